From an optimization exercise on the open Yosys and OpenROAD flow, aimed at small area; shortcuts taken in it are not production practice.
RTL that was checked went through simulation tests only; none was proved equivalent to the original.
The runs stand in the order in which they began. Some may have run side by side, so a run need not build on the results above it, and the first need not be the original design.
Not every run is shown, and edits may drop behaviour that the tests do not exercise.
For run 1, only the layout was checked, not whether the RTL still works.
Power and IR drop assume default switching activity.

## run.sh

```bash
#!/bin/bash
# synth_recipe.tcl (not shown) runs the flow's synth.tcl, then flattens the netlist and writes it again
# the make line also repeats each setting of config.mk as NAME=value (left out here)
make -C /OpenROAD-flow-scripts/flow DESIGN_CONFIG=/design/flow/config.mk WORK_HOME=/design/flow/orfs CLKGATE_MAP_FILE= SYNTH_SCRIPT=/design/flow/synth_recipe.tcl finish
```

## config.mk

```make
export PLATFORM = sky130hd
export DESIGN_NAME = rs_syndrome_calc
export DESIGN_NICKNAME = rs_syndrome_calc
export VERILOG_FILES = /design/flow/design.v
export SDC_FILE = /design/flow/constraint.sdc
export NUM_CORES = 4
export LEC_CHECK = 0
export CAP_MARGIN = 20
export CORE_MARGIN = 2
export CORE_UTILIZATION = 40
export SLEW_MARGIN = 20
```

## constraint.sdc

```tcl
create_clock -name core_clock -period 6.0 [get_ports {clk}]
set_input_delay 1.2000 -clock core_clock [delete_from_list [all_inputs] [get_ports {clk}]]
set_output_delay 1.2000 -clock core_clock [all_outputs]
set_load 0.01 [all_outputs]
```

## design.v

```verilog
`default_nettype none
package rs_syndrome_calc_pkg;
   localparam int          N         = 255;
   localparam int          K         = 223;
   localparam int          NSYM      = N - K;
   localparam logic [8:0]  PRIM_POLY = 9'h11d;
   localparam logic [7:0]  LAST_SLOT = 8'(N - 1);
   function automatic logic [7:0] gf2_8_add(input logic [7:0] a, input logic [7:0] b);
      gf2_8_add = a ^ b;
   endfunction
   function automatic logic [7:0] gf2_8_mul(input logic [7:0] a, input logic [7:0] b);
      logic [7:0] p;
      logic [7:0] t;
      integer     i;
      p = 8'h00;
      t = a;
      for (i = 0; i < 8; i = i + 1) begin
         if (b[i]) p = p ^ t;
         t = t[7] ? ((t << 1) ^ PRIM_POLY[7:0]) : (t << 1);
      end
      gf2_8_mul = p;
   endfunction
   function automatic logic [7:0] alpha_pow(input int e);
      logic [7:0] v;
      v = 8'h01;
      for (int i = 0; i < e; i++) v = gf2_8_mul(v, 8'h02);
      alpha_pow = v;
   endfunction
endpackage
`default_nettype wire
`default_nettype none
module rs_synd_cell
#(
   parameter logic [7:0] COEF = 8'h02
) (
   input  logic       clk,
   input  logic       rst,
   input  logic       i_en,
   input  logic       i_first,
   input  logic [7:0] i_data,
   output logic [7:0] o_acc_next
);
   logic [7:0] r_acc;
   logic [7:0] w_scaled;
   assign w_scaled   = i_first ? 8'h00 : rs_syndrome_calc_pkg::gf2_8_mul(r_acc, COEF);
   assign o_acc_next = rs_syndrome_calc_pkg::gf2_8_add(w_scaled, i_data);
   always_ff @(posedge clk or posedge rst) begin
      if (rst)       r_acc <= 8'h00;
      else if (i_en) r_acc <= o_acc_next;
   end
endmodule
`default_nettype wire
`default_nettype none
module rs_syndrome_calc
(
   input  logic         clk,
   input  logic         rst,
   input  logic         din_valid,
   input  logic         din_sof,
   input  logic [7:0]   data_in,
   output logic         synd_valid,
   input  logic         synd_ready,
   output logic [255:0] syndromes,
   output logic         synd_err,
   output logic         overrun,
   output logic         sync_err
);
   logic [7:0]   r_cnt;
   logic [255:0] r_synd;
   logic         r_valid;
   logic         r_err;
   logic         r_overrun;
   logic         r_sync_err;
   logic [7:0]   w_slot;
   logic         w_first;
   logic         w_last;
   logic         w_sync;
   logic         w_load;
   logic         w_drop;
   logic [255:0] w_acc_next;
   assign w_slot  = (din_valid && din_sof) ? 8'd0 : r_cnt;
   assign w_first = (w_slot == 8'd0);
   assign w_last  = din_valid && (w_slot == rs_syndrome_calc_pkg::LAST_SLOT);
   assign w_sync  = din_valid && din_sof && (r_cnt != 8'd0);
   assign w_load  = w_last && (!r_valid || synd_ready);
   assign w_drop  = w_last && r_valid && !synd_ready;
   genvar j;
   generate
      for (j = 1; j <= rs_syndrome_calc_pkg::NSYM; j++) begin : g_cell
         rs_synd_cell #(
            .COEF (rs_syndrome_calc_pkg::alpha_pow(j))
         ) u_cell (
            .clk        (clk),
            .rst        (rst),
            .i_en       (din_valid),
            .i_first    (w_first),
            .i_data     (data_in),
            .o_acc_next (w_acc_next[8*j-1 -: 8])
         );
      end
   endgenerate
   always_ff @(posedge clk or posedge rst) begin
      if (rst) begin
         r_cnt      <= 8'd0;
         r_synd     <= '0;
         r_valid    <= 1'b0;
         r_err      <= 1'b0;
         r_overrun  <= 1'b0;
         r_sync_err <= 1'b0;
      end else begin
         if (din_valid)
            r_cnt <= (w_slot == rs_syndrome_calc_pkg::LAST_SLOT) ? 8'd0 : w_slot + 8'd1;
         r_sync_err <= w_sync;
         r_overrun  <= w_drop;
         if (w_load) begin
            r_synd  <= w_acc_next;
            r_err   <= |w_acc_next;
            r_valid <= 1'b1;
         end else if (r_valid && synd_ready) begin
            r_valid <= 1'b0;
         end
      end
   end
   assign synd_valid = r_valid;
   assign syndromes  = r_synd;
   assign synd_err   = r_err;
   assign overrun    = r_overrun;
   assign sync_err   = r_sync_err;
endmodule
`default_nettype wire
```

==> results of run 1 <==
-- critical path: stages --
cell and delay (ns):
clkdlybuf4s50_1 0.48, nand2_1 0.11, nand2_1 0.16, ha_1 0.22, or3b_1 0.47, o21ai_4 0.87, buf_4 0.33, nor2_1 0.07
xnor2_1 0.21, nand4_1 0.21, or4_1 0.45, or4_1 0.57, and4bb_1 0.27, a31oi_1 0.07
-- logic make-up (layout without fill, tap and decap cells) --
group	Yosys count	after routing	synth area share
AOI/OAI and AO/OA	824	824	0.1501
xor gates and xnor gates	711	711	0.2191
adders and majority gates	3	3	0.001219
buffers and inverters	316	539	0.04047
DFF	524	524	0.4259
muxes	31	31	0.01052
other	0	2	0
and+or+nand+nor	1107	1107	0.1527
-- metal layers --
layer | track usage | wire length [um] | vias up
met3 | 0.05668 | 8943 | 215
met2 | 0.4139 | 48220 | 1006
met1 | 0.3931 | 48860 | 12680
met5 | 0 | 22 | -
li1 | - | - | 12150
met4 | 0.1038 | 4354 | 4
-- cell usage in the layout, fill, tap and decap left out, types with 61 or more instances in the layout --
| master | count |
|---|---|
| dfrtp_1 | 524 |
| clkdlybuf4s50_1 | 263 |
| o21ai_0 | 306 |
| a21oi_1 | 305 |
| clkbuf_16 | 61 |
| nor2_1 | 446 |
| nand2_1 | 446 |
| buf_4 | 120 |
| xor2_1 | 189 |
| xnor2_1 | 484 |
-- power by group through the flow --
stage	sequential, mW	combinational [mW]	clock, mW
final	5.79	17.3	3.91
after global routing	5.94	18.3	4.10
after CTS	5.76	17.0	3.96
after detailed placement	5.81	16.9	0
after global placement	5.80	16.8	0
after floorplan	5.18	11.3	0
-- sequential cells by signal, summed over array words and instances, names as in the netlist --
register and flops:
r_valid 1, r_synd 256, r_err 1, r_overrun 1, r_cnt 8, r_sync_err 1
g_cell.u_cell.r_acc 256
-- worst paths after layout --
path / start / endpoint / slack (ns) / cells past startpoint
max: din_sof / r_err / 0.81 / 14
min: r_synd[98] / r_synd[98] / 0.48 / 2
max reg2reg: r_cnt[0] / r_err / 1.59 / 12
min reg2reg: r_synd[98] / r_synd[98] / 0.48 / 2
max in group asynchronous: rst / r_synd[27] / 3.54 / 3
min in group asynchronous: rst / r_synd[85] / 1.02 / 2
-- cell type report --
class	instances	area, um^2
flip-flops and latches	524	13110
clock buffers	76	1653
well taps	1030	1289
multi-input cells	2676	16460
inverters	30	116.4
repair buffers	402	3855
diodes	2	5.005
clock inverters	31	414.1
fillers	7371	39180
==> results.tsv, run 1 <==
metric	value	unit
status	complete, no violations	
synth_area_leaders	dfrtp_1, xnor2_1, nand2_1	
layout_setup_ws	0.8061	ns
cp.arrival	5.71	ns
yosysTopAreaCell	dfrtp_1	
fin_crit	5.194	ns
dr.pass1.iters	6	
fp.coreArea	0.07608	mm^2
routabilityCongestion	0.9716	
yosysTopAreaCellShare	0.4259	
syn_area	0.03079	mm^2
final_util	0.4851	
grt_pass1_vias	24730	
worst_pin_slew	1.102	ns
yosysWarningCount	33	
die_y	281.4	um
grt_overflow	0	
wl_per_cell	23.14	um
drt-total-wl	110.4	mm
async_flop_share	1.000	
final_hold_viol_count	0	
numCtsBuffers	58	
fin_crit_sh	0.8657	
io_buffers	272	
placed_area	0.03482	mm^2
crit_fanout	26	
syn_to_final_growth	19.84	%
yosysUniqueCellTypes	79	
p_total	26.96	mW
via_per_inst	5.460	
track_usage	0.2763	
cts_resized	0	
maxSlewViolCount	0	
final-setup-viol-count	0	
synthFlopType	dfrtp_1	
cts_root_buf	clkbuf_16	
yosysMostFrequentCell	dfrtp_1	
skew	0.01527	ns
grt_max_degree	239	
startpoint_type	primary input	
power_frac_comb	0.640	
clock_latency	0.63	ns
ir_drop	0.0003637	V
ctsLongestPathBuffers	3	
netlist_instances	3516	
tns	0	ns
rows	101	
drt_iter0_markers	2579	
p_leak	14.98	nW
postSynthRegisterBits	524	
clkSlewWorstSetupHoldPaths	0.07	ns
finalInstanceArea	0.03690	mm^2
pwr-share-clk	0.145	
p_sw	13.46	mW
dp.cells	4662	
grt_pass1_wl	164.2	mm
hold-worst-slack	0.4775	ns
vias	26050	
fp.dieW	281.4	um
syn_avg_cell_area	8.757	um^2
nets	3708	
grt_setup_unrepaired	no	
p_per_area	730.6	mW/mm^2
cts_tree	built	
hpwl	80.16	mm
slew_headroom	0.2585	
start_util	0.4047	
die_area	0.07921	mm^2
cts.sinks	524	
fin_cells	4771	
seq_power_share	0.215	
synth-edff-count	0	
ant_nets	0	
drc	0	
maxCapViolations	0	
io_pins	273	
swShare	0.4994	
synth_nets	3532	
cp-end-kind	flip-flop	
p_int	13.50	mW
hold_buffers	0	
antenna_found_initial	2	
max_freq	192.5	MHz
layout-drive-gt1-share	0.07141	
pre_cts_ws	0.2114	ns
critPathKind	in -> reg	
seq_area_frac_synth	0.4259	
hold_path_class	reg -> reg	
postCtsSetupBuffers	0	
yosys-top-cells-count	dfrtp_1, xnor2_1, nand2_1, nor2_1	
cp.required	6.51	ns
htreeDepth	2	
==> run 2: changes to the inputs <==
--- a/design.v
+++ b/design.v
@@ -35,5 +35,4 @@
 ) (
    input  logic       clk,
-   input  logic       rst,
    input  logic       i_en,
    input  logic       i_first,
@@ -45,7 +44,6 @@
    assign w_scaled   = i_first ? 8'h00 : rs_syndrome_calc_pkg::gf2_8_mul(r_acc, COEF);
    assign o_acc_next = rs_syndrome_calc_pkg::gf2_8_add(w_scaled, i_data);
-   always_ff @(posedge clk or posedge rst) begin
-      if (rst)       r_acc <= 8'h00;
-      else if (i_en) r_acc <= o_acc_next;
+   always_ff @(posedge clk) begin
+      if (i_en) r_acc <= o_acc_next;
    end
 endmodule
@@ -69,5 +67,4 @@
    logic [255:0] r_synd;
    logic         r_valid;
-   logic         r_err;
    logic         r_overrun;
    logic         r_sync_err;
@@ -92,5 +89,4 @@
          ) u_cell (
             .clk        (clk),
-            .rst        (rst),
             .i_en       (din_valid),
             .i_first    (w_first),
@@ -103,7 +99,5 @@
       if (rst) begin
          r_cnt      <= 8'd0;
-         r_synd     <= '0;
          r_valid    <= 1'b0;
-         r_err      <= 1'b0;
          r_overrun  <= 1'b0;
          r_sync_err <= 1'b0;
@@ -114,6 +108,4 @@
          r_overrun  <= w_drop;
          if (w_load) begin
-            r_synd  <= w_acc_next;
-            r_err   <= |w_acc_next;
             r_valid <= 1'b1;
          end else if (r_valid && synd_ready) begin
@@ -122,7 +114,10 @@
       end
    end
+   always_ff @(posedge clk) begin
+      if (w_load) r_synd <= w_acc_next;
+   end
    assign synd_valid = r_valid;
    assign syndromes  = r_synd;
-   assign synd_err   = r_err;
+   assign synd_err   = |r_synd;
    assign overrun    = r_overrun;
    assign sync_err   = r_sync_err;
==> run 2 against run 1 <==
- still clean on timing, DRC and antenna
- worst hold slack better by 0.12 ns
- clock-buffer cell count is 12 lower
- non-clock buffer count is 110 lower
- die area is 22% lower
- critical endpoint is now synd_err
- largest cell class is now flip-flops and latches
- largest power group unchanged
==> results.tsv, run 2 <==
metric	value	unit
status	complete, no violations	
worst_pin_slew	1.067	ns
critPathKind	reg -> out	
yosysTopAreaCell	edfxtp_1	
htreeDepth	2	
io_pins	273	
dp.cells	2637	
yosysMostFrequentCell	edfxtp_1	
ir_drop	0.0002554	V
async_flop_share	0.02103	
pre_cts_ws	1.472	ns
final-setup-viol-count	0	
startpoint_type	flip-flop	
numCtsBuffers	57	
skew	0.02837	ns
vias	13500	
cp.arrival	3.56	ns
fin_cells	2742	
most-common-layout-cells	edfxtp_1, xnor2_1, clkdlybuf4s50_1	
maxSlewViolCount	0	
cp_slowest_cell	nor4_1	
cts.sinks	523	
cts_resized	0	
syn_to_final_growth	22.92	%
dr.pass1.iters	4	
netlist_instances	1637	
cts_tree	built	
r2r-start	r_cnt[1]	
grt_pass1_vias	13860	
clock_latency	0.62	ns
fp.dieW	249.1	um
yosysTopAreaCellShare	0.6399	
clkSlewWorstSetupHoldPaths	0.06	ns
fp.coreArea	0.05924	mm^2
drt-total-wl	59.49	mm
final_common_cell	edfxtp_1	
synth_comb_area_leader	XOR/XNOR gates	
drc	0	
cp_cell_sequence	nor4_1 -> nand4_1 -> nor4_2 -> nand4_1 -> clkdlybuf4s50_1	
io_buffers	272	
seq_area_frac_synth	0.6513	
postSynthRegisterBits	523	
muxShareOfSynthArea	0.0008852	
cp-end-kind	output pin	
fill_cells	5092	
synth_area_leaders	edfxtp_1, xnor2_1, xor2_1	
fin_crit	4.764	ns
yosysWarningCount	33	
critPathTopFamily	simple AND/OR/NAND/NOR gates	
nets	1939	
ctsLongestPathBuffers	3	
max_freq	209.9	MHz
timing.critical_path.mode_cell	nand4_1	
antennaDiodeCount	0	
synth-edff-count	512	
hp-start	r_cnt[2]	
finalInstanceArea	0.02953	mm^2
grt_max_degree	130	
syn_area	0.02403	mm^2
final_hold_viol_count	0	
setup.worst_path.start	r_synd[65]	
routabilityCongestion	0.8152	
cp.required	4.80	ns
synth_nets	1653	
grt_pass1_wl	88.82	mm
reg.largest.list	g_cell.u_cell.r_acc (256), r_synd (256), r_cnt (8)	
grt_overflow	0	
p_leak	10.38	nW
yosysUniqueCellTypes	44	
antenna_found_initial	0	
slew_headroom	0.2818	
synth-adder-area-share	0.001562	
layout_setup_ws	1.236	ns
slowest_delay	0.93	ns
ff_latch_area	0.01565	mm^2
syn_avg_cell_area	14.68	um^2
tns	0	ns
die_y	249.1	um
ant_nets	0	
start_util	0.4056	
die_area	0.06205	mm^2
postCtsSetupBuffers	0	
multi_input_area	0.008045	mm^2
crit_buf_inv	1	
crit_fanout	2	
maxCapViolations	0	
drt_iter0_markers	907	
track_usage	0.1898	
p_per_area	678.7	mW/mm^2
hold_path_class	reg -> reg	
grt_setup_unrepaired	no	
yosys.area_share.simple	0.06910	
layout-drive-gt1-share	0.06094	
rows	89	
via_per_inst	4.925	
synthFlopType	edfxtp_1	
synth_xor_area_frac	0.2564	
fin_crit_sh	0.7941	
wl_per_cell	21.70	um
placed_area	0.02763	mm^2
synth_compound_area_frac	0.006457	
hpwl	37.88	mm
cts_root_buf	clkbuf_16	
hold_buffers	0	
yosys-top-cells-count	edfxtp_1, xnor2_1, nand2_1	
run 2: cell count changes after synthesis, moves of 226 or more:
cell | before | now
edfxtp_1 | 0 | 512
a21oi_1 | 306 | 3
nor2_1 | 446 | 45
nand2_1 | 446 | 220
dfrtp_1 | 524 | 11
o21ai_0 | 306 | 1
run 2: logic make-up after synthesis:
| kind of cell | Yosys count |
|---|---|
| buf+inv | 75 |
| simple gates | 368 |
| compound gates | 19 |
| fa+ha+maj | 3 |
| xor+xnor | 647 |
| flops | 523 |
| mux | 2 |
run 2: metal layers:
metal | global-route usage | part of all wire | up-vias
met1 | 0.2641 | 0.46 | 6799
met2 | 0.3055 | 0.47 | 334
met5 | 0 | 0 | -
li1 | - | - | 6278
met4 | 0.05645 | 0.026 | 0
met3 | 0.03323 | 0.047 | 93
run 2: worst min-delay path, stage by stage (launching register included):
cell	delay, ns
dfrtp_1	0.41
inv_1	0.07
o22ai_1	0.07
run 2: cell type report:
cell class	count	area share
flip-flops and latches	523	0.5299
multi-input cells	1039	0.2724
repair buffers	292	0.09947
clock buffers	64	0.04918
well taps	773	0.03275
clock inverters	41	0.01504
inverters	10	0.001271
run 2: final timing paths:
path                       depth (start not counted)  slack (ns)          to
max                                                5        1.24    synd_err
min                                                2        0.59    r_cnt[2]
max reg2reg                                        7        3.00  r_synd[21]
min reg2reg                                        2        0.59    r_cnt[2]
max in group asynchronous                          2        4.81    r_cnt[1]
min in group asynchronous                          2        0.89     r_valid
run 2: per-stage QoR:
stage               hold WS, ns  utilization  power [mW]
floorplan                0.5471            -       14.99
global placement         0.5878       0.4664       16.42
detailed placement       0.5861       0.4664       16.54
CTS                      0.5972       0.4984       20.25
global route             0.6316       0.4985       21.44
finish                   0.5927       0.4985       20.05
run 2: where the power goes:
group | switching [mW] | total, mW | internal, mW
clock | 1.45 | 3.57 | 2.12
sequential | 0.879 | 7.55 | 6.67
combinational | 4.45 | 8.92 | 4.47
==> run 3: changes to the inputs <==
--- a/config.mk
+++ b/config.mk
@@ -8,4 +8,5 @@
 export CAP_MARGIN = 20
 export CORE_MARGIN = 2
-export CORE_UTILIZATION = 40
+export CORE_UTILIZATION = 60
+export CTS_BUF_LIST = sky130_fd_sc_hd__clkbuf_4 sky130_fd_sc_hd__clkbuf_8
 export SLEW_MARGIN = 20
==> run 3 against run 2 <==
- combinational power down 0.8%
- final area decreased by 2.3%
- non-clock buffer count shrank 2
- maximum frequency rose by 0.28%
- largest power group unchanged
==> results.tsv, run 3 <==
metric	value	unit
status	complete, no violations	
netlist_instances	1637	
final_common_cell	edfxtp_1	
crit_buf_inv	1	
synth-edff-count	512	
path_depth	5	
cp.required	4.80	ns
cp-end-kind	output pin	
skew	0.02328	ns
io_pins	273	
final_util	0.7280	
die_area	0.04166	mm^2
p_per_area	671.9	mW/mm^2
max_freq	210.5	MHz
hpwl	34.41	mm
htreeDepth	3	
drt-total-wl	55.71	mm
synth_area_leaders	edfxtp_1, xnor2_1, xor2_1	
fp.coreArea	0.03964	mm^2
vias	13870	
numCtsBuffers	83	
rows	73	
ir_drop	0.0003279	V
slew_headroom	0.3397	
grt_setup_unrepaired	no	
layout-drive-gt1-share	0.08109	
ctsLongestPathBuffers	3	
syn_avg_cell_area	14.68	um^2
rr_endpoint	r_synd[140]	
cp_slowest_cell	nor4_1	
slowest_delay	0.86	ns
grt_max_degree	176	
grt_overflow	0	
crit_fanout	2	
antenna_found_initial	0	
hold_buffers	0	
track_usage	0.2727	
critPathKind	reg -> out	
via_per_inst	5.470	
seq_area_frac_synth	0.6513	
yosys-top-cells-count	edfxtp_1, xnor2_1, nand2_1	
syn_area	0.02403	mm^2
synthFlopType	edfxtp_1	
grt_pass1_vias	13920	
yosysUniqueCellTypes	44	
async_flop_share	0.02103	
nets	1963	
maxSlewViolCount	0	
maxCapViolations	0	
p_total	19.39	mW
postCtsSetupBuffers	0	
ant_nets	0	
dr.pass1.iters	5	
startpoint_type	flip-flop	
worst_pin_slew	0.9904	ns
fin_crit	4.751	ns
cts.sinks	523	
grt_pass1_wl	84.46	mm
clkSlewWorstSetupHoldPaths	0.06	ns
routabilityCongestion	0.8487	
most-common-layout-cells	edfxtp_1, xnor2_1, clkdlybuf4s50_1	
final_hold_viol_count	0	
fp.dieW	204.1	um
drc	0	
reg.largest.list	g_cell.u_cell.r_acc (256), r_synd (256), r_cnt (8)	
die_y	204.1	um
r2r_cells	7	
clock_latency	0.64	ns
cts_resized	0	
cp_cell_sequence	nor4_1 -> nand4_1 -> nor4_1 -> nand4_1 -> clkdlybuf4s50_1	
hold_path_class	reg -> reg	
setup.worst_path.start	r_synd[73]	
synth_nets	1653	
tns	0	ns
setup.worst_path.end	synd_err	
antennaDiodeCount	0	
r2r-start	r_cnt[1]	
hold-worst-slack	0.6216	ns
drt_iter0_markers	1001	
fin_crit_sh	0.7918	
critPathTopFamily	simple AND/OR/NAND/NOR gates	
p_leak	10.30	nW
yosysMostFrequentCell	edfxtp_1	
cts_tree	built	
start_util	0.6061	
postSynthRegisterBits	523	
cp.arrival	3.55	ns
yosysWarningCount	33	
io_buffers	272	
cts_root_buf	clkbuf_8	
yosysTopAreaCellShare	0.6399	
r2r_slack	2.99	ns
yosysTopAreaCell	edfxtp_1	
final-setup-viol-count	0	
wl_per_cell	21.98	um
syn_to_final_growth	20.09	%
-- run 3: cell types whose count changed in the layout (fill, tap and decap cells not counted), moves of 4 or more --
cell | before | now
clkbuf_8 | 0 | 87
clkbuf_16 | 57 | 0
clkbuf_4 | 0 | 26
bufinv_16 | 9 | 2
clkbuf_1 | 7 | 0
clkinv_2 | 7 | 12
buf_12 | 8 | 4
clkinv_1 | 15 | 19
-- run 3: cell families after synthesis --
group / count (synthesis) / share of synthesized area
AOI/OAI and AO/OA: 19 / 0.006457
xor gates and xnor gates: 647 / 0.2564
adders and majority gates: 3 / 0.001562
buffers and inverters: 75 / 0.01427
DFF: 523 / 0.6513
muxes: 2 / 0.0008852
and+or+nand+nor: 368 / 0.06910
-- run 3: report_power, final --
group          total, mW  internal [mW]  switching, mW
Clock               2.97           1.59           1.38
Sequential          7.56           6.68          0.889
Combinational       8.85           4.45           4.40
-- run 3: routing by layer --
layer  up-vias  track usage  share of wire
met5         -            0              0
met4         0      0.08954          0.021
met3        70      0.04911          0.070
met2       533       0.4218           0.47
met1      6935       0.3960           0.44
li1       6329            -              -
-- run 3: worst min-delay path by stage --
stage	to	slack, ns	cells past startpoint	start
floorplan	r_cnt[2]	0.55	2	r_cnt[2]
global route	r_cnt[2]	0.65	2	r_cnt[2]
CTS	r_cnt[7]	0.62	2	r_cnt[7]
finish	r_cnt[7]	0.62	2	r_cnt[7]
detailed placement	r_cnt[7]	0.61	2	r_cnt[7]
global placement	r_cnt[2]	0.60	2	r_cnt[2]
-- run 3: area by class of cell --
cell class / instances / area [um^2]
flip-flops and latches: 523 / 15650
fillers: 2696 / 10780
multi-input cells: 1039 / 8039
repair buffers: 290 / 2873
clock buffers: 113 / 1393
well taps: 525 / 656.9
clock inverters: 35 / 207.7
inverters: 10 / 37.54
-- run 3: stage by stage --
stage	setup slack [ns]	instances	cell area, um^2
5_1_grt	1.194	2535	28860
3_3_place_gp	1.754	2387	27260
3_5_place_dp	1.614	2387	27260
4_1_cts	1.248	2535	28860
6_report	1.249	2535	28860
2_1_floorplan	0.2133	1637	24030
-- run 3: worst min-delay path, stage by stage (launching register included) --
cell and delay, ns:
dfrtp_1 0.42, inv_1 0.10, o2bb2ai_1 0.06
==> run 4: changes to the inputs <==
==> flow/run.sh (new file) <==
#!/bin/bash
# Standard ORFS layout with three changes to how it is made:
#  - port buffers use the smallest buffer (buf_1) instead of the one buffer_ports picks;
#  - CTS uses small clock buffers and inserts no dummy load cells.
# Every tool's output goes to flow_make.log in the work folder (ORFS keeps its own
# per-step logs under orfs/logs/).
set -euo pipefail
export BUFFER_PORTS_ARGS="-buffer_cell sky130_fd_sc_hd__buf_1"
export CTS_ARGS="-sink_clustering_enable -repair_clock_nets -dont_use_dummy_load -buf_list {sky130_fd_sc_hd__clkbuf_4 sky130_fd_sc_hd__clkbuf_8}"
bash standard.sh finish > flow_make.log 2>&1
==> standard.sh (new file) <==
#!/bin/bash
# synth_recipe.tcl (not shown) runs the flow's synth.tcl, then flattens the netlist and writes it again
# the make line also repeats each setting of config.mk as NAME=value (left out here)
make -C /OpenROAD-flow-scripts/flow DESIGN_CONFIG=/design/flow/config.mk WORK_HOME=/design/flow/orfs CLKGATE_MAP_FILE= SYNTH_SCRIPT=/design/flow/synth_recipe.tcl "${@:-finish}"
--- a/config.mk
+++ b/config.mk
@@ -8,5 +8,4 @@
 export CAP_MARGIN = 20
 export CORE_MARGIN = 2
-export CORE_UTILIZATION = 60
-export CTS_BUF_LIST = sky130_fd_sc_hd__clkbuf_4 sky130_fd_sc_hd__clkbuf_8
+export CORE_UTILIZATION = 40
 export SLEW_MARGIN = 20
removed: run.sh
==> run 4 against run 3 <==
- total power down 1.7%
- area after synthesis unchanged
- critical path type unchanged
- clock-buffer cell count down 24
- maximum frequency up 6.5%
- cell count up 7.8%
- die area up 49%
- critical endpoint unchanged
- register-to-register slack worse by 0.07 ns
==> results.tsv, run 4 <==
metric	value	unit
status	complete, no violations	
io_buffers	272	
p_total	19.05	mW
crit_fanout	2	
wl_met3	3.747	mm
cts.sinks	523	
track_usage	0.1891	
fp.dieW	249.1	um
fin_crit_sh	0.7436	
seq_power_share	0.397	
syn_avg_cell_area	14.68	um^2
wl_per_cell	21.80	um
rows	89	
async_flop_share	0.02103	
routabilityCongestion	0.7996	
grt_pass1_wl	87.58	mm
wl_met2	27.52	mm
layout_setup_ws	1.539	ns
hold_path_class	in -> async	
syn_to_final_growth	13.22	%
dr.pass1.iters	7	
yosysWarningCount	33	
grt_max_degree	130	
cts_tree	built	
yosysTopAreaCell	edfxtp_1	
drc	0	
power_frac_comb	0.468	
fill_cells	5295	
cp-end-kind	output pin	
clock_latency	0.66	ns
final-setup-viol-count	0	
p_sw	6.619	mW
synth_nets	1653	
grt_overflow	0	
p_int	12.43	mW
yosysUniqueCellTypes	44	
critPathKind	reg -> out	
nets	1975	
final_hold_viol_count	0	
swShare	0.3474	
skew	0.06058	ns
cp.arrival	3.26	ns
maxCapViolations	0	
maxSlewViolCount	0	
p_per_area	700.4	mW/mm^2
synth_area_leaders	edfxtp_1, xnor2_1, xor2_1	
tns	0	ns
cp.required	4.80	ns
ctsLongestPathBuffers	3	
hold_buffers	0	
cts_resized	0	
m1WireLength	26.72	mm
max_freq	224.1	MHz
worst_pin_slew	1.037	ns
layout-drive-gt1-share	0.06643	
slew_headroom	0.3086	
startpoint_type	flip-flop	
drt-total-wl	59.56	mm
cts_root_buf	clkbuf_8	
drt_iter0_markers	924	
die_area	0.06205	mm^2
via_per_inst	4.987	
fp.coreArea	0.05924	mm^2
die_y	249.1	um
netlist_instances	1637	
p_leak	9.397	nW
postCtsSetupBuffers	0	
multi_input_area	0.008045	mm^2
routed.top_layer	met4	
synthFlopType	edfxtp_1	
start_util	0.4056	
final_common_cell	edfxtp_1	
htreeDepth	3	
clkSlewWorstSetupHoldPaths	0.06	ns
final_util	0.4592	
synth-edff-count	512	
r2r_cells	7	
postSynthRegisterBits	523	
most-common-layout-cells	edfxtp_1, xnor2_1, buf_1	
numCtsBuffers	89	
syn_area	0.02403	mm^2
pre_cts_ws	1.852	ns
ir_drop	0.0002289	V
fin_crit	4.461	ns
ff_latch_area	0.01565	mm^2
grt_setup_unrepaired	no	
ant_nets	0	
reg.largest.list	g_cell.u_cell.r_acc (256), r_synd (256), r_cnt (8)	
antenna_found_initial	1	
io_pins	273	
seq_area_frac_synth	0.6513	
grt_pass1_vias	13870	
pwr-share-clk	0.136	
vias	13620	
yosysMostFrequentCell	edfxtp_1	
yosys-top-cells-count	edfxtp_1, xnor2_1, nand2_1	
yosysTopAreaCellShare	0.6399	
hpwl	37.86	mm
run 4: cell counts after synthesis:
No cell type changed its count.
run 4: logic make-up (layout without fill, tap and decap cells):
| group | Yosys count | count (layout) | synth area share |
|---|---|---|---|
| AOI/OAI and AO/OA | 19 | 19 | 0.006457 |
| xor gates and xnor gates | 647 | 647 | 0.2564 |
| adders and majority gates | 3 | 3 | 0.001562 |
| buffers and inverters | 75 | 395 | 0.01427 |
| DFF | 523 | 523 | 0.6513 |
| muxes | 2 | 2 | 0.0008852 |
| other | 0 | 2 | 0 |
| and+or+nand+nor | 368 | 368 | 0.06910 |
run 4: final cells by class:
class	count	share of cell area
Antenna cell	2	0.0001840
Clock buffer	89	0.04503
Sequential cell	523	0.5753
Tap cell	773	0.03555
Timing Repair Buffer	296	0.04687
Inverter	10	0.001380
Multi-Input combinational cell	1039	0.2957
run 4: path summary, 6_finish.rpt:
path | start | to | slack, ns
min | rst | r_cnt[6] | 0.51
max | r_synd[154] | synd_err | 1.54
min in group core_clock | r_cnt[2] | r_cnt[2] | 0.59
max reg2reg | r_cnt[1] | r_synd[151] | 2.92
min reg2reg | r_cnt[2] | r_cnt[2] | 0.59
max in group asynchronous | rst | r_cnt[7] | 5.17
run 4: power by group through the flow:
| stage | combinational, mW | clock (mW) | sequential [mW] |
|---|---|---|---|
| 2_1_floorplan | 7.60 | 0 | 7.38 |
| 3_3_place_gp | 8.78 | 0 | 7.61 |
| 3_5_place_dp | 8.90 | 0 | 7.61 |
| 4_1_cts | 9.00 | 2.68 | 7.57 |
| 5_1_grt | 9.89 | 2.81 | 7.69 |
| 6_report | 8.91 | 2.58 | 7.56 |
run 4: worst max-delay path, stage by stage, from the launching register on:
cell and delay, ns:
edfxtp_1 0.48, nor4_1 0.47, nand4_1 0.25, nor4_1 0.79, nand4_1 0.38, buf_1 0.22
run 4: metrics by stage:
stage,instance area [um^2],hold WS (ns),std cells
floorplan,24030,0.5471,1637
global placement,25960,0.5851,2640
detailed placement,25970,0.5899,2641
CTS,27200,0.4637,2730
global route,27200,0.5213,2732
finish,27200,0.5082,2732
run 4: metal layers:
metal	track usage	vias to the layer above
li1	-	6295
met1	0.2626	6822
met2	0.2926	419
met3	0.03950	88
met4	0.07229	0
met5	0	-
==> run 5: changes to the inputs <==
--- a/flow/run.sh
+++ b/flow/run.sh
@@ -7,4 +7,4 @@
 set -euo pipefail
 export BUFFER_PORTS_ARGS="-buffer_cell sky130_fd_sc_hd__buf_1"
-export CTS_ARGS="-sink_clustering_enable -repair_clock_nets -dont_use_dummy_load -buf_list {sky130_fd_sc_hd__clkbuf_4 sky130_fd_sc_hd__clkbuf_8}"
+export CTS_ARGS="-sink_clustering_enable -repair_clock_nets -dont_use_dummy_load -sink_clustering_size 30 -sink_clustering_max_diameter 120 -buf_list {sky130_fd_sc_hd__clkbuf_8 sky130_fd_sc_hd__clkbuf_16}"
 bash standard.sh finish > flow_make.log 2>&1
==> run 5 against run 4 <==
- still clean
- combinational power about the same
- via count decreased by 2.8%
- clock-buffer cell count decreased by 68
- flip-flop and latch count stayed put
- critical endpoint unchanged
- largest cell class unchanged
- largest power group unchanged
==> results.tsv, run 5 <==
metric	value	unit
start_util	0.4056	
postSynthRegisterBits	523	
cp-end-kind	output pin	
m1WireLength	26.49	mm
die_y	249.1	um
cp.arrival	3.21	ns
hold_buffers	0	
vias	13240	
io_buffers	272	
antennaDiodeCount	0	
rr_endpoint	r_synd[151]	
drc	0	
drt_iter0_markers	1008	
fp.dieW	249.1	um
clkSlewWorstSetupHoldPaths	0.12	ns
fin_crit	4.406	ns
yosysWarningCount	33	
hpwl	37.86	mm
critPathKind	reg -> out	
synthFlopType	edfxtp_1	
dr.pass1.iters	5	
grt_pass1_wl	85.68	mm
antenna_found_initial	0	
grt_max_degree	130	
syn_to_final_growth	10.29	%
yosysTopAreaCellShare	0.6399	
p_leak	9.016	nW
netlist_instances	1637	
fp.coreArea	0.05924	mm^2
cts_root_buf	clkbuf_16	
fill_cells	5321	
io_pins	273	
grt_pass1_vias	13310	
synth-edff-count	512	
skew	0.06016	ns
wl_per_cell	21.87	um
wl_met2	27.22	mm
via_per_inst	4.975	
yosys-top-cells-count	edfxtp_1, xnor2_1, nand2_1	
synth_nets	1653	
cp_slowest_cell	nor4_1	
tns	0	ns
wl_met3	3.144	mm
ant_nets	0	
reg.largest.list	g_cell.u_cell.r_acc (256), r_synd (256), r_cnt (8)	
grt_overflow	0	
cp.required	4.80	ns
power_frac_comb	0.491	
ctsLongestPathBuffers	3	
p_int	11.75	mW
ff_latch_area	0.01565	mm^2
cts.sinks	523	
crit_buf_inv	1	
maxSlewViolCount	0	
postCtsSetupBuffers	0	
final_hold_viol_count	0	
numCtsBuffers	21	
seq_area_frac_synth	0.6513	
final-setup-viol-count	0	
worst_pin_slew	1.029	ns
syn_area	0.02403	mm^2
fin_crit_sh	0.7344	
most-common-layout-cells	edfxtp_1, xnor2_1, buf_1	
max_freq	227.0	MHz
final_common_cell	edfxtp_1	
swShare	0.3525	
seq_power_share	0.415	
async_flop_share	0.02103	
ir_drop	0.0002708	V
track_usage	0.1828	
clock_latency	0.58	ns
layout-drive-gt1-share	0.03282	
r2r_cells	7	
r2r_slack	2.98	ns
nets	1907	
die_area	0.06205	mm^2
yosysUniqueCellTypes	44	
maxCapViolations	0	
pwr-share-clk	0.094	
cp_cell_sequence	nor4_1 -> nand4_1 -> nor4_1 -> nand4_1 -> buf_1	
htreeDepth	1	
startpoint_type	flip-flop	
grt_setup_unrepaired	no	
routabilityCongestion	0.7996	
slowest_delay	0.75	ns
multi_input_area	0.008045	mm^2
crit_fanout	2	
hold_path_class	in -> async	
drt-total-wl	58.22	mm
syn_avg_cell_area	14.68	um^2
routed.top_layer	met4	
rows	89	
p_per_area	684.6	mW/mm^2
cts_resized	0	
yosysMostFrequentCell	edfxtp_1	
yosysTopAreaCell	edfxtp_1	
status	complete, no violations	
p_sw	6.395	mW
synth_area_leaders	edfxtp_1, xnor2_1, xor2_1	
cts_tree	built	
slew_headroom	0.3141	
critPathTopFamily	simple AND/OR/NAND/NOR gates	
hold-worst-slack	0.5856	ns
r2r-start	r_cnt[1]	
[run 5: cell count changes in the layout (fill, tap and decap cells not counted)]
cell / delta
clkbuf_16: +21
diode_2: -2
clkbuf_8: -89
[run 5: power groups by stage]
stage	logic, mW	registers (mW)	clock network, mW
detailed placement	8.90	7.61	0
floorplan	7.60	7.38	0
finish	8.91	7.54	1.70
global placement	8.78	7.61	0
global route	9.89	7.67	1.87
CTS	9.00	7.55	1.76
[run 5: how the worst max path moves through the flow]
stage	startpoint	end	slack [ns]	cells after the start
detailed placement	din_sof	r_synd[150]	1.85	8
finish	r_synd[154]	synd_err	1.59	5
global route	r_synd[154]	synd_err	1.45	5
CTS	r_synd[131]	synd_err	1.42	5
global placement	r_synd[65]	synd_err	1.49	5
floorplan	din_valid	r_synd[0]	0.21	7
[run 5: cell families (layout without fill, tap and decap cells)]
kind of cell / after synthesis / in the layout / synth area share
muxes: 2 / 2 / 0.0008852
buffers and inverters: 75 / 327 / 0.01427
and+or+nand+nor: 368 / 368 / 0.06910
adders and majority gates: 3 / 3 / 0.001562
xor gates and xnor gates: 647 / 647 / 0.2564
DFF: 523 / 523 / 0.6513
AOI/OAI and AO/OA: 19 / 19 / 0.006457
[run 5: area by class of cell]
class                      instances  share of cell area
tap                              773             0.03650
clock buffer                      21             0.01983
multi-input combinational       1039              0.3036
inverter                          10            0.001416
timing repair buffer             296             0.04811
sequential                       523              0.5906
[run 5: per-stage QoR]
stage | power, mW | util | setup slack, ns | area (um^2) | std cells
after global placement | 16.39 | 0.4383 | 1.489 | 25960 | 2640
after detailed placement | 16.51 | 0.4385 | 1.852 | 25970 | 2641
after CTS | 18.31 | 0.4473 | 1.424 | 26500 | 2662
final | 18.14 | 0.4473 | 1.594 | 26500 | 2662
after floorplan | 14.99 | - | 0.2133 | 24030 | 1637
after global routing | 19.43 | 0.4473 | 1.452 | 26500 | 2662
[run 5: worst reg2reg max path, stage by stage, from the launching register on]
cell,delay [ns]
dfrtp_1,0.37
inv_1,0.08
a21oi_1,0.24
ha_1,0.20
and3_1,0.19
and3_1,0.34
and3b_4,0.84
buf_4,0.47
[run 5: per-layer routing]
metal / vias to the layer above / track usage
li1: 6167 / -
met1: 6681 / 0.2637
met2: 339 / 0.2904
met3: 57 / 0.02571
met4: 0 / 0.04974
met5: - / 0
==> run 6: changes to the inputs <==
--- a/flow/run.sh
+++ b/flow/run.sh
@@ -7,4 +7,4 @@
 set -euo pipefail
 export BUFFER_PORTS_ARGS="-buffer_cell sky130_fd_sc_hd__buf_1"
-export CTS_ARGS="-sink_clustering_enable -repair_clock_nets -dont_use_dummy_load -sink_clustering_size 30 -sink_clustering_max_diameter 120 -buf_list {sky130_fd_sc_hd__clkbuf_8 sky130_fd_sc_hd__clkbuf_16}"
+export CTS_ARGS="-sink_clustering_enable -repair_clock_nets -dont_use_dummy_load -sink_clustering_size 22 -sink_clustering_max_diameter 100 -buf_list {sky130_fd_sc_hd__clkbuf_8 sky130_fd_sc_hd__clkbuf_16}"
 bash standard.sh finish > flow_make.log 2>&1
==> run 6 against run 5 <==
- total power is 1.3% higher
- die area stayed put
- utilization is 0.30 points higher
- synthesized cell count stayed put
- flip-flop and latch count stayed put
- clock-buffer cell count is 7 higher
- critical path type unchanged
- critical endpoint unchanged
- largest power group unchanged
==> results.tsv, run 6 <==
metric	value	unit
status	complete, no violations	
yosysMostFrequentCell	edfxtp_1	
fp.dieW	249.1	um
maxCapViolations	0	
via_per_inst	4.972	
yosysUniqueCellTypes	44	
cp-end-kind	output pin	
layout_setup_ws	1.519	ns
hold_buffers	0	
cp.required	4.80	ns
maxSlewViolCount	0	
cp.arrival	3.28	ns
ff_latch_area	0.01565	mm^2
final_hold_viol_count	0	
skew	0.06065	ns
yosysWarningCount	33	
cts_tree	built	
netlist_instances	1637	
r2r-start	r_cnt[1]	
yosysTopAreaCellShare	0.6399	
cp_slowest_cell	nor4_1	
cts_root_buf	clkbuf_16	
grt_overflow	0	
seq_area_frac_synth	0.6513	
grt_max_degree	130	
drt-total-wl	58.28	mm
postSynthRegisterBits	523	
antenna_found_initial	0	
critPathKind	reg -> out	
die_area	0.06205	mm^2
clkSlewWorstSetupHoldPaths	0.09	ns
ir_drop	0.0002676	V
routabilityCongestion	0.7996	
drc	0	
p_leak	9.103	nW
fill_cells	5306	
multi_input_area	0.008045	mm^2
io_pins	273	
slew_headroom	0.3235	
htreeDepth	1	
r2r_slack	2.92	ns
grt_pass1_wl	86.17	mm
nets	1914	
vias	13270	
pre_cts_ws	1.852	ns
cp_cell_sequence	nor4_1 -> nand4_1 -> nor4_1 -> nand4_1 -> buf_1	
final_common_cell	edfxtp_1	
rows	89	
syn_avg_cell_area	14.68	um^2
max_freq	223.2	MHz
yosysTopAreaCell	edfxtp_1	
dp.cells	2641	
rr_endpoint	r_synd[151]	
grt_setup_unrepaired	no	
syn_area	0.02403	mm^2
clock_latency	0.58	ns
r2r_cells	7	
hold-worst-slack	0.5763	ns
final-setup-viol-count	0	
startpoint_type	flip-flop	
reg.largest.list	g_cell.u_cell.r_acc (256), r_synd (256), r_cnt (8)	
most-common-layout-cells	edfxtp_1, xnor2_1, buf_1	
io_buffers	272	
dr.pass1.iters	5	
postCtsSetupBuffers	0	
cts_resized	0	
drt_iter0_markers	996	
layout-drive-gt1-share	0.03639	
hpwl	37.86	mm
async_flop_share	0.02103	
syn_to_final_growth	11.02	%
p_per_area	688.8	mW/mm^2
wl_per_cell	21.84	um
ant_nets	0	
antennaDiodeCount	0	
grt_pass1_vias	13360	
fin_crit	4.481	ns
ctsLongestPathBuffers	3	
slowest_delay	0.77	ns
hold_path_class	in -> async	
start_util	0.4056	
fin_cells	2669	
synth_area_leaders	edfxtp_1, xnor2_1, xor2_1	
fp.coreArea	0.05924	mm^2
numCtsBuffers	28	
worst_pin_slew	1.015	ns
track_usage	0.1831	
cts.sinks	523	
die_y	249.1	um
synthFlopType	edfxtp_1	
fin_crit_sh	0.7468	
yosys-top-cells-count	edfxtp_1, xnor2_1, nand2_1	
crit_fanout	2	
synth-edff-count	512	
synth_nets	1653	
tns	0	ns
==> run 6: how the worst max path moves through the flow <==
stage	depth (start not counted)	startpoint	end	slack, ns
2_1_floorplan	7	din_valid	r_synd[0]	0.21
3_3_place_gp	5	r_synd[65]	synd_err	1.49
3_5_place_dp	8	din_sof	r_synd[150]	1.85
4_1_cts	5	r_synd[131]	synd_err	1.42
5_1_grt	5	r_synd[154]	synd_err	1.45
6_report	5	r_synd[154]	synd_err	1.52
==> run 6: routing by layer <==
layer | track usage | vias to the layer above | wire length (um)
met5 | 0 | - | 0
met4 | 0.04096 | 0 | 1032
met3 | 0.02560 | 57 | 2872
met2 | 0.2950 | 343 | 27500
met1 | 0.2643 | 6691 | 26880
li1 | - | 6179 | -
==> run 6: worst max-delay path, delay by kind of cell (launching register included) <==
kind | cells | cell delay [ns]
AND/OR/NAND/NOR | 4 | 1.98
flip-flops | 1 | 0.49
buffers and inverters | 1 | 0.22
==> run 6: metrics by stage <==
| stage | total power [mW] | instance area (um^2) | util |
|---|---|---|---|
| after floorplan | 14.99 | 24030 | - |
| after global placement | 16.39 | 25960 | 0.4383 |
| after detailed placement | 16.51 | 25970 | 0.4385 |
| after CTS | 18.55 | 26680 | 0.4503 |
| after global routing | 19.68 | 26680 | 0.4503 |
| final | 18.37 | 26680 | 0.4503 |
==> run 6: cell type report <==
| cell class | instances | area share |
|---|---|---|
| timing repair buffer | 296 | 0.04780 |
| tap | 773 | 0.03626 |
| sequential | 523 | 0.5867 |
| multi-input combinational | 1039 | 0.3016 |
| clock buffer | 28 | 0.02627 |
| inverter | 10 | 0.001407 |
==> run 6: power by group <==
group | internal (mW) | switching (mW)
combinational | 4.45 | 4.44
clock | 0.828 | 1.11
sequential | 6.66 | 0.876
total | 11.9 | 6.43
==> run 6: cells by family (layout without fill, tap and decap cells) <==
kind of cell	Yosys count	count (layout)	synth area share
AOI/OAI and AO/OA	19	19	0.006457
xor gates and xnor gates	647	647	0.2564
adders and majority gates	3	3	0.001562
buffers and inverters	75	334	0.01427
DFF	523	523	0.6513
muxes	2	2	0.0008852
and+or+nand+nor	368	368	0.06910
==> run 7: changes to the inputs <==
--- a/config.mk
+++ b/config.mk
@@ -8,4 +8,5 @@
 export CAP_MARGIN = 20
 export CORE_MARGIN = 2
-export CORE_UTILIZATION = 40
+export CORE_UTILIZATION = 65
+export PLACE_DENSITY = 0.75
 export SLEW_MARGIN = 20
==> run 7 against run 6 <==
- sequential share of layout area is 0.95 points higher
- maximum frequency is 3.4% higher
- highest routed layer unchanged
- final area is 1.6% lower
- area after synthesis stayed put
- worst setup slack better by 0.15 ns
- global-route usage is 9.4 points higher
- wire length is 8.0% lower
- utilization is 27 points higher
- critical path type unchanged
- die area is 38% lower
- combinational power hardly changed
==> results.tsv, run 7 <==
metric	value	unit
status	complete, no violations	
antenna_found_initial	1	
m1WireLength	22.88	mm
wl_met3	4.195	mm
power_frac_comb	0.485	
grt_max_degree	154	
netlist_instances	1637	
grt_pass1_wl	79.99	mm
hold_buffers	0	
die_area	0.03852	mm^2
r2r_slack	2.80	ns
cts_tree	built	
track_usage	0.2771	
die_y	196.3	um
async_flop_share	0.02103	
skew	0.02870	ns
grt_overflow	0	
seq_power_share	0.413	
ctsLongestPathBuffers	3	
nets	1909	
cts_root_buf	clkbuf_16	
io_buffers	272	
synth-edff-count	512	
crit_buf_inv	1	
yosysWarningCount	33	
slowest_delay	0.87	ns
maxCapViolations	0	
cts.sinks	523	
hp-start	r_cnt[2]	
final_common_cell	edfxtp_1	
critPathTopFamily	simple AND/OR/NAND/NOR gates	
drc	0	
clock_latency	0.58	ns
hold-worst-slack	0.6041	ns
final_hold_viol_count	0	
drt-total-wl	53.63	mm
clkSlewWorstSetupHoldPaths	0.09	ns
start_util	0.6579	
syn_avg_cell_area	14.68	um^2
postSynthRegisterBits	523	
synth_nets	1653	
yosys-top-cells-count	edfxtp_1, xnor2_1, nand2_1	
r2r_cells	7	
layout-drive-gt1-share	0.03332	
cp.arrival	3.13	ns
p_leak	9.076	nW
drt_iter0_markers	1210	
ir_drop	0.0003697	V
p_sw	6.354	mW
grt_pass1_vias	13310	
postCtsSetupBuffers	0	
p_per_area	696.4	mW/mm^2
grt_setup_unrepaired	no	
rows	70	
crit_fanout	2	
vias	13610	
wl_met2	25.27	mm
fin_crit	4.335	ns
cp-end-kind	output pin	
maxSlewViolCount	0	
via_per_inst	5.767	
yosysTopAreaCellShare	0.6399	
hpwl	33.98	mm
cts_resized	0	
r2r-start	r_cnt[1]	
min_path_cells	2	
numCtsBuffers	27	
routed.top_layer	met4	
io_pins	273	
reg.largest.list	g_cell.u_cell.r_acc (256), r_synd (256), r_cnt (8)	
dr.pass1.iters	5	
final_util	0.7187	
holdPathEnd	r_cnt[2]	
fp.coreArea	0.03652	mm^2
routabilityCongestion	0.8671	
fin_crit_sh	0.7225	
seq_area_frac_synth	0.6513	
fill_cells	2515	
critPathKind	reg -> out	
htreeDepth	1	
fp.dieW	196.3	um
synthFlopType	edfxtp_1	
ant_nets	0	
most-common-layout-cells	edfxtp_1, xnor2_1, buf_1	
cp.required	4.80	ns
pwr-share-clk	0.102	
swShare	0.3476	
cp_slowest_cell	nor4_1	
synth_area_leaders	edfxtp_1, xnor2_1, xor2_1	
max_freq	230.7	MHz
yosysMostFrequentCell	edfxtp_1	
p_int	11.93	mW
yosysTopAreaCell	edfxtp_1	
syn_area	0.02403	mm^2
rr_endpoint	r_synd[86]	
worst_pin_slew	1.090	ns
yosysUniqueCellTypes	44	
cp_cell_sequence	nor4_1 -> nand4_1 -> nor4_1 -> nand4_1 -> buf_1	
startpoint_type	flip-flop	
wl_per_cell	22.72	um
tns	0	ns
final-setup-viol-count	0	
slew_headroom	0.2734	
hold_path_class	reg -> reg	
syn_to_final_growth	9.248	%
-- run 7: cell counts after synthesis --
Identical to the previous run, type by type.
-- run 7: cells by family after synthesis --
| kind of cell | after synthesis | synth area share |
|---|---|---|
| AO/OA/AOI/OAI | 19 | 0.006457 |
| multiplexers | 2 | 0.0008852 |
| AND/OR/NAND/NOR | 368 | 0.06910 |
| adder cells (fa/ha/maj) | 3 | 0.001562 |
| XOR/XNOR | 647 | 0.2564 |
| flip-flops | 523 | 0.6513 |
| buffers and inverters | 75 | 0.01427 |
-- run 7: how the worst max path moves through the flow --
| stage | startpoint | to | cells after the start |
|---|---|---|---|
| after floorplan | din_valid | r_synd[0] | 7 |
| after global placement | din_valid | r_synd[87] | 8 |
| after global routing | r_synd[213] | synd_err | 5 |
| final | r_synd[213] | synd_err | 5 |
| after CTS | r_synd[213] | synd_err | 5 |
| after detailed placement | din_valid | r_synd[86] | 8 |
-- run 7: cell type report --
cell class	instances	area, um^2	area share
Tap cell	468	585.6	0.02231
Clock buffer	27	675.6	0.02574
Timing Repair Buffer	292	1260	0.04800
Antenna cell	1	2.502	0.00009533
Sequential cell	523	15650	0.5962
Inverter	10	37.54	0.001430
Multi-Input combinational cell	1039	8039	0.3062
-- run 7: metal layers --
layer / vias up / global-route usage
li1: 6179 / -
met1: 6819 / 0.4029
met2: 539 / 0.4443
met3: 74 / 0.04813
met4: 0 / 0.06425
met5: - / 0
-- run 7: tightest hold or removal path, cell delays in order, from the launching register on --
cell,delay [ns]
dfrtp_1,0.43
inv_1,0.07
o22ai_1,0.07
-- run 7: power groups by stage --
| stage | clock [mW] | combinational (mW) | sequential [mW] |
|---|---|---|---|
| after CTS | 1.90 | 8.91 | 7.55 |
| after detailed placement | 0 | 8.82 | 7.61 |
| final | 1.86 | 8.87 | 7.55 |
| after floorplan | 0 | 7.60 | 7.38 |
| after global routing | 2.00 | 9.85 | 7.67 |
| after global placement | 0 | 8.51 | 7.60 |
-- run 7: metrics by stage --
stage / cells / power, mW / worst slack (ns) / instance area (um^2)
finish: 2360 / 18.28 / 1.665 / 26250
global route: 2359 / 19.52 / 1.609 / 26250
CTS: 2359 / 18.36 / 1.530 / 26250
detailed placement: 2332 / 16.43 / 1.587 / 25570
global placement: 2332 / 16.10 / 1.702 / 25570
floorplan: 1637 / 14.99 / 0.2133 / 24030
==> run 8: changes to the inputs <==
--- a/design.v
+++ b/design.v
@@ -30,21 +30,771 @@
 `default_nettype wire
 `default_nettype none
+module rs_synd_x2 (
+   input  logic a,
+   input  logic b,
+   output logic y
+);
+   assign y = a ^ b;
+endmodule
+module rs_synd_xn2 (
+   input  logic a,
+   input  logic b,
+   output logic y
+);
+   assign y = ~(a ^ b);
+endmodule
 module rs_synd_cell
 #(
-   parameter logic [7:0] COEF = 8'h02
+   parameter int J = 1
 ) (
-   input  logic       clk,
-   input  logic       i_en,
-   input  logic       i_first,
+   input  logic [7:0] i_acc,
+   input  logic       i_keep,
    input  logic [7:0] i_data,
    output logic [7:0] o_acc_next
 );
-   logic [7:0] r_acc;
-   logic [7:0] w_scaled;
-   assign w_scaled   = i_first ? 8'h00 : rs_syndrome_calc_pkg::gf2_8_mul(r_acc, COEF);
-   assign o_acc_next = rs_syndrome_calc_pkg::gf2_8_add(w_scaled, i_data);
-   always_ff @(posedge clk) begin
-      if (i_en) r_acc <= o_acc_next;
-   end
+   logic [7:0] w_ng;
+   assign w_ng = ~(i_acc & {8{i_keep}});
+   generate
+      if (J == 1) begin : g_j1
+         logic [10:8] t;
+         rs_synd_x2 u_t8 (.a(w_ng[1]), .b(w_ng[7]), .y(t[8]));
+         rs_synd_x2 u_t9 (.a(w_ng[2]), .b(w_ng[7]), .y(t[9]));
+         rs_synd_x2 u_t10 (.a(w_ng[3]), .b(w_ng[7]), .y(t[10]));
+         rs_synd_xn2 u_o0 (.a(w_ng[7]), .b(i_data[0]), .y(o_acc_next[0]));
+         rs_synd_xn2 u_o1 (.a(w_ng[0]), .b(i_data[1]), .y(o_acc_next[1]));
+         rs_synd_x2 u_o2 (.a(t[8]), .b(i_data[2]), .y(o_acc_next[2]));
+         rs_synd_x2 u_o3 (.a(t[9]), .b(i_data[3]), .y(o_acc_next[3]));
+         rs_synd_x2 u_o4 (.a(t[10]), .b(i_data[4]), .y(o_acc_next[4]));
+         rs_synd_xn2 u_o5 (.a(w_ng[4]), .b(i_data[5]), .y(o_acc_next[5]));
+         rs_synd_xn2 u_o6 (.a(w_ng[5]), .b(i_data[6]), .y(o_acc_next[6]));
+         rs_synd_xn2 u_o7 (.a(w_ng[6]), .b(i_data[7]), .y(o_acc_next[7]));
+      end
+      else if (J == 2) begin : g_j2
+         logic [12:8] t;
+         rs_synd_x2 u_t8 (.a(w_ng[6]), .b(w_ng[7]), .y(t[8]));
+         rs_synd_x2 u_t9 (.a(w_ng[0]), .b(w_ng[6]), .y(t[9]));
+         rs_synd_x2 u_t10 (.a(w_ng[1]), .b(t[8]), .y(t[10]));
+         rs_synd_x2 u_t11 (.a(w_ng[2]), .b(t[8]), .y(t[11]));
+         rs_synd_x2 u_t12 (.a(w_ng[3]), .b(w_ng[7]), .y(t[12]));
+         rs_synd_xn2 u_o0 (.a(w_ng[6]), .b(i_data[0]), .y(o_acc_next[0]));
+         rs_synd_xn2 u_o1 (.a(w_ng[7]), .b(i_data[1]), .y(o_acc_next[1]));
+         rs_synd_x2 u_o2 (.a(t[9]), .b(i_data[2]), .y(o_acc_next[2]));
+         rs_synd_xn2 u_o3 (.a(t[10]), .b(i_data[3]), .y(o_acc_next[3]));
+         rs_synd_xn2 u_o4 (.a(t[11]), .b(i_data[4]), .y(o_acc_next[4]));
+         rs_synd_x2 u_o5 (.a(t[12]), .b(i_data[5]), .y(o_acc_next[5]));
+         rs_synd_xn2 u_o6 (.a(w_ng[4]), .b(i_data[6]), .y(o_acc_next[6]));
+         rs_synd_xn2 u_o7 (.a(w_ng[5]), .b(i_data[7]), .y(o_acc_next[7]));
+      end
+      else if (J == 3) begin : g_j3
+         logic [15:8] t;
+         rs_synd_x2 u_t8 (.a(w_ng[5]), .b(w_ng[7]), .y(t[8]));
+         rs_synd_x2 u_t9 (.a(w_ng[3]), .b(w_ng[7]), .y(t[9]));
+         rs_synd_x2 u_t10 (.a(w_ng[0]), .b(w_ng[5]), .y(t[10]));
+         rs_synd_x2 u_t11 (.a(w_ng[6]), .b(t[10]), .y(t[11]));
+         rs_synd_x2 u_t12 (.a(w_ng[1]), .b(w_ng[6]), .y(t[12]));
+         rs_synd_x2 u_t13 (.a(t[8]), .b(t[12]), .y(t[13]));
+         rs_synd_x2 u_t14 (.a(w_ng[2]), .b(w_ng[6]), .y(t[14]));
+         rs_synd_x2 u_t15 (.a(w_ng[7]), .b(t[14]), .y(t[15]));
+         rs_synd_xn2 u_o0 (.a(w_ng[5]), .b(i_data[0]), .y(o_acc_next[0]));
+         rs_synd_xn2 u_o1 (.a(w_ng[6]), .b(i_data[1]), .y(o_acc_next[1]));
+         rs_synd_x2 u_o2 (.a(t[8]), .b(i_data[2]), .y(o_acc_next[2]));
+         rs_synd_xn2 u_o3 (.a(t[11]), .b(i_data[3]), .y(o_acc_next[3]));
+         rs_synd_x2 u_o4 (.a(t[13]), .b(i_data[4]), .y(o_acc_next[4]));
+         rs_synd_xn2 u_o5 (.a(t[15]), .b(i_data[5]), .y(o_acc_next[5]));
+         rs_synd_x2 u_o6 (.a(t[9]), .b(i_data[6]), .y(o_acc_next[6]));
+         rs_synd_xn2 u_o7 (.a(w_ng[4]), .b(i_data[7]), .y(o_acc_next[7]));
+      end
+      else if (J == 4) begin : g_j4
+         logic [16:8] t;
+         rs_synd_x2 u_t8 (.a(w_ng[4]), .b(w_ng[6]), .y(t[8]));
+         rs_synd_x2 u_t9 (.a(w_ng[6]), .b(w_ng[7]), .y(t[9]));
+         rs_synd_x2 u_t10 (.a(w_ng[5]), .b(t[8]), .y(t[10]));
+         rs_synd_x2 u_t11 (.a(t[9]), .b(t[10]), .y(t[11]));
+         rs_synd_x2 u_t12 (.a(w_ng[2]), .b(t[9]), .y(t[12]));
+         rs_synd_x2 u_t13 (.a(w_ng[0]), .b(t[10]), .y(t[13]));
+         rs_synd_x2 u_t14 (.a(w_ng[3]), .b(w_ng[7]), .y(t[14]));
+         rs_synd_x2 u_t15 (.a(w_ng[1]), .b(w_ng[5]), .y(t[15]));
+         rs_synd_x2 u_t16 (.a(t[9]), .b(t[15]), .y(t[16]));
+         rs_synd_xn2 u_o0 (.a(w_ng[4]), .b(i_data[0]), .y(o_acc_next[0]));
+         rs_synd_xn2 u_o1 (.a(w_ng[5]), .b(i_data[1]), .y(o_acc_next[1]));
+         rs_synd_x2 u_o2 (.a(t[8]), .b(i_data[2]), .y(o_acc_next[2]));
+         rs_synd_xn2 u_o3 (.a(t[11]), .b(i_data[3]), .y(o_acc_next[3]));
+         rs_synd_x2 u_o4 (.a(t[13]), .b(i_data[4]), .y(o_acc_next[4]));
+         rs_synd_x2 u_o5 (.a(t[16]), .b(i_data[5]), .y(o_acc_next[5]));
+         rs_synd_xn2 u_o6 (.a(t[12]), .b(i_data[6]), .y(o_acc_next[6]));
+         rs_synd_x2 u_o7 (.a(t[14]), .b(i_data[7]), .y(o_acc_next[7]));
+      end
+      else if (J == 5) begin : g_j5
+         logic [18:8] t;
+         rs_synd_x2 u_t8 (.a(w_ng[3]), .b(w_ng[7]), .y(t[8]));
+         rs_synd_x2 u_t9 (.a(w_ng[4]), .b(w_ng[5]), .y(t[9]));
+         rs_synd_x2 u_t10 (.a(w_ng[6]), .b(w_ng[7]), .y(t[10]));
+         rs_synd_x2 u_t11 (.a(w_ng[2]), .b(t[10]), .y(t[11]));
+         rs_synd_x2 u_t12 (.a(w_ng[3]), .b(t[9]), .y(t[12]));
+         rs_synd_x2 u_t13 (.a(w_ng[5]), .b(t[10]), .y(t[13]));
+         rs_synd_x2 u_t14 (.a(w_ng[1]), .b(t[13]), .y(t[14]));
+         rs_synd_x2 u_t15 (.a(w_ng[5]), .b(t[8]), .y(t[15]));
+         rs_synd_x2 u_t16 (.a(t[12]), .b(t[13]), .y(t[16]));
+         rs_synd_x2 u_t17 (.a(w_ng[0]), .b(w_ng[6]), .y(t[17]));
+         rs_synd_x2 u_t18 (.a(t[9]), .b(t[17]), .y(t[18]));
+         rs_synd_x2 u_o0 (.a(t[8]), .b(i_data[0]), .y(o_acc_next[0]));
+         rs_synd_xn2 u_o1 (.a(w_ng[4]), .b(i_data[1]), .y(o_acc_next[1]));
+         rs_synd_xn2 u_o2 (.a(t[15]), .b(i_data[2]), .y(o_acc_next[2]));
+         rs_synd_x2 u_o3 (.a(t[16]), .b(i_data[3]), .y(o_acc_next[3]));
+         rs_synd_xn2 u_o4 (.a(t[12]), .b(i_data[4]), .y(o_acc_next[4]));
+         rs_synd_x2 u_o5 (.a(t[18]), .b(i_data[5]), .y(o_acc_next[5]));
+         rs_synd_x2 u_o6 (.a(t[14]), .b(i_data[6]), .y(o_acc_next[6]));
+         rs_synd_xn2 u_o7 (.a(t[11]), .b(i_data[7]), .y(o_acc_next[7]));
+      end
+      else if (J == 6) begin : g_j6
+         logic [20:8] t;
+         rs_synd_x2 u_t8 (.a(w_ng[2]), .b(w_ng[6]), .y(t[8]));
+         rs_synd_x2 u_t9 (.a(w_ng[7]), .b(t[8]), .y(t[9]));
+         rs_synd_x2 u_t10 (.a(w_ng[3]), .b(w_ng[4]), .y(t[10]));
+         rs_synd_x2 u_t11 (.a(w_ng[5]), .b(w_ng[6]), .y(t[11]));
+         rs_synd_x2 u_t12 (.a(w_ng[2]), .b(t[10]), .y(t[12]));
+         rs_synd_x2 u_t13 (.a(w_ng[4]), .b(t[11]), .y(t[13]));
+         rs_synd_x2 u_t14 (.a(w_ng[0]), .b(t[13]), .y(t[14]));
+         rs_synd_x2 u_t15 (.a(w_ng[3]), .b(w_ng[7]), .y(t[15]));
+         rs_synd_x2 u_t16 (.a(w_ng[4]), .b(t[9]), .y(t[16]));
+         rs_synd_x2 u_t17 (.a(w_ng[5]), .b(t[10]), .y(t[17]));
+         rs_synd_x2 u_t18 (.a(t[12]), .b(t[13]), .y(t[18]));
+         rs_synd_x2 u_t19 (.a(w_ng[1]), .b(w_ng[7]), .y(t[19]));
+         rs_synd_x2 u_t20 (.a(t[11]), .b(t[19]), .y(t[20]));
+         rs_synd_xn2 u_o0 (.a(t[9]), .b(i_data[0]), .y(o_acc_next[0]));
+         rs_synd_x2 u_o1 (.a(t[15]), .b(i_data[1]), .y(o_acc_next[1]));
+         rs_synd_x2 u_o2 (.a(t[16]), .b(i_data[2]), .y(o_acc_next[2]));
+         rs_synd_x2 u_o3 (.a(t[18]), .b(i_data[3]), .y(o_acc_next[3]));
+         rs_synd_xn2 u_o4 (.a(t[12]), .b(i_data[4]), .y(o_acc_next[4]));
+         rs_synd_xn2 u_o5 (.a(t[17]), .b(i_data[5]), .y(o_acc_next[5]));
+         rs_synd_x2 u_o6 (.a(t[14]), .b(i_data[6]), .y(o_acc_next[6]));
+         rs_synd_x2 u_o7 (.a(t[20]), .b(i_data[7]), .y(o_acc_next[7]));
+      end
+      else if (J == 7) begin : g_j7
+         logic [22:8] t;
+         rs_synd_x2 u_t8 (.a(w_ng[4]), .b(w_ng[5]), .y(t[8]));
+         rs_synd_x2 u_t9 (.a(w_ng[1]), .b(w_ng[2]), .y(t[9]));
+         rs_synd_x2 u_t10 (.a(w_ng[6]), .b(w_ng[7]), .y(t[10]));
+         rs_synd_x2 u_t11 (.a(w_ng[1]), .b(w_ng[5]), .y(t[11]));
+         rs_synd_x2 u_t12 (.a(w_ng[2]), .b(t[10]), .y(t[12]));
+         rs_synd_x2 u_t13 (.a(w_ng[3]), .b(t[8]), .y(t[13]));
+         rs_synd_x2 u_t14 (.a(t[8]), .b(t[9]), .y(t[14]));
+         rs_synd_x2 u_t15 (.a(w_ng[3]), .b(t[11]), .y(t[15]));
+         rs_synd_x2 u_t16 (.a(w_ng[6]), .b(t[15]), .y(t[16]));
+         rs_synd_x2 u_t17 (.a(t[10]), .b(t[11]), .y(t[17]));
+         rs_synd_x2 u_t18 (.a(t[14]), .b(t[15]), .y(t[18]));
+         rs_synd_x2 u_t19 (.a(w_ng[0]), .b(w_ng[6]), .y(t[19]));
+         rs_synd_x2 u_t20 (.a(t[8]), .b(t[19]), .y(t[20]));
+         rs_synd_x2 u_t21 (.a(w_ng[3]), .b(w_ng[7]), .y(t[21]));
+         rs_synd_x2 u_t22 (.a(t[9]), .b(t[21]), .y(t[22]));
+         rs_synd_x2 u_o0 (.a(t[17]), .b(i_data[0]), .y(o_acc_next[0]));
+         rs_synd_xn2 u_o1 (.a(t[12]), .b(i_data[1]), .y(o_acc_next[1]));
+         rs_synd_x2 u_o2 (.a(t[16]), .b(i_data[2]), .y(o_acc_next[2]));
+         rs_synd_x2 u_o3 (.a(t[14]), .b(i_data[3]), .y(o_acc_next[3]));
+         rs_synd_x2 u_o4 (.a(t[22]), .b(i_data[4]), .y(o_acc_next[4]));
+         rs_synd_xn2 u_o5 (.a(t[18]), .b(i_data[5]), .y(o_acc_next[5]));
+         rs_synd_xn2 u_o6 (.a(t[13]), .b(i_data[6]), .y(o_acc_next[6]));
+         rs_synd_x2 u_o7 (.a(t[20]), .b(i_data[7]), .y(o_acc_next[7]));
+      end
+      else if (J == 8) begin : g_j8
+         logic [23:8] t;
+         rs_synd_x2 u_t8 (.a(w_ng[3]), .b(w_ng[4]), .y(t[8]));
+         rs_synd_x2 u_t9 (.a(w_ng[0]), .b(w_ng[1]), .y(t[9]));
+         rs_synd_x2 u_t10 (.a(w_ng[1]), .b(w_ng[7]), .y(t[10]));
+         rs_synd_x2 u_t11 (.a(w_ng[5]), .b(w_ng[6]), .y(t[11]));
+         rs_synd_x2 u_t12 (.a(w_ng[0]), .b(w_ng[4]), .y(t[12]));
+         rs_synd_x2 u_t13 (.a(w_ng[2]), .b(t[8]), .y(t[13]));
+         rs_synd_x2 u_t14 (.a(w_ng[5]), .b(t[8]), .y(t[14]));
+         rs_synd_x2 u_t15 (.a(t[8]), .b(t[9]), .y(t[15]));
+         rs_synd_x2 u_t16 (.a(t[10]), .b(t[11]), .y(t[16]));
+         rs_synd_x2 u_t17 (.a(t[11]), .b(t[12]), .y(t[17]));
+         rs_synd_x2 u_t18 (.a(w_ng[2]), .b(w_ng[6]), .y(t[18]));
+         rs_synd_x2 u_t19 (.a(t[9]), .b(t[18]), .y(t[19]));
+         rs_synd_x2 u_t20 (.a(w_ng[2]), .b(w_ng[3]), .y(t[20]));
+         rs_synd_x2 u_t21 (.a(t[10]), .b(t[20]), .y(t[21]));
+         rs_synd_x2 u_t22 (.a(w_ng[4]), .b(t[16]), .y(t[22]));
+         rs_synd_x2 u_t23 (.a(t[19]), .b(t[22]), .y(t[23]));
+         rs_synd_x2 u_o0 (.a(t[17]), .b(i_data[0]), .y(o_acc_next[0]));
+         rs_synd_x2 u_o1 (.a(t[16]), .b(i_data[1]), .y(o_acc_next[1]));
+         rs_synd_xn2 u_o2 (.a(t[23]), .b(i_data[2]), .y(o_acc_next[2]));
+         rs_synd_x2 u_o3 (.a(t[15]), .b(i_data[3]), .y(o_acc_next[3]));
+         rs_synd_x2 u_o4 (.a(t[19]), .b(i_data[4]), .y(o_acc_next[4]));
+         rs_synd_x2 u_o5 (.a(t[21]), .b(i_data[5]), .y(o_acc_next[5]));
+         rs_synd_xn2 u_o6 (.a(t[13]), .b(i_data[6]), .y(o_acc_next[6]));
+         rs_synd_xn2 u_o7 (.a(t[14]), .b(i_data[7]), .y(o_acc_next[7]));
+      end
+      else if (J == 9) begin : g_j9
+         logic [22:8] t;
+         rs_synd_x2 u_t8 (.a(w_ng[2]), .b(w_ng[3]), .y(t[8]));
+         rs_synd_x2 u_t9 (.a(w_ng[7]), .b(t[8]), .y(t[9]));
+         rs_synd_x2 u_t10 (.a(w_ng[0]), .b(w_ng[1]), .y(t[10]));
+         rs_synd_x2 u_t11 (.a(w_ng[1]), .b(t[9]), .y(t[11]));
+         rs_synd_x2 u_t12 (.a(w_ng[2]), .b(w_ng[6]), .y(t[12]));
+         rs_synd_x2 u_t13 (.a(w_ng[4]), .b(w_ng[5]), .y(t[13]));
+         rs_synd_x2 u_t14 (.a(w_ng[0]), .b(t[9]), .y(t[14]));
+         rs_synd_x2 u_t15 (.a(w_ng[3]), .b(t[13]), .y(t[15]));
+         rs_synd_x2 u_t16 (.a(w_ng[4]), .b(t[8]), .y(t[16]));
+         rs_synd_x2 u_t17 (.a(w_ng[5]), .b(t[10]), .y(t[17]));
+         rs_synd_x2 u_t18 (.a(t[10]), .b(t[12]), .y(t[18]));
+         rs_synd_x2 u_t19 (.a(w_ng[0]), .b(w_ng[6]), .y(t[19]));
+         rs_synd_x2 u_t20 (.a(t[13]), .b(t[19]), .y(t[20]));
+         rs_synd_x2 u_t21 (.a(w_ng[4]), .b(t[11]), .y(t[21]));
+         rs_synd_x2 u_t22 (.a(t[12]), .b(t[21]), .y(t[22]));
+         rs_synd_xn2 u_o0 (.a(t[15]), .b(i_data[0]), .y(o_acc_next[0]));
+         rs_synd_x2 u_o1 (.a(t[20]), .b(i_data[1]), .y(o_acc_next[1]));
+         rs_synd_xn2 u_o2 (.a(t[22]), .b(i_data[2]), .y(o_acc_next[2]));
+         rs_synd_x2 u_o3 (.a(t[14]), .b(i_data[3]), .y(o_acc_next[3]));
+         rs_synd_xn2 u_o4 (.a(t[17]), .b(i_data[4]), .y(o_acc_next[4]));
+         rs_synd_x2 u_o5 (.a(t[18]), .b(i_data[5]), .y(o_acc_next[5]));
+         rs_synd_x2 u_o6 (.a(t[11]), .b(i_data[6]), .y(o_acc_next[6]));
+         rs_synd_xn2 u_o7 (.a(t[16]), .b(i_data[7]), .y(o_acc_next[7]));
+      end
+      else if (J == 10) begin : g_j10
+         logic [22:8] t;
+         rs_synd_x2 u_t8 (.a(w_ng[1]), .b(w_ng[2]), .y(t[8]));
+         rs_synd_x2 u_t9 (.a(w_ng[3]), .b(w_ng[4]), .y(t[9]));
+         rs_synd_x2 u_t10 (.a(w_ng[6]), .b(t[8]), .y(t[10]));
+         rs_synd_x2 u_t11 (.a(w_ng[0]), .b(t[10]), .y(t[11]));
+         rs_synd_x2 u_t12 (.a(w_ng[1]), .b(w_ng[5]), .y(t[12]));
+         rs_synd_x2 u_t13 (.a(w_ng[0]), .b(t[12]), .y(t[13]));
+         rs_synd_x2 u_t14 (.a(w_ng[2]), .b(t[9]), .y(t[14]));
+         rs_synd_x2 u_t15 (.a(w_ng[5]), .b(t[9]), .y(t[15]));
+         rs_synd_x2 u_t16 (.a(w_ng[7]), .b(t[10]), .y(t[16]));
+         rs_synd_x2 u_t17 (.a(w_ng[0]), .b(w_ng[4]), .y(t[17]));
+         rs_synd_x2 u_t18 (.a(w_ng[7]), .b(t[17]), .y(t[18]));
+         rs_synd_x2 u_t19 (.a(w_ng[3]), .b(w_ng[6]), .y(t[19]));
+         rs_synd_x2 u_t20 (.a(t[16]), .b(t[19]), .y(t[20]));
+         rs_synd_x2 u_t21 (.a(w_ng[3]), .b(t[10]), .y(t[21]));
+         rs_synd_x2 u_t22 (.a(t[13]), .b(t[21]), .y(t[22]));
+         rs_synd_xn2 u_o0 (.a(t[14]), .b(i_data[0]), .y(o_acc_next[0]));
+         rs_synd_xn2 u_o1 (.a(t[15]), .b(i_data[1]), .y(o_acc_next[1]));
+         rs_synd_xn2 u_o2 (.a(t[22]), .b(i_data[2]), .y(o_acc_next[2]));
+         rs_synd_x2 u_o3 (.a(t[16]), .b(i_data[3]), .y(o_acc_next[3]));
+         rs_synd_xn2 u_o4 (.a(t[18]), .b(i_data[4]), .y(o_acc_next[4]));
+         rs_synd_xn2 u_o5 (.a(t[13]), .b(i_data[5]), .y(o_acc_next[5]));
+         rs_synd_x2 u_o6 (.a(t[11]), .b(i_data[6]), .y(o_acc_next[6]));
+         rs_synd_x2 u_o7 (.a(t[20]), .b(i_data[7]), .y(o_acc_next[7]));
+      end
+      else if (J == 11) begin : g_j11
+         logic [21:8] t;
+         rs_synd_x2 u_t8 (.a(w_ng[0]), .b(w_ng[1]), .y(t[8]));
+         rs_synd_x2 u_t9 (.a(w_ng[5]), .b(t[8]), .y(t[9]));
+         rs_synd_x2 u_t10 (.a(w_ng[2]), .b(w_ng[3]), .y(t[10]));
+         rs_synd_x2 u_t11 (.a(w_ng[1]), .b(w_ng[7]), .y(t[11]));
+         rs_synd_x2 u_t12 (.a(w_ng[4]), .b(t[11]), .y(t[12]));
+         rs_synd_x2 u_t13 (.a(w_ng[3]), .b(w_ng[6]), .y(t[13]));
+         rs_synd_x2 u_t14 (.a(w_ng[4]), .b(t[10]), .y(t[14]));
+         rs_synd_x2 u_t15 (.a(t[8]), .b(t[12]), .y(t[15]));
+         rs_synd_x2 u_t16 (.a(t[10]), .b(t[11]), .y(t[16]));
+         rs_synd_x2 u_t17 (.a(w_ng[6]), .b(t[9]), .y(t[17]));
+         rs_synd_x2 u_t18 (.a(w_ng[2]), .b(w_ng[5]), .y(t[18]));
+         rs_synd_x2 u_t19 (.a(w_ng[7]), .b(t[17]), .y(t[19]));
+         rs_synd_x2 u_t20 (.a(t[17]), .b(t[18]), .y(t[20]));
+         rs_synd_x2 u_t21 (.a(t[12]), .b(t[18]), .y(t[21]));
+         rs_synd_x2 u_o0 (.a(t[16]), .b(i_data[0]), .y(o_acc_next[0]));
+         rs_synd_xn2 u_o1 (.a(t[14]), .b(i_data[1]), .y(o_acc_next[1]));
+         rs_synd_xn2 u_o2 (.a(t[21]), .b(i_data[2]), .y(o_acc_next[2]));
+         rs_synd_xn2 u_o3 (.a(t[19]), .b(i_data[3]), .y(o_acc_next[3]));
+         rs_synd_x2 u_o4 (.a(t[13]), .b(i_data[4]), .y(o_acc_next[4]));
+         rs_synd_xn2 u_o5 (.a(t[15]), .b(i_data[5]), .y(o_acc_next[5]));
+         rs_synd_xn2 u_o6 (.a(t[9]), .b(i_data[6]), .y(o_acc_next[6]));
+         rs_synd_x2 u_o7 (.a(t[20]), .b(i_data[7]), .y(o_acc_next[7]));
+      end
+      else if (J == 12) begin : g_j12
+         logic [22:8] t;
+         rs_synd_x2 u_t8 (.a(w_ng[0]), .b(w_ng[1]), .y(t[8]));
+         rs_synd_x2 u_t9 (.a(w_ng[3]), .b(w_ng[6]), .y(t[9]));
+         rs_synd_x2 u_t10 (.a(w_ng[2]), .b(w_ng[7]), .y(t[10]));
+         rs_synd_x2 u_t11 (.a(w_ng[0]), .b(w_ng[4]), .y(t[11]));
+         rs_synd_x2 u_t12 (.a(w_ng[7]), .b(t[11]), .y(t[12]));
+         rs_synd_x2 u_t13 (.a(w_ng[5]), .b(t[8]), .y(t[13]));
+         rs_synd_x2 u_t14 (.a(w_ng[5]), .b(t[10]), .y(t[14]));
+         rs_synd_x2 u_t15 (.a(w_ng[1]), .b(w_ng[3]), .y(t[15]));
+         rs_synd_x2 u_t16 (.a(t[10]), .b(t[15]), .y(t[16]));
+         rs_synd_x2 u_t17 (.a(w_ng[1]), .b(t[9]), .y(t[17]));
+         rs_synd_x2 u_t18 (.a(t[11]), .b(t[17]), .y(t[18]));
+         rs_synd_x2 u_t19 (.a(w_ng[2]), .b(w_ng[6]), .y(t[19]));
+         rs_synd_x2 u_t20 (.a(t[8]), .b(t[19]), .y(t[20]));
+         rs_synd_x2 u_t21 (.a(w_ng[5]), .b(w_ng[6]), .y(t[21]));
+         rs_synd_x2 u_t22 (.a(t[12]), .b(t[21]), .y(t[22]));
+         rs_synd_x2 u_o0 (.a(t[20]), .b(i_data[0]), .y(o_acc_next[0]));
+         rs_synd_x2 u_o1 (.a(t[16]), .b(i_data[1]), .y(o_acc_next[1]));
+         rs_synd_xn2 u_o2 (.a(t[18]), .b(i_data[2]), .y(o_acc_next[2]));
+         rs_synd_xn2 u_o3 (.a(t[22]), .b(i_data[3]), .y(o_acc_next[3]));
+         rs_synd_xn2 u_o4 (.a(t[14]), .b(i_data[4]), .y(o_acc_next[4]));
+         rs_synd_x2 u_o5 (.a(t[9]), .b(i_data[5]), .y(o_acc_next[5]));
+         rs_synd_xn2 u_o6 (.a(t[12]), .b(i_data[6]), .y(o_acc_next[6]));
+         rs_synd_xn2 u_o7 (.a(t[13]), .b(i_data[7]), .y(o_acc_next[7]));
+      end
+      else if (J == 13) begin : g_j13
+         logic [21:8] t;
+         rs_synd_x2 u_t8 (.a(w_ng[3]), .b(w_ng[6]), .y(t[8]));
+         rs_synd_x2 u_t9 (.a(w_ng[0]), .b(w_ng[1]), .y(t[9]));
+         rs_synd_x2 u_t10 (.a(w_ng[4]), .b(w_ng[7]), .y(t[10]));
+         rs_synd_x2 u_t11 (.a(w_ng[2]), .b(w_ng[5]), .y(t[11]));
+         rs_synd_x2 u_t12 (.a(w_ng[7]), .b(t[11]), .y(t[12]));
+         rs_synd_x2 u_t13 (.a(w_ng[0]), .b(t[10]), .y(t[13]));
+         rs_synd_x2 u_t14 (.a(w_ng[6]), .b(t[9]), .y(t[14]));
+         rs_synd_x2 u_t15 (.a(w_ng[2]), .b(t[14]), .y(t[15]));
+         rs_synd_x2 u_t16 (.a(w_ng[5]), .b(t[9]), .y(t[16]));
+         rs_synd_x2 u_t17 (.a(t[13]), .b(t[14]), .y(t[17]));
+         rs_synd_x2 u_t18 (.a(w_ng[0]), .b(w_ng[3]), .y(t[18]));
+         rs_synd_x2 u_t19 (.a(t[12]), .b(t[18]), .y(t[19]));
+         rs_synd_x2 u_t20 (.a(w_ng[4]), .b(w_ng[5]), .y(t[20]));
+         rs_synd_x2 u_t21 (.a(t[8]), .b(t[20]), .y(t[21]));
+         rs_synd_xn2 u_o0 (.a(t[16]), .b(i_data[0]), .y(o_acc_next[0]));
+         rs_synd_x2 u_o1 (.a(t[15]), .b(i_data[1]), .y(o_acc_next[1]));
+         rs_synd_xn2 u_o2 (.a(t[19]), .b(i_data[2]), .y(o_acc_next[2]));
+         rs_synd_x2 u_o3 (.a(t[21]), .b(i_data[3]), .y(o_acc_next[3]));
+         rs_synd_x2 u_o4 (.a(t[17]), .b(i_data[4]), .y(o_acc_next[4]));
+         rs_synd_xn2 u_o5 (.a(t[12]), .b(i_data[5]), .y(o_acc_next[5]));
+         rs_synd_x2 u_o6 (.a(t[8]), .b(i_data[6]), .y(o_acc_next[6]));
+         rs_synd_xn2 u_o7 (.a(t[13]), .b(i_data[7]), .y(o_acc_next[7]));
+      end
+      else if (J == 14) begin : g_j14
+         logic [21:8] t;
+         rs_synd_x2 u_t8 (.a(w_ng[4]), .b(w_ng[7]), .y(t[8]));
+         rs_synd_x2 u_t9 (.a(w_ng[1]), .b(w_ng[6]), .y(t[9]));
+         rs_synd_x2 u_t10 (.a(t[8]), .b(t[9]), .y(t[10]));
+         rs_synd_x2 u_t11 (.a(w_ng[2]), .b(w_ng[5]), .y(t[11]));
+         rs_synd_x2 u_t12 (.a(w_ng[3]), .b(w_ng[6]), .y(t[12]));
+         rs_synd_x2 u_t13 (.a(w_ng[0]), .b(w_ng[5]), .y(t[13]));
+         rs_synd_x2 u_t14 (.a(w_ng[0]), .b(t[8]), .y(t[14]));
+         rs_synd_x2 u_t15 (.a(w_ng[1]), .b(t[13]), .y(t[15]));
+         rs_synd_x2 u_t16 (.a(w_ng[2]), .b(t[10]), .y(t[16]));
+         rs_synd_x2 u_t17 (.a(w_ng[7]), .b(t[11]), .y(t[17]));
+         rs_synd_x2 u_t18 (.a(w_ng[3]), .b(w_ng[4]), .y(t[18]));
+         rs_synd_x2 u_t19 (.a(t[11]), .b(t[18]), .y(t[19]));
+         rs_synd_x2 u_t20 (.a(w_ng[7]), .b(t[12]), .y(t[20]));
+         rs_synd_x2 u_t21 (.a(t[13]), .b(t[20]), .y(t[21]));
+         rs_synd_xn2 u_o0 (.a(t[14]), .b(i_data[0]), .y(o_acc_next[0]));
+         rs_synd_xn2 u_o1 (.a(t[15]), .b(i_data[1]), .y(o_acc_next[1]));
+         rs_synd_xn2 u_o2 (.a(t[16]), .b(i_data[2]), .y(o_acc_next[2]));
+         rs_synd_x2 u_o3 (.a(t[19]), .b(i_data[3]), .y(o_acc_next[3]));
+         rs_synd_xn2 u_o4 (.a(t[21]), .b(i_data[4]), .y(o_acc_next[4]));
+         rs_synd_x2 u_o5 (.a(t[10]), .b(i_data[5]), .y(o_acc_next[5]));
+         rs_synd_xn2 u_o6 (.a(t[17]), .b(i_data[6]), .y(o_acc_next[6]));
+         rs_synd_x2 u_o7 (.a(t[12]), .b(i_data[7]), .y(o_acc_next[7]));
+      end
+      else if (J == 15) begin : g_j15
+         logic [21:8] t;
+         rs_synd_x2 u_t8 (.a(w_ng[3]), .b(w_ng[6]), .y(t[8]));
+         rs_synd_x2 u_t9 (.a(w_ng[4]), .b(w_ng[7]), .y(t[9]));
+         rs_synd_x2 u_t10 (.a(w_ng[5]), .b(w_ng[7]), .y(t[10]));
+         rs_synd_x2 u_t11 (.a(w_ng[2]), .b(t[10]), .y(t[11]));
+         rs_synd_x2 u_t12 (.a(w_ng[6]), .b(t[9]), .y(t[12]));
+         rs_synd_x2 u_t13 (.a(w_ng[1]), .b(t[12]), .y(t[13]));
+         rs_synd_x2 u_t14 (.a(w_ng[0]), .b(t[8]), .y(t[14]));
+         rs_synd_x2 u_t15 (.a(w_ng[0]), .b(t[9]), .y(t[15]));
+         rs_synd_x2 u_t16 (.a(t[10]), .b(t[14]), .y(t[16]));
+         rs_synd_x2 u_t17 (.a(t[11]), .b(t[12]), .y(t[17]));
+         rs_synd_x2 u_t18 (.a(w_ng[1]), .b(t[16]), .y(t[18]));
+         rs_synd_x2 u_t19 (.a(w_ng[7]), .b(t[18]), .y(t[19]));
+         rs_synd_x2 u_t20 (.a(w_ng[2]), .b(t[8]), .y(t[20]));
+         rs_synd_x2 u_t21 (.a(t[13]), .b(t[20]), .y(t[21]));
+         rs_synd_x2 u_o0 (.a(t[8]), .b(i_data[0]), .y(o_acc_next[0]));
+         rs_synd_xn2 u_o1 (.a(t[15]), .b(i_data[1]), .y(o_acc_next[1]));
+         rs_synd_xn2 u_o2 (.a(t[19]), .b(i_data[2]), .y(o_acc_next[2]));
+         rs_synd_xn2 u_o3 (.a(t[21]), .b(i_data[3]), .y(o_acc_next[3]));
+         rs_synd_x2 u_o4 (.a(t[17]), .b(i_data[4]), .y(o_acc_next[4]));
+         rs_synd_xn2 u_o5 (.a(t[16]), .b(i_data[5]), .y(o_acc_next[5]));
+         rs_synd_x2 u_o6 (.a(t[13]), .b(i_data[6]), .y(o_acc_next[6]));
+         rs_synd_xn2 u_o7 (.a(t[11]), .b(i_data[7]), .y(o_acc_next[7]));
+      end
+      else if (J == 16) begin : g_j16
+         logic [22:8] t;
+         rs_synd_x2 u_t8 (.a(w_ng[2]), .b(w_ng[5]), .y(t[8]));
+         rs_synd_x2 u_t9 (.a(w_ng[3]), .b(w_ng[6]), .y(t[9]));
+         rs_synd_x2 u_t10 (.a(w_ng[4]), .b(t[8]), .y(t[10]));
+         rs_synd_x2 u_t11 (.a(w_ng[1]), .b(w_ng[4]), .y(t[11]));
+         rs_synd_x2 u_t12 (.a(w_ng[7]), .b(t[9]), .y(t[12]));
+         rs_synd_x2 u_t13 (.a(w_ng[3]), .b(t[11]), .y(t[13]));
+         rs_synd_x2 u_t14 (.a(w_ng[0]), .b(t[12]), .y(t[14]));
+         rs_synd_x2 u_t15 (.a(w_ng[5]), .b(t[13]), .y(t[15]));
+         rs_synd_x2 u_t16 (.a(t[12]), .b(t[13]), .y(t[16]));
+         rs_synd_x2 u_t17 (.a(w_ng[0]), .b(t[10]), .y(t[17]));
+         rs_synd_x2 u_t18 (.a(w_ng[6]), .b(t[10]), .y(t[18]));
+         rs_synd_x2 u_t19 (.a(w_ng[7]), .b(t[8]), .y(t[19]));
+         rs_synd_x2 u_t20 (.a(w_ng[5]), .b(t[14]), .y(t[20]));
+         rs_synd_x2 u_t21 (.a(w_ng[1]), .b(t[20]), .y(t[21]));
+         rs_synd_x2 u_t22 (.a(t[8]), .b(t[21]), .y(t[22]));
+         rs_synd_xn2 u_o0 (.a(t[19]), .b(i_data[0]), .y(o_acc_next[0]));
+         rs_synd_x2 u_o1 (.a(t[9]), .b(i_data[1]), .y(o_acc_next[1]));
+         rs_synd_x2 u_o2 (.a(t[17]), .b(i_data[2]), .y(o_acc_next[2]));
+         rs_synd_x2 u_o3 (.a(t[22]), .b(i_data[3]), .y(o_acc_next[3]));
+         rs_synd_x2 u_o4 (.a(t[15]), .b(i_data[4]), .y(o_acc_next[4]));
+         rs_synd_x2 u_o5 (.a(t[18]), .b(i_data[5]), .y(o_acc_next[5]));
+         rs_synd_xn2 u_o6 (.a(t[20]), .b(i_data[6]), .y(o_acc_next[6]));
+         rs_synd_x2 u_o7 (.a(t[16]), .b(i_data[7]), .y(o_acc_next[7]));
+      end
+      else if (J == 17) begin : g_j17
+         logic [23:8] t;
+         rs_synd_x2 u_t8 (.a(w_ng[1]), .b(w_ng[4]), .y(t[8]));
+         rs_synd_x2 u_t9 (.a(w_ng[2]), .b(w_ng[5]), .y(t[9]));
+         rs_synd_x2 u_t10 (.a(w_ng[6]), .b(w_ng[7]), .y(t[10]));
+         rs_synd_x2 u_t11 (.a(w_ng[3]), .b(t[8]), .y(t[11]));
+         rs_synd_x2 u_t12 (.a(w_ng[0]), .b(w_ng[1]), .y(t[12]));
+         rs_synd_x2 u_t13 (.a(w_ng[5]), .b(t[11]), .y(t[13]));
+         rs_synd_x2 u_t14 (.a(t[8]), .b(t[10]), .y(t[14]));
+         rs_synd_x2 u_t15 (.a(t[9]), .b(t[12]), .y(t[15]));
+         rs_synd_x2 u_t16 (.a(w_ng[7]), .b(t[9]), .y(t[16]));
+         rs_synd_x2 u_t17 (.a(w_ng[7]), .b(t[11]), .y(t[17]));
+         rs_synd_x2 u_t18 (.a(t[10]), .b(t[15]), .y(t[18]));
+         rs_synd_x2 u_t19 (.a(t[13]), .b(t[15]), .y(t[19]));
+         rs_synd_x2 u_t20 (.a(w_ng[0]), .b(t[13]), .y(t[20]));
+         rs_synd_x2 u_t21 (.a(t[14]), .b(t[20]), .y(t[21]));
+         rs_synd_x2 u_t22 (.a(w_ng[1]), .b(t[14]), .y(t[22]));
+         rs_synd_x2 u_t23 (.a(t[16]), .b(t[22]), .y(t[23]));
+         rs_synd_x2 u_o0 (.a(t[14]), .b(i_data[0]), .y(o_acc_next[0]));
+         rs_synd_xn2 u_o1 (.a(t[16]), .b(i_data[1]), .y(o_acc_next[1]));
+         rs_synd_x2 u_o2 (.a(t[17]), .b(i_data[2]), .y(o_acc_next[2]));
+         rs_synd_x2 u_o3 (.a(t[18]), .b(i_data[3]), .y(o_acc_next[3]));
+         rs_synd_x2 u_o4 (.a(t[19]), .b(i_data[4]), .y(o_acc_next[4]));
+         rs_synd_x2 u_o5 (.a(t[13]), .b(i_data[5]), .y(o_acc_next[5]));
+         rs_synd_x2 u_o6 (.a(t[23]), .b(i_data[6]), .y(o_acc_next[6]));
+         rs_synd_xn2 u_o7 (.a(t[21]), .b(i_data[7]), .y(o_acc_next[7]));
+      end
+      else if (J == 18) begin : g_j18
+         logic [22:8] t;
+         rs_synd_x2 u_t8 (.a(w_ng[2]), .b(w_ng[3]), .y(t[8]));
+         rs_synd_x2 u_t9 (.a(w_ng[4]), .b(w_ng[6]), .y(t[9]));
+         rs_synd_x2 u_t10 (.a(w_ng[0]), .b(t[8]), .y(t[10]));
+         rs_synd_x2 u_t11 (.a(w_ng[6]), .b(t[10]), .y(t[11]));
+         rs_synd_x2 u_t12 (.a(w_ng[5]), .b(t[9]), .y(t[12]));
+         rs_synd_x2 u_t13 (.a(w_ng[1]), .b(t[12]), .y(t[13]));
+         rs_synd_x2 u_t14 (.a(w_ng[5]), .b(w_ng[7]), .y(t[14]));
+         rs_synd_x2 u_t15 (.a(t[9]), .b(t[11]), .y(t[15]));
+         rs_synd_x2 u_t16 (.a(w_ng[2]), .b(t[12]), .y(t[16]));
+         rs_synd_x2 u_t17 (.a(t[13]), .b(t[14]), .y(t[17]));
+         rs_synd_x2 u_t18 (.a(w_ng[0]), .b(t[13]), .y(t[18]));
+         rs_synd_x2 u_t19 (.a(w_ng[2]), .b(t[11]), .y(t[19]));
+         rs_synd_x2 u_t20 (.a(t[14]), .b(t[19]), .y(t[20]));
+         rs_synd_x2 u_t21 (.a(w_ng[1]), .b(t[8]), .y(t[21]));
+         rs_synd_x2 u_t22 (.a(t[18]), .b(t[19]), .y(t[22]));
+         rs_synd_xn2 u_o0 (.a(t[20]), .b(i_data[0]), .y(o_acc_next[0]));
+         rs_synd_x2 u_o1 (.a(t[17]), .b(i_data[1]), .y(o_acc_next[1]));
+         rs_synd_x2 u_o2 (.a(t[11]), .b(i_data[2]), .y(o_acc_next[2]));
+         rs_synd_xn2 u_o3 (.a(t[18]), .b(i_data[3]), .y(o_acc_next[3]));
+         rs_synd_xn2 u_o4 (.a(t[21]), .b(i_data[4]), .y(o_acc_next[4]));
+         rs_synd_x2 u_o5 (.a(t[15]), .b(i_data[5]), .y(o_acc_next[5]));
+         rs_synd_x2 u_o6 (.a(t[22]), .b(i_data[6]), .y(o_acc_next[6]));
+         rs_synd_x2 u_o7 (.a(t[16]), .b(i_data[7]), .y(o_acc_next[7]));
+      end
+      else if (J == 19) begin : g_j19
+         logic [21:8] t;
+         rs_synd_x2 u_t8 (.a(w_ng[1]), .b(w_ng[2]), .y(t[8]));
+         rs_synd_x2 u_t9 (.a(w_ng[4]), .b(w_ng[5]), .y(t[9]));
+         rs_synd_x2 u_t10 (.a(w_ng[0]), .b(w_ng[3]), .y(t[10]));
+         rs_synd_x2 u_t11 (.a(w_ng[5]), .b(w_ng[7]), .y(t[11]));
+         rs_synd_x2 u_t12 (.a(t[8]), .b(t[11]), .y(t[12]));
+         rs_synd_x2 u_t13 (.a(t[9]), .b(t[10]), .y(t[13]));
+         rs_synd_x2 u_t14 (.a(w_ng[0]), .b(t[8]), .y(t[14]));
+         rs_synd_x2 u_t15 (.a(w_ng[2]), .b(t[13]), .y(t[15]));
+         rs_synd_x2 u_t16 (.a(w_ng[6]), .b(t[10]), .y(t[16]));
+         rs_synd_x2 u_t17 (.a(t[14]), .b(t[15]), .y(t[17]));
+         rs_synd_x2 u_t18 (.a(t[15]), .b(t[16]), .y(t[18]));
+         rs_synd_x2 u_t19 (.a(w_ng[3]), .b(t[8]), .y(t[19]));
+         rs_synd_x2 u_t20 (.a(w_ng[5]), .b(t[15]), .y(t[20]));
+         rs_synd_x2 u_t21 (.a(t[11]), .b(t[16]), .y(t[21]));
+         rs_synd_x2 u_o0 (.a(t[18]), .b(i_data[0]), .y(o_acc_next[0]));
+         rs_synd_xn2 u_o1 (.a(t[21]), .b(i_data[1]), .y(o_acc_next[1]));
+         rs_synd_x2 u_o2 (.a(t[12]), .b(i_data[2]), .y(o_acc_next[2]));
+         rs_synd_x2 u_o3 (.a(t[13]), .b(i_data[3]), .y(o_acc_next[3]));
+         rs_synd_xn2 u_o4 (.a(t[14]), .b(i_data[4]), .y(o_acc_next[4]));
+         rs_synd_xn2 u_o5 (.a(t[19]), .b(i_data[5]), .y(o_acc_next[5]));
+         rs_synd_x2 u_o6 (.a(t[20]), .b(i_data[6]), .y(o_acc_next[6]));
+         rs_synd_x2 u_o7 (.a(t[17]), .b(i_data[7]), .y(o_acc_next[7]));
+      end
+      else if (J == 20) begin : g_j20
+         logic [21:8] t;
+         rs_synd_x2 u_t8 (.a(w_ng[0]), .b(w_ng[1]), .y(t[8]));
+         rs_synd_x2 u_t9 (.a(w_ng[2]), .b(w_ng[3]), .y(t[9]));
+         rs_synd_x2 u_t10 (.a(w_ng[4]), .b(t[9]), .y(t[10]));
+         rs_synd_x2 u_t11 (.a(w_ng[2]), .b(w_ng[5]), .y(t[11]));
+         rs_synd_x2 u_t12 (.a(w_ng[4]), .b(w_ng[6]), .y(t[12]));
+         rs_synd_x2 u_t13 (.a(w_ng[0]), .b(t[10]), .y(t[13]));
+         rs_synd_x2 u_t14 (.a(w_ng[1]), .b(t[9]), .y(t[14]));
+         rs_synd_x2 u_t15 (.a(w_ng[2]), .b(t[8]), .y(t[15]));
+         rs_synd_x2 u_t16 (.a(w_ng[7]), .b(t[10]), .y(t[16]));
+         rs_synd_x2 u_t17 (.a(t[11]), .b(t[12]), .y(t[17]));
+         rs_synd_x2 u_t18 (.a(w_ng[1]), .b(t[10]), .y(t[18]));
+         rs_synd_x2 u_t19 (.a(t[11]), .b(t[18]), .y(t[19]));
+         rs_synd_x2 u_t20 (.a(w_ng[7]), .b(t[8]), .y(t[20]));
+         rs_synd_x2 u_t21 (.a(t[12]), .b(t[20]), .y(t[21]));
+         rs_synd_x2 u_o0 (.a(t[19]), .b(i_data[0]), .y(o_acc_next[0]));
+         rs_synd_x2 u_o1 (.a(t[17]), .b(i_data[1]), .y(o_acc_next[1]));
+         rs_synd_xn2 u_o2 (.a(t[21]), .b(i_data[2]), .y(o_acc_next[2]));
+         rs_synd_x2 u_o3 (.a(t[16]), .b(i_data[3]), .y(o_acc_next[3]));
+         rs_synd_x2 u_o4 (.a(t[8]), .b(i_data[4]), .y(o_acc_next[4]));
+         rs_synd_xn2 u_o5 (.a(t[15]), .b(i_data[5]), .y(o_acc_next[5]));
+         rs_synd_xn2 u_o6 (.a(t[14]), .b(i_data[6]), .y(o_acc_next[6]));
+         rs_synd_x2 u_o7 (.a(t[13]), .b(i_data[7]), .y(o_acc_next[7]));
+      end
+      else if (J == 21) begin : g_j21
+         logic [19:8] t;
+         rs_synd_x2 u_t8 (.a(w_ng[1]), .b(w_ng[2]), .y(t[8]));
+         rs_synd_x2 u_t9 (.a(w_ng[3]), .b(t[8]), .y(t[9]));
+         rs_synd_x2 u_t10 (.a(w_ng[0]), .b(w_ng[1]), .y(t[10]));
+         rs_synd_x2 u_t11 (.a(w_ng[4]), .b(t[9]), .y(t[11]));
+         rs_synd_x2 u_t12 (.a(w_ng[0]), .b(w_ng[7]), .y(t[12]));
+         rs_synd_x2 u_t13 (.a(w_ng[0]), .b(t[8]), .y(t[13]));
+         rs_synd_x2 u_t14 (.a(w_ng[6]), .b(t[9]), .y(t[14]));
+         rs_synd_x2 u_t15 (.a(w_ng[7]), .b(t[14]), .y(t[15]));
+         rs_synd_x2 u_t16 (.a(t[10]), .b(t[11]), .y(t[16]));
+         rs_synd_x2 u_t17 (.a(w_ng[5]), .b(t[13]), .y(t[17]));
+         rs_synd_x2 u_t18 (.a(t[14]), .b(t[17]), .y(t[18]));
+         rs_synd_x2 u_t19 (.a(t[16]), .b(t[17]), .y(t[19]));
+         rs_synd_x2 u_o0 (.a(t[16]), .b(i_data[0]), .y(o_acc_next[0]));
+         rs_synd_x2 u_o1 (.a(t[19]), .b(i_data[1]), .y(o_acc_next[1]));
+         rs_synd_x2 u_o2 (.a(t[18]), .b(i_data[2]), .y(o_acc_next[2]));
+         rs_synd_xn2 u_o3 (.a(t[15]), .b(i_data[3]), .y(o_acc_next[3]));
+         rs_synd_x2 u_o4 (.a(t[12]), .b(i_data[4]), .y(o_acc_next[4]));
+         rs_synd_x2 u_o5 (.a(t[10]), .b(i_data[5]), .y(o_acc_next[5]));
+         rs_synd_xn2 u_o6 (.a(t[13]), .b(i_data[6]), .y(o_acc_next[6]));
+         rs_synd_xn2 u_o7 (.a(t[9]), .b(i_data[7]), .y(o_acc_next[7]));
+      end
+      else if (J == 22) begin : g_j22
+         logic [18:8] t;
+         rs_synd_x2 u_t8 (.a(w_ng[0]), .b(w_ng[1]), .y(t[8]));
+         rs_synd_x2 u_t9 (.a(w_ng[2]), .b(t[8]), .y(t[9]));
+         rs_synd_x2 u_t10 (.a(w_ng[0]), .b(w_ng[3]), .y(t[10]));
+         rs_synd_x2 u_t11 (.a(w_ng[2]), .b(w_ng[4]), .y(t[11]));
+         rs_synd_x2 u_t12 (.a(w_ng[0]), .b(w_ng[7]), .y(t[12]));
+         rs_synd_x2 u_t13 (.a(w_ng[5]), .b(t[11]), .y(t[13]));
+         rs_synd_x2 u_t14 (.a(w_ng[6]), .b(w_ng[7]), .y(t[14]));
+         rs_synd_x2 u_t15 (.a(t[9]), .b(t[10]), .y(t[15]));
+         rs_synd_x2 u_t16 (.a(t[10]), .b(t[11]), .y(t[16]));
+         rs_synd_x2 u_t17 (.a(w_ng[5]), .b(w_ng[6]), .y(t[17]));
+         rs_synd_x2 u_t18 (.a(t[9]), .b(t[17]), .y(t[18]));
+         rs_synd_xn2 u_o0 (.a(t[15]), .b(i_data[0]), .y(o_acc_next[0]));
+         rs_synd_x2 u_o1 (.a(t[16]), .b(i_data[1]), .y(o_acc_next[1]));
+         rs_synd_xn2 u_o2 (.a(t[13]), .b(i_data[2]), .y(o_acc_next[2]));
+         rs_synd_xn2 u_o3 (.a(t[18]), .b(i_data[3]), .y(o_acc_next[3]));
+         rs_synd_x2 u_o4 (.a(t[14]), .b(i_data[4]), .y(o_acc_next[4]));
+         rs_synd_x2 u_o5 (.a(t[12]), .b(i_data[5]), .y(o_acc_next[5]));
+         rs_synd_x2 u_o6 (.a(t[8]), .b(i_data[6]), .y(o_acc_next[6]));
+         rs_synd_xn2 u_o7 (.a(t[9]), .b(i_data[7]), .y(o_acc_next[7]));
+      end
+      else if (J == 23) begin : g_j23
+         logic [17:8] t;
+         rs_synd_x2 u_t8 (.a(w_ng[0]), .b(w_ng[1]), .y(t[8]));
+         rs_synd_x2 u_t9 (.a(w_ng[1]), .b(w_ng[3]), .y(t[9]));
+         rs_synd_x2 u_t10 (.a(w_ng[0]), .b(w_ng[7]), .y(t[10]));
+         rs_synd_x2 u_t11 (.a(w_ng[2]), .b(t[8]), .y(t[11]));
+         rs_synd_x2 u_t12 (.a(w_ng[2]), .b(t[9]), .y(t[12]));
+         rs_synd_x2 u_t13 (.a(w_ng[4]), .b(t[9]), .y(t[13]));
+         rs_synd_x2 u_t14 (.a(w_ng[5]), .b(w_ng[6]), .y(t[14]));
+         rs_synd_x2 u_t15 (.a(w_ng[6]), .b(w_ng[7]), .y(t[15]));
+         rs_synd_x2 u_t16 (.a(w_ng[4]), .b(w_ng[5]), .y(t[16]));
+         rs_synd_x2 u_t17 (.a(t[8]), .b(t[16]), .y(t[17]));
+         rs_synd_xn2 u_o0 (.a(t[11]), .b(i_data[0]), .y(o_acc_next[0]));
+         rs_synd_xn2 u_o1 (.a(t[12]), .b(i_data[1]), .y(o_acc_next[1]));
+         rs_synd_xn2 u_o2 (.a(t[13]), .b(i_data[2]), .y(o_acc_next[2]));
+         rs_synd_x2 u_o3 (.a(t[17]), .b(i_data[3]), .y(o_acc_next[3]));
+         rs_synd_x2 u_o4 (.a(t[14]), .b(i_data[4]), .y(o_acc_next[4]));
+         rs_synd_x2 u_o5 (.a(t[15]), .b(i_data[5]), .y(o_acc_next[5]));
+         rs_synd_x2 u_o6 (.a(t[10]), .b(i_data[6]), .y(o_acc_next[6]));
+         rs_synd_x2 u_o7 (.a(t[8]), .b(i_data[7]), .y(o_acc_next[7]));
+      end
+      else if (J == 24) begin : g_j24
+         logic [16:8] t;
+         rs_synd_x2 u_t8 (.a(w_ng[0]), .b(w_ng[1]), .y(t[8]));
+         rs_synd_x2 u_t9 (.a(w_ng[0]), .b(w_ng[3]), .y(t[9]));
+         rs_synd_x2 u_t10 (.a(w_ng[0]), .b(w_ng[7]), .y(t[10]));
+         rs_synd_x2 u_t11 (.a(w_ng[2]), .b(t[8]), .y(t[11]));
+         rs_synd_x2 u_t12 (.a(w_ng[2]), .b(t[9]), .y(t[12]));
+         rs_synd_x2 u_t13 (.a(w_ng[4]), .b(w_ng[5]), .y(t[13]));
+         rs_synd_x2 u_t14 (.a(w_ng[4]), .b(t[9]), .y(t[14]));
+         rs_synd_x2 u_t15 (.a(w_ng[5]), .b(w_ng[6]), .y(t[15]));
+         rs_synd_x2 u_t16 (.a(w_ng[6]), .b(w_ng[7]), .y(t[16]));
+         rs_synd_x2 u_o0 (.a(t[8]), .b(i_data[0]), .y(o_acc_next[0]));
+         rs_synd_xn2 u_o1 (.a(t[11]), .b(i_data[1]), .y(o_acc_next[1]));
+         rs_synd_xn2 u_o2 (.a(t[12]), .b(i_data[2]), .y(o_acc_next[2]));
+         rs_synd_xn2 u_o3 (.a(t[14]), .b(i_data[3]), .y(o_acc_next[3]));
+         rs_synd_x2 u_o4 (.a(t[13]), .b(i_data[4]), .y(o_acc_next[4]));
+         rs_synd_x2 u_o5 (.a(t[15]), .b(i_data[5]), .y(o_acc_next[5]));
+         rs_synd_x2 u_o6 (.a(t[16]), .b(i_data[6]), .y(o_acc_next[6]));
+         rs_synd_x2 u_o7 (.a(t[10]), .b(i_data[7]), .y(o_acc_next[7]));
+      end
+      else if (J == 25) begin : g_j25
+         logic [17:8] t;
+         rs_synd_x2 u_t8 (.a(w_ng[2]), .b(w_ng[7]), .y(t[8]));
+         rs_synd_x2 u_t9 (.a(w_ng[0]), .b(w_ng[1]), .y(t[9]));
+         rs_synd_x2 u_t10 (.a(w_ng[0]), .b(w_ng[7]), .y(t[10]));
+         rs_synd_x2 u_t11 (.a(w_ng[1]), .b(t[8]), .y(t[11]));
+         rs_synd_x2 u_t12 (.a(w_ng[3]), .b(t[8]), .y(t[12]));
+         rs_synd_x2 u_t13 (.a(w_ng[4]), .b(w_ng[5]), .y(t[13]));
+         rs_synd_x2 u_t14 (.a(w_ng[5]), .b(w_ng[6]), .y(t[14]));
+         rs_synd_x2 u_t15 (.a(w_ng[6]), .b(w_ng[7]), .y(t[15]));
+         rs_synd_x2 u_t16 (.a(w_ng[2]), .b(w_ng[4]), .y(t[16]));
+         rs_synd_x2 u_t17 (.a(t[12]), .b(t[16]), .y(t[17]));
+         rs_synd_x2 u_o0 (.a(t[10]), .b(i_data[0]), .y(o_acc_next[0]));
+         rs_synd_x2 u_o1 (.a(t[9]), .b(i_data[1]), .y(o_acc_next[1]));
+         rs_synd_xn2 u_o2 (.a(t[11]), .b(i_data[2]), .y(o_acc_next[2]));
+         rs_synd_xn2 u_o3 (.a(t[12]), .b(i_data[3]), .y(o_acc_next[3]));
+         rs_synd_xn2 u_o4 (.a(t[17]), .b(i_data[4]), .y(o_acc_next[4]));
+         rs_synd_x2 u_o5 (.a(t[13]), .b(i_data[5]), .y(o_acc_next[5]));
+         rs_synd_x2 u_o6 (.a(t[14]), .b(i_data[6]), .y(o_acc_next[6]));
+         rs_synd_x2 u_o7 (.a(t[15]), .b(i_data[7]), .y(o_acc_next[7]));
+      end
+      else if (J == 26) begin : g_j26
+         logic [18:8] t;
+         rs_synd_x2 u_t8 (.a(w_ng[0]), .b(w_ng[7]), .y(t[8]));
+         rs_synd_x2 u_t9 (.a(w_ng[1]), .b(w_ng[6]), .y(t[9]));
+         rs_synd_x2 u_t10 (.a(w_ng[2]), .b(t[9]), .y(t[10]));
+         rs_synd_x2 u_t11 (.a(w_ng[4]), .b(w_ng[5]), .y(t[11]));
+         rs_synd_x2 u_t12 (.a(w_ng[5]), .b(w_ng[6]), .y(t[12]));
+         rs_synd_x2 u_t13 (.a(w_ng[6]), .b(w_ng[7]), .y(t[13]));
+         rs_synd_x2 u_t14 (.a(t[8]), .b(t[9]), .y(t[14]));
+         rs_synd_x2 u_t15 (.a(w_ng[1]), .b(w_ng[3]), .y(t[15]));
+         rs_synd_x2 u_t16 (.a(t[10]), .b(t[15]), .y(t[16]));
+         rs_synd_x2 u_t17 (.a(w_ng[3]), .b(w_ng[4]), .y(t[17]));
+         rs_synd_x2 u_t18 (.a(w_ng[7]), .b(t[17]), .y(t[18]));
+         rs_synd_x2 u_o0 (.a(t[13]), .b(i_data[0]), .y(o_acc_next[0]));
+         rs_synd_x2 u_o1 (.a(t[8]), .b(i_data[1]), .y(o_acc_next[1]));
+         rs_synd_x2 u_o2 (.a(t[14]), .b(i_data[2]), .y(o_acc_next[2]));
+         rs_synd_xn2 u_o3 (.a(t[10]), .b(i_data[3]), .y(o_acc_next[3]));
+         rs_synd_xn2 u_o4 (.a(t[16]), .b(i_data[4]), .y(o_acc_next[4]));
+         rs_synd_xn2 u_o5 (.a(t[18]), .b(i_data[5]), .y(o_acc_next[5]));
+         rs_synd_x2 u_o6 (.a(t[11]), .b(i_data[6]), .y(o_acc_next[6]));
+         rs_synd_x2 u_o7 (.a(t[12]), .b(i_data[7]), .y(o_acc_next[7]));
+      end
+      else if (J == 27) begin : g_j27
+         logic [19:8] t;
+         rs_synd_x2 u_t8 (.a(w_ng[5]), .b(w_ng[6]), .y(t[8]));
+         rs_synd_x2 u_t9 (.a(w_ng[0]), .b(w_ng[7]), .y(t[9]));
+         rs_synd_x2 u_t10 (.a(w_ng[1]), .b(w_ng[5]), .y(t[10]));
+         rs_synd_x2 u_t11 (.a(w_ng[2]), .b(t[10]), .y(t[11]));
+         rs_synd_x2 u_t12 (.a(w_ng[4]), .b(w_ng[5]), .y(t[12]));
+         rs_synd_x2 u_t13 (.a(w_ng[6]), .b(w_ng[7]), .y(t[13]));
+         rs_synd_x2 u_t14 (.a(t[8]), .b(t[9]), .y(t[14]));
+         rs_synd_x2 u_t15 (.a(t[9]), .b(t[10]), .y(t[15]));
+         rs_synd_x2 u_t16 (.a(w_ng[2]), .b(w_ng[3]), .y(t[16]));
+         rs_synd_x2 u_t17 (.a(w_ng[6]), .b(t[16]), .y(t[17]));
+         rs_synd_x2 u_t18 (.a(w_ng[3]), .b(w_ng[4]), .y(t[18]));
+         rs_synd_x2 u_t19 (.a(w_ng[7]), .b(t[18]), .y(t[19]));
+         rs_synd_x2 u_o0 (.a(t[8]), .b(i_data[0]), .y(o_acc_next[0]));
+         rs_synd_x2 u_o1 (.a(t[13]), .b(i_data[1]), .y(o_acc_next[1]));
+         rs_synd_x2 u_o2 (.a(t[14]), .b(i_data[2]), .y(o_acc_next[2]));
+         rs_synd_x2 u_o3 (.a(t[15]), .b(i_data[3]), .y(o_acc_next[3]));
+         rs_synd_xn2 u_o4 (.a(t[11]), .b(i_data[4]), .y(o_acc_next[4]));
+         rs_synd_xn2 u_o5 (.a(t[17]), .b(i_data[5]), .y(o_acc_next[5]));
+         rs_synd_xn2 u_o6 (.a(t[19]), .b(i_data[6]), .y(o_acc_next[6]));
+         rs_synd_x2 u_o7 (.a(t[12]), .b(i_data[7]), .y(o_acc_next[7]));
+      end
+      else if (J == 28) begin : g_j28
+         logic [19:8] t;
+         rs_synd_x2 u_t8 (.a(w_ng[4]), .b(w_ng[7]), .y(t[8]));
+         rs_synd_x2 u_t9 (.a(w_ng[5]), .b(w_ng[6]), .y(t[9]));
+         rs_synd_x2 u_t10 (.a(w_ng[0]), .b(t[8]), .y(t[10]));
+         rs_synd_x2 u_t11 (.a(w_ng[1]), .b(t[10]), .y(t[11]));
+         rs_synd_x2 u_t12 (.a(w_ng[3]), .b(t[8]), .y(t[12]));
+         rs_synd_x2 u_t13 (.a(w_ng[4]), .b(w_ng[5]), .y(t[13]));
+         rs_synd_x2 u_t14 (.a(w_ng[6]), .b(t[10]), .y(t[14]));
+         rs_synd_x2 u_t15 (.a(t[8]), .b(t[9]), .y(t[15]));
+         rs_synd_x2 u_t16 (.a(w_ng[1]), .b(w_ng[2]), .y(t[16]));
+         rs_synd_x2 u_t17 (.a(w_ng[5]), .b(t[16]), .y(t[17]));
+         rs_synd_x2 u_t18 (.a(w_ng[2]), .b(w_ng[3]), .y(t[18]));
+         rs_synd_x2 u_t19 (.a(w_ng[6]), .b(t[18]), .y(t[19]));
+         rs_synd_x2 u_o0 (.a(t[13]), .b(i_data[0]), .y(o_acc_next[0]));
+         rs_synd_x2 u_o1 (.a(t[9]), .b(i_data[1]), .y(o_acc_next[1]));
+         rs_synd_x2 u_o2 (.a(t[15]), .b(i_data[2]), .y(o_acc_next[2]));
+         rs_synd_x2 u_o3 (.a(t[14]), .b(i_data[3]), .y(o_acc_next[3]));
+         rs_synd_x2 u_o4 (.a(t[11]), .b(i_data[4]), .y(o_acc_next[4]));
+         rs_synd_xn2 u_o5 (.a(t[17]), .b(i_data[5]), .y(o_acc_next[5]));
+         rs_synd_xn2 u_o6 (.a(t[19]), .b(i_data[6]), .y(o_acc_next[6]));
+         rs_synd_xn2 u_o7 (.a(t[12]), .b(i_data[7]), .y(o_acc_next[7]));
+      end
+      else if (J == 29) begin : g_j29
+         logic [19:8] t;
+         rs_synd_x2 u_t8 (.a(w_ng[3]), .b(w_ng[6]), .y(t[8]));
+         rs_synd_x2 u_t9 (.a(w_ng[4]), .b(w_ng[7]), .y(t[9]));
+         rs_synd_x2 u_t10 (.a(w_ng[5]), .b(t[8]), .y(t[10]));
+         rs_synd_x2 u_t11 (.a(w_ng[0]), .b(t[8]), .y(t[11]));
+         rs_synd_x2 u_t12 (.a(w_ng[2]), .b(t[8]), .y(t[12]));
+         rs_synd_x2 u_t13 (.a(w_ng[3]), .b(t[9]), .y(t[13]));
+         rs_synd_x2 u_t14 (.a(w_ng[4]), .b(w_ng[5]), .y(t[14]));
+         rs_synd_x2 u_t15 (.a(t[9]), .b(t[10]), .y(t[15]));
+         rs_synd_x2 u_t16 (.a(w_ng[0]), .b(w_ng[1]), .y(t[16]));
+         rs_synd_x2 u_t17 (.a(t[9]), .b(t[16]), .y(t[17]));
+         rs_synd_x2 u_t18 (.a(w_ng[1]), .b(w_ng[2]), .y(t[18]));
+         rs_synd_x2 u_t19 (.a(w_ng[5]), .b(t[18]), .y(t[19]));
+         rs_synd_xn2 u_o0 (.a(t[13]), .b(i_data[0]), .y(o_acc_next[0]));
+         rs_synd_x2 u_o1 (.a(t[14]), .b(i_data[1]), .y(o_acc_next[1]));
+         rs_synd_xn2 u_o2 (.a(t[15]), .b(i_data[2]), .y(o_acc_next[2]));
+         rs_synd_xn2 u_o3 (.a(t[10]), .b(i_data[3]), .y(o_acc_next[3]));
+         rs_synd_xn2 u_o4 (.a(t[11]), .b(i_data[4]), .y(o_acc_next[4]));
+         rs_synd_x2 u_o5 (.a(t[17]), .b(i_data[5]), .y(o_acc_next[5]));
+         rs_synd_xn2 u_o6 (.a(t[19]), .b(i_data[6]), .y(o_acc_next[6]));
+         rs_synd_xn2 u_o7 (.a(t[12]), .b(i_data[7]), .y(o_acc_next[7]));
+      end
+      else if (J == 30) begin : g_j30
+         logic [19:8] t;
+         rs_synd_x2 u_t8 (.a(w_ng[2]), .b(w_ng[5]), .y(t[8]));
+         rs_synd_x2 u_t9 (.a(w_ng[3]), .b(w_ng[6]), .y(t[9]));
+         rs_synd_x2 u_t10 (.a(w_ng[4]), .b(w_ng[7]), .y(t[10]));
+         rs_synd_x2 u_t11 (.a(w_ng[0]), .b(t[9]), .y(t[11]));
+         rs_synd_x2 u_t12 (.a(w_ng[1]), .b(t[8]), .y(t[12]));
+         rs_synd_x2 u_t13 (.a(w_ng[2]), .b(t[9]), .y(t[13]));
+         rs_synd_x2 u_t14 (.a(w_ng[3]), .b(t[10]), .y(t[14]));
+         rs_synd_x2 u_t15 (.a(t[8]), .b(t[10]), .y(t[15]));
+         rs_synd_x2 u_t16 (.a(w_ng[0]), .b(w_ng[1]), .y(t[16]));
+         rs_synd_x2 u_t17 (.a(t[10]), .b(t[16]), .y(t[17]));
+         rs_synd_x2 u_t18 (.a(w_ng[4]), .b(w_ng[5]), .y(t[18]));
+         rs_synd_x2 u_t19 (.a(t[13]), .b(t[18]), .y(t[19]));
+         rs_synd_xn2 u_o0 (.a(t[13]), .b(i_data[0]), .y(o_acc_next[0]));
+         rs_synd_xn2 u_o1 (.a(t[14]), .b(i_data[1]), .y(o_acc_next[1]));
+         rs_synd_xn2 u_o2 (.a(t[19]), .b(i_data[2]), .y(o_acc_next[2]));
+         rs_synd_x2 u_o3 (.a(t[15]), .b(i_data[3]), .y(o_acc_next[3]));
+         rs_synd_x2 u_o4 (.a(t[8]), .b(i_data[4]), .y(o_acc_next[4]));
+         rs_synd_xn2 u_o5 (.a(t[11]), .b(i_data[5]), .y(o_acc_next[5]));
+         rs_synd_x2 u_o6 (.a(t[17]), .b(i_data[6]), .y(o_acc_next[6]));
+         rs_synd_xn2 u_o7 (.a(t[12]), .b(i_data[7]), .y(o_acc_next[7]));
+      end
+      else if (J == 31) begin : g_j31
+         logic [18:8] t;
+         rs_synd_x2 u_t8 (.a(w_ng[1]), .b(w_ng[4]), .y(t[8]));
+         rs_synd_x2 u_t9 (.a(w_ng[3]), .b(w_ng[6]), .y(t[9]));
+         rs_synd_x2 u_t10 (.a(w_ng[2]), .b(w_ng[5]), .y(t[10]));
+         rs_synd_x2 u_t11 (.a(w_ng[7]), .b(t[8]), .y(t[11]));
+         rs_synd_x2 u_t12 (.a(w_ng[0]), .b(t[9]), .y(t[12]));
+         rs_synd_x2 u_t13 (.a(w_ng[0]), .b(t[11]), .y(t[13]));
+         rs_synd_x2 u_t14 (.a(w_ng[1]), .b(t[10]), .y(t[14]));
+         rs_synd_x2 u_t15 (.a(w_ng[2]), .b(t[9]), .y(t[15]));
+         rs_synd_x2 u_t16 (.a(t[8]), .b(t[9]), .y(t[16]));
+         rs_synd_x2 u_t17 (.a(w_ng[3]), .b(t[10]), .y(t[17]));
+         rs_synd_x2 u_t18 (.a(t[11]), .b(t[17]), .y(t[18]));
+         rs_synd_xn2 u_o0 (.a(t[14]), .b(i_data[0]), .y(o_acc_next[0]));
+         rs_synd_xn2 u_o1 (.a(t[15]), .b(i_data[1]), .y(o_acc_next[1]));
+         rs_synd_x2 u_o2 (.a(t[18]), .b(i_data[2]), .y(o_acc_next[2]));
+         rs_synd_x2 u_o3 (.a(t[16]), .b(i_data[3]), .y(o_acc_next[3]));
+         rs_synd_xn2 u_o4 (.a(t[11]), .b(i_data[4]), .y(o_acc_next[4]));
+         rs_synd_x2 u_o5 (.a(t[10]), .b(i_data[5]), .y(o_acc_next[5]));
+         rs_synd_xn2 u_o6 (.a(t[12]), .b(i_data[6]), .y(o_acc_next[6]));
+         rs_synd_x2 u_o7 (.a(t[13]), .b(i_data[7]), .y(o_acc_next[7]));
+      end
+      else if (J == 32) begin : g_j32
+         logic [18:8] t;
+         rs_synd_x2 u_t8 (.a(w_ng[0]), .b(w_ng[3]), .y(t[8]));
+         rs_synd_x2 u_t9 (.a(w_ng[2]), .b(w_ng[5]), .y(t[9]));
+         rs_synd_x2 u_t10 (.a(w_ng[6]), .b(t[8]), .y(t[10]));
+         rs_synd_x2 u_t11 (.a(w_ng[1]), .b(w_ng[4]), .y(t[11]));
+         rs_synd_x2 u_t12 (.a(w_ng[7]), .b(t[11]), .y(t[12]));
+         rs_synd_x2 u_t13 (.a(w_ng[0]), .b(t[12]), .y(t[13]));
+         rs_synd_x2 u_t14 (.a(w_ng[1]), .b(t[9]), .y(t[14]));
+         rs_synd_x2 u_t15 (.a(w_ng[7]), .b(t[10]), .y(t[15]));
+         rs_synd_x2 u_t16 (.a(t[8]), .b(t[9]), .y(t[16]));
+         rs_synd_x2 u_t17 (.a(w_ng[2]), .b(t[10]), .y(t[17]));
+         rs_synd_x2 u_t18 (.a(t[12]), .b(t[17]), .y(t[18]));
+         rs_synd_x2 u_o0 (.a(t[13]), .b(i_data[0]), .y(o_acc_next[0]));
+         rs_synd_xn2 u_o1 (.a(t[14]), .b(i_data[1]), .y(o_acc_next[1]));
+         rs_synd_xn2 u_o2 (.a(t[18]), .b(i_data[2]), .y(o_acc_next[2]));
+         rs_synd_x2 u_o3 (.a(t[16]), .b(i_data[3]), .y(o_acc_next[3]));
+         rs_synd_x2 u_o4 (.a(t[15]), .b(i_data[4]), .y(o_acc_next[4]));
+         rs_synd_xn2 u_o5 (.a(t[12]), .b(i_data[5]), .y(o_acc_next[5]));
+         rs_synd_x2 u_o6 (.a(t[9]), .b(i_data[6]), .y(o_acc_next[6]));
+         rs_synd_xn2 u_o7 (.a(t[10]), .b(i_data[7]), .y(o_acc_next[7]));
+      end
+   endgenerate
 endmodule
 `default_nettype wire
@@ -65,4 +815,5 @@
 );
    logic [7:0]   r_cnt;
+   logic [255:0] r_acc;
    logic [255:0] r_synd;
    logic         r_valid;
@@ -86,9 +837,8 @@
       for (j = 1; j <= rs_syndrome_calc_pkg::NSYM; j++) begin : g_cell
          rs_synd_cell #(
-            .COEF (rs_syndrome_calc_pkg::alpha_pow(j))
+            .J (j)
          ) u_cell (
-            .clk        (clk),
-            .i_en       (din_valid),
-            .i_first    (w_first),
+            .i_acc      (r_acc[8*j-1 -: 8]),
+            .i_keep     (!w_first),
             .i_data     (data_in),
             .o_acc_next (w_acc_next[8*j-1 -: 8])
@@ -96,4 +846,10 @@
       end
    endgenerate
+   always_ff @(posedge clk) begin
+      if (din_valid) r_acc <= w_acc_next;
+   end
+   always_ff @(posedge clk) begin
+      if (w_load) r_synd <= w_acc_next;
+   end
    always_ff @(posedge clk or posedge rst) begin
       if (rst) begin
@@ -107,14 +863,10 @@
          r_sync_err <= w_sync;
          r_overrun  <= w_drop;
-         if (w_load) begin
+         if (w_load)
             r_valid <= 1'b1;
-         end else if (r_valid && synd_ready) begin
+         else if (r_valid && synd_ready)
             r_valid <= 1'b0;
-         end
       end
    end
-   always_ff @(posedge clk) begin
-      if (w_load) r_synd <= w_acc_next;
-   end
    assign synd_valid = r_valid;
    assign syndromes  = r_synd;
--- a/config.mk
+++ b/config.mk
@@ -8,5 +8,6 @@
 export CAP_MARGIN = 20
 export CORE_MARGIN = 2
-export CORE_UTILIZATION = 65
-export PLACE_DENSITY = 0.75
+export CORE_UTILIZATION = 40
 export SLEW_MARGIN = 20
+export SYNTH_HIERARCHICAL = 1
+export SYNTH_MINIMUM_KEEP_SIZE = 0
==> run 8 against run 7 <==
- global-route usage is 9.8 points lower
- highest routed layer unchanged
- synthesized cell count fell by 2.9%
- clock-buffer cell count stayed put
- flip-flop and latch count did not move
- first-iteration DRC count fell by 32%
- still clean on timing, DRC and antenna
- register-to-register slack got worse by 0.77 ns
==> results.tsv, run 8 <==
metric	value	unit
status	complete, no violations	
fill_cells	5147	
syn_area	0.02328	mm^2
hold_path_class	reg -> reg	
track_usage	0.1791	
seq_area_frac_synth	0.6723	
start_util	0.4042	
htreeDepth	1	
p_per_area	602.4	mW/mm^2
p_total	15.67	mW
io_pins	273	
worst_pin_slew	1.405	ns
yosysTopAreaCellShare	0.6605	
yosysMostFrequentCell	xor2_1	
grt_overflow	0	
slowest_delay	0.71	ns
cts_root_buf	clkbuf_16	
postSynthRegisterBits	523	
synth_area_leaders	edfxtp_1, xor2_1, xnor2_1	
clkSlewWorstSetupHoldPaths	0.09	ns
tns	0	ns
drt-total-wl	55.37	mm
die_y	245.2	um
layout-drive-gt1-share	0.03365	
synth_nets	1602	
cp.required	4.80	ns
nets	1887	
final_hold_viol_count	0	
rr_endpoint	r_acc[135]	
fin_crit	4.137	ns
die_area	0.06014	mm^2
yosysUniqueCellTypes	39	
cp-end-kind	output pin	
grt_max_degree	181	
grt_setup_unrepaired	no	
skew	0.01995	ns
hp-start	r_cnt[6]	
antenna_found_initial	1	
cts_tree	built	
multi_input_area	0.007478	mm^2
wl_per_cell	21.00	um
grt_pass1_vias	12960	
p_leak	8.841	nW
final_common_cell	xor2_1	
routabilityCongestion	0.8537	
fin_crit_sh	0.6896	
vias	13050	
hpwl	35.79	mm
slew_headroom	0.06320	
postCtsSetupBuffers	0	
max_freq	241.7	MHz
synthFlopType	edfxtp_1	
maxSlewViolCount	0	
r2r_slack	2.03	ns
syn_to_final_growth	11.73	%
timing.critical_path.mode_cell	nand4_1	
hold_buffers	0	
most-common-layout-cells	xor2_1, edfxtp_1, buf_1	
final_util	0.4517	
yosysWarningCount	7	
yosysTopAreaCell	edfxtp_1	
cp_slowest_cell	nor4_2	
cp_cell_sequence	nor4_1 -> nand4_1 -> nor4_2 -> nand4_1 -> buf_1	
drt_iter0_markers	825	
drc	0	
ant_nets	0	
syn_avg_cell_area	14.65	um^2
io_buffers	272	
synth-edff-count	512	
async_flop_share	0.02103	
netlist_instances	1589	
ir_drop	0.0002766	V
numCtsBuffers	27	
crit_fanout	2	
ctsLongestPathBuffers	3	
maxCapViolations	0	
r2r-start	r_cnt[3]	
yosys-top-cells-count	xor2_1, edfxtp_1, nand2_1	
reg.largest.list	r_acc (256), r_synd (256), r_cnt (8)	
min_path_cells	1	
critPathKind	reg -> out	
ff_latch_area	0.01565	mm^2
antennaDiodeCount	0	
fp.coreArea	0.05759	mm^2
cts_resized	0	
dr.pass1.iters	5	
r2r_cells	11	
holdPathEnd	r_cnt[6]	
cp.arrival	2.94	ns
startpoint_type	flip-flop	
grt_pass1_wl	81.65	mm
final-setup-viol-count	0	
rows	88	
clock_latency	0.58	ns
fp.dieW	245.2	um
via_per_inst	4.950	
cts.sinks	523	
run 8: worst max-delay path: cells and delay by family, from the launching register on:
kind,cells,cell delay [ns]
buffers and inverters,1,0.21
DFF,1,0.43
and+or+nand+nor,4,1.71
run 8: modules after synthesis (local to each module, per instance), a selection:
module	flops+latches	area, um^2	cells	copies in the design
rs_synd_xn2	0	8.758	1	123
rs_synd_x2	0	8.758	1	521
rs_syndrome_calc	523	16520	657	1
run 8: kinds of logic after synthesis:
kind of cell / after synthesis / synth area share
xor gates and xnor gates: 644 / 0.2423
DFF: 523 / 0.6723
and+or+nand+nor: 365 / 0.07068
buffers and inverters: 37 / 0.007740
AOI/OAI and AO/OA: 19 / 0.006505
muxes: 1 / 0.0004300
run 8: worst max-delay path by stage:
stage,from,end,slack (ns)
4_1_cts,r_synd[16],synd_err,1.59
6_report,r_synd[16],synd_err,1.86
3_3_place_gp,din_sof,r_acc[135],1.36
5_1_grt,r_synd[16],synd_err,1.70
3_5_place_dp,din_sof,r_synd[135],1.32
2_1_floorplan,din_sof,r_synd[0],-2.55
run 8: layout make-up:
cell class / count / area share
Timing Repair Buffer: 290 / 0.04753
Tap cell: 765 / 0.03680
Inverter: 3 / 0.0004330
Sequential cell: 523 / 0.6017
Clock buffer: 27 / 0.02598
Multi-Input combinational cell: 1029 / 0.2875
run 8: metal layers:
| layer | up-vias | part of all wire | global-route usage |
|---|---|---|---|
| met2 | 293 | 0.48 | 0.2975 |
| li1 | 6086 | - | - |
| met5 | - | 0 | 0 |
| met4 | 0 | 0.014 | 0.03336 |
| met3 | 44 | 0.041 | 0.02012 |
| met1 | 6629 | 0.46 | 0.2556 |
run 8: metrics by stage:
step | std cells | setup slack (ns) | hold slack (ns) | cell area, um^2
floorplan | 1589 | -2.546 | 0.4600 | 23310
global placement | 2610 | 1.364 | 0.4877 | 25330
detailed placement | 2610 | 1.317 | 0.5074 | 25330
CTS | 2637 | 1.588 | 0.5249 | 26000
global route | 2637 | 1.700 | 0.5505 | 26010
finish | 2637 | 1.863 | 0.5511 | 26010
run 8: report_power, final:
group | internal, mW | total (mW) | leakage (nW) | switching [mW]
clock | 0.800 | 1.89 | 0.333 | 1.09
sequential | 6.53 | 6.78 | 4.95 | 0.250
combinational | 2.68 | 6.99 | 3.56 | 4.32
==> run 9: changes to the inputs <==
--- a/flow/run.sh
+++ b/flow/run.sh
@@ -7,4 +7,4 @@
 set -euo pipefail
 export BUFFER_PORTS_ARGS="-buffer_cell sky130_fd_sc_hd__buf_1"
-export CTS_ARGS="-sink_clustering_enable -repair_clock_nets -dont_use_dummy_load -sink_clustering_size 22 -sink_clustering_max_diameter 100 -buf_list {sky130_fd_sc_hd__clkbuf_8 sky130_fd_sc_hd__clkbuf_16}"
+export CTS_ARGS="-sink_clustering_enable -repair_clock_nets -dont_use_dummy_load -sink_clustering_size 12 -sink_clustering_max_diameter 60 -buf_list {sky130_fd_sc_hd__clkbuf_4 sky130_fd_sc_hd__clkbuf_8}"
 bash standard.sh finish > flow_make.log 2>&1
==> run 9 against run 8 <==
- the layout now fails its checks (slew limit)
- global-route usage is 0.42 points higher
- utilization hardly changed
- sequential power hardly changed
- total power hardly changed
- worst setup slack worse by 0.10 ns
- clock power hardly changed
- critical path depth stayed put
- final area is 0.11% higher
- clock-buffer cell count is 24 higher
- flip-flop and latch count stayed put
- critical endpoint unchanged
- largest power group unchanged
==> results.tsv, run 9 <==
metric	value	unit
status	finished with violations	
so_faults	slew limit	
ctsLongestPathBuffers	3	
fin_crit_sh	0.7063	
syn_area	0.02328	mm^2
worst_pin_slew	1.522	ns
numCtsBuffers	51	
io_buffers	272	
io_pins	273	
fin_crit	4.238	ns
synthFlopType	edfxtp_1	
netlist_instances	1589	
drt_iter0_markers	806	
yosysUniqueCellTypes	39	
fill_cells	5167	
seq_area_frac_synth	0.6723	
antenna_found_initial	2	
fp.dieW	245.2	um
grt_setup_unrepaired	no	
track_usage	0.1833	
yosys-top-cells-count	xor2_1, edfxtp_1, nand2_1	
cp-end-kind	output pin	
layout-drive-gt1-share	0.04589	
grt_pass1_vias	13190	
start_util	0.4042	
clock_latency	0.64	ns
final_hold_viol_count	0	
rows	88	
yosysTopAreaCellShare	0.6605	
maxSlewViolCount	42	
htreeDepth	2	
async_flop_share	0.02103	
skew	0.05219	ns
wl_per_cell	21.01	um
hpwl	35.79	mm
cts_tree	built	
hold_buffers	0	
via_per_inst	4.933	
nets	1911	
critPathKind	reg -> out	
postSynthRegisterBits	523	
postCtsSetupBuffers	0	
vias	13130	
fp.coreArea	0.05759	mm^2
dp.cells	2610	
synth-edff-count	512	
ir_drop	0.0002091	V
crit_fanout	2	
reg.largest.list	r_acc (256), r_synd (256), r_cnt (8)	
yosysTopAreaCell	edfxtp_1	
drc	0	
grt_pass1_wl	82.90	mm
synth_area_leaders	edfxtp_1, xor2_1, xnor2_1	
routabilityCongestion	0.8537	
grt_overflow	0	
die_area	0.06014	mm^2
maxCapViolations	0	
final-setup-viol-count	0	
dr.pass1.iters	5	
die_y	245.2	um
yosysWarningCount	7	
cp.arrival	3.04	ns
most-common-layout-cells	xor2_1, edfxtp_1, buf_1	
startpoint_type	flip-flop	
max_freq	236.0	MHz
drt-total-wl	55.92	mm
cts_root_buf	clkbuf_8	
p_per_area	602.2	mW/mm^2
clkSlewWorstSetupHoldPaths	0.08	ns
ant_nets	0	
cp.required	4.80	ns
yosysMostFrequentCell	xor2_1	
cts_resized	0	
final_common_cell	xor2_1	
slew_headroom	-0.01464	
final_util	0.4522	
p_leak	8.875	nW
cts.sinks	523	
fin_cells	2662	
syn_to_final_growth	11.86	%
grt_max_degree	181	
synth_nets	1602	
syn_avg_cell_area	14.65	um^2
hold_path_class	reg -> reg	
[run 9: final cells by class]
type                    count  area, um^2  share of cell area
repair buffers            290        1236             0.04748
diodes                      1       2.502          0.00009611
inverters                   3       11.26           0.0004325
well taps                 765       957.2             0.03676
clock buffers              51       701.9             0.02696
multi-input cells        1029        7478              0.2872
flip-flops and latches    523       15650              0.6011
[run 9: Yosys stat by module, one instance, submodules excluded, a selection]
module	area (um^2)	copies in the design
rs_syndrome_calc	16520	1
rs_synd_x2	8.758	521
rs_synd_xn2	8.758	123
[run 9: logic make-up after synthesis]
| kind of cell | Yosys count | synth area share |
|---|---|---|
| XOR/XNOR | 644 | 0.2423 |
| flip-flops | 523 | 0.6723 |
| AND/OR/NAND/NOR | 365 | 0.07068 |
| buffers and inverters | 37 | 0.007740 |
| AO/OA/AOI/OAI | 19 | 0.006505 |
| multiplexers | 1 | 0.0004300 |
[run 9: layer usage]
| metal | GRT usage | up-vias | routed length (um) |
|---|---|---|---|
| met5 | 0 | - | 0 |
| met4 | 0.04573 | 0 | 1100 |
| met2 | 0.2981 | 293 | 26480 |
| li1 | - | 6132 | - |
| met3 | 0.03116 | 72 | 2488 |
| met1 | 0.2556 | 6635 | 25850 |
[run 9: worst paths after layout]
path                       slack [ns]          end        from  cells past startpoint
min in group asynchronous        0.55     r_cnt[4]         rst                      2
hold reg to reg                  0.54     r_cnt[6]    r_cnt[6]                      1
max in group asynchronous        5.07     r_cnt[1]         rst                      2
setup / recovery                 1.76     synd_err  r_synd[16]                      5
hold / removal                   0.54     r_cnt[6]    r_cnt[6]                      1
setup reg to reg                 2.10  r_synd[135]    r_cnt[3]                     11
[run 9: worst max-delay path, stage by stage (launching register included)]
cell	delay, ns
edfxtp_1	0.42
nor4_1	0.69
nand4_1	0.19
nor4_2	0.72
nand4_1	0.17
buf_1	0.22
[run 9: where the power goes]
group | switching [mW] | internal [mW] | total, mW
combinational | 4.32 | 2.68 | 7.00
clock | 1.15 | 0.755 | 1.90
sequential | 0.249 | 6.53 | 6.78
total | 5.72 | 9.96 | 15.7
[run 9: per-stage QoR]
step	setup TNS, ns	setup slack (ns)	cell area, um^2	total power [mW]	hold WS [ns]
after floorplan	-651.77	-2.546	23310	12.43	0.4600
after global placement	0	1.364	25330	13.75	0.4877
after detailed placement	0	1.317	25330	13.83	0.5074
after CTS	0	1.507	26030	15.84	0.5090
after global routing	0	1.635	26040	16.78	0.5492
final	0	1.762	26040	15.68	0.5412
==> run 10: changes to the inputs <==
--- a/flow/run.sh
+++ b/flow/run.sh
@@ -7,4 +7,4 @@
 set -euo pipefail
 export BUFFER_PORTS_ARGS="-buffer_cell sky130_fd_sc_hd__buf_1"
-export CTS_ARGS="-sink_clustering_enable -repair_clock_nets -dont_use_dummy_load -sink_clustering_size 12 -sink_clustering_max_diameter 60 -buf_list {sky130_fd_sc_hd__clkbuf_4 sky130_fd_sc_hd__clkbuf_8}"
+export CTS_ARGS="-sink_clustering_enable -repair_clock_nets -dont_use_dummy_load -sink_clustering_size 16 -sink_clustering_max_diameter 80 -buf_list {sky130_fd_sc_hd__clkbuf_8}"
 bash standard.sh finish > flow_make.log 2>&1
==> run 10 against run 9 <==
- now clean on timing, DRC and antenna
- clock skew is 0.0091 ns lower
- combinational power is essentially flat
- clock power down 12%
- sequential power about the same
- first-iteration DRC count shrank 4.3%
- die area is the same
- via count shrank 0.31%
- largest cell class unchanged
- largest power group unchanged
- highest routed layer unchanged
==> results.tsv, run 10 <==
metric	value	unit
cts_resized	0	
hpwl	35.79	mm
routabilityCongestion	0.8537	
skew	0.04312	ns
critPathTopFamily	simple AND/OR/NAND/NOR gates	
ant_nets	0	
htreeDepth	2	
io_buffers	272	
async_flop_share	0.02103	
crit_fanout	2	
postSynthRegisterBits	523	
placed_area	0.02533	mm^2
netlist_instances	1589	
fill_cells	5162	
grt_pass1_wl	81.99	mm
final_hold_viol_count	0	
cp.arrival	3.02	ns
worst_pin_slew	1.429	ns
clock_latency	0.63	ns
hold-worst-slack	0.5463	ns
critPathKind	reg -> out	
p_per_area	597.1	mW/mm^2
io_pins	273	
cp_cell_sequence	nor4_1 -> nand4_1 -> nor4_2 -> nand4_1 -> buf_1	
ir_drop	0.0002324	V
synth-edff-count	512	
via_per_inst	4.942	
syn_avg_cell_area	14.65	um^2
cp_slowest_cell	nor4_2	
slowest_delay	0.77	ns
yosysMostFrequentCell	xor2_1	
fp.coreArea	0.05759	mm^2
wl_per_cell	21.02	um
track_usage	0.1818	
cts_tree	built	
p_total	15.44	mW
hold_buffers	0	
drc	0	
fp.dieW	245.2	um
grt_overflow	0	
die_y	245.2	um
yosys-top-cells-count	xor2_1, edfxtp_1, nand2_1	
synth_area_leaders	edfxtp_1, xor2_1, xnor2_1	
cp.required	4.80	ns
clkSlewWorstSetupHoldPaths	0.10	ns
grt_max_degree	181	
max_freq	237.2	MHz
syn_area	0.02328	mm^2
layout_setup_ws	1.785	ns
timing.critical_path.mode_cell	nand4_1	
nets	1898	
cts.sinks	523	
final_common_cell	xor2_1	
grt_setup_unrepaired	no	
layout-drive-gt1-share	0.03930	
pre_cts_ws	1.317	ns
dr.pass1.iters	5	
most-common-layout-cells	xor2_1, edfxtp_1, buf_1	
ctsLongestPathBuffers	3	
vias	13090	
yosysUniqueCellTypes	39	
cp-end-kind	output pin	
maxCapViolations	0	
syn_to_final_growth	11.09	%
final-setup-viol-count	0	
fin_crit_sh	0.7025	
grt_pass1_vias	13080	
seq_area_frac_synth	0.6723	
rows	88	
cts_root_buf	clkbuf_8	
synthFlopType	edfxtp_1	
p_leak	8.781	nW
drt-total-wl	55.69	mm
antenna_found_initial	2	
startpoint_type	flip-flop	
start_util	0.4042	
drt_iter0_markers	771	
yosysTopAreaCell	edfxtp_1	
numCtsBuffers	38	
postCtsSetupBuffers	0	
maxSlewViolCount	0	
finalInstanceArea	0.02586	mm^2
crit_buf_inv	1	
synth_nets	1602	
status	complete, no violations	
yosysWarningCount	7	
slew_headroom	0.04750	
hold_path_class	reg -> reg	
reg.largest.list	r_acc (256), r_synd (256), r_cnt (8)	
fin_crit	4.215	ns
yosysTopAreaCellShare	0.6605	
die_area	0.06014	mm^2
## run 10: cell counts after synthesis
No cell type changed its count.
## run 10: path summary, 6_finish.rpt
path | cells past startpoint | start | slack [ns] | to
worst max-delay path | 5 | r_synd[16] | 1.78 | synd_err
worst max register to register | 11 | r_cnt[3] | 2.05 | r_synd[135]
worst min register to register | 1 | r_cnt[6] | 0.55 | r_cnt[6]
worst min-delay path | 1 | r_cnt[6] | 0.55 | r_cnt[6]
min in group asynchronous | 2 | rst | 0.58 | r_cnt[4]
max in group asynchronous | 2 | rst | 5.08 | r_cnt[1]
## run 10: cells by family after synthesis
| kind of cell | after synthesis | share of synthesized area |
|---|---|---|
| XOR/XNOR | 644 | 0.2423 |
| flip-flops | 523 | 0.6723 |
| AND/OR/NAND/NOR | 365 | 0.07068 |
| buffers and inverters | 37 | 0.007740 |
| AO/OA/AOI/OAI | 19 | 0.006505 |
| multiplexers | 1 | 0.0004300 |
## run 10: where the power goes
part	total, mW	internal (mW)	switching, mW
clock network	1.67	0.573	1.09
logic	6.99	2.68	4.32
registers	6.78	6.53	0.250
total	15.4	9.78	5.66
## run 10: worst register-to-register path, delay by kind of cell, from the launching register on
family / cells / cell delay, ns
DFF: 1 / 0.46
and+or+nand+nor: 3 / 1.29
AOI/OAI and AO/OA: 1 / 0.21
buffers and inverters: 1 / 0.30
xor gates and xnor gates: 6 / 1.43
## run 10: layout make-up
type	instances	area, um^2	area share
multi-input cells	1029	7478	0.2892
inverters	3	11.26	0.0004355
repair buffers	290	1236	0.04781
clock buffers	38	523.0	0.02023
diodes	1	2.502	0.00009677
well taps	765	957.2	0.03702
flip-flops and latches	523	15650	0.6052
## run 10: through the flow
stage	utilization	TNS, ns	cells
finish	0.4490	0	2649
global route	0.4490	0	2649
CTS	0.4489	0	2648
detailed placement	0.4399	0	2610
global placement	0.4399	0	2610
floorplan	-	-651.77	1589
## run 10: Yosys stat by module, one instance, submodules excluded, a selection
| module | flops+latches | times used | area (um^2) |
|---|---|---|---|
| rs_synd_xn2 | 0 | 123 | 8.758 |
| rs_synd_x2 | 0 | 521 | 8.758 |
| rs_syndrome_calc | 523 | 1 | 16520 |
## run 10: routing by layer
metal | routed length [um] | vias up | GRT usage
li1 | - | 6098 | -
met1 | 25330 | 6588 | 0.2514
met2 | 26010 | 319 | 0.2895
met3 | 2759 | 86 | 0.03400
met4 | 1597 | 0 | 0.05918
met5 | 0 | - | 0
==> run 11: changes to the inputs <==
--- a/design.v
+++ b/design.v
@@ -814,5 +814,8 @@
    output logic         sync_err
 );
+   localparam logic [7:0] C_SLOT1   = 8'h03;    
+   localparam logic [7:0] C_SLOT254 = 8'h8f;    
    logic [7:0]   r_cnt;
+   logic [7:0]   w_cnt_step;
    logic [255:0] r_acc;
    logic [255:0] r_synd;
@@ -827,8 +830,9 @@
    logic         w_drop;
    logic [255:0] w_acc_next;
-   assign w_slot  = (din_valid && din_sof) ? 8'd0 : r_cnt;
-   assign w_first = (w_slot == 8'd0);
-   assign w_last  = din_valid && (w_slot == rs_syndrome_calc_pkg::LAST_SLOT);
-   assign w_sync  = din_valid && din_sof && (r_cnt != 8'd0);
+   assign w_slot     = (din_valid && din_sof) ? 8'd0 : r_cnt;
+   assign w_first    = (w_slot == 8'd0);
+   assign w_last     = din_valid && (w_slot == C_SLOT254);
+   assign w_sync     = din_valid && din_sof && (r_cnt != 8'd0);
+   assign w_cnt_step = rs_syndrome_calc_pkg::gf2_8_mul(w_slot, 8'h02) ^ C_SLOT1;
    assign w_load  = w_last && (!r_valid || synd_ready);
    assign w_drop  = w_last && r_valid && !synd_ready;
@@ -860,5 +864,5 @@
       end else begin
          if (din_valid)
-            r_cnt <= (w_slot == rs_syndrome_calc_pkg::LAST_SLOT) ? 8'd0 : w_slot + 8'd1;
+            r_cnt <= w_cnt_step;
          r_sync_err <= w_sync;
          r_overrun  <= w_drop;
==> run 11 against run 10 <==
- sequential share of layout area about the same
- non-clock buffer count increased by 5
- clock power increased by 2%
- largest cell class unchanged
- clock skew increased by 0.012 ns
- via count decreased by 0.62%
- total power decreased by 1.4%
- flip-flop and latch count unchanged
- die area decreased by 0.46%
==> results.tsv, run 11 <==
metric	value	unit
status	complete, no violations	
drt_iter0_markers	905	
cts_root_buf	clkbuf_8	
synth-edff-count	512	
drt-total-wl	56.30	mm
final_common_cell	xor2_1	
hp-start	r_cnt[0]	
cp.arrival	3.16	ns
routabilityCongestion	0.8456	
final-setup-viol-count	0	
final_util	0.4496	
cts_tree	built	
swShare	0.3608	
p_total	15.22	mW
grt_max_degree	90	
ctsLongestPathBuffers	3	
antenna_found_initial	2	
track_usage	0.1847	
fp.coreArea	0.05748	mm^2
setup.worst_path.start	r_synd[136]	
critPathKind	reg -> out	
yosysTopAreaCellShare	0.6636	
startpoint_type	flip-flop	
dr.pass1.iters	5	
wl_per_cell	21.27	um
yosys-top-cells-count	xor2_1, edfxtp_1, nand2_1	
seq_power_share	0.442	
power_frac_comb	0.446	
r2r-start	r_cnt[7]	
ir_drop	0.0002869	V
finalInstanceArea	0.02584	mm^2
final_hold_viol_count	0	
synth_nets	1594	
yosysMostFrequentCell	xor2_1	
reg.largest.list	r_acc (256), r_synd (256), r_cnt (8)	
ant_nets	0	
maxSlewViolCount	0	
postCtsSetupBuffers	0	
maxCapViolations	0	
numCtsBuffers	40	
max_freq	229.5	MHz
die_y	244.7	um
grt_pass1_wl	82.78	mm
p_int	9.727	mW
cp-end-kind	output pin	
synthFlopType	edfxtp_1	
seq_area_frac_synth	0.6755	
layout-drive-gt1-share	0.04147	
cp_slowest_cell	nor4_2	
rows	88	
yosysUniqueCellTypes	21	
grt_setup_unrepaired	no	
cp_cell_sequence	nor4_1 -> nand4_1 -> nor4_2 -> nand4_1 -> buf_1	
drc	0	
fp.dieW	244.7	um
yosysWarningCount	7	
syn_area	0.02317	mm^2
placed_area	0.02528	mm^2
tns	0	ns
p_sw	5.490	mW
nets	1896	
slew_headroom	0.2310	
cp.required	4.80	ns
critPathTopFamily	simple AND/OR/NAND/NOR gates	
clock_latency	0.61	ns
via_per_inst	4.915	
fin_crit	4.357	ns
timing.critical_path.mode_cell	nand4_1	
postSynthRegisterBits	523	
hold_path_class	reg -> reg	
start_util	0.4031	
io_pins	273	
hpwl	36.66	mm
worst_pin_slew	1.143	ns
clkSlewWorstSetupHoldPaths	0.08	ns
pwr-share-clk	0.112	
fill_cells	5247	
vias	13010	
crit_buf_inv	1	
slowest_delay	0.78	ns
die_area	0.05986	mm^2
fin_crit_sh	0.7262	
grt_pass1_vias	13160	
hold_buffers	0	
cts_resized	0	
yosysTopAreaCell	edfxtp_1	
async_flop_share	0.02103	
skew	0.05487	ns
grt_overflow	0	
cts.sinks	523	
p_per_area	588.9	mW/mm^2
htreeDepth	2	
crit_fanout	2	
p_leak	8.974	nW
synth_area_leaders	edfxtp_1, xor2_1, xnor2_1	
io_buffers	272	
syn_avg_cell_area	14.65	um^2
most-common-layout-cells	xor2_1, edfxtp_1, buf_1	
syn_to_final_growth	11.53	%
netlist_instances	1581	
==> run 11: cell count changes after synthesis, moves of 3 or more <==
cell | previous run | this run
o22ai_1 | 1 | 6
o21ai_0 | 4 | 0
xnor2_1 | 123 | 126
inv_1 | 3 | 8
==> run 11: cell type report <==
type / count / area [um^2] / share of cell area
multi-input cells: 1015 / 7338 / 0.2840
diodes: 1 / 2.502 / 0.00009684
inverters: 8 / 30.03 / 0.001162
clock buffers: 40 / 550.5 / 0.02131
well taps: 765 / 957.2 / 0.03704
repair buffers: 295 / 1311 / 0.05075
flip-flops and latches: 523 / 15650 / 0.6057
==> run 11: per-module statistics from Yosys, one instance, submodules excluded, excerpt <==
module	flip-flops and latches	copies in the design
rs_syndrome_calc	523	1
rs_synd_x2	0	521
rs_synd_xn2	0	123
==> run 11: final timing paths <==
kind                               to  slack [ns]  depth (start not counted)
setup / recovery             synd_err        1.64                          5
hold / removal               r_cnt[1]        0.54                          1
setup reg to reg           r_acc[123]        2.32                         12
hold reg to reg              r_cnt[1]        0.54                          1
max in group asynchronous    r_cnt[0]        5.11                          2
min in group asynchronous    r_cnt[4]        0.55                          2
==> run 11: kinds of logic (layout without fill, tap and decap cells) <==
| family | after synthesis | in the layout | synth area share |
|---|---|---|---|
| xor+xnor | 647 | 647 | 0.2446 |
| flops | 523 | 523 | 0.6755 |
| simple gates | 359 | 359 | 0.06848 |
| buf+inv | 43 | 343 | 0.009073 |
| compound gates | 9 | 9 | 0.002376 |
| other cells | 0 | 1 | 0 |
==> run 11: layer usage <==
metal | share of wire | GRT usage | vias to the layer above
li1 | - | - | 6054
met1 | 0.45 | 0.2544 | 6550
met2 | 0.47 | 0.2958 | 325
met3 | 0.054 | 0.03881 | 79
met4 | 0.026 | 0.05326 | 2
met5 | 0.00025 | 0 | -
==> run 11: power by group through the flow <==
stage	clock [mW]	sequential, mW	combinational, mW
finish	1.71	6.73	6.78
global placement	0	6.80	6.66
detailed placement	0	6.80	6.77
CTS	1.79	6.73	6.84
floorplan	0	6.71	5.48
global route	1.90	6.81	7.57
==> run 11: per-stage QoR <==
step	cells	worst slack, ns	hold WS [ns]
final	2647	1.643	0.5369
after global routing	2647	1.429	0.5301
after CTS	2646	1.556	0.4896
after detailed placement	2606	1.683	0.5189
after global placement	2606	1.690	0.5079
after floorplan	1581	0.009363	0.4804
==> run 12: changes to the inputs <==
--- a/config.mk
+++ b/config.mk
@@ -6,8 +6,8 @@
 export NUM_CORES = 4
 export LEC_CHECK = 0
-export CAP_MARGIN = 20
+export CAP_MARGIN = 5
 export CORE_MARGIN = 2
 export CORE_UTILIZATION = 40
-export SLEW_MARGIN = 20
+export SLEW_MARGIN = 5
 export SYNTH_HIERARCHICAL = 1
 export SYNTH_MINIMUM_KEEP_SIZE = 0
==> run 12 against run 11 <==
- still clean on timing, DRC and antenna
- combinational power about the same
- worst hold slack is essentially flat
- register-to-register slack is essentially flat
- global-route usage unchanged
- total power hardly changed
- via count about the same
- critical path depth is the same
- clock power barely moved
- flip-flop and latch count stayed put
- utilization about the same
- sequential power hardly changed
- first-iteration DRC count unchanged
- highest routed layer unchanged
==> results.tsv, run 12 <==
metric	value	unit
clkSlewWorstSetupHoldPaths	0.08	ns
ir_drop	0.0002869	V
final_common_cell	xor2_1	
numCtsBuffers	40	
fin_crit_sh	0.7262	
htreeDepth	2	
cts_root_buf	clkbuf_8	
placed_area	0.02528	mm^2
synth-edff-count	512	
hold_path_class	reg -> reg	
cp-end-kind	output pin	
fin_cells	2647	
synth_nets	1594	
syn_area	0.02317	mm^2
worst_pin_slew	1.162	ns
most-common-layout-cells	xor2_1, edfxtp_1, buf_1	
start_util	0.4031	
routabilityCongestion	0.8456	
grt_max_degree	90	
fill_cells	5244	
final-setup-viol-count	0	
clock_latency	0.62	ns
grt_pass1_wl	82.78	mm
yosysTopAreaCellShare	0.6636	
cts.sinks	523	
rows	88	
tns	0	ns
cts_resized	0	
dr.pass1.iters	5	
pre_cts_ws	1.683	ns
yosysWarningCount	7	
fp.coreArea	0.05748	mm^2
cts_tree	built	
finalInstanceArea	0.02584	mm^2
wl_per_cell	21.26	um
drt-total-wl	56.28	mm
hold_buffers	0	
critPathKind	reg -> out	
yosysMostFrequentCell	xor2_1	
dp.cells	2606	
hpwl	36.66	mm
drt_iter0_markers	905	
skew	0.05509	ns
io_pins	273	
die_y	244.7	um
final_hold_viol_count	0	
netlist_instances	1581	
syn_avg_cell_area	14.65	um^2
startpoint_type	flip-flop	
ctsLongestPathBuffers	3	
status	complete, no violations	
seq_area_frac_synth	0.6755	
slew_headroom	0.2253	
maxSlewViolCount	0	
yosys-top-cells-count	xor2_1, edfxtp_1, nand2_1	
maxCapViolations	0	
io_buffers	272	
ant_nets	0	
synthFlopType	edfxtp_1	
grt_pass1_vias	13160	
fp.dieW	244.7	um
fin_crit	4.357	ns
grt_overflow	0	
nets	1896	
async_flop_share	0.02103	
cp.arrival	3.16	ns
die_area	0.05986	mm^2
drc	0	
layout_setup_ws	1.643	ns
reg.largest.list	r_acc (256), r_synd (256), r_cnt (8)	
postSynthRegisterBits	523	
synth_area_leaders	edfxtp_1, xor2_1, xnor2_1	
track_usage	0.1847	
postCtsSetupBuffers	0	
p_leak	8.973	nW
layout-drive-gt1-share	0.04147	
antenna_found_initial	2	
grt_setup_unrepaired	no	
cp.required	4.80	ns
vias	13010	
yosysTopAreaCell	edfxtp_1	
via_per_inst	4.913	
crit_fanout	2	
p_per_area	589.0	mW/mm^2
yosysUniqueCellTypes	21	
max_freq	229.5	MHz
syn_to_final_growth	11.51	%
==> run 12: changes by cell type in the layout (fill, tap and decap cells not counted) <==
cell / before / now
buf_4: 14 / 15
buf_6: 1 / 0
==> run 12: through the flow <==
| stage | power, mW | util | hold slack (ns) |
|---|---|---|---|
| 2_1_floorplan | 12.20 | - | 0.4804 |
| 3_3_place_gp | 13.47 | 0.4399 | 0.5079 |
| 3_5_place_dp | 13.57 | 0.4399 | 0.5189 |
| 4_1_cts | 15.36 | 0.4495 | 0.4896 |
| 5_1_grt | 16.28 | 0.4495 | 0.5301 |
| 6_report | 15.22 | 0.4495 | 0.5369 |
==> run 12: power by group <==
| group | switching (mW) | internal, mW |
|---|---|---|
| sequential | 0.233 | 6.49 |
| combinational | 4.15 | 2.63 |
| clock | 1.11 | 0.601 |
| total | 5.49 | 9.73 |
==> run 12: routing by layer <==
layer	track usage	vias to the layer above	part of all wire
met4	0.05326	2	0.026
met2	0.2958	325	0.47
met3	0.03881	79	0.054
met1	0.2544	6545	0.45
met5	0	-	0.00025
li1	-	6054	-
==> run 12: path summary, 6_finish.rpt <==
| kind | cells past startpoint | start | to | slack, ns |
|---|---|---|---|---|
| max in group asynchronous | 2 | rst | r_cnt[0] | 5.11 |
| setup reg to reg | 12 | r_cnt[7] | r_acc[123] | 2.32 |
| hold / removal | 1 | r_cnt[0] | r_cnt[1] | 0.54 |
| setup / recovery | 5 | r_synd[136] | synd_err | 1.64 |
| hold reg to reg | 1 | r_cnt[0] | r_cnt[1] | 0.54 |
| min in group asynchronous | 2 | rst | r_cnt[4] | 0.55 |
==> run 12: cell families after synthesis <==
| kind of cell | synth area share |
|---|---|
| compound gates | 0.002376 |
| xor+xnor | 0.2446 |
| buf+inv | 0.009073 |
| flops | 0.6755 |
| simple gates | 0.06848 |
==> run 12: cell type report <==
type	instances	area (um^2)	share of cell area
clock buffers	40	550.5	0.02131
multi-input cells	1015	7338	0.2840
flip-flops and latches	523	15650	0.6057
inverters	8	30.03	0.001162
well taps	765	957.2	0.03705
repair buffers	295	1308	0.05061
diodes	1	2.502	0.00009686
==> run 12: Yosys stat by module (local to each module, per instance), excerpt <==
module,cells,times used,flops+latches
rs_syndrome_calc,649,1,523
rs_synd_x2,1,521,0
rs_synd_xn2,1,123,0
==> run 12: critical path, stage by stage (launching register included) <==
cell and delay (ns):
edfxtp_1 0.44, nor4_1 0.74, nand4_1 0.21, nor4_2 0.78, nand4_1 0.16, buf_1 0.22
==> run 13: changes to the inputs <==
--- a/flow/run.sh
+++ b/flow/run.sh
@@ -7,4 +7,4 @@
 set -euo pipefail
 export BUFFER_PORTS_ARGS="-buffer_cell sky130_fd_sc_hd__buf_1"
-export CTS_ARGS="-sink_clustering_enable -repair_clock_nets -dont_use_dummy_load -sink_clustering_size 16 -sink_clustering_max_diameter 80 -buf_list {sky130_fd_sc_hd__clkbuf_8}"
+export CTS_ARGS="-sink_clustering_enable -repair_clock_nets -dont_use_dummy_load -sink_clustering_size 20 -sink_clustering_max_diameter 60 -buf_list {sky130_fd_sc_hd__clkbuf_8}"
 bash standard.sh finish > flow_make.log 2>&1
--- a/config.mk
+++ b/config.mk
@@ -6,8 +6,8 @@
 export NUM_CORES = 4
 export LEC_CHECK = 0
-export CAP_MARGIN = 5
+export CAP_MARGIN = 20
 export CORE_MARGIN = 2
 export CORE_UTILIZATION = 40
-export SLEW_MARGIN = 5
+export SLEW_MARGIN = 20
 export SYNTH_HIERARCHICAL = 1
 export SYNTH_MINIMUM_KEEP_SIZE = 0
==> run 13 against run 12 <==
- still clean
- wire length is essentially flat
- sequential share of layout area hardly changed
- register-to-register slack lost 0.06 ns
- clock-buffer cell count rose by 1
- critical path type unchanged
- largest power group unchanged
==> results.tsv, run 13 <==
metric	value	unit
max_freq	225.2	MHz
startpoint_type	flip-flop	
antenna_found_initial	2	
rows	88	
cp_slowest_cell	nor4_2	
vias	12980	
hpwl	36.66	mm
yosysMostFrequentCell	xor2_1	
syn_to_final_growth	11.59	%
drt-total-wl	56.29	mm
crit_buf_inv	1	
pre_cts_ws	1.683	ns
timing.critical_path.mode_cell	nand4_1	
slowest_delay	0.81	ns
maxSlewViolCount	0	
final_hold_viol_count	0	
async_flop_share	0.02103	
r2r-start	r_cnt[7]	
fp.coreArea	0.05748	mm^2
fin_crit	4.440	ns
syn_avg_cell_area	14.65	um^2
final-setup-viol-count	0	
drc	0	
slew_headroom	0.2348	
ir_drop	0.0002955	V
grt_overflow	0	
cp.arrival	3.24	ns
layout_setup_ws	1.560	ns
dr.pass1.iters	5	
synth_nets	1594	
via_per_inst	4.903	
postSynthRegisterBits	523	
routabilityCongestion	0.8456	
most-common-layout-cells	xor2_1, edfxtp_1, buf_1	
yosysTopAreaCellShare	0.6636	
multi_input_area	0.007338	mm^2
yosysUniqueCellTypes	21	
clkSlewWorstSetupHoldPaths	0.11	ns
final_util	0.4498	
io_pins	273	
fp.dieW	244.7	um
cts_tree	built	
critPathKind	reg -> out	
drt_iter0_markers	859	
numCtsBuffers	41	
cts_root_buf	clkbuf_8	
postCtsSetupBuffers	0	
htreeDepth	2	
cp-end-kind	output pin	
yosysWarningCount	7	
grt_max_degree	90	
netlist_instances	1581	
worst_pin_slew	1.137	ns
track_usage	0.1844	
cp.required	4.80	ns
cts_resized	0	
synth_area_leaders	edfxtp_1, xor2_1, xnor2_1	
fin_crit_sh	0.7399	
cts.sinks	523	
grt_setup_unrepaired	no	
p_per_area	589.7	mW/mm^2
hold_buffers	0	
seq_area_frac_synth	0.6755	
cp_cell_sequence	nor4_1 -> nand4_1 -> nor4_2 -> nand4_1 -> buf_1	
die_y	244.7	um
skew	0.1016	ns
layout-drive-gt1-share	0.04198	
yosys-top-cells-count	xor2_1, edfxtp_1, nand2_1	
wl_per_cell	21.26	um
setup.worst_path.start	r_synd[137]	
tns	0	ns
fill_cells	5261	
io_buffers	272	
ant_nets	0	
ff_latch_area	0.01565	mm^2
hold_path_class	in -> async	
synth-edff-count	512	
clock_latency	0.65	ns
status	complete, no violations	
final_common_cell	xor2_1	
maxCapViolations	0	
syn_area	0.02317	mm^2
synthFlopType	edfxtp_1	
grt_pass1_vias	13140	
ctsLongestPathBuffers	3	
nets	1897	
start_util	0.4031	
die_area	0.05986	mm^2
critPathTopFamily	simple AND/OR/NAND/NOR gates	
yosysTopAreaCell	edfxtp_1	
grt_pass1_wl	82.61	mm
crit_fanout	2	
reg.largest.list	r_acc (256), r_synd (256), r_cnt (8)	
p_leak	8.981	nW
==> run 13: cell counts after synthesis <==
Identical to the previous run, type by type.
==> run 13: worst paths after layout <==
check,endpoint,slack [ns],cells past startpoint
max reg2reg,r_synd[123],2.26,12
min in group core_clock,r_cnt[6],0.53,2
max in group asynchronous,r_cnt[5],5.11,2
min reg2reg,r_cnt[6],0.53,2
min,r_valid,0.52,2
max,synd_err,1.56,5
==> run 13: logic make-up after synthesis <==
group / synth area share
AND/OR/NAND/NOR: 0.06848
XOR/XNOR: 0.2446
AO/OA/AOI/OAI: 0.002376
flip-flops: 0.6755
buffers and inverters: 0.009073
==> run 13: report_power, final <==
group          internal, mW  switching, mW  total [mW]
combinational          2.63           4.16        6.80
clock                 0.614           1.11        1.72
sequential             6.49          0.233        6.73
total                  9.74           5.50        15.2
==> run 13: area by class of cell <==
| type | instances | area share |
|---|---|---|
| inverters | 8 | 0.001161 |
| repair buffers | 295 | 0.05072 |
| well taps | 765 | 0.03702 |
| clock buffers | 41 | 0.02183 |
| diodes | 1 | 0.00009679 |
| multi-input cells | 1015 | 0.2838 |
| flip-flops and latches | 523 | 0.6053 |
==> run 13: through the flow <==
stage / instance area (um^2) / total power, mW / hold slack, ns / std cells
floorplan: 23190 / 12.20 / 0.4804 / 1581
CTS: 25850 / 15.37 / 0.4612 / 2647
detailed placement: 25280 / 13.57 / 0.5189 / 2606
global route: 25850 / 16.29 / 0.5027 / 2648
finish: 25850 / 15.25 / 0.5222 / 2648
global placement: 25280 / 13.47 / 0.5079 / 2606
==> run 13: per-layer routing <==
| layer | part of all wire | vias up | GRT usage |
|---|---|---|---|
| li1 | - | 6056 | - |
| met1 | 0.44 | 6470 | 0.2560 |
| met2 | 0.47 | 368 | 0.2936 |
| met3 | 0.062 | 87 | 0.03630 |
| met4 | 0.028 | 2 | 0.05613 |
| met5 | 0.00023 | - | 0 |
==> run 13: modules after synthesis (local to each module, per instance), excerpt <==
module            flip-flops and latches  area [um^2]  cells inside  times used
rs_syndrome_calc                     523        16410           649           1
rs_synd_x2                             0        8.758             1         521
rs_synd_xn2                            0        8.758             1         123
==> run 14: changes to the inputs <==
--- a/flow/run.sh
+++ b/flow/run.sh
@@ -7,4 +7,4 @@
 set -euo pipefail
 export BUFFER_PORTS_ARGS="-buffer_cell sky130_fd_sc_hd__buf_1"
-export CTS_ARGS="-sink_clustering_enable -repair_clock_nets -dont_use_dummy_load -sink_clustering_size 20 -sink_clustering_max_diameter 60 -buf_list {sky130_fd_sc_hd__clkbuf_8}"
+export CTS_ARGS="-sink_clustering_enable -repair_clock_nets -dont_use_dummy_load -sink_clustering_size 16 -sink_clustering_max_diameter 80 -buf_list {sky130_fd_sc_hd__clkbuf_8}"
 bash standard.sh finish > flow_make.log 2>&1
--- a/config.mk
+++ b/config.mk
@@ -8,5 +8,6 @@
 export CAP_MARGIN = 20
 export CORE_MARGIN = 2
-export CORE_UTILIZATION = 40
+export CORE_UTILIZATION = 65
+export PLACE_DENSITY = 0.75
 export SLEW_MARGIN = 20
 export SYNTH_HIERARCHICAL = 1
==> run 14 against run 13 <==
- area after synthesis did not move
- worst hold slack improved by 0.011 ns
- via count rose by 2.2%
- critical path depth did not move
- non-clock buffer count fell by 3
- clock-buffer cell count fell by 3
- global-route usage rose by 8.7 points
- largest cell class unchanged
- largest power group is now registers
==> results.tsv, run 14 <==
metric	value	unit
ant_nets	0	
grt_pass1_wl	74.40	mm
dr.pass1.iters	5	
p_per_area	594.6	mW/mm^2
synth_nets	1594	
tns	0	ns
yosysTopAreaCellShare	0.6636	
final-setup-viol-count	0	
final_util	0.7183	
vias	13260	
cts.sinks	523	
cp_slowest_cell	nor4_1	
hold_buffers	0	
die_area	0.03717	mm^2
drt-total-wl	50.81	mm
cp.required	4.80	ns
track_usage	0.2718	
antenna_found_initial	1	
cts_tree	built	
syn_to_final_growth	9.467	%
htreeDepth	2	
hpwl	31.91	mm
io_buffers	272	
skew	0.03654	ns
hold_path_class	reg -> reg	
cp.arrival	3.15	ns
start_util	0.6561	
postSynthRegisterBits	523	
ir_drop	0.0003735	V
numCtsBuffers	38	
rows	69	
yosysWarningCount	7	
syn_area	0.02317	mm^2
p_leak	8.932	nW
routabilityCongestion	0.8231	
fin_crit	4.347	ns
ctsLongestPathBuffers	3	
via_per_inst	5.673	
crit_fanout	2	
nets	1891	
reg.largest.list	r_acc (256), r_synd (256), r_cnt (8)	
maxCapViolations	0	
grt_pass1_vias	12770	
drc	0	
yosys-top-cells-count	xor2_1, edfxtp_1, nand2_1	
grt_max_degree	98	
clock_latency	0.57	ns
fp.dieW	192.8	um
final_hold_viol_count	0	
synthFlopType	edfxtp_1	
status	complete, no violations	
yosysUniqueCellTypes	21	
syn_avg_cell_area	14.65	um^2
critPathKind	reg -> out	
grt_setup_unrepaired	no	
yosysTopAreaCell	edfxtp_1	
final_common_cell	xor2_1	
fin_crit_sh	0.7245	
cp-end-kind	output pin	
synth-edff-count	512	
yosysMostFrequentCell	xor2_1	
seq_area_frac_synth	0.6755	
layout-drive-gt1-share	0.03838	
die_y	192.8	um
io_pins	273	
slowest_delay	0.77	ns
cp_cell_sequence	nor4_1 -> nand4_1 -> nor4_1 -> nand4_1 -> buf_1	
most-common-layout-cells	xor2_1, edfxtp_1, buf_1	
async_flop_share	0.02103	
postCtsSetupBuffers	0	
netlist_instances	1581	
clkSlewWorstSetupHoldPaths	0.10	ns
drt_iter0_markers	1023	
wl_per_cell	21.73	um
cts_root_buf	clkbuf_8	
max_freq	230.0	MHz
fp.coreArea	0.03531	mm^2
slew_headroom	0.2951	
startpoint_type	flip-flop	
synth_area_leaders	edfxtp_1, xor2_1, xnor2_1	
worst_pin_slew	1.057	ns
cts_resized	0	
grt_overflow	0	
maxSlewViolCount	0	
[run 14: changes by cell type in the layout (fill, tap and decap cells not counted)]
cell,before,now
buf_12,8,5
buf_2,8,0
buf_4,14,15
buf_6,1,0
clkbuf_2,0,8
clkbuf_8,41,38
nor4_1,67,68
nor4_2,1,0
[run 14: where the power goes]
part           switching, mW  leakage (nW)  internal [mW]
Clock                   1.05         0.273          0.573
Sequential             0.251          4.95           6.50
Combinational           4.08          3.71           2.63
Total                   5.38          8.93           9.70
[run 14: final timing paths]
path	startpoint	endpoint	slack (ns)	cells past startpoint
worst max-delay path	r_synd[110]	synd_err	1.65	5
worst min-delay path	r_cnt[0]	r_cnt[1]	0.53	1
worst max register to register	r_cnt[7]	r_acc[136]	2.42	11
worst min register to register	r_cnt[0]	r_cnt[1]	0.53	1
max in group asynchronous	rst	r_valid	4.93	2
min in group asynchronous	rst	r_cnt[6]	0.66	2
[run 14: cell families (layout without fill, tap and decap cells)]
family	count (synthesis)	count (layout)	synth area share
AOI/OAI and AO/OA	9	9	0.002376
xor gates and xnor gates	647	647	0.2446
buffers and inverters	43	338	0.009073
DFF	523	523	0.6755
other	0	1	0
and+or+nand+nor	359	359	0.06848
[run 14: metrics by stage]
step	setup WS [ns]	cell area [um^2]	hold WS [ns]	power, mW	cells
floorplan	0.009363	23190	0.4804	12.20	1581
global placement	1.726	24840	0.4998	13.24	2299
detailed placement	1.641	24840	0.5160	13.46	2299
CTS	1.606	25360	0.5264	15.11	2337
global route	1.631	25360	0.5549	16.05	2338
finish	1.653	25360	0.5332	15.08	2338
[run 14: metal layers]
layer	global-route usage	up-vias	part of all wire
li1	-	6060	-
met1	0.4010	6633	0.43
met2	0.4262	503	0.47
met3	0.05055	67	0.078
met4	0.06078	0	0.020
met5	0	-	0
[run 14: final cells by class]
type	count	area [um^2]
Clock buffer	38	523.0
Antenna cell	1	2.502
Multi-Input combinational cell	1015	7332
Inverter	8	30.03
Timing Repair Buffer	292	1247
Fill cell	2438	9948
Sequential cell	523	15650
Tap cell	461	576.8
[run 14: per-module statistics from Yosys (local to each module, per instance), a selection]
module | copies in the design | cell area (um^2) | cells inside | flops+latches
rs_synd_x2 | 521 | 8.758 | 1 | 0
rs_syndrome_calc | 1 | 16410 | 649 | 523
rs_synd_xn2 | 123 | 8.758 | 1 | 0
[run 14: critical path, delay by kind of cell (launching register included)]
family,cells,cell delay [ns]
DFF,1,0.45
and+or+nand+nor,4,1.92
buffers and inverters,1,0.22
==> run 15: changes to the inputs <==
--- a/config.mk
+++ b/config.mk
@@ -8,6 +8,6 @@
 export CAP_MARGIN = 20
 export CORE_MARGIN = 2
-export CORE_UTILIZATION = 65
-export PLACE_DENSITY = 0.75
+export CORE_UTILIZATION = 75
+export PLACE_DENSITY = 0.88
 export SLEW_MARGIN = 20
 export SYNTH_HIERARCHICAL = 1
==> run 15 against run 14 <==
- first-iteration DRC count up 27%
- non-clock buffer count fell by 2
- critical path type unchanged
- highest routed layer unchanged
- die area down 13%
- register-to-register slack worse by 0.24 ns
- clock skew decreased by 0.014 ns
- maximum frequency decreased by 0.82%
- sequential power about the same
- synthesized cell count stayed put
- via count grew 2.8%
- total power grew 1.4%
- utilization increased by 11 points
- area after synthesis unchanged
==> results.tsv, run 15 <==
metric	value	unit
via_per_inst	6.007	
fill_cells	1666	
cp.arrival	3.18	ns
ff_latch_area	0.01565	mm^2
critPathKind	reg -> out	
syn_area	0.02317	mm^2
yosysTopAreaCell	edfxtp_1	
ctsLongestPathBuffers	3	
grt_max_degree	123	
final-setup-viol-count	0	
layout-drive-gt1-share	0.03735	
grt_setup_unrepaired	no	
synth_area_leaders	edfxtp_1, xor2_1, xnor2_1	
track_usage	0.3145	
cts_root_buf	clkbuf_8	
drc	0	
drt-total-wl	51.14	mm
antennaDiodeCount	0	
fin_crit	4.383	ns
synth-adder-area-share	0	
maxCapViolations	0	
slew_headroom	0.2805	
postSynthRegisterBits	523	
final_hold_viol_count	0	
use_met2	0.5108	
hold_path_class	reg -> reg	
clkSlewWorstSetupHoldPaths	0.10	ns
htreeDepth	2	
cts_tree	built	
worst_pin_slew	1.079	ns
wl_per_cell	22.53	um
dr.pass1.iters	5	
maxSlewViolCount	0	
drt_iter0_markers	1301	
start_util	0.7594	
tns	0	ns
synth_nets	1594	
async_flop_share	0.02103	
multi_input_area	0.007332	mm^2
ir_drop	0.0003946	V
yosys.area_share.simple	0.06848	
synthFlopType	edfxtp_1	
fp.dieW	179.8	um
synth-edff-count	512	
routabilityCongestion	0.8457	
cts.sinks	523	
met3_usage	0.05976	
cp.required	4.80	ns
io_pins	273	
postCtsSetupBuffers	0	
yosysTopAreaCellShare	0.6636	
grt_pass1_vias	13530	
numCtsBuffers	38	
ant_nets	0	
grt_pass1_wl	78.05	mm
clock_latency	0.57	ns
p_total	15.29	mW
cp-end-kind	output pin	
antenna_found_initial	0	
muxShareOfSynthArea	0	
seq_area_frac_synth	0.6755	
io_buffers	272	
skew	0.02229	ns
netlist_instances	1581	
nets	1889	
p_leak	8.920	nW
grt_overflow	0	
yosys-top-cells-count	xor2_1, edfxtp_1, nand2_1	
grt_util_met1	0.4442	
status	complete, no violations	
die_area	0.03231	mm^2
reg.largest.list	r_acc (256), r_synd (256), r_cnt (8)	
yosysUniqueCellTypes	21	
yosysMostFrequentCell	xor2_1	
syn_avg_cell_area	14.65	um^2
max_freq	228.2	MHz
cts_resized	0	
startpoint_type	flip-flop	
hold-worst-slack	0.5575	ns
rows	64	
die_y	179.8	um
hpwl	32.28	mm
synth_xor_area_frac	0.2446	
final_common_cell	xor2_1	
syn_to_final_growth	8.986	%
vias	13640	
crit_fanout	2	
fin_crit_sh	0.7305	
hold_buffers	0	
synth_compound_area_frac	0.002376	
most-common-layout-cells	xor2_1, edfxtp_1, buf_1	
synth_comb_area_leader	XOR/XNOR gates	
busiest_layer	met2	
r2r_slack	2.18	ns
p_per_area	605.5	mW/mm^2
fp.coreArea	0.03051	mm^2
yosysWarningCount	7	
[run 15: metrics by stage]
stage / worst slack [ns] / cells / cell area [um^2] / util
final: 1.617 / 2270 / 25250 / 0.8276
after global routing: 1.517 / 2270 / 25250 / 0.8276
after CTS: 1.664 / 2270 / 25250 / 0.8276
after detailed placement: 1.422 / 2232 / 24730 / 0.8105
after global placement: 1.528 / 2232 / 24730 / 0.8105
after floorplan: 0.009363 / 1581 / 23190 / -
[run 15: final timing paths]
| path | cells past startpoint | startpoint | endpoint |
|---|---|---|---|
| min | 2 | r_valid | r_valid |
| min reg2reg | 2 | r_valid | r_valid |
| max reg2reg | 11 | r_cnt[7] | r_synd[136] |
| min in group asynchronous | 2 | rst | r_cnt[3] |
| max in group asynchronous | 2 | rst | r_cnt[1] |
| max | 5 | r_synd[110] | synd_err |
[run 15: cell type report]
class,count,area share
repair buffers,290,0.04831
clock buffers,38,0.02071
multi-input cells,1015,0.2904
inverters,8,0.001189
flip-flops and latches,523,0.6198
well taps,396,0.01962
[run 15: routing by layer]
metal  part of all wire  wire (um)  vias up
met5                  0          0        -
met4              0.027       1390        0
met3              0.094       4804      102
met2               0.48      24500      750
met1               0.40      20450     6740
li1                   -          -     6045
[run 15: cell families after synthesis]
logic type,count (synthesis)
XOR/XNOR,647
AND/OR/NAND/NOR,359
AO/OA/AOI/OAI,9
flip-flops,523
buffers and inverters,43
[run 15: Yosys stat by module (local to each module, per instance), a selection]
module / flip-flops and latches / cell area (um^2)
rs_syndrome_calc: 523 / 16410
rs_synd_xn2: 0 / 8.758
rs_synd_x2: 0 / 8.758
[run 15: power by group]
group,internal (mW),switching [mW],leakage [nW]
Sequential,6.50,0.262,4.95
Clock,0.572,1.05,0.273
Combinational,2.63,4.28,3.70
Total,9.70,5.59,8.92
[run 15: worst max-delay path, cell delays in order (launching register included)]
cell and delay [ns]:
edfxtp_1 0.46, nor4_1 0.76, nand4_1 0.31, nor4_1 0.71
nand4_1 0.16, buf_1 0.21
==> run 16: changes to the inputs <==
--- a/design.v
+++ b/design.v
@@ -198,81 +198,78 @@
       end
       else if (J == 8) begin : g_j8
-         logic [23:8] t;
-         rs_synd_x2 u_t8 (.a(w_ng[3]), .b(w_ng[4]), .y(t[8]));
-         rs_synd_x2 u_t9 (.a(w_ng[0]), .b(w_ng[1]), .y(t[9]));
+         logic [22:8] t;
+         rs_synd_x2 u_t8 (.a(w_ng[4]), .b(w_ng[5]), .y(t[8]));
+         rs_synd_x2 u_t9 (.a(w_ng[3]), .b(t[8]), .y(t[9]));
          rs_synd_x2 u_t10 (.a(w_ng[1]), .b(w_ng[7]), .y(t[10]));
-         rs_synd_x2 u_t11 (.a(w_ng[5]), .b(w_ng[6]), .y(t[11]));
-         rs_synd_x2 u_t12 (.a(w_ng[0]), .b(w_ng[4]), .y(t[12]));
-         rs_synd_x2 u_t13 (.a(w_ng[2]), .b(t[8]), .y(t[13]));
-         rs_synd_x2 u_t14 (.a(w_ng[5]), .b(t[8]), .y(t[14]));
-         rs_synd_x2 u_t15 (.a(t[8]), .b(t[9]), .y(t[15]));
-         rs_synd_x2 u_t16 (.a(t[10]), .b(t[11]), .y(t[16]));
-         rs_synd_x2 u_t17 (.a(t[11]), .b(t[12]), .y(t[17]));
-         rs_synd_x2 u_t18 (.a(w_ng[2]), .b(w_ng[6]), .y(t[18]));
-         rs_synd_x2 u_t19 (.a(t[9]), .b(t[18]), .y(t[19]));
-         rs_synd_x2 u_t20 (.a(w_ng[2]), .b(w_ng[3]), .y(t[20]));
-         rs_synd_x2 u_t21 (.a(t[10]), .b(t[20]), .y(t[21]));
-         rs_synd_x2 u_t22 (.a(w_ng[4]), .b(t[16]), .y(t[22]));
-         rs_synd_x2 u_t23 (.a(t[19]), .b(t[22]), .y(t[23]));
-         rs_synd_x2 u_o0 (.a(t[17]), .b(i_data[0]), .y(o_acc_next[0]));
-         rs_synd_x2 u_o1 (.a(t[16]), .b(i_data[1]), .y(o_acc_next[1]));
-         rs_synd_xn2 u_o2 (.a(t[23]), .b(i_data[2]), .y(o_acc_next[2]));
-         rs_synd_x2 u_o3 (.a(t[15]), .b(i_data[3]), .y(o_acc_next[3]));
-         rs_synd_x2 u_o4 (.a(t[19]), .b(i_data[4]), .y(o_acc_next[4]));
-         rs_synd_x2 u_o5 (.a(t[21]), .b(i_data[5]), .y(o_acc_next[5]));
-         rs_synd_xn2 u_o6 (.a(t[13]), .b(i_data[6]), .y(o_acc_next[6]));
-         rs_synd_xn2 u_o7 (.a(t[14]), .b(i_data[7]), .y(o_acc_next[7]));
+         rs_synd_x2 u_t11 (.a(w_ng[2]), .b(w_ng[3]), .y(t[11]));
+         rs_synd_x2 u_t12 (.a(w_ng[4]), .b(t[11]), .y(t[12]));
+         rs_synd_x2 u_t13 (.a(t[10]), .b(t[11]), .y(t[13]));
+         rs_synd_x2 u_t14 (.a(w_ng[0]), .b(w_ng[2]), .y(t[14]));
+         rs_synd_x2 u_t15 (.a(w_ng[1]), .b(t[14]), .y(t[15]));
+         rs_synd_x2 u_t16 (.a(w_ng[6]), .b(t[15]), .y(t[16]));
+         rs_synd_x2 u_t17 (.a(t[12]), .b(t[15]), .y(t[17]));
+         rs_synd_x2 u_t18 (.a(w_ng[6]), .b(t[8]), .y(t[18]));
+         rs_synd_x2 u_t19 (.a(w_ng[0]), .b(t[18]), .y(t[19]));
+         rs_synd_x2 u_t20 (.a(t[10]), .b(t[18]), .y(t[20]));
+         rs_synd_x2 u_t21 (.a(w_ng[4]), .b(t[20]), .y(t[21]));
+         rs_synd_x2 u_t22 (.a(t[16]), .b(t[20]), .y(t[22]));
+         rs_synd_x2 u_o0 (.a(t[19]), .b(i_data[0]), .y(o_acc_next[0]));
+         rs_synd_x2 u_o1 (.a(t[21]), .b(i_data[1]), .y(o_acc_next[1]));
+         rs_synd_xn2 u_o2 (.a(t[22]), .b(i_data[2]), .y(o_acc_next[2]));
+         rs_synd_x2 u_o3 (.a(t[17]), .b(i_data[3]), .y(o_acc_next[3]));
+         rs_synd_x2 u_o4 (.a(t[16]), .b(i_data[4]), .y(o_acc_next[4]));
+         rs_synd_x2 u_o5 (.a(t[13]), .b(i_data[5]), .y(o_acc_next[5]));
+         rs_synd_xn2 u_o6 (.a(t[12]), .b(i_data[6]), .y(o_acc_next[6]));
+         rs_synd_xn2 u_o7 (.a(t[9]), .b(i_data[7]), .y(o_acc_next[7]));
       end
       else if (J == 9) begin : g_j9
-         logic [22:8] t;
-         rs_synd_x2 u_t8 (.a(w_ng[2]), .b(w_ng[3]), .y(t[8]));
-         rs_synd_x2 u_t9 (.a(w_ng[7]), .b(t[8]), .y(t[9]));
-         rs_synd_x2 u_t10 (.a(w_ng[0]), .b(w_ng[1]), .y(t[10]));
-         rs_synd_x2 u_t11 (.a(w_ng[1]), .b(t[9]), .y(t[11]));
-         rs_synd_x2 u_t12 (.a(w_ng[2]), .b(w_ng[6]), .y(t[12]));
-         rs_synd_x2 u_t13 (.a(w_ng[4]), .b(w_ng[5]), .y(t[13]));
-         rs_synd_x2 u_t14 (.a(w_ng[0]), .b(t[9]), .y(t[14]));
-         rs_synd_x2 u_t15 (.a(w_ng[3]), .b(t[13]), .y(t[15]));
-         rs_synd_x2 u_t16 (.a(w_ng[4]), .b(t[8]), .y(t[16]));
-         rs_synd_x2 u_t17 (.a(w_ng[5]), .b(t[10]), .y(t[17]));
-         rs_synd_x2 u_t18 (.a(t[10]), .b(t[12]), .y(t[18]));
-         rs_synd_x2 u_t19 (.a(w_ng[0]), .b(w_ng[6]), .y(t[19]));
-         rs_synd_x2 u_t20 (.a(t[13]), .b(t[19]), .y(t[20]));
-         rs_synd_x2 u_t21 (.a(w_ng[4]), .b(t[11]), .y(t[21]));
-         rs_synd_x2 u_t22 (.a(t[12]), .b(t[21]), .y(t[22]));
-         rs_synd_xn2 u_o0 (.a(t[15]), .b(i_data[0]), .y(o_acc_next[0]));
-         rs_synd_x2 u_o1 (.a(t[20]), .b(i_data[1]), .y(o_acc_next[1]));
-         rs_synd_xn2 u_o2 (.a(t[22]), .b(i_data[2]), .y(o_acc_next[2]));
-         rs_synd_x2 u_o3 (.a(t[14]), .b(i_data[3]), .y(o_acc_next[3]));
-         rs_synd_xn2 u_o4 (.a(t[17]), .b(i_data[4]), .y(o_acc_next[4]));
-         rs_synd_x2 u_o5 (.a(t[18]), .b(i_data[5]), .y(o_acc_next[5]));
-         rs_synd_x2 u_o6 (.a(t[11]), .b(i_data[6]), .y(o_acc_next[6]));
+         logic [21:8] t;
+         rs_synd_x2 u_t8 (.a(w_ng[3]), .b(w_ng[7]), .y(t[8]));
+         rs_synd_x2 u_t9 (.a(w_ng[0]), .b(w_ng[1]), .y(t[9]));
+         rs_synd_x2 u_t10 (.a(w_ng[5]), .b(t[9]), .y(t[10]));
+         rs_synd_x2 u_t11 (.a(w_ng[1]), .b(w_ng[6]), .y(t[11]));
+         rs_synd_x2 u_t12 (.a(w_ng[4]), .b(t[11]), .y(t[12]));
+         rs_synd_x2 u_t13 (.a(t[8]), .b(t[12]), .y(t[13]));
+         rs_synd_x2 u_t14 (.a(t[10]), .b(t[12]), .y(t[14]));
+         rs_synd_x2 u_t15 (.a(w_ng[3]), .b(w_ng[4]), .y(t[15]));
+         rs_synd_x2 u_t16 (.a(w_ng[2]), .b(t[15]), .y(t[16]));
+         rs_synd_x2 u_t17 (.a(w_ng[5]), .b(t[15]), .y(t[17]));
+         rs_synd_x2 u_t18 (.a(w_ng[0]), .b(w_ng[2]), .y(t[18]));
+         rs_synd_x2 u_t19 (.a(t[8]), .b(t[18]), .y(t[19]));
+         rs_synd_x2 u_t20 (.a(t[9]), .b(t[19]), .y(t[20]));
+         rs_synd_x2 u_t21 (.a(t[11]), .b(t[18]), .y(t[21]));
+         rs_synd_xn2 u_o0 (.a(t[17]), .b(i_data[0]), .y(o_acc_next[0]));
+         rs_synd_x2 u_o1 (.a(t[14]), .b(i_data[1]), .y(o_acc_next[1]));
+         rs_synd_xn2 u_o2 (.a(t[13]), .b(i_data[2]), .y(o_acc_next[2]));
+         rs_synd_x2 u_o3 (.a(t[19]), .b(i_data[3]), .y(o_acc_next[3]));
+         rs_synd_xn2 u_o4 (.a(t[10]), .b(i_data[4]), .y(o_acc_next[4]));
+         rs_synd_x2 u_o5 (.a(t[21]), .b(i_data[5]), .y(o_acc_next[5]));
+         rs_synd_x2 u_o6 (.a(t[20]), .b(i_data[6]), .y(o_acc_next[6]));
          rs_synd_xn2 u_o7 (.a(t[16]), .b(i_data[7]), .y(o_acc_next[7]));
       end
       else if (J == 10) begin : g_j10
-         logic [22:8] t;
-         rs_synd_x2 u_t8 (.a(w_ng[1]), .b(w_ng[2]), .y(t[8]));
-         rs_synd_x2 u_t9 (.a(w_ng[3]), .b(w_ng[4]), .y(t[9]));
-         rs_synd_x2 u_t10 (.a(w_ng[6]), .b(t[8]), .y(t[10]));
-         rs_synd_x2 u_t11 (.a(w_ng[0]), .b(t[10]), .y(t[11]));
-         rs_synd_x2 u_t12 (.a(w_ng[1]), .b(w_ng[5]), .y(t[12]));
-         rs_synd_x2 u_t13 (.a(w_ng[0]), .b(t[12]), .y(t[13]));
-         rs_synd_x2 u_t14 (.a(w_ng[2]), .b(t[9]), .y(t[14]));
-         rs_synd_x2 u_t15 (.a(w_ng[5]), .b(t[9]), .y(t[15]));
-         rs_synd_x2 u_t16 (.a(w_ng[7]), .b(t[10]), .y(t[16]));
-         rs_synd_x2 u_t17 (.a(w_ng[0]), .b(w_ng[4]), .y(t[17]));
-         rs_synd_x2 u_t18 (.a(w_ng[7]), .b(t[17]), .y(t[18]));
-         rs_synd_x2 u_t19 (.a(w_ng[3]), .b(w_ng[6]), .y(t[19]));
-         rs_synd_x2 u_t20 (.a(t[16]), .b(t[19]), .y(t[20]));
-         rs_synd_x2 u_t21 (.a(w_ng[3]), .b(t[10]), .y(t[21]));
-         rs_synd_x2 u_t22 (.a(t[13]), .b(t[21]), .y(t[22]));
-         rs_synd_xn2 u_o0 (.a(t[14]), .b(i_data[0]), .y(o_acc_next[0]));
-         rs_synd_xn2 u_o1 (.a(t[15]), .b(i_data[1]), .y(o_acc_next[1]));
-         rs_synd_xn2 u_o2 (.a(t[22]), .b(i_data[2]), .y(o_acc_next[2]));
-         rs_synd_x2 u_o3 (.a(t[16]), .b(i_data[3]), .y(o_acc_next[3]));
-         rs_synd_xn2 u_o4 (.a(t[18]), .b(i_data[4]), .y(o_acc_next[4]));
-         rs_synd_xn2 u_o5 (.a(t[13]), .b(i_data[5]), .y(o_acc_next[5]));
-         rs_synd_x2 u_o6 (.a(t[11]), .b(i_data[6]), .y(o_acc_next[6]));
-         rs_synd_x2 u_o7 (.a(t[20]), .b(i_data[7]), .y(o_acc_next[7]));
+         logic [21:8] t;
+         rs_synd_x2 u_t8 (.a(w_ng[2]), .b(w_ng[3]), .y(t[8]));
+         rs_synd_x2 u_t9 (.a(w_ng[4]), .b(t[8]), .y(t[9]));
+         rs_synd_x2 u_t10 (.a(w_ng[0]), .b(w_ng[1]), .y(t[10]));
+         rs_synd_x2 u_t11 (.a(w_ng[5]), .b(t[10]), .y(t[11]));
+         rs_synd_x2 u_t12 (.a(w_ng[1]), .b(t[8]), .y(t[12]));
+         rs_synd_x2 u_t13 (.a(w_ng[7]), .b(t[12]), .y(t[13]));
+         rs_synd_x2 u_t14 (.a(w_ng[6]), .b(t[11]), .y(t[14]));
+         rs_synd_x2 u_t15 (.a(t[12]), .b(t[14]), .y(t[15]));
+         rs_synd_x2 u_t16 (.a(w_ng[2]), .b(w_ng[5]), .y(t[16]));
+         rs_synd_x2 u_t17 (.a(t[9]), .b(t[16]), .y(t[17]));
+         rs_synd_x2 u_t18 (.a(t[14]), .b(t[16]), .y(t[18]));
+         rs_synd_x2 u_t19 (.a(w_ng[0]), .b(w_ng[7]), .y(t[19]));
+         rs_synd_x2 u_t20 (.a(w_ng[4]), .b(t[19]), .y(t[20]));
+         rs_synd_x2 u_t21 (.a(t[18]), .b(t[19]), .y(t[21]));
+         rs_synd_xn2 u_o0 (.a(t[9]), .b(i_data[0]), .y(o_acc_next[0]));
+         rs_synd_xn2 u_o1 (.a(t[17]), .b(i_data[1]), .y(o_acc_next[1]));
+         rs_synd_xn2 u_o2 (.a(t[15]), .b(i_data[2]), .y(o_acc_next[2]));
+         rs_synd_x2 u_o3 (.a(t[21]), .b(i_data[3]), .y(o_acc_next[3]));
+         rs_synd_xn2 u_o4 (.a(t[20]), .b(i_data[4]), .y(o_acc_next[4]));
+         rs_synd_xn2 u_o5 (.a(t[11]), .b(i_data[5]), .y(o_acc_next[5]));
+         rs_synd_x2 u_o6 (.a(t[18]), .b(i_data[6]), .y(o_acc_next[6]));
+         rs_synd_x2 u_o7 (.a(t[13]), .b(i_data[7]), .y(o_acc_next[7]));
       end
       else if (J == 11) begin : g_j11
@@ -302,27 +299,26 @@
       end
       else if (J == 12) begin : g_j12
-         logic [22:8] t;
-         rs_synd_x2 u_t8 (.a(w_ng[0]), .b(w_ng[1]), .y(t[8]));
-         rs_synd_x2 u_t9 (.a(w_ng[3]), .b(w_ng[6]), .y(t[9]));
-         rs_synd_x2 u_t10 (.a(w_ng[2]), .b(w_ng[7]), .y(t[10]));
-         rs_synd_x2 u_t11 (.a(w_ng[0]), .b(w_ng[4]), .y(t[11]));
-         rs_synd_x2 u_t12 (.a(w_ng[7]), .b(t[11]), .y(t[12]));
-         rs_synd_x2 u_t13 (.a(w_ng[5]), .b(t[8]), .y(t[13]));
-         rs_synd_x2 u_t14 (.a(w_ng[5]), .b(t[10]), .y(t[14]));
-         rs_synd_x2 u_t15 (.a(w_ng[1]), .b(w_ng[3]), .y(t[15]));
-         rs_synd_x2 u_t16 (.a(t[10]), .b(t[15]), .y(t[16]));
-         rs_synd_x2 u_t17 (.a(w_ng[1]), .b(t[9]), .y(t[17]));
-         rs_synd_x2 u_t18 (.a(t[11]), .b(t[17]), .y(t[18]));
-         rs_synd_x2 u_t19 (.a(w_ng[2]), .b(w_ng[6]), .y(t[19]));
-         rs_synd_x2 u_t20 (.a(t[8]), .b(t[19]), .y(t[20]));
-         rs_synd_x2 u_t21 (.a(w_ng[5]), .b(w_ng[6]), .y(t[21]));
-         rs_synd_x2 u_t22 (.a(t[12]), .b(t[21]), .y(t[22]));
-         rs_synd_x2 u_o0 (.a(t[20]), .b(i_data[0]), .y(o_acc_next[0]));
-         rs_synd_x2 u_o1 (.a(t[16]), .b(i_data[1]), .y(o_acc_next[1]));
-         rs_synd_xn2 u_o2 (.a(t[18]), .b(i_data[2]), .y(o_acc_next[2]));
-         rs_synd_xn2 u_o3 (.a(t[22]), .b(i_data[3]), .y(o_acc_next[3]));
-         rs_synd_xn2 u_o4 (.a(t[14]), .b(i_data[4]), .y(o_acc_next[4]));
-         rs_synd_x2 u_o5 (.a(t[9]), .b(i_data[5]), .y(o_acc_next[5]));
-         rs_synd_xn2 u_o6 (.a(t[12]), .b(i_data[6]), .y(o_acc_next[6]));
+         logic [21:8] t;
+         rs_synd_x2 u_t8 (.a(w_ng[3]), .b(w_ng[6]), .y(t[8]));
+         rs_synd_x2 u_t9 (.a(w_ng[0]), .b(w_ng[4]), .y(t[9]));
+         rs_synd_x2 u_t10 (.a(w_ng[7]), .b(t[9]), .y(t[10]));
+         rs_synd_x2 u_t11 (.a(w_ng[2]), .b(w_ng[6]), .y(t[11]));
+         rs_synd_x2 u_t12 (.a(w_ng[0]), .b(w_ng[1]), .y(t[12]));
+         rs_synd_x2 u_t13 (.a(w_ng[5]), .b(t[12]), .y(t[13]));
+         rs_synd_x2 u_t14 (.a(t[11]), .b(t[12]), .y(t[14]));
+         rs_synd_x2 u_t15 (.a(w_ng[1]), .b(t[8]), .y(t[15]));
+         rs_synd_x2 u_t16 (.a(t[9]), .b(t[15]), .y(t[16]));
+         rs_synd_x2 u_t17 (.a(w_ng[7]), .b(t[11]), .y(t[17]));
+         rs_synd_x2 u_t18 (.a(t[15]), .b(t[17]), .y(t[18]));
+         rs_synd_x2 u_t19 (.a(w_ng[5]), .b(w_ng[6]), .y(t[19]));
+         rs_synd_x2 u_t20 (.a(t[10]), .b(t[19]), .y(t[20]));
+         rs_synd_x2 u_t21 (.a(t[17]), .b(t[19]), .y(t[21]));
+         rs_synd_x2 u_o0 (.a(t[14]), .b(i_data[0]), .y(o_acc_next[0]));
+         rs_synd_x2 u_o1 (.a(t[18]), .b(i_data[1]), .y(o_acc_next[1]));
+         rs_synd_xn2 u_o2 (.a(t[16]), .b(i_data[2]), .y(o_acc_next[2]));
+         rs_synd_xn2 u_o3 (.a(t[20]), .b(i_data[3]), .y(o_acc_next[3]));
+         rs_synd_xn2 u_o4 (.a(t[21]), .b(i_data[4]), .y(o_acc_next[4]));
+         rs_synd_x2 u_o5 (.a(t[8]), .b(i_data[5]), .y(o_acc_next[5]));
+         rs_synd_xn2 u_o6 (.a(t[10]), .b(i_data[6]), .y(o_acc_next[6]));
          rs_synd_xn2 u_o7 (.a(t[13]), .b(i_data[7]), .y(o_acc_next[7]));
       end
@@ -403,54 +399,51 @@
       end
       else if (J == 16) begin : g_j16
-         logic [22:8] t;
-         rs_synd_x2 u_t8 (.a(w_ng[2]), .b(w_ng[5]), .y(t[8]));
-         rs_synd_x2 u_t9 (.a(w_ng[3]), .b(w_ng[6]), .y(t[9]));
-         rs_synd_x2 u_t10 (.a(w_ng[4]), .b(t[8]), .y(t[10]));
-         rs_synd_x2 u_t11 (.a(w_ng[1]), .b(w_ng[4]), .y(t[11]));
-         rs_synd_x2 u_t12 (.a(w_ng[7]), .b(t[9]), .y(t[12]));
-         rs_synd_x2 u_t13 (.a(w_ng[3]), .b(t[11]), .y(t[13]));
-         rs_synd_x2 u_t14 (.a(w_ng[0]), .b(t[12]), .y(t[14]));
-         rs_synd_x2 u_t15 (.a(w_ng[5]), .b(t[13]), .y(t[15]));
-         rs_synd_x2 u_t16 (.a(t[12]), .b(t[13]), .y(t[16]));
-         rs_synd_x2 u_t17 (.a(w_ng[0]), .b(t[10]), .y(t[17]));
-         rs_synd_x2 u_t18 (.a(w_ng[6]), .b(t[10]), .y(t[18]));
-         rs_synd_x2 u_t19 (.a(w_ng[7]), .b(t[8]), .y(t[19]));
-         rs_synd_x2 u_t20 (.a(w_ng[5]), .b(t[14]), .y(t[20]));
-         rs_synd_x2 u_t21 (.a(w_ng[1]), .b(t[20]), .y(t[21]));
-         rs_synd_x2 u_t22 (.a(t[8]), .b(t[21]), .y(t[22]));
-         rs_synd_xn2 u_o0 (.a(t[19]), .b(i_data[0]), .y(o_acc_next[0]));
-         rs_synd_x2 u_o1 (.a(t[9]), .b(i_data[1]), .y(o_acc_next[1]));
-         rs_synd_x2 u_o2 (.a(t[17]), .b(i_data[2]), .y(o_acc_next[2]));
-         rs_synd_x2 u_o3 (.a(t[22]), .b(i_data[3]), .y(o_acc_next[3]));
-         rs_synd_x2 u_o4 (.a(t[15]), .b(i_data[4]), .y(o_acc_next[4]));
-         rs_synd_x2 u_o5 (.a(t[18]), .b(i_data[5]), .y(o_acc_next[5]));
-         rs_synd_xn2 u_o6 (.a(t[20]), .b(i_data[6]), .y(o_acc_next[6]));
-         rs_synd_x2 u_o7 (.a(t[16]), .b(i_data[7]), .y(o_acc_next[7]));
+         logic [21:8] t;
+         rs_synd_x2 u_t8 (.a(w_ng[3]), .b(w_ng[6]), .y(t[8]));
+         rs_synd_x2 u_t9 (.a(w_ng[4]), .b(w_ng[5]), .y(t[9]));
+         rs_synd_x2 u_t10 (.a(w_ng[2]), .b(t[9]), .y(t[10]));
+         rs_synd_x2 u_t11 (.a(w_ng[0]), .b(t[10]), .y(t[11]));
+         rs_synd_x2 u_t12 (.a(w_ng[6]), .b(t[10]), .y(t[12]));
+         rs_synd_x2 u_t13 (.a(w_ng[5]), .b(w_ng[7]), .y(t[13]));
+         rs_synd_x2 u_t14 (.a(w_ng[2]), .b(t[13]), .y(t[14]));
+         rs_synd_x2 u_t15 (.a(t[8]), .b(t[13]), .y(t[15]));
+         rs_synd_x2 u_t16 (.a(w_ng[0]), .b(t[15]), .y(t[16]));
+         rs_synd_x2 u_t17 (.a(w_ng[1]), .b(t[14]), .y(t[17]));
+         rs_synd_x2 u_t18 (.a(t[12]), .b(t[17]), .y(t[18]));
+         rs_synd_x2 u_t19 (.a(t[15]), .b(t[18]), .y(t[19]));
+         rs_synd_x2 u_t20 (.a(w_ng[7]), .b(t[17]), .y(t[20]));
+         rs_synd_x2 u_t21 (.a(t[16]), .b(t[20]), .y(t[21]));
+         rs_synd_xn2 u_o0 (.a(t[14]), .b(i_data[0]), .y(o_acc_next[0]));
+         rs_synd_x2 u_o1 (.a(t[8]), .b(i_data[1]), .y(o_acc_next[1]));
+         rs_synd_x2 u_o2 (.a(t[11]), .b(i_data[2]), .y(o_acc_next[2]));
+         rs_synd_x2 u_o3 (.a(t[21]), .b(i_data[3]), .y(o_acc_next[3]));
+         rs_synd_x2 u_o4 (.a(t[19]), .b(i_data[4]), .y(o_acc_next[4]));
+         rs_synd_x2 u_o5 (.a(t[12]), .b(i_data[5]), .y(o_acc_next[5]));
+         rs_synd_xn2 u_o6 (.a(t[16]), .b(i_data[6]), .y(o_acc_next[6]));
+         rs_synd_x2 u_o7 (.a(t[18]), .b(i_data[7]), .y(o_acc_next[7]));
       end
       else if (J == 17) begin : g_j17
-         logic [23:8] t;
-         rs_synd_x2 u_t8 (.a(w_ng[1]), .b(w_ng[4]), .y(t[8]));
-         rs_synd_x2 u_t9 (.a(w_ng[2]), .b(w_ng[5]), .y(t[9]));
-         rs_synd_x2 u_t10 (.a(w_ng[6]), .b(w_ng[7]), .y(t[10]));
-         rs_synd_x2 u_t11 (.a(w_ng[3]), .b(t[8]), .y(t[11]));
-         rs_synd_x2 u_t12 (.a(w_ng[0]), .b(w_ng[1]), .y(t[12]));
-         rs_synd_x2 u_t13 (.a(w_ng[5]), .b(t[11]), .y(t[13]));
-         rs_synd_x2 u_t14 (.a(t[8]), .b(t[10]), .y(t[14]));
-         rs_synd_x2 u_t15 (.a(t[9]), .b(t[12]), .y(t[15]));
-         rs_synd_x2 u_t16 (.a(w_ng[7]), .b(t[9]), .y(t[16]));
-         rs_synd_x2 u_t17 (.a(w_ng[7]), .b(t[11]), .y(t[17]));
-         rs_synd_x2 u_t18 (.a(t[10]), .b(t[15]), .y(t[18]));
-         rs_synd_x2 u_t19 (.a(t[13]), .b(t[15]), .y(t[19]));
-         rs_synd_x2 u_t20 (.a(w_ng[0]), .b(t[13]), .y(t[20]));
-         rs_synd_x2 u_t21 (.a(t[14]), .b(t[20]), .y(t[21]));
-         rs_synd_x2 u_t22 (.a(w_ng[1]), .b(t[14]), .y(t[22]));
-         rs_synd_x2 u_t23 (.a(t[16]), .b(t[22]), .y(t[23]));
-         rs_synd_x2 u_o0 (.a(t[14]), .b(i_data[0]), .y(o_acc_next[0]));
-         rs_synd_xn2 u_o1 (.a(t[16]), .b(i_data[1]), .y(o_acc_next[1]));
-         rs_synd_x2 u_o2 (.a(t[17]), .b(i_data[2]), .y(o_acc_next[2]));
+         logic [21:8] t;
+         rs_synd_x2 u_t8 (.a(w_ng[5]), .b(w_ng[7]), .y(t[8]));
+         rs_synd_x2 u_t9 (.a(w_ng[2]), .b(t[8]), .y(t[9]));
+         rs_synd_x2 u_t10 (.a(w_ng[4]), .b(w_ng[7]), .y(t[10]));
+         rs_synd_x2 u_t11 (.a(w_ng[1]), .b(t[10]), .y(t[11]));
+         rs_synd_x2 u_t12 (.a(w_ng[3]), .b(t[11]), .y(t[12]));
+         rs_synd_x2 u_t13 (.a(w_ng[6]), .b(t[11]), .y(t[13]));
+         rs_synd_x2 u_t14 (.a(t[8]), .b(t[12]), .y(t[14]));
+         rs_synd_x2 u_t15 (.a(w_ng[1]), .b(t[9]), .y(t[15]));
+         rs_synd_x2 u_t16 (.a(t[13]), .b(t[15]), .y(t[16]));
+         rs_synd_x2 u_t17 (.a(w_ng[0]), .b(t[15]), .y(t[17]));
+         rs_synd_x2 u_t18 (.a(w_ng[6]), .b(t[17]), .y(t[18]));
+         rs_synd_x2 u_t19 (.a(t[14]), .b(t[17]), .y(t[19]));
+         rs_synd_x2 u_t20 (.a(w_ng[7]), .b(t[19]), .y(t[20]));
+         rs_synd_x2 u_t21 (.a(t[16]), .b(t[19]), .y(t[21]));
+         rs_synd_x2 u_o0 (.a(t[13]), .b(i_data[0]), .y(o_acc_next[0]));
+         rs_synd_xn2 u_o1 (.a(t[9]), .b(i_data[1]), .y(o_acc_next[1]));
+         rs_synd_x2 u_o2 (.a(t[12]), .b(i_data[2]), .y(o_acc_next[2]));
          rs_synd_x2 u_o3 (.a(t[18]), .b(i_data[3]), .y(o_acc_next[3]));
-         rs_synd_x2 u_o4 (.a(t[19]), .b(i_data[4]), .y(o_acc_next[4]));
-         rs_synd_x2 u_o5 (.a(t[13]), .b(i_data[5]), .y(o_acc_next[5]));
-         rs_synd_x2 u_o6 (.a(t[23]), .b(i_data[6]), .y(o_acc_next[6]));
+         rs_synd_x2 u_o4 (.a(t[20]), .b(i_data[4]), .y(o_acc_next[4]));
+         rs_synd_x2 u_o5 (.a(t[14]), .b(i_data[5]), .y(o_acc_next[5]));
+         rs_synd_x2 u_o6 (.a(t[16]), .b(i_data[6]), .y(o_acc_next[6]));
          rs_synd_xn2 u_o7 (.a(t[21]), .b(i_data[7]), .y(o_acc_next[7]));
       end
@@ -507,27 +500,25 @@
       end
       else if (J == 20) begin : g_j20
-         logic [21:8] t;
+         logic [19:8] t;
          rs_synd_x2 u_t8 (.a(w_ng[0]), .b(w_ng[1]), .y(t[8]));
-         rs_synd_x2 u_t9 (.a(w_ng[2]), .b(w_ng[3]), .y(t[9]));
-         rs_synd_x2 u_t10 (.a(w_ng[4]), .b(t[9]), .y(t[10]));
-         rs_synd_x2 u_t11 (.a(w_ng[2]), .b(w_ng[5]), .y(t[11]));
-         rs_synd_x2 u_t12 (.a(w_ng[4]), .b(w_ng[6]), .y(t[12]));
-         rs_synd_x2 u_t13 (.a(w_ng[0]), .b(t[10]), .y(t[13]));
-         rs_synd_x2 u_t14 (.a(w_ng[1]), .b(t[9]), .y(t[14]));
-         rs_synd_x2 u_t15 (.a(w_ng[2]), .b(t[8]), .y(t[15]));
-         rs_synd_x2 u_t16 (.a(w_ng[7]), .b(t[10]), .y(t[16]));
-         rs_synd_x2 u_t17 (.a(t[11]), .b(t[12]), .y(t[17]));
-         rs_synd_x2 u_t18 (.a(w_ng[1]), .b(t[10]), .y(t[18]));
-         rs_synd_x2 u_t19 (.a(t[11]), .b(t[18]), .y(t[19]));
-         rs_synd_x2 u_t20 (.a(w_ng[7]), .b(t[8]), .y(t[20]));
-         rs_synd_x2 u_t21 (.a(t[12]), .b(t[20]), .y(t[21]));
-         rs_synd_x2 u_o0 (.a(t[19]), .b(i_data[0]), .y(o_acc_next[0]));
-         rs_synd_x2 u_o1 (.a(t[17]), .b(i_data[1]), .y(o_acc_next[1]));
-         rs_synd_xn2 u_o2 (.a(t[21]), .b(i_data[2]), .y(o_acc_next[2]));
+         rs_synd_x2 u_t9 (.a(w_ng[2]), .b(t[8]), .y(t[9]));
+         rs_synd_x2 u_t10 (.a(w_ng[1]), .b(w_ng[3]), .y(t[10]));
+         rs_synd_x2 u_t11 (.a(w_ng[2]), .b(t[10]), .y(t[11]));
+         rs_synd_x2 u_t12 (.a(w_ng[4]), .b(t[10]), .y(t[12]));
+         rs_synd_x2 u_t13 (.a(w_ng[5]), .b(t[12]), .y(t[13]));
+         rs_synd_x2 u_t14 (.a(t[9]), .b(t[12]), .y(t[14]));
+         rs_synd_x2 u_t15 (.a(w_ng[7]), .b(t[14]), .y(t[15]));
+         rs_synd_x2 u_t16 (.a(w_ng[0]), .b(t[15]), .y(t[16]));
+         rs_synd_x2 u_t17 (.a(w_ng[6]), .b(t[11]), .y(t[17]));
+         rs_synd_x2 u_t18 (.a(t[13]), .b(t[17]), .y(t[18]));
+         rs_synd_x2 u_t19 (.a(t[15]), .b(t[17]), .y(t[19]));
+         rs_synd_x2 u_o0 (.a(t[13]), .b(i_data[0]), .y(o_acc_next[0]));
+         rs_synd_x2 u_o1 (.a(t[18]), .b(i_data[1]), .y(o_acc_next[1]));
+         rs_synd_xn2 u_o2 (.a(t[19]), .b(i_data[2]), .y(o_acc_next[2]));
          rs_synd_x2 u_o3 (.a(t[16]), .b(i_data[3]), .y(o_acc_next[3]));
          rs_synd_x2 u_o4 (.a(t[8]), .b(i_data[4]), .y(o_acc_next[4]));
-         rs_synd_xn2 u_o5 (.a(t[15]), .b(i_data[5]), .y(o_acc_next[5]));
-         rs_synd_xn2 u_o6 (.a(t[14]), .b(i_data[6]), .y(o_acc_next[6]));
-         rs_synd_x2 u_o7 (.a(t[13]), .b(i_data[7]), .y(o_acc_next[7]));
+         rs_synd_xn2 u_o5 (.a(t[9]), .b(i_data[5]), .y(o_acc_next[5]));
+         rs_synd_xn2 u_o6 (.a(t[11]), .b(i_data[6]), .y(o_acc_next[6]));
+         rs_synd_x2 u_o7 (.a(t[14]), .b(i_data[7]), .y(o_acc_next[7]));
       end
       else if (J == 21) begin : g_j21
==> run 16 against run 15 <==
- wire length up 0.54%
- sequential share of layout area barely moved
- maximum frequency rose by 3.9%
- worst hold slack lost 0.029 ns
- total power grew 3.2%
- via count is essentially flat
- non-clock buffer count grew 5
==> results.tsv, run 16 <==
metric	value	unit
reg.largest.list	r_acc (256), r_synd (256), r_cnt (8)	
min_path_cells	2	
drc	0	
io_pins	273	
yosysTopAreaCellShare	0.6659	
startpoint_type	primary input	
holdPathEnd	r_cnt[7]	
postSynthRegisterBits	523	
postCtsSetupBuffers	0	
fp.dieW	179.5	um
r2r_slack	2.23	ns
yosysWarningCount	7	
seq_area_frac_synth	0.6778	
clock_latency	0.56	ns
fp.coreArea	0.03043	mm^2
htreeDepth	2	
drt_iter0_markers	1380	
fill_cells	1623	
dr.pass1.iters	5	
cp-end-kind	flip-flop	
clkSlewWorstSetupHoldPaths	0.10	ns
synth_nets	1585	
critPathKind	in -> reg	
hold-worst-slack	0.5281	ns
fin_crit	4.219	ns
grt_pass1_vias	13850	
ir_drop	0.0004902	V
final_hold_viol_count	0	
p_per_area	624.9	mW/mm^2
syn_area	0.02309	mm^2
p_leak	8.927	nW
nets	1885	
synthFlopType	edfxtp_1	
p_int	9.931	mW
worst_pin_slew	1.086	ns
io_buffers	272	
finalInstanceArea	0.02525	mm^2
synth-edff-count	512	
hold_buffers	0	
hpwl	32.85	mm
drt-total-wl	51.42	mm
hp-start	r_cnt[6]	
maxSlewViolCount	0	
maxCapViolations	0	
syn_avg_cell_area	14.69	um^2
p_sw	5.847	mW
yosys-top-cells-count	edfxtp_1, xor2_1, nand2_1	
via_per_inst	6.011	
cp.arrival	4.49	ns
placed_area	0.02470	mm^2
die_y	179.5	um
cts.sinks	523	
synth_area_leaders	edfxtp_1, xor2_1, xnor2_1	
rr_endpoint	r_synd[132]	
wl_per_cell	22.68	um
r2r-start	r_cnt[7]	
hold_path_class	reg -> reg	
tns	0	ns
rows	64	
skew	0.02273	ns
yosysTopAreaCell	edfxtp_1	
final-setup-viol-count	0	
r2r_cells	12	
grt_setup_unrepaired	no	
cp.required	6.27	ns
p_total	15.78	mW
cts_root_buf	clkbuf_8	
cts_tree	built	
crit_fanout	55	
ant_nets	0	
numCtsBuffers	38	
seq_power_share	0.435	
max_freq	237.0	MHz
syn_to_final_growth	9.353	%
ctsLongestPathBuffers	3	
most-common-layout-cells	xor2_1, edfxtp_1, buf_1	
grt_max_degree	84	
async_flop_share	0.02103	
swShare	0.3706	
die_area	0.03221	mm^2
pwr-share-clk	0.102	
status	complete, no violations	
grt_pass1_wl	78.73	mm
grt_overflow	0	
vias	13630	
fin_crit_sh	0.7031	
layout-drive-gt1-share	0.04011	
antenna_found_initial	1	
start_util	0.7588	
track_usage	0.3167	
power_frac_comb	0.463	
routabilityCongestion	0.8688	
slew_headroom	0.2757	
yosysUniqueCellTypes	21	
netlist_instances	1572	
cts_resized	0	
==> run 16: changes by cell type after synthesis <==
cell / change
xor2_1: -9
==> run 16: layout make-up <==
cell class / count / area, um^2 / share of cell area
multi-input cells: 1006 / 7253 / 0.2873
well taps: 396 / 495.5 / 0.01962
repair buffers: 295 / 1295 / 0.05129
diodes: 1 / 2.502 / 0.00009911
clock buffers: 38 / 523.0 / 0.02071
flip-flops and latches: 523 / 15650 / 0.6198
inverters: 8 / 30.03 / 0.001189
==> run 16: stage by stage <==
| step | cells | utilization | worst slack, ns |
|---|---|---|---|
| after floorplan | 1572 | - | 0.009363 |
| after global placement | 2227 | 0.8118 | 1.446 |
| after detailed placement | 2227 | 0.8118 | 1.233 |
| after CTS | 2265 | 0.8290 | 1.830 |
| after global routing | 2267 | 0.8298 | 1.634 |
| final | 2267 | 0.8298 | 1.781 |
==> run 16: cell families after synthesis <==
| logic type | after synthesis | share of synthesized area |
|---|---|---|
| DFF | 523 | 0.6778 |
| buffers and inverters | 43 | 0.009104 |
| and+or+nand+nor | 359 | 0.06871 |
| xor gates and xnor gates | 638 | 0.2420 |
| AOI/OAI and AO/OA | 9 | 0.002384 |
==> run 16: metal layers <==
| metal | part of all wire | global-route usage | vias up |
|---|---|---|---|
| li1 | - | - | 6037 |
| met1 | 0.39 | 0.4334 | 6787 |
| met2 | 0.50 | 0.5238 | 685 |
| met3 | 0.083 | 0.05916 | 117 |
| met4 | 0.030 | 0.1024 | 0 |
| met5 | 0 | 0 | - |
==> run 16: worst max-delay path by stage <==
| stage | depth (start not counted) | from | slack, ns | endpoint |
|---|---|---|---|---|
| after CTS | 10 | din_valid | 1.83 | r_synd[132] |
| final | 10 | din_valid | 1.78 | r_synd[132] |
| after global placement | 10 | din_valid | 1.45 | r_acc[132] |
| after detailed placement | 10 | din_valid | 1.23 | r_acc[132] |
| after global routing | 10 | din_valid | 1.63 | r_synd[124] |
| after floorplan | 4 | din_valid | 0.009 | r_synd[0] |
==> run 16: critical path, stage by stage <==
cell	delay (ns)
clkbuf_4	0.43
a21oi_4	0.75
nand2_1	0.25
xor2_1	0.32
xor2_1	0.29
xor2_1	0.33
xor2_1	0.29
xor2_1	0.27
xor2_1	0.22
xor2_1	0.11
==> run 16: power groups by stage <==
stage | clock network [mW] | logic (mW) | registers [mW]
after global routing | 1.76 | 7.98 | 6.93
after floorplan | 0 | 5.75 | 6.82
after global placement | 0 | 6.70 | 6.91
final | 1.62 | 7.30 | 6.86
after CTS | 1.64 | 7.26 | 6.86
after detailed placement | 0 | 7.20 | 6.92
==> run 16: per-module statistics from Yosys (local to each module, per instance), excerpt <==
module,flops+latches,cells inside,copies in the design
rs_syndrome_calc,523,649,1
rs_synd_x2,0,1,512
rs_synd_xn2,0,1,123
==> run 17: changes to the inputs <==
--- a/flow/run.sh
+++ b/flow/run.sh
@@ -7,4 +7,4 @@
 set -euo pipefail
 export BUFFER_PORTS_ARGS="-buffer_cell sky130_fd_sc_hd__buf_1"
-export CTS_ARGS="-sink_clustering_enable -repair_clock_nets -dont_use_dummy_load -sink_clustering_size 16 -sink_clustering_max_diameter 80 -buf_list {sky130_fd_sc_hd__clkbuf_8}"
+export CTS_ARGS="-sink_clustering_enable -repair_clock_nets -dont_use_dummy_load -sink_clustering_size 19 -sink_clustering_max_diameter 50 -buf_list {sky130_fd_sc_hd__clkbuf_8}"
 bash standard.sh finish > flow_make.log 2>&1
==> run 17 against run 16 <==
- utilization grew 0.070 points
- worst setup slack lost 0.026 ns
- maximum frequency shrank 0.60%
- non-clock buffer count shrank 1
- clock skew grew 0.028 ns
- cell count is essentially flat
- highest routed layer unchanged
- critical endpoint unchanged
- register-to-register slack gained 0.03 ns
- area after synthesis is the same
==> results.tsv, run 17 <==
metric	value	unit
tns	0	ns
hold_path_class	reg -> reg	
syn_avg_cell_area	14.69	um^2
critPathTopFamily	XOR/XNOR gates	
fin_crit_sh	0.7074	
r2r_slack	2.26	ns
synth_xor_area_frac	0.2420	
final_hold_viol_count	0	
routabilityCongestion	0.8688	
startpoint_type	primary input	
most-common-layout-cells	xor2_1, edfxtp_1, buf_1	
final-setup-viol-count	0	
fill_cells	1611	
io_buffers	272	
crit_fanout	55	
postSynthRegisterBits	523	
cts.sinks	523	
r2r_cells	11	
rr_endpoint	r_synd[132]	
synth_compound_area_frac	0.002384	
skew	0.05054	ns
slew_headroom	0.2593	
dr.pass1.iters	5	
yosysUniqueCellTypes	21	
critPathKind	in -> reg	
synth-adder-area-share	0	
drc	0	
cp.arrival	4.53	ns
netlist_instances	1572	
fp.dieW	179.5	um
cts_tree	built	
io_pins	273	
maxSlewViolCount	0	
clock_latency	0.59	ns
worst_pin_slew	1.111	ns
cts_root_buf	clkbuf_8	
yosys.area_share.simple	0.06871	
postCtsSetupBuffers	0	
drt-total-wl	51.49	mm
path_depth	10	
drt_iter0_markers	1320	
antenna_found_initial	1	
syn_area	0.02309	mm^2
clkSlewWorstSetupHoldPaths	0.11	ns
rows	64	
syn_to_final_growth	9.445	%
numCtsBuffers	41	
synthFlopType	edfxtp_1	
track_usage	0.3173	
min_path_cells	2	
fp.coreArea	0.03043	mm^2
start_util	0.7588	
grt_max_degree	84	
ant_nets	0	
cp.required	6.28	ns
p_per_area	627.3	mW/mm^2
seq_area_frac_synth	0.6778	
slowest_delay	0.75	ns
async_flop_share	0.02103	
setup.worst_path.end	r_synd[132]	
yosysWarningCount	7	
synth-edff-count	512	
hpwl	32.85	mm
pre_cts_ws	1.233	ns
grt_pass1_wl	78.78	mm
timing.critical_path.mode_cell	xor2_1	
layout_setup_ws	1.756	ns
synth_area_leaders	edfxtp_1, xor2_1, xnor2_1	
ir_drop	0.0004955	V
grt_pass1_vias	13880	
max_freq	235.6	MHz
finalInstanceArea	0.02527	mm^2
cp-end-kind	flip-flop	
yosysTopAreaCell	edfxtp_1	
yosys-top-cells-count	edfxtp_1, xor2_1, nand2_1	
yosysTopAreaCellShare	0.6659	
synth_comb_area_leader	XOR/XNOR gates	
crit_buf_inv	1	
layout-drive-gt1-share	0.04113	
nets	1887	
via_per_inst	6.019	
htreeDepth	2	
grt_setup_unrepaired	no	
hold_buffers	0	
cts_resized	0	
status	complete, no violations	
cp_slowest_cell	a21oi_4	
muxShareOfSynthArea	0	
p_leak	8.939	nW
r2r-start	r_cnt[7]	
setup.worst_path.start	din_valid	
final_util	0.8305	
ctsLongestPathBuffers	3	
wl_per_cell	22.69	um
cp_cell_sequence	clkbuf_4 -> a21oi_4 -> nand2_1 -> xor2_1 -> xor2_1 -> xor2_1 -> xor2_1 -> xor2_1 -> xor2_1 -> xor2_1	
synth_nets	1585	
reg.largest.list	r_acc (256), r_synd (256), r_cnt (8)	
grt_overflow	0	
die_y	179.5	um
fin_crit	4.244	ns
placed_area	0.02470	mm^2
die_area	0.03221	mm^2
vias	13660	
maxCapViolations	0	
run 17: logic make-up after synthesis:
logic type | Yosys count
compound gates | 9
xor+xnor | 638
buf+inv | 43
flops | 523
simple gates | 359
run 17: routing by layer:
layer	wire [um]	global-route usage	up-vias
met3	4426	0.06686	127
li1	-	-	6034
met4	1604	0.1054	0
met5	0	0	-
met2	25530	0.5257	709
met1	19930	0.4268	6786
run 17: final cells by class:
cell class,count,area (um^2),share of cell area
flip-flops and latches,523,15650,0.6193
multi-input cells,1006,7253,0.2870
repair buffers,294,1275,0.05045
clock buffers,41,564.3,0.02233
well taps,396,495.5,0.01961
inverters,8,30.03,0.001188
diodes,1,2.502,0.00009902
run 17: stage by stage:
step / hold slack (ns) / std cells / total power [mW]
3_3_place_gp: 0.5030 / 2227 / 13.61
2_1_floorplan: 0.4804 / 1572 / 12.58
5_1_grt: 0.5526 / 2269 / 16.76
6_report: 0.5288 / 2269 / 15.85
4_1_cts: 0.5325 / 2268 / 15.84
3_5_place_dp: 0.5160 / 2227 / 14.13
run 17: worst min-delay path, cell delays in order (launching register included):
cell	delay, ns
dfrtp_1	0.38
nand2_1	0.07
o22ai_1	0.06
run 17: modules after synthesis (local to each module, per instance), excerpt:
module / cells inside / times used
rs_synd_xn2: 1 / 123
rs_synd_x2: 1 / 512
rs_syndrome_calc: 649 / 1
run 17: worst min-delay path by stage:
stage	start	to	slack (ns)
floorplan	r_cnt[0]	r_cnt[1]	0.48
global placement	r_cnt[0]	r_cnt[1]	0.50
detailed placement	r_cnt[6]	r_cnt[7]	0.52
CTS	r_cnt[0]	r_cnt[1]	0.53
global route	r_cnt[0]	r_cnt[1]	0.55
finish	r_cnt[4]	r_cnt[5]	0.53
run 17: power breakdown:
part / internal [mW] / leakage [nW] / total, mW / switching, mW
Clock: 0.615 / 0.295 / 1.66 / 1.05
Sequential: 6.61 / 4.95 / 6.86 / 0.257
Combinational: 2.75 / 3.70 / 7.33 / 4.58
==> run 18: changes to the inputs <==
--- a/flow/run.sh
+++ b/flow/run.sh
@@ -7,4 +7,4 @@
 set -euo pipefail
 export BUFFER_PORTS_ARGS="-buffer_cell sky130_fd_sc_hd__buf_1"
-export CTS_ARGS="-sink_clustering_enable -repair_clock_nets -dont_use_dummy_load -sink_clustering_size 19 -sink_clustering_max_diameter 50 -buf_list {sky130_fd_sc_hd__clkbuf_8}"
+export CTS_ARGS="-sink_clustering_enable -repair_clock_nets -dont_use_dummy_load -sink_clustering_size 16 -sink_clustering_max_diameter 80 -buf_list {sky130_fd_sc_hd__clkbuf_8}"
 bash standard.sh finish > flow_make.log 2>&1
--- a/config.mk
+++ b/config.mk
@@ -8,6 +8,6 @@
 export CAP_MARGIN = 20
 export CORE_MARGIN = 2
-export CORE_UTILIZATION = 75
-export PLACE_DENSITY = 0.88
+export CORE_UTILIZATION = 85
+export PLACE_DENSITY = 0.92
 export SLEW_MARGIN = 20
 export SYNTH_HIERARCHICAL = 1
==> run 18 against run 17 <==
- still clean
- clock-buffer cell count fell by 3
- first-iteration DRC count up 73%
- clock power down 2%
- wire length grew 17%
- flip-flop and latch count stayed put
- non-clock buffer count fell by 3
- area after synthesis did not move
- synthesized cell count did not move
- final area decreased by 0.73%
- critical path type is now reg -> out
- largest cell class unchanged
- highest routed layer unchanged
==> results.tsv, run 18 <==
metric	value	unit
power_frac_comb	0.476	
antennaDiodeCount	0	
most-common-layout-cells	xor2_1, edfxtp_1, buf_1	
clock_latency	0.58	ns
cp-end-kind	output pin	
cp_slowest_cell	nor4_1	
die_y	168.8	um
synth-edff-count	512	
start_util	0.8615	
worst_pin_slew	1.098	ns
crit_buf_inv	1	
swShare	0.3929	
via_per_inst	6.682	
yosysTopAreaCell	edfxtp_1	
wl_per_cell	27.32	um
hp-start	r_valid	
p_int	9.936	mW
track_usage	0.4265	
cp_cell_sequence	nor4_1 -> nand4_1 -> nor4_1 -> nand4_1 -> buf_1	
p_per_area	652.4	mW/mm^2
max_freq	230.9	MHz
pwr-share-clk	0.099	
cts_tree	built	
htreeDepth	2	
drc	0	
startpoint_type	flip-flop	
crit_fanout	2	
reg.largest.list	r_acc (256), r_synd (256), r_cnt (8)	
grt_pass1_vias	15000	
ir_drop	0.0005403	V
r2r_slack	1.87	ns
postSynthRegisterBits	523	
use_met2	0.7078	
slowest_delay	0.86	ns
setup.worst_path.start	r_synd[125]	
dp.cells	2169	
nets	1881	
io_buffers	272	
met3_usage	0.09212	
yosysWarningCount	7	
fp.dieW	168.8	um
r2r_cells	11	
hold-worst-slack	0.5598	ns
antenna_found_initial	0	
maxSlewViolCount	0	
cts_resized	0	
cts_root_buf	clkbuf_8	
vias	14750	
yosysUniqueCellTypes	21	
seq_area_frac_synth	0.6778	
rr_endpoint	r_synd[161]	
fp.coreArea	0.02680	mm^2
drt_iter0_markers	2285	
grt_pass1_wl	89.47	mm
synthFlopType	edfxtp_1	
dr.pass1.iters	8	
p_leak	8.885	nW
critPathTopFamily	simple AND/OR/NAND/NOR gates	
busiest_layer	met2	
syn_to_final_growth	8.643	%
min_path_cells	2	
yosysTopAreaCellShare	0.6659	
r2r-start	r_cnt[7]	
grt_setup_unrepaired	no	
status	complete, no violations	
fin_cells	2207	
grt_overflow	0	
rows	60	
routabilityCongestion	0.9021	
die_area	0.02850	mm^2
grt_max_degree	166	
syn_avg_cell_area	14.69	um^2
clkSlewWorstSetupHoldPaths	0.11	ns
holdPathEnd	r_valid	
final-setup-viol-count	0	
seq_power_share	0.425	
slew_headroom	0.2681	
netlist_instances	1572	
fin_crit_sh	0.7218	
p_sw	6.430	mW
grt_util_met1	0.5429	
layout-drive-gt1-share	0.03805	
ctsLongestPathBuffers	3	
hold_buffers	0	
hpwl	35.06	mm
synth_nets	1585	
maxCapViolations	0	
final_hold_viol_count	0	
synth_area_leaders	edfxtp_1, xor2_1, xnor2_1	
critPathKind	reg -> out	
io_pins	273	
drt-total-wl	60.30	mm
numCtsBuffers	38	
cp.required	4.80	ns
cts.sinks	523	
yosys-top-cells-count	edfxtp_1, xor2_1, nand2_1	
hold_path_class	reg -> reg	
cp.arrival	3.13	ns
tns	0	ns
syn_area	0.02309	mm^2
fin_crit	4.331	ns
postCtsSetupBuffers	0	
skew	0.03120	ns
async_flop_share	0.02103	
ant_nets	0	
[run 18: routing by layer]
layer,part of all wire,wire (um)
met4,0.058,3522
met3,0.12,7250
met2,0.49,29530
met5,0,0
met1,0.33,20000
[run 18: cells by family after synthesis]
logic type      synth area share
compound gates          0.002384
xor+xnor                  0.2420
buf+inv                 0.009104
flops                     0.6778
simple gates             0.06871
[run 18: worst max path at each step]
stage             endpoint  slack [ns]  depth (start not counted)
3_3_place_gp    r_acc[132]        2.03                         11
6_report          synd_err        1.67                          5
5_1_grt           synd_err        1.65                          5
4_1_cts           synd_err        1.81                          5
3_5_place_dp   r_synd[132]        1.80                         11
2_1_floorplan    r_synd[0]       0.009                          4
[run 18: worst reg2reg max path, stage by stage, from the launching register on]
cell and delay, ns:
dfrtp_1 0.52, or4_4 0.52, nor3_2 0.26, a21oi_4 0.08, buf_12 0.27, nand2_1 0.29, xor2_1 0.26, xor2_1 0.36
xor2_1 0.22, xor2_1 0.38, xor2_1 0.27, xor2_1 0.44
[run 18: area by class of cell]
| class | instances | area (um^2) |
|---|---|---|
| Tap cell | 341 | 426.7 |
| Timing Repair Buffer | 291 | 1202 |
| Sequential cell | 523 | 15650 |
| Fill cell | 770 | 1715 |
| Multi-Input combinational cell | 1006 | 7253 |
| Inverter | 8 | 30.03 |
| Clock buffer | 38 | 523.0 |
[run 18: Yosys stat by module (local to each module, per instance), a selection]
module	flops+latches	copies in the design	cells	area [um^2]
rs_synd_xn2	0	123	1	8.758
rs_syndrome_calc	523	1	649	16410
rs_synd_x2	0	512	1	8.758
[run 18: power groups by stage]
stage	Sequential, mW	Clock (mW)	Combinational (mW)
global route	7.00	1.72	8.34
finish	6.96	1.62	7.78
floorplan	6.82	0	5.75
detailed placement	6.95	0	7.26
CTS	6.93	1.61	7.62
global placement	6.90	0	6.64
[run 18: per-stage QoR]
| stage | setup slack (ns) | total power [mW] | util | area, um^2 |
|---|---|---|---|---|
| after floorplan | 0.009363 | 12.58 | - | 23110 |
| after global placement | 2.031 | 13.54 | 0.9165 | 24560 |
| after detailed placement | 1.798 | 14.21 | 0.9165 | 24560 |
| after CTS | 1.807 | 16.16 | 0.9360 | 25090 |
| after global routing | 1.652 | 17.05 | 0.9360 | 25090 |
| final | 1.669 | 16.37 | 0.9360 | 25090 |
==> run 19: changes to the inputs <==
--- a/config.mk
+++ b/config.mk
@@ -8,6 +8,6 @@
 export CAP_MARGIN = 20
 export CORE_MARGIN = 2
-export CORE_UTILIZATION = 85
-export PLACE_DENSITY = 0.92
+export CORE_UTILIZATION = 90
+export PLACE_DENSITY = 0.95
 export SLEW_MARGIN = 20
 export SYNTH_HIERARCHICAL = 1
==> run 19 against run 18 <==
- the run now fails in global placement (3_3_place_gp)
- synthesized cell count unchanged
- area after synthesis unchanged
==> results.tsv, run 19 <==
metric	value	unit
status	did not finish	
lastStage	global placement (3_3_place_gp)	
error_line	[ERROR GPL-0301] Utilization 102.382 % exceeds 100%.	
yosysTopAreaCell	edfxtp_1	
postSynthRegisterBits	523	
synthFlopType	edfxtp_1	
rows	58	
io_buffers	272	
synth-edff-count	512	
fp.dieW	164.2	um
seq_area_frac_synth	0.6778	
syn_avg_cell_area	14.69	um^2
synth_area_leaders	edfxtp_1, xor2_1, xnor2_1	
yosysWarningCount	7	
synth_nets	1585	
yosysUniqueCellTypes	21	
async_flop_share	0.02103	
yosys-top-cells-count	edfxtp_1, xor2_1, nand2_1	
io_pins	273	
syn_area	0.02309	mm^2
netlist_instances	1572	
start_util	0.9169	
yosysTopAreaCellShare	0.6659	
die_y	164.2	um
[run 19: cell counts after synthesis]
Identical to the previous run, type by type.
[run 19: modules after synthesis, one instance, submodules excluded, excerpt]
| module | area, um^2 | times used | flops+latches |
|---|---|---|---|
| rs_synd_xn2 | 8.758 | 123 | 0 |
| rs_syndrome_calc | 16410 | 1 | 523 |
| rs_synd_x2 | 8.758 | 512 | 0 |
[run 19: kinds of logic after synthesis]
| logic type | Yosys count | synth area share |
|---|---|---|
| xor gates and xnor gates | 638 | 0.2420 |
| and+or+nand+nor | 359 | 0.06871 |
| DFF | 523 | 0.6778 |
| AOI/OAI and AO/OA | 9 | 0.002384 |
| buffers and inverters | 43 | 0.009104 |

separate check: timing with driven ports:
In the flow no input, the clock included, has a driving cell. The finished layouts below were timed again as built, in two steps.
Step 1 assumes that a clkbuf_16 drives the clock port and a buf_2 every other input.
Step 2 moves the port delays by t, midway between the first and last clock arrival at a register: inputs arrive t later, outputs are due t later. That takes back most of the time a late clock gives input paths.
Slacks: no drivers / after step 1 / after step 2; pairs: no drivers / after step 1.
run | shift t [ns] | setup WS [ns] | hold slack, ns | latest minus earliest clock arrival (ns) | worst data-port slew with drivers (ns)
run 1 | 0.692 | 0.806 / 0.836 / 0.144 | 0.477 / 0.477 / 0.477 | 0.018 / 0.018 | 0.07
run 2 | 0.666 | 1.236 / 1.174 / 1.469 | 0.593 / 0.593 / 0.593 | 0.036 / 0.036 | 0.05
run 3 | 0.679 | 1.249 / 1.199 / 1.513 | 0.622 / 0.622 / 0.622 | 0.033 / 0.032 | 0.05
run 4 | 0.696 | 1.539 / 1.481 / 1.848 | 0.508 / 0.471 / 0.595 | 0.076 / 0.076 | 0.04
run 5 | 0.611 | 1.594 / 1.532 / 1.883 | 0.586 / 0.545 / 0.600 | 0.061 / 0.061 | 0.04
run 6 | 0.621 | 1.519 / 1.458 / 1.877 | 0.576 / 0.536 / 0.599 | 0.076 / 0.076 | 0.03
run 7 | 0.615 | 1.665 / 1.611 / 1.587 | 0.604 / 0.586 / 0.604 | 0.029 / 0.029 | 0.07
run 8 | 0.630 | 1.863 / 1.808 / 1.406 | 0.551 / 0.551 / 0.551 | 0.022 / 0.022 | 0.16
run 9 | 0.669 | 1.762 / 1.710 / 1.406 | 0.541 / 0.518 / 0.541 | 0.053 / 0.052 | 0.17
run 10 | 0.663 | 1.785 / 1.733 / 1.373 | 0.546 / 0.546 / 0.546 | 0.043 / 0.043 | 0.16
run 11 | 0.649 | 1.643 / 1.588 / 1.638 | 0.537 / 0.520 / 0.537 | 0.068 / 0.068 | 0.12
run 12 | 0.649 | 1.643 / 1.588 / 1.644 | 0.537 / 0.520 / 0.537 | 0.068 / 0.068 | 0.12
run 13 | 0.657 | 1.560 / 1.504 / 1.578 | 0.522 / 0.490 / 0.528 | 0.108 / 0.109 | 0.12
run 14 | 0.606 | 1.653 / 1.601 / 1.626 | 0.533 / 0.533 / 0.533 | 0.037 / 0.036 | 0.13
run 15 | 0.611 | 1.617 / 1.569 / 1.292 | 0.558 / 0.558 / 0.558 | 0.023 / 0.023 | 0.10
run 16 | 0.601 | 1.781 / 1.717 / 1.116 | 0.528 / 0.528 / 0.528 | 0.025 / 0.024 | 0.17
run 17 | 0.617 | 1.756 / 1.690 / 1.074 | 0.529 / 0.529 / 0.529 | 0.051 / 0.051 | 0.17
run 18 | 0.607 | 1.669 / 1.620 / 1.267 | 0.560 / 0.560 / 0.560 | 0.039 / 0.039 | 0.08
For run 17, which loses most, drivers alone change the setup slack by -0.066 ns; drivers and shift together by -0.682 ns.
